Background: an optimization exercise with open tools, aiming at small area, a short achievable clock period and few clock cycles per item. Do not read the settings as production practice. At most, simulation tests tie the RTL to the original design; equivalence was not proved. The runs stand in the order in which they began. Some may have run side by side, so a run need not build on the results above it, and the first need not be the original design. Some runs may be left out. An edit can pass the tests and still lose a function that they never use. The RTL of runs 3, 5, 7, 9, 10, 12 to 15, 17 and 19 was laid out without a check of its function. Power and IR drop assume default switching activity.

## design/flow/constraint.sdc

```tcl
create_clock -name core_clock -period 8.0 [get_ports {clk}]
set_input_delay 1.6000 -clock core_clock [delete_from_list [all_inputs] [get_ports {clk}]]
set_output_delay 1.6000 -clock core_clock [all_outputs]
set_load 0.01 [all_outputs]
```

## design/flow/design.v

```verilog
package cache_pkg;
    localparam int DEF_LINES       = 32;
    localparam int DEF_MEM_LATENCY = 4;
    typedef enum logic [1:0] {
        IDLE,
        READ_MISS,
        WRITE_THROUGH
    } state_t;
endpackage
module cache_array #(
    parameter int LINES   = 32,
    parameter int INDEX_W = 5,
    parameter int TAG_W   = 27
) (
    input  logic               i_clk,
    input  logic               i_clear,
    input  logic [INDEX_W-1:0] i_rd_index,
    output logic               o_rd_valid,
    output logic [TAG_W-1:0]   o_rd_tag,
    output logic [31:0]        o_rd_data,
    input  logic               i_we,
    input  logic [INDEX_W-1:0] i_wr_index,
    input  logic [TAG_W-1:0]   i_wr_tag,
    input  logic [31:0]        i_wr_data
);
    logic [LINES-1:0] r_valid;
    logic [TAG_W-1:0] r_tag  [LINES];
    logic [31:0]      r_data [LINES];
    always_ff @(posedge i_clk) begin
        if (i_clear)
            r_valid <= '0;
        else if (i_we)
            r_valid[i_wr_index] <= 1'b1;
    end
    always_ff @(posedge i_clk) begin
        if (i_we && !i_clear) begin
            r_tag[i_wr_index]  <= i_wr_tag;
            r_data[i_wr_index] <= i_wr_data;
        end
    end
    assign o_rd_valid = r_valid[i_rd_index];
    assign o_rd_tag   = r_tag[i_rd_index];
    assign o_rd_data  = r_data[i_rd_index];
endmodule
module data_cache #(
    parameter int LINES       = cache_pkg::DEF_LINES,
    parameter int MEM_LATENCY = cache_pkg::DEF_MEM_LATENCY
) (
    input  logic        clk,
    input  logic        rst,
    input  logic [31:0] address,
    input  logic [31:0] writeData,
    input  logic        cpuRead,
    input  logic        cpuWrite,
    output logic [31:0] readData,
    output logic        stall,
    output logic [31:0] memAddress,
    output logic [31:0] memWriteData,
    output logic        memRead,
    output logic        memWrite,
    input  logic [31:0] memReadData,
    output logic [15:0] hitCount,
    output logic [15:0] missCount
);
    localparam int         INDEX_W = $clog2(LINES);
    localparam int         TAG_W   = 32 - $clog2(LINES);
    localparam logic [3:0] LAST    = 4'(MEM_LATENCY - 1);
    cache_pkg::state_t             r_state;
    cache_pkg::state_t             w_next;
    logic [3:0]         r_count;
    logic [31:0]        r_addr;
    logic [31:0]        r_wdata;
    logic [15:0]        r_hits;
    logic [15:0]        r_misses;
    logic [INDEX_W-1:0] w_idx;
    logic [TAG_W-1:0]   w_tag;
    logic               w_valid;
    logic [TAG_W-1:0]   w_line_tag;
    logic [31:0]        w_line_data;
    logic               w_hit;
    logic               w_last;
    logic               w_we;
    logic [INDEX_W-1:0] w_wr_idx;
    logic [TAG_W-1:0]   w_wr_tag;
    logic [31:0]        w_wr_data;
    logic               w_hit_inc;
    logic               w_miss_inc;
    assign w_idx  = address[INDEX_W-1:0];
    assign w_tag  = address[31:INDEX_W];
    assign w_hit  = w_valid && (w_line_tag == w_tag);
    assign w_last = (r_count == LAST);
    cache_array #(
        .LINES   (LINES),
        .INDEX_W (INDEX_W),
        .TAG_W   (TAG_W)
    ) u_array (
        .i_clk      (clk),
        .i_clear    (rst),
        .i_rd_index (w_idx),
        .o_rd_valid (w_valid),
        .o_rd_tag   (w_line_tag),
        .o_rd_data  (w_line_data),
        .i_we       (w_we),
        .i_wr_index (w_wr_idx),
        .i_wr_tag   (w_wr_tag),
        .i_wr_data  (w_wr_data)
    );
    always_comb begin
        w_next           = r_state;
        stall        = 1'b0;
        readData     = '0;
        memAddress   = '0;
        memWriteData = '0;
        memRead      = 1'b0;
        memWrite     = 1'b0;
        w_we             = 1'b0;
        w_wr_idx         = w_idx;
        w_wr_tag         = w_tag;
        w_wr_data        = writeData;
        w_hit_inc        = 1'b0;
        w_miss_inc       = 1'b0;
        if (!rst) begin
            unique case (r_state)
                cache_pkg::IDLE: begin
                    if (cpuWrite) begin
                        stall = 1'b1;
                        w_we      = w_hit;
                        w_next    = cache_pkg::WRITE_THROUGH;
                    end else if (cpuRead) begin
                        if (w_hit) begin
                            readData = w_line_data;
                            w_hit_inc    = 1'b1;
                        end else begin
                            stall  = 1'b1;
                            w_miss_inc = 1'b1;
                            w_next     = cache_pkg::READ_MISS;
                        end
                    end
                end
                cache_pkg::READ_MISS: begin
                    memRead    = 1'b1;
                    memAddress = r_addr;
                    stall      = !w_last;
                    if (w_last) begin
                        readData = memReadData;
                        w_we         = 1'b1;
                        w_wr_idx     = r_addr[INDEX_W-1:0];
                        w_wr_tag     = r_addr[31:INDEX_W];
                        w_wr_data    = memReadData;
                        w_next       = cache_pkg::IDLE;
                    end
                end
                cache_pkg::WRITE_THROUGH: begin
                    memWrite     = 1'b1;
                    memAddress   = r_addr;
                    memWriteData = r_wdata;
                    stall        = !w_last;
                    if (w_last)
                        w_next = cache_pkg::IDLE;
                end
                default: w_next = cache_pkg::IDLE;
            endcase
        end
    end
    always_ff @(posedge clk) begin
        if (rst) begin
            r_state  <= cache_pkg::IDLE;
            r_count  <= '0;
            r_addr   <= '0;
            r_wdata  <= '0;
            r_hits   <= '0;
            r_misses <= '0;
        end else begin
            r_state <= w_next;
            if (r_state == cache_pkg::IDLE || w_last)
                r_count <= '0;
            else
                r_count <= r_count + 4'd1;
            if (r_state == cache_pkg::IDLE && (cpuRead || cpuWrite))
                r_addr <= address;
            if (r_state == cache_pkg::IDLE && cpuWrite)
                r_wdata <= writeData;
            if (w_hit_inc && r_hits != 16'hFFFF)
                r_hits <= r_hits + 16'd1;
            if (w_miss_inc && r_misses != 16'hFFFF)
                r_misses <= r_misses + 16'd1;
        end
    end
    assign hitCount  = r_hits;
    assign missCount = r_misses;
endmodule
```

## design/flow/config.mk

```make
export PLATFORM = sky130hd
export DESIGN_NAME = data_cache
export DESIGN_NICKNAME = data_cache
export VERILOG_FILES = /design/flow/design.v
export SDC_FILE = /design/flow/constraint.sdc
export NUM_CORES = 4
export LEC_CHECK = 0
export CAP_MARGIN = 20
export CORE_MARGIN = 2
export CORE_UTILIZATION = 40
export SLEW_MARGIN = 20
```

## design/flow/run.sh

```bash
#!/bin/bash
# synth_recipe.tcl (not shown) runs the flow's synth.tcl, then flattens the netlist and writes it again
# the make line also repeats each setting of config.mk as NAME=value (left out here)
make -C /OpenROAD-flow-scripts/flow DESIGN_CONFIG=/design/flow/config.mk WORK_HOME=/design/flow/orfs CLKGATE_MAP_FILE= SYNTH_SCRIPT=/design/flow/synth_recipe.tcl finish
```

==> results of run 1 <==
per-stage QoR:
stage | power [mW] | instance area, um^2 | hold slack (ns) | setup WS, ns
5_1_grt | 23.2 | 93500 | 0.468 | 0.174
4_1_cts | 22.7 | 93500 | 0.451 | 0.329
2_1_floorplan | 12.7 | 79900 | 0.418 | 1.41
6_report | 22.6 | 93500 | 0.451 | 0.307
3_5_place_dp | 13.4 | 86800 | 0.442 | 0.355
3_3_place_gp | 13.3 | 86800 | 0.432 | 0.392
area by class of cell:
| cell class | instances | area [um^2] | share of cell area |
|---|---|---|---|
| Sequential cell | 2022 | 59400 | 0.635 |
| Multi-Input combinational cell | 1691 | 19400 | 0.208 |
| Clock buffer | 264 | 5430 | 0.0581 |
| Timing Repair Buffer | 418 | 4530 | 0.0485 |
| Tap cell | 2656 | 3320 | 0.0355 |
| Clock inverter | 121 | 1240 | 0.0133 |
| Inverter | 49 | 184 | 0.00197 |
| Antenna cell | 1 | 2.50 | 0.0000268 |
registers in the layout, indices dropped and copies added, names as in the netlist:
signal and cells:
u_array.r_data 1024, u_array.r_tag 864, r_addr 32, r_wdata 32
u_array.r_valid 32, r_hits 16, r_misses 16, r_count 4
r_state 2
worst paths after layout:
| kind | start | to | slack, ns | depth (start not counted) |
|---|---|---|---|---|
| setup / recovery | address[1] | readData[24] | 0.31 | 15 |
| hold / removal | r_wdata[23]$_SDFFE_PP0P_ | r_wdata[23]$_SDFFE_PP0P_ | 0.45 | 2 |
| setup reg to reg | u_array.r_tag[15][24]$_DFFE_PP_ | u_array.r_data[1][25]$_DFFE_PP_ | 2.81 | 13 |
| hold reg to reg | r_wdata[23]$_SDFFE_PP0P_ | r_wdata[23]$_SDFFE_PP0P_ | 0.45 | 2 |
synthesized netlist by cell type (7+ instances only):
| library cell | number | area share |
|---|---|---|
| o21ai_0 | 16 | 0.0010 |
| nor2b_1 | 22 | 0.0017 |
| nor3_1 | 13 | 0.00081 |
| and3_1 | 15 | 0.0012 |
| a32oi_1 | 11 | 0.0012 |
| dfxtp_1 | 134 | 0.034 |
| or3_1 | 20 | 0.0016 |
| xnor2_1 | 17 | 0.0019 |
| nor4_1 | 7 | 0.00055 |
| mux2_2 | 106 | 0.015 |
| mux4_2 | 464 | 0.13 |
| o21a_1 | 7 | 0.00066 |
| buf_6 | 12 | 0.0017 |
| buf_1 | 35 | 0.0016 |
| nor3b_1 | 9 | 0.00085 |
| and3b_1 | 33 | 0.0036 |
| nand3_1 | 30 | 0.0019 |
| a22oi_1 | 113 | 0.011 |
| nand2_1 | 201 | 0.0094 |
| edfxtp_1 | 1888 | 0.71 |
| nor2_1 | 61 | 0.0029 |
| nand4_1 | 15 | 0.0012 |
| mux2i_1 | 199 | 0.025 |
| and2_1 | 76 | 0.0060 |
| clkbuf_1 | 127 | 0.0060 |
| xor2_1 | 14 | 0.0015 |
| ha_1 | 12 | 0.0019 |
| o32ai_1 | 31 | 0.0034 |
| a21oi_1 | 111 | 0.0070 |
| inv_1 | 49 | 0.0023 |
| buf_2 | 47 | 0.0029 |
| buf_4 | 15 | 0.0014 |
metal layers:
metal | share of wire | vias to the layer above | GRT usage
met5 | 0 | - | 0
met4 | 0.025 | 0 | 0.0586
met3 | 0.059 | 277 | 0.0279
met2 | 0.50 | 1553 | 0.357
met1 | 0.42 | 22200 | 0.297
li1 | - | 17200 | -
worst min-delay path: stages, from the launching register on:
cell and delay [ns]:
dfxtp_1 0.31, nand2_1 0.05, a21oi_1 0.05
placed cells by master, fill, tap and decap left out, types with 32 or more instances in the layout:
cell             Yosys  routed
edfxtp_1          1888    1888
mux4_2             464     464
clkdlybuf4s50_1      0     224
clkbuf_16            0     206
mux2i_1            199     199
nand2_1            201     199
dfxtp_1            134     134
buf_4               15     124
a22oi_1            113     113
a21oi_1            111     111
mux2_2             106     106
and2_1              76      74
buf_12               0      64
nor2_1              61      60
clkbuf_1           127      52
inv_1               49      49
clkinv_1             0      44
clkinv_2             0      36
and3b_4              0      32
power by group through the flow:
stage          Sequential (mW)  Clock (mW)  Combinational, mW
2_1_floorplan             11.9           0              0.867
3_3_place_gp              11.9           0               1.45
3_5_place_dp              11.9           0               1.47
4_1_cts                   11.7        9.60               1.47
5_1_grt                   11.7        10.0               1.55
6_report                  11.7        9.45               1.45
cells by family after synthesis:
group | after synthesis | synth area share
XOR/XNOR | 31 | 0.00340
AND/OR/NAND/NOR | 529 | 0.0345
flip-flops | 2022 | 0.743
buffers and inverters | 285 | 0.0160
multiplexers | 773 | 0.171
AO/OA/AOI/OAI | 346 | 0.0296
adder cells (fa/ha/maj) | 12 | 0.00188
==> run_results.csv, run 1 <==
group,metric,value,unit
synth,synth_area_per_cell,20.0,um^2
sta,fmax,0.130,GHz
clocking,clockRootBuffer,"clkbuf_16",
final_layout,drive_gt1_frac,0.244,
clocking,insertion_delay,0.87,ns
critical_path,crit_fanout,37,
sta,fin_worst_skew,0.0759,ns
routing,drcViolationCount,0,
power_and_ir_drop,p_comb_frac,0.064,
final_layout,nets,4500,
place,place_congestion,0.807,
hold_path,min_path_type,"reg -> reg",
routing,via_per_inst,5.71,
floorplan,die_h,451,um
floorplan,fp-row-count,164,
synth,syn_nets,4110,
global_routing,grtUsageTotal,0.214,
routing,wl_per_cell,30.6,um
routing,dr.first_iter.drc_count,5034,
critical_path,crit_family,"buffers and inverters",
floorplan,ios,231,
floorplan,coreArea,0.199,mm^2
floorplan,start_util,0.401,
critical_path,path_class,"in -> out",
place,io_buffer_count,230,
final_layout,stdcell_count,7222,
clocking,numClockSinks,2022,
place,dp_cells,6836,
sta,fin_crit_sh,0.962,
critical_path,start_kind,"input port",
sta,min_period,7.69,ns
run_status,status,"timing/DRC/antenna clean",
synth,ys_warn_count,2,
synth,synth_edf_count,1888,
clocking,post_cts.repair.setup_buffers,0,
flow_run,cap_violations,0,
synth,async_reset_ff_frac,0,
critical_path,required,6.40,ns
sta,worst_slew_pin_slew,1.11,ns
clocking,clk_pin_slew,0.06,ns
power_and_ir_drop,p_per_area,241,mW/mm^2
power_and_ir_drop,peakVddDrop,0.197,mV
final_layout,n_fill_cell,16500,
sta,maxSlewHeadroom,0.260,
clocking,cts.htree.levels,4,
critical_path,path_buf_inv,5,
synth,netlist_area,0.0799,mm^2
routing,drt-total-wl,221000,um
global_routing,overflow,0,
critical_path,endpoint_kind,"output port",
global_routing,grt_first_pass_wirelength,311000,um
critical_path,critPathSlowestCell,"nor4_1",
routing,postRouteAntennaNets,0,
synth,syn_inst,3998,
clocking,cts-resized-gates,0,
critical_path,cp_slowest_stage_delay,0.60,ns
synth,synth-seq-area-share,0.743,
global_routing,first_global_vias,41200,
clocking,cts_buffer_depth,3,
sta,rsz0062_at_grt,"no",
floorplan,die_w,451,um
sta,final-setup-viol-count,0,
sta,tns,0,ns
global_routing,grt_max_degree,82,
synth,synth_flop_cell,"edfxtp_1",
sta,slew_viol_final,0,
clocking,cts_buffers,206,
clocking,cts_tree,"built",
power_and_ir_drop,p_switching,5.12,mW
power_and_ir_drop,power.internal,17.4,mW
routing,drt_pass1_iterations,7,
global_routing,antenna_found_initial,7,
power_and_ir_drop,p_clk_frac,0.419,
critical_path,path_cells,"buf_8 > buf_12 > buf_4 > mux2i_1 > a22oi_1 > a21oi_1 > nor4_1 > xnor2_1 > o221ai_1 > nor4_2 > and3b_2 > buf_12 > a22oi_1 > nor2_1 > clkdlybuf4s50_1",
floorplan,die_area,0.203,mm^2
final_layout,fin_util,0.470,
critical_path,cp.arrival,6.09,ns
synth,yosysUniqueCellTypes,68,
final_layout,syn_to_final_growth,17.1,%
sta,hold_violations,0,
synth,ys_ff_latch,2022,
clocking,cts_hold_buffers,0,
power_and_ir_drop,p_sw_frac,0.227,
power_and_ir_drop,p_leak,29.7,nW
place,place_hpwl,128000,um
power_and_ir_drop,pwr-share-seq,0.517,
routing,num_vias,41300,
Testbench counts, summed over its fixed seeds: cycles 252,268, ops 64,000.
==> run 2, diff against run 1 <==
==> design/flow/design.v (replaced) <==
package cache_pkg;
    localparam int DEF_LINES       = 32;
    localparam int DEF_MEM_LATENCY = 4;
endpackage
module cache_array #(
    parameter int LINES   = 32,
    parameter int INDEX_W = 5,
    parameter int TAG_W   = 27
) (
    input  logic               i_clk,
    input  logic               i_clear,
    input  logic [INDEX_W-1:0] i_index,
    output logic               o_rd_valid,
    output logic [TAG_W-1:0]   o_rd_tag,
    output logic [31:0]        o_rd_data,
    input  logic               i_fill,
    input  logic               i_we,
    input  logic [TAG_W-1:0]   i_wr_tag,
    input  logic [31:0]        i_wr_data
);
    logic [LINES-1:0] r_valid;
    logic [TAG_W-1:0] r_tag  [LINES];
    logic [31:0]      r_data [LINES];
    always_ff @(posedge i_clk) begin
        if (i_clear)
            r_valid <= '0;
        else if (i_fill)
            r_valid[i_index] <= 1'b1;
    end
    always_ff @(posedge i_clk) begin
        if (i_fill)
            r_tag[i_index] <= i_wr_tag;
        if (i_we)
            r_data[i_index] <= i_wr_data;
    end
    assign o_rd_valid = r_valid[i_index];
    assign o_rd_tag   = r_tag[i_index];
    assign o_rd_data  = r_data[i_index];
endmodule
module data_cache #(
    parameter int LINES       = cache_pkg::DEF_LINES,
    parameter int MEM_LATENCY = cache_pkg::DEF_MEM_LATENCY
) (
    input  logic        clk,
    input  logic        rst,
    input  logic [31:0] address,
    input  logic [31:0] writeData,
    input  logic        cpuRead,
    input  logic        cpuWrite,
    output logic [31:0] readData,
    output logic        stall,
    output logic [31:0] memAddress,
    output logic [31:0] memWriteData,
    output logic        memRead,
    output logic        memWrite,
    input  logic [31:0] memReadData,
    output logic [15:0] hitCount,
    output logic [15:0] missCount
);
    localparam int         INDEX_W = $clog2(LINES);
    localparam int         TAG_W   = 32 - $clog2(LINES);
    localparam logic [1:0] LAST    = 2'(MEM_LATENCY - 2);
    logic               r_busy;    
    logic               r_wr;      
    logic               r_whit;    
    logic [1:0]         r_count;
    logic [15:0]        r_hits;
    logic [15:0]        r_misses;
    logic               w_valid;
    logic [TAG_W-1:0]   w_line_tag;
    logic [31:0]        w_line_data;
    logic               w_hit;
    logic               w_rd;
    logic               w_last;
    logic               w_fill;
    logic               w_we;
    assign w_hit  = w_valid && (w_line_tag == address[31:INDEX_W]);
    assign w_rd   = cpuRead && !cpuWrite;
    assign w_last = r_busy && (r_count == LAST);
    assign w_fill = w_last && !r_wr;
    assign w_we   = w_last && (!r_wr || r_whit);
    cache_array #(
        .LINES   (LINES),
        .INDEX_W (INDEX_W),
        .TAG_W   (TAG_W)
    ) u_array (
        .i_clk      (clk),
        .i_clear    (rst),
        .i_index    (address[INDEX_W-1:0]),
        .o_rd_valid (w_valid),
        .o_rd_tag   (w_line_tag),
        .o_rd_data  (w_line_data),
        .i_fill     (w_fill),
        .i_we       (w_we),
        .i_wr_tag   (address[31:INDEX_W]),
        .i_wr_data  (r_wr ? writeData : memReadData)
    );
    assign memAddress   = address;
    assign memWriteData = writeData;
    assign memRead      = !rst && (r_busy ? !r_wr : (w_rd && !w_hit));
    assign memWrite     = !rst && (r_busy ? r_wr : cpuWrite);
    assign stall        = r_busy ? !w_last : (cpuWrite || (cpuRead && !w_hit));
    assign readData     = r_busy ? memReadData : w_line_data;
    always_ff @(posedge clk) begin
        if (rst) begin
            r_busy   <= 1'b0;
            r_hits   <= '0;
            r_misses <= '0;
        end else begin
            if (!r_busy)
                r_busy <= cpuWrite || (cpuRead && !w_hit);
            else if (w_last)
                r_busy <= 1'b0;
            if (!r_busy && w_rd && w_hit && r_hits != 16'hFFFF)
                r_hits <= r_hits + 16'd1;
            if (w_fill && r_misses != 16'hFFFF)
                r_misses <= r_misses + 16'd1;
        end
    end
    always_ff @(posedge clk) begin
        if (!r_busy) begin
            r_count <= '0;
            r_wr    <= cpuWrite;
            r_whit  <= w_hit;
        end else begin
            r_count <= r_count + 2'd1;
        end
    end
    assign hitCount  = r_hits;
    assign missCount = r_misses;
endmodule
==> run 2 against run 1 <==
Cell count decreased by 2.1%. Area after synthesis decreased by 4.3%. Non-clock buffer count increased by 11. Hold slack got worse by 0.040 ns. Sequential power about the same. Still clean on timing, DRC and antenna. Global-route usage decreased by 0.084 points. Die area decreased by 4.3%. Largest cell class unchanged. Via count decreased by 1.7%.
==> run_results.csv, run 2 <==
group,metric,value,unit
critical_path,critPathSlowestCell,"buf_8",
run_status,status,"timing/DRC/antenna clean",
critical_path,endpoint_kind,"output port",
critical_path,path_class,"in -> out",
floorplan,start_util,0.402,
place,place_hpwl,116000,um
floorplan,die_h,441,um
power_and_ir_drop,total_power,21.3,mW
clocking,cts_buffer_depth,3,
critical_path,path_cells,"buf_8 > buf_12 > buf_12 > mux2i_1 > o22ai_1 > nor4_1 > a21oi_1 > or4_1 > nor4_2 > nand4_4 > inv_1 > o22ai_1 > nor2b_1 > clkdlybuf4s50_1",
synth,netlist_area,0.0764,mm^2
synth,netlist.area_leader.share,0.742,
critical_path,worstReg2RegEnd,"u_array.r_data[6][21]$_DFFE_PP_",
sta,slew_viol_final,0,
clocking,clk_pin_slew,0.05,ns
clocking,cts.htree.levels,4,
routing,drcViolationCount,0,
synth,async_reset_ff_frac,0,
hold_path,min_path_type,"reg -> reg",
synth,synth-seq-area-share,0.760,
power_and_ir_drop,p_per_area,240,mW/mm^2
routing,drt-total-wl,210000,um
synth,synth_flop_cell,"edfxtp_1",
sta,maxSlewHeadroom,0.221,
routing,via_per_inst,5.74,
critical_path,required,6.40,ns
synth,synth_area_per_cell,18.9,um^2
final_layout,fin_util,0.468,
final_layout,n_fill_cell,15800,
routing,wl_per_cell,29.7,um
synth,syn_nets,4160,
synth,synth_edf_count,1889,
clocking,numClockSinks,1957,
final_layout,stdcell_count,7068,
final_layout,largest_reg_flops,1024,
critical_path,crit_family,"simple AND/OR/NAND/NOR gates",
place,io_buffer_count,230,
sta,final-setup-viol-count,0,
floorplan,ios,231,
synth,syn_inst,4052,
final_layout,regArea,0.0581,mm^2
final_layout,top_register,"u_array.r_data",
synth,ys_ff_latch,1957,
global_routing,grt_first_pass_wirelength,297000,um
routing,dr.first_iter.drc_count,4888,
critical_path,worst_r2r_path_depth,5,
sta,worst_slew_pin_slew,1.17,ns
critical_path,cp_slowest_stage_delay,0.58,ns
critical_path,crit_fanout,63,
sta,min_period,7.69,ns
routing,num_vias,40600,
floorplan,fp-row-count,160,
synth,synth_compound_area_frac,0.0399,
global_routing,antenna_found_initial,4,
synth,synth_area_leaders,"edfxtp_1, mux4_2, mux2i_1, o22ai_1, dfxtp_1",
critical_path,r2r_start,"r_busy$_SDFF_PP0_",
clocking,post_cts.repair.setup_buffers,0,
sta,fmax,0.130,GHz
global_routing,overflow,0,
hold_path,min_path_cells,1,
final_layout,drive_gt1_frac,0.187,
sta,tns,0,ns
sta,fin_worst_skew,0.0364,ns
floorplan,coreArea,0.190,mm^2
routing,drt_pass1_iterations,5,
hold_path,holdPathEnd,"r_count[0]$_SDFF_PN0_",
sta,rsz0062_at_grt,"no",
critical_path,path_buf_inv,5,
hold_path,holdCritStartpoint,"r_count[0]$_SDFF_PN0_",
synth,synth-simple-area-share,0.0317,
flow_run,cap_violations,0,
power_and_ir_drop,peakVddDrop,0.239,mV
synth,yosysMostFrequentCell,"edfxtp_1",
place,place_congestion,0.796,
synth,synth_mux_area_frac,0.144,
critical_path,reg2reg_slack,3.44,ns
synth,yosys-top-cells-count,"edfxtp_1, mux2i_1, mux4_2",
final_layout,multiInputGateArea,0.0173,mm^2
final_layout,nets,4501,
final_layout,top_regs,"u_array.r_data x1024, u_array.r_tag x864, u_array.r_valid x32",
synth,ys_warn_count,2,
global_routing,grt_max_degree,125,
final_layout,layout_commonest_cell,"edfxtp_1",
final_layout,stdcell_area,0.0889,mm^2
floorplan,die_area,0.195,mm^2
synth,synth_xor_area_frac,0.00298,
final_layout,syn_to_final_growth,16.3,%
clocking,clockRootBuffer,"clkbuf_16",
floorplan,die_w,441,um
global_routing,grtUsageTotal,0.214,
clocking,cts_tree,"built",
sta,hold_violations,0,
place,placed_area,0.0828,mm^2
sta,fin_crit_sh,0.962,
global_routing,first_global_vias,40500,
final_layout,final_cell_mix,"edfxtp_1, mux2i_1, mux4_2",
synth,yosysUniqueCellTypes,61,
synth,synth_comb_area_leader,"multiplexers",
critical_path,start_kind,"input port",
clocking,insertion_delay,0.84,ns
place,dp_cells,6704,
synth,yosysTopAreaCell,"edfxtp_1",
power_and_ir_drop,p_leak,28.9,nW
clocking,cts_buffers,198,
critical_path,cp.arrival,6.09,ns
routing,postRouteAntennaNets,0,
synth,synthAdderAreaFrac,0.00131,
==> run 2: metrics by stage <==
stage,hold slack (ns),worst slack (ns)
2_1_floorplan,0.393,0.733
3_3_place_gp,0.400,0.0799
3_5_place_dp,0.406,0.102
4_1_cts,0.414,0.0971
5_1_grt,0.428,0.116
6_report,0.411,0.306
==> run 2: metal layers <==
metal / vias to the layer above / wire length (um) / global-route usage
met5: - / 0 / 0
met4: 0 / 5780 / 0.0659
met3: 331 / 14900 / 0.0334
met2: 1703 / 102000 / 0.347
met1: 21400 / 87500 / 0.297
li1: 17200 / - / -
==> run 2: how the worst max path moves through the flow <==
| stage | startpoint | endpoint | slack [ns] | cells past startpoint |
|---|---|---|---|---|
| finish | address[0] | memRead | 0.31 | 14 |
| global placement | address[0] | memRead | 0.08 | 15 |
| global route | address[0] | memRead | 0.12 | 15 |
| floorplan | address[0] | u_array.r_data[0][0]$_DFFE_PP_ | 0.73 | 12 |
| CTS | address[0] | memRead | 0.1 | 15 |
| detailed placement | address[0] | memRead | 0.10 | 15 |
==> run 2: cell families (layout without fill, tap and decap cells) <==
kind of cell,after synthesis,in the layout
AOI/OAI and AO/OA,516,516
and+or+nand+nor,473,473
muxes,766,766
DFF,1957,1957
adders and majority gates,8,8
xor gates and xnor gates,26,26
other,0,3
buffers and inverters,306,808
==> run 2: what timing repair did <==
item	CTS	global route
endpoints found under the setup margin	0	2
resized for setup	0	1
hold buffers	0	0
==> run 2: area by class of cell <==
| class | instances | share of cell area |
|---|---|---|
| Tap cell | 2511 | 0.0354 |
| Antenna cell | 3 | 0.0000845 |
| Timing Repair Buffer | 429 | 0.0463 |
| Sequential cell | 1957 | 0.654 |
| Inverter | 18 | 0.000760 |
| Multi-Input combinational cell | 1789 | 0.195 |
| Clock buffer | 252 | 0.0584 |
| Clock inverter | 109 | 0.0101 |
==> run 2: worst register-to-register path, stage by stage (launching register included) <==
cell and delay (ns):
dfxtp_4 0.93, nand2_1 0.62, a21oi_1 0.57, nand2_1 0.61, nor2_4 0.92, buf_4 0.53
==> run 2: report_power, final <==
| group | internal (mW) | leakage, nW | total [mW] | switching (mW) |
|---|---|---|---|---|
| registers | 11.3 | 17.5 | 11.4 | 0.0169 |
| logic | 0.443 | 8.39 | 1.20 | 0.753 |
| clock network | 4.83 | 2.95 | 8.75 | 3.92 |
| total | 16.6 | 28.9 | 21.3 | 4.69 |
Testbench counts for the RTL of run 2, summed over its fixed seeds: cycles 205,201, ops 64,000.
==> run 3, diff against run 2 <==
--- a/design/flow/design.v
+++ b/design/flow/design.v
@@ -10,8 +10,8 @@
     input  logic               i_clk,
     input  logic               i_clear,
     input  logic [INDEX_W-1:0] i_index,
-    output logic               o_rd_valid,
-    output logic [TAG_W-1:0]   o_rd_tag,
+    input  logic [TAG_W-1:0]   i_rd_tag,
+    output logic               o_rd_hit,
     output logic [31:0]        o_rd_data,
     input  logic               i_fill,
     input  logic               i_we,
@@ -33,8 +33,11 @@
         if (i_we)
             r_data[i_index] <= i_wr_data;
     end
-    assign o_rd_valid = r_valid[i_index];
-    assign o_rd_tag   = r_tag[i_index];
+    logic [LINES-1:0] w_match;
+    for (genvar i = 0; i < LINES; i++) begin : g_match
+        assign w_match[i] = r_valid[i] && (r_tag[i] == i_rd_tag);
+    end
+    assign o_rd_hit   = w_match[i_index];
     assign o_rd_data  = r_data[i_index];
 endmodule
 module data_cache #(
@@ -66,15 +69,12 @@
     logic [1:0]         r_count;
     logic [15:0]        r_hits;
     logic [15:0]        r_misses;
-    logic               w_valid;
-    logic [TAG_W-1:0]   w_line_tag;
     logic [31:0]        w_line_data;
     logic               w_hit;
     logic               w_rd;
     logic               w_last;
     logic               w_fill;
     logic               w_we;
-    assign w_hit  = w_valid && (w_line_tag == address[31:INDEX_W]);
     assign w_rd   = cpuRead && !cpuWrite;
     assign w_last = r_busy && (r_count == LAST);
     assign w_fill = w_last && !r_wr;
@@ -87,8 +87,8 @@
         .i_clk      (clk),
         .i_clear    (rst),
         .i_index    (address[INDEX_W-1:0]),
-        .o_rd_valid (w_valid),
-        .o_rd_tag   (w_line_tag),
+        .i_rd_tag   (address[31:INDEX_W]),
+        .o_rd_hit   (w_hit),
         .o_rd_data  (w_line_data),
         .i_fill     (w_fill),
         .i_we       (w_we),
==> run 3 against run 2 <==
Still clean. Area after synthesis rose by 4.8%. Cell area is 4.0% higher. Maximum frequency rose by 3.7%. Critical path type unchanged. Critical endpoint is now stall. Highest routed layer unchanged.
==> run_results.csv, run 3 <==
group,metric,value,unit
synth,ys_ff_latch,1957,
global_routing,grtUsageTotal,0.195,
run_status,status,"timing/DRC/antenna clean",
final_layout,syn_to_final_growth,15.4,%
synth,synth-simple-area-share,0.0446,
critical_path,cp_slowest_stage_delay,0.71,ns
synth,synth_compound_area_frac,0.0200,
floorplan,coreArea,0.199,mm^2
final_layout,final_cell_mix,"edfxtp_1, xor2_1, mux4_2",
sta,final-setup-viol-count,0,
synth,syn_nets,4533,
floorplan,die_area,0.204,mm^2
synth,synth_area_leaders,"edfxtp_1, xor2_1, mux4_2, nor4_1, dfxtp_1",
critical_path,endpoint_kind,"output port",
floorplan,die_h,451,um
final_layout,n_fill_cell,16700,
clocking,clockRootBuffer,"clkbuf_16",
final_layout,nets,4865,
synth,synth_xor_area_frac,0.0965,
clocking,cts_tree,"built",
routing,postRouteAntennaNets,0,
place,place_congestion,0.813,
routing,drt_pass1_iterations,5,
critical_path,path_cells,"buf_4 > buf_4 > xor2_1 > nor4_1 > nand3_1 > o22ai_1 > o22ai_1 > nor4_4 > nor4_4 > a211oi_1 > a21oi_1 > clkdlybuf4s50_1",
clocking,cts.htree.levels,4,
synth,synth_area_per_cell,18.1,um^2
floorplan,start_util,0.402,
global_routing,grt_max_degree,79,
final_layout,top_register,"u_array.r_data",
sta,fin_worst_skew,0.0556,ns
routing,via_per_inst,5.39,
power_and_ir_drop,peakVddDrop,0.232,mV
critical_path,critPathSlowestCell,"buf_4",
final_layout,largest_reg_flops,1024,
hold_path,min_path_type,"reg -> reg",
global_routing,antenna_found_initial,2,
clocking,clk_pin_slew,0.06,ns
place,placed_area,0.0860,mm^2
synth,synthAdderAreaFrac,0.00125,
clocking,numClockSinks,1957,
power_and_ir_drop,p_leak,29.7,nW
place,io_buffer_count,230,
global_routing,grt_first_pass_wirelength,291000,um
sta,fmax,0.135,GHz
synth,yosysTopAreaCell,"edfxtp_1",
synth,synth_edf_count,1889,
clocking,cts_buffers,202,
synth,netlist_area,0.0801,mm^2
final_layout,top_regs,"u_array.r_data x1024, u_array.r_tag x864, u_array.r_valid x32",
global_routing,overflow,0,
global_routing,first_global_vias,40800,
final_layout,stdcell_area,0.0924,mm^2
routing,wl_per_cell,26.6,um
routing,drt-total-wl,201000,um
final_layout,layout_commonest_cell,"edfxtp_1",
floorplan,fp-row-count,164,
sta,maxSlewHeadroom,0.260,
synth,synth_mux_area_frac,0.0864,
synth,yosysMostFrequentCell,"edfxtp_1",
clocking,cts_hold_buffers,0,
synth,syn_inst,4425,
clocking,cts_buffer_depth,3,
routing,num_vias,40900,
critical_path,required,6.40,ns
routing,dr.first_iter.drc_count,4091,
sta,hold_violations,0,
synth,synth_flop_cell,"edfxtp_1",
floorplan,die_w,451,um
synth,ys_warn_count,2,
sta,rsz0062_at_grt,"no",
critical_path,start_kind,"input port",
critical_path,cp.arrival,5.82,ns
sta,tns,0,ns
synth,yosys-top-cells-count,"edfxtp_1, xor2_1, mux4_2",
sta,slew_viol_final,0,
clocking,post_cts.repair.setup_buffers,0,
clocking,insertion_delay,0.85,ns
critical_path,crit_fanout,51,
place,place_hpwl,115000,um
power_and_ir_drop,p_per_area,235,mW/mm^2
flow_run,cap_violations,0,
sta,fin_crit_sh,0.927,
sta,worst_slew_pin_slew,1.11,ns
critical_path,path_class,"in -> out",
routing,drcViolationCount,0,
synth,synth_comb_area_leader,"XOR/XNOR gates",
synth,async_reset_ff_frac,0,
final_layout,drive_gt1_frac,0.183,
synth,yosysUniqueCellTypes,57,
floorplan,ios,231,
clocking,cts-resized-gates,0,
synth,synth-seq-area-share,0.725,
synth,netlist.area_leader.share,0.708,
sta,min_period,7.42,ns
[run 3: cell count changes after synthesis, sizes merged, moves of 39 or more]
cell / delta
nand2: -39
nand4: +58
a21oi: -74
o22ai: -204
a22o: +41
mux2i: -422
xor2: +787
xnor2: +68
nor4: +164
[run 3: report_power, final]
part / switching (mW) / total (mW) / internal [mW]
clock network: 3.95 / 8.98 / 5.02
registers: 0.00747 / 11.4 / 11.4
logic: 0.898 / 1.38 / 0.487
[run 3: through the flow]
stage,worst slack [ns],total power [mW],util,instances,hold WS [ns]
after floorplan,1.64,12.4,-,4425,0.393
after global placement,0.716,13.0,0.431,7206,0.400
after detailed placement,0.685,13.0,0.431,7207,0.419
after CTS,0.648,21.9,0.463,7575,0.427
after global routing,0.483,22.4,0.464,7578,0.464
final,0.581,21.7,0.464,7578,0.430
[run 3: worst max-delay path, delay by kind of cell]
family / cells / cell delay, ns
buffers and inverters: 3 / 1.65
AOI/OAI and AO/OA: 4 / 1.27
xor gates and xnor gates: 1 / 0.10
and+or+nand+nor: 4 / 1.11
[run 3: logic make-up after synthesis]
group,after synthesis
simple gates,663
xor+xnor,881
fa+ha+maj,8
buf+inv,328
mux,347
compound gates,241
flops,1957
[run 3: area by class of cell]
class	instances	area (um^2)	share of cell area
sequential	1957	58100	0.629
multi-input combinational	2140	20500	0.222
clock buffer	284	5530	0.0598
timing repair buffer	425	4100	0.0443
tap	2656	3320	0.0360
clock inverter	84	753	0.00815
inverter	31	118	0.00127
antenna	1	2.50	0.0000271
[run 3: per-layer routing]
| layer | global-route usage | vias up | routed length [um] |
|---|---|---|---|
| met5 | 0 | - | 0 |
| li1 | - | 17800 | - |
| met3 | 0.0254 | 250 | 11200 |
| met2 | 0.318 | 1266 | 97400 |
| met1 | 0.280 | 21600 | 88900 |
| met4 | 0.0468 | 0 | 3880 |
[run 3: final timing paths]
kind                            cells after the start  slack [ns]                            start                endpoint
worst min register to register                      1        0.43            r_count[0]$_SDFF_PN0_   r_count[0]$_SDFF_PN0_
worst max-delay path                               12        0.58                      address[12]                   stall
worst min-delay path                                1        0.43            r_count[0]$_SDFF_PN0_   r_count[0]$_SDFF_PN0_
worst max register to register                     10        4.16  u_array.r_tag[30][24]$_DFFE_PP_  r_hits[9]$_SDFFE_PP0P_
==> run 4, diff against run 3 <==
--- a/design/flow/design.v
+++ b/design/flow/design.v
@@ -10,8 +10,8 @@
     input  logic               i_clk,
     input  logic               i_clear,
     input  logic [INDEX_W-1:0] i_index,
-    input  logic [TAG_W-1:0]   i_rd_tag,
-    output logic               o_rd_hit,
+    output logic               o_rd_valid,
+    output logic [TAG_W-1:0]   o_rd_tag,
     output logic [31:0]        o_rd_data,
     input  logic               i_fill,
     input  logic               i_we,
@@ -33,11 +33,8 @@
         if (i_we)
             r_data[i_index] <= i_wr_data;
     end
-    logic [LINES-1:0] w_match;
-    for (genvar i = 0; i < LINES; i++) begin : g_match
-        assign w_match[i] = r_valid[i] && (r_tag[i] == i_rd_tag);
-    end
-    assign o_rd_hit   = w_match[i_index];
+    assign o_rd_valid = r_valid[i_index];
+    assign o_rd_tag   = r_tag[i_index];
     assign o_rd_data  = r_data[i_index];
 endmodule
 module data_cache #(
@@ -69,12 +66,15 @@
     logic [1:0]         r_count;
     logic [15:0]        r_hits;
     logic [15:0]        r_misses;
+    logic               w_valid;
+    logic [TAG_W-1:0]   w_line_tag;
     logic [31:0]        w_line_data;
     logic               w_hit;
     logic               w_rd;
     logic               w_last;
     logic               w_fill;
     logic               w_we;
+    assign w_hit  = w_valid && (w_line_tag == address[31:INDEX_W]);
     assign w_rd   = cpuRead && !cpuWrite;
     assign w_last = r_busy && (r_count == LAST);
     assign w_fill = w_last && !r_wr;
@@ -87,8 +87,8 @@
         .i_clk      (clk),
         .i_clear    (rst),
         .i_index    (address[INDEX_W-1:0]),
-        .i_rd_tag   (address[31:INDEX_W]),
-        .o_rd_hit   (w_hit),
+        .o_rd_valid (w_valid),
+        .o_rd_tag   (w_line_tag),
         .o_rd_data  (w_line_data),
         .i_fill     (w_fill),
         .i_we       (w_we),
--- a/design/flow/config.mk
+++ b/design/flow/config.mk
@@ -8,4 +8,5 @@
 export CAP_MARGIN = 20
 export CORE_MARGIN = 2
 export CORE_UTILIZATION = 40
+export SETUP_SLACK_MARGIN = 2.5
 export SLEW_MARGIN = 20
==> run 4 against run 3 <==
Still clean on timing, DRC and antenna. Flip-flop and latch count did not move. Hold slack got worse by 0.018 ns. Non-clock buffer count up 86. Area after synthesis is 4.5% lower. Clock skew is 0.016 ns higher. Clock power is 3.2% higher. Sequential power barely moved. Via count increased by 1.3%. Global-route usage up 2.4 points. Cell count down 5.6%. Largest power group unchanged.
==> run_results.csv, run 4 <==
group,metric,value,unit
run_status,status,"timing/DRC/antenna clean",
synth,ys_ff_latch,1957,
critical_path,required,6.40,ns
global_routing,grt_max_degree,120,
synth,ys_warn_count,2,
floorplan,fp-row-count,160,
final_layout,layout_commonest_cell,"edfxtp_1",
synth,yosysMostFrequentCell,"edfxtp_1",
routing,drt-total-wl,217000,um
final_layout,syn_to_final_growth,19.8,%
critical_path,path_class,"in -> out",
power_and_ir_drop,peakVddDrop,0.204,mV
synth,async_reset_ff_frac,0,
sta,final-setup-viol-count,0,
synth,syn_inst,4052,
floorplan,die_area,0.195,mm^2
global_routing,antenna_found_initial,3,
global_routing,first_global_vias,40800,
sta,rsz0062_at_grt,"yes",
final_layout,final_cell_mix,"edfxtp_1, mux2i_1, mux4_2",
critical_path,start_kind,"input port",
final_layout,multiInputGateArea,0.0178,mm^2
clocking,numClockSinks,1957,
synth,synth-seq-area-share,0.760,
clocking,cts_buffers,197,
synth,netlist_area,0.0764,mm^2
final_layout,largest_reg_flops,1024,
synth,synth_comb_area_leader,"multiplexers",
place,placed_area,0.0828,mm^2
sta,hold_violations,0,
power_and_ir_drop,p_per_area,240,mW/mm^2
final_layout,top_register,"u_array.r_data",
clocking,cts_buffer_depth,3,
floorplan,ios,231,
synth,synth_area_per_cell,18.9,um^2
sta,tns,0,ns
synth,yosysTopAreaCell,"edfxtp_1",
floorplan,start_util,0.402,
floorplan,die_h,441,um
synth,synth_flop_cell,"edfxtp_1",
flow_run,cap_violations,0,
sta,fmax,0.154,GHz
synth,synthAdderAreaFrac,0.00131,
critical_path,crit_top_cell,"buf_6",
critical_path,crit_fanout,6,
critical_path,reg2reg_slack,3.48,ns
global_routing,grtUsageTotal,0.220,
sta,fin_worst_skew,0.0720,ns
critical_path,endpoint_kind,"output port",
synth,yosysUniqueCellTypes,61,
sta,min_period,6.49,ns
place,place_congestion,0.804,
place,place_hpwl,116000,um
final_layout,top_regs,"u_array.r_data x1024, u_array.r_tag x864, u_array.r_valid x32",
place,io_buffer_count,230,
place,dp_slack,0.520,ns
global_routing,overflow,0,
critical_path,critPathSlowestCell,"or4b_4",
routing,dr.first_iter.drc_count,4836,
synth,synth_edf_count,1889,
synth,synth_compound_area_frac,0.0399,
critical_path,path_cells,"buf_16 > or4b_4 > buf_12 > buf_6 > o22ai_4 > nor4_4 > and3_1 > or4_4 > nor4_4 > nand4_4 > buf_6 > inv_4 > o22ai_4 > nor2b_4 > buf_6",
global_routing,grt_first_pass_wirelength,304000,um
sta,worst_slew_pin_slew,1.13,ns
clocking,insertion_delay,0.89,ns
clocking,clk_pin_slew,0.06,ns
final_layout,antenna_cells,0,
critical_path,path_buf_inv,6,
final_layout,regArea,0.0581,mm^2
final_layout,nets,4582,
synth,synth_area_leaders,"edfxtp_1, mux4_2, mux2i_1, o22ai_1, dfxtp_1",
sta,finalWorstSetupSlack,1.51,ns
routing,num_vias,41400,
floorplan,die_w,441,um
final_layout,stdcell_area,0.0915,mm^2
critical_path,crit_family,"simple AND/OR/NAND/NOR gates",
clocking,cts.htree.levels,4,
clocking,cts_hold_buffers,0,
synth,synth-simple-area-share,0.0317,
routing,drcViolationCount,0,
routing,drt_pass1_iterations,7,
sta,slew_viol_final,0,
clocking,cts_tree,"built",
floorplan,coreArea,0.190,mm^2
routing,wl_per_cell,30.3,um
synth,synth_xor_area_frac,0.00298,
synth,netlist.area_leader.share,0.742,
critical_path,cp_slowest_stage_delay,0.62,ns
final_layout,drive_gt1_frac,0.222,
critical_path,cp.arrival,4.89,ns
synth,synth_mux_area_frac,0.144,
final_layout,n_fill_cell,15500,
sta,maxSlewHeadroom,0.247,
synth,syn_nets,4160,
final_layout,fin_util,0.482,
routing,via_per_inst,5.79,
power_and_ir_drop,p_leak,30.1,nW
clocking,clockRootBuffer,"clkbuf_16",
sta,fin_crit_sh,0.811,
routing,postRouteAntennaNets,0,
synth,yosys-top-cells-count,"edfxtp_1, mux2i_1, mux4_2",
hold_path,min_path_type,"reg -> reg",
## run 4: cell count changes in the layout (fill, tap and decap cells not counted), sizes merged, moves of 39 or more
cell | before | now
a21oi | 58 | 132
a22o | 42 | 1
buf | 228 | 280
mux2i | 45 | 467
nand2 | 81 | 120
nand4 | 68 | 10
nor4 | 229 | 65
o22ai | 18 | 222
xnor2 | 78 | 10
xor2 | 803 | 16
## run 4: report_power, final
part	internal, mW	switching (mW)
clock	5.23	4.05
sequential	11.3	0.0143
combinational	0.532	0.801
total	17.1	4.86
## run 4: cell families (layout without fill, tap and decap cells)
logic type / Yosys count / count (layout)
flops: 1957 / 1957
mux: 766 / 766
compound gates: 516 / 516
simple gates: 473 / 473
buf+inv: 306 / 895
xor+xnor: 26 / 26
fa+ha+maj: 8 / 8
## run 4: path summary, 6_finish.rpt
kind                              start                               to  depth (start not counted)
hold reg to reg   r_count[0]$_SDFF_PN0_            r_count[0]$_SDFF_PN0_                          1
setup / recovery             address[1]                          memRead                         15
hold / removal    r_count[0]$_SDFF_PN0_            r_count[0]$_SDFF_PN0_                          1
setup reg to reg      r_busy$_SDFF_PP0_  u_array.r_data[18][5]$_DFFE_PP_                          5
## run 4: per-stage QoR
step	total power, mW	std cells	hold slack, ns
after CTS	22.1	7139	0.412
final	22.0	7152	0.413
after global routing	22.6	7152	0.435
after global placement	12.8	6692	0.399
after detailed placement	12.8	6698	0.403
after floorplan	12.3	4052	0.393
## run 4: what timing repair did
action                     4_1_cts  5_1_grt
setup endpoints to repair       34       33
setup buffers                   51       11
gates cloned                    24        2
hold endpoints to repair         0        0
pin swaps                       19        4
gates resized for setup        156       27
## run 4: layout make-up
type | instances | share of cell area
flip-flops and latches | 1957 | 0.635
multi-input cells | 1789 | 0.194
clock inverters | 119 | 0.0156
inverters | 18 | 0.000806
clock buffers | 247 | 0.0561
well taps | 2511 | 0.0343
repair buffers | 511 | 0.0643
## run 4: metal layers
metal,share of wire,GRT usage,vias to the layer above
met5,0.000074,0,-
met1,0.42,0.307,22000
li1,-,-,17400
met3,0.068,0.0302,317
met4,0.026,0.0632,2
met2,0.49,0.361,1740
## run 4: worst reg2reg max path, stage by stage (launching register included)
cell,delay [ns]
dfxtp_4,0.90
nand2_1,0.46
a21oi_1,0.68
nand2_1,0.67
nor2_4,0.91
buf_4,0.54
Testbench counts for the RTL of run 4, summed over its fixed seeds: cycles 205,201, ops 64,000.
==> run 5, diff against run 4 <==
--- a/design/flow/design.v
+++ b/design/flow/design.v
@@ -10,8 +10,8 @@
     input  logic               i_clk,
     input  logic               i_clear,
     input  logic [INDEX_W-1:0] i_index,
-    output logic               o_rd_valid,
-    output logic [TAG_W-1:0]   o_rd_tag,
+    input  logic [TAG_W-1:0]   i_rd_tag,
+    output logic               o_rd_hit,
     output logic [31:0]        o_rd_data,
     input  logic               i_fill,
     input  logic               i_we,
@@ -33,8 +33,11 @@
         if (i_we)
             r_data[i_index] <= i_wr_data;
     end
-    assign o_rd_valid = r_valid[i_index];
-    assign o_rd_tag   = r_tag[i_index];
+    logic [LINES-1:0] w_match;
+    for (genvar i = 0; i < LINES; i++) begin : g_match
+        assign w_match[i] = r_valid[i] && (r_tag[i] == i_rd_tag);
+    end
+    assign o_rd_hit   = w_match[i_index];
     assign o_rd_data  = r_data[i_index];
 endmodule
 module data_cache #(
@@ -66,15 +69,12 @@
     logic [1:0]         r_count;
     logic [15:0]        r_hits;
     logic [15:0]        r_misses;
-    logic               w_valid;
-    logic [TAG_W-1:0]   w_line_tag;
     logic [31:0]        w_line_data;
     logic               w_hit;
     logic               w_rd;
     logic               w_last;
     logic               w_fill;
     logic               w_we;
-    assign w_hit  = w_valid && (w_line_tag == address[31:INDEX_W]);
     assign w_rd   = cpuRead && !cpuWrite;
     assign w_last = r_busy && (r_count == LAST);
     assign w_fill = w_last && !r_wr;
@@ -87,8 +87,8 @@
         .i_clk      (clk),
         .i_clear    (rst),
         .i_index    (address[INDEX_W-1:0]),
-        .o_rd_valid (w_valid),
-        .o_rd_tag   (w_line_tag),
+        .i_rd_tag   (address[31:INDEX_W]),
+        .o_rd_hit   (w_hit),
         .o_rd_data  (w_line_data),
         .i_fill     (w_fill),
         .i_we       (w_we),
==> run 5 against run 4 <==
Clock power up 2%. Area after synthesis up 4.8%. Combinational power up 38%. Utilization up 1.8 points. Die area up 4.7%. Hold slack about the same. Total power up 3.1%. Synthesized cell count up 9.2%. Via count up 6.8%. Flip-flop and latch count unchanged. Register-to-register slack better by 0.51 ns.
==> run_results.csv, run 5 <==
group,metric,value,unit
routing,drt_pass1_iterations,5,
final_layout,layout_commonest_cell,"edfxtp_1",
sta,maxSlewHeadroom,0.278,
synth,synth_area_per_cell,18.1,um^2
global_routing,grtUsageTotal,0.226,
critical_path,path_class,"in -> out",
synth,ys_ff_latch,1957,
place,place_hpwl,115000,um
critical_path,cp.arrival,4.24,ns
critical_path,start_kind,"input port",
floorplan,fp-row-count,164,
routing,dr.first_iter.drc_count,5659,
synth,yosysMostFrequentCell,"edfxtp_1",
synth,netlist_area,0.0801,mm^2
final_layout,drive_gt1_frac,0.266,
synth,netlist.area_leader.share,0.708,
routing,postRouteAntennaNets,0,
clocking,insertion_delay,0.86,ns
sta,fin_crit_sh,0.730,
hold_path,min_path_type,"reg -> reg",
power_and_ir_drop,p_leak,32.9,nW
clocking,numClockSinks,1957,
synth,syn_inst,4425,
run_status,status,"timing/DRC/antenna clean",
final_layout,largest_reg_flops,1024,
routing,drt-total-wl,237000,um
final_layout,final_cell_mix,"edfxtp_1, xor2_1, buf_4",
sta,min_period,5.84,ns
synth,synth_flop_cell,"edfxtp_1",
global_routing,grt_first_pass_wirelength,327000,um
routing,wl_per_cell,30.1,um
global_routing,grt_max_degree,79,
final_layout,nets,5146,
sta,tns,0,ns
routing,via_per_inst,5.63,
synth,async_reset_ff_frac,0,
synth,ys_warn_count,2,
floorplan,die_area,0.204,mm^2
synth,synth_edf_count,1889,
synth,synth_area_leaders,"edfxtp_1, xor2_1, mux4_2, nor4_1, dfxtp_1",
routing,num_vias,44200,
sta,holdWs,0.413,ns
final_layout,syn_to_final_growth,24.3,%
place,place_congestion,0.803,
clocking,cts_tree,"built",
synth,yosys-top-cells-count,"edfxtp_1, xor2_1, mux4_2",
routing,drcViolationCount,0,
sta,final-setup-viol-count,0,
power_and_ir_drop,p_per_area,227,mW/mm^2
synth,yosysTopAreaCell,"edfxtp_1",
floorplan,die_h,451,um
floorplan,coreArea,0.199,mm^2
global_routing,first_global_vias,43400,
critical_path,required,6.40,ns
place,placed_area,0.0860,mm^2
sta,fin_worst_skew,0.0583,ns
final_layout,stdcell_area,0.0995,mm^2
flow_run,cap_violations,0,
power_and_ir_drop,peakVddDrop,0.234,mV
clocking,clockRootBuffer,"clkbuf_16",
sta,rsz0062_at_grt,"yes",
clocking,cts_buffers,202,
sta,fmax,0.171,GHz
final_layout,top_register,"u_array.r_data",
critical_path,crit_fanout,5,
global_routing,overflow,0,
final_layout,fin_util,0.500,
floorplan,start_util,0.402,
sta,hold_violations,0,
clocking,cts.htree.levels,4,
global_routing,antenna_found_initial,11,
floorplan,die_w,451,um
clocking,clk_pin_slew,0.06,ns
synth,yosysUniqueCellTypes,57,
place,io_buffer_count,230,
sta,slew_viol_final,0,
sta,worst_slew_pin_slew,1.07,ns
floorplan,ios,231,
clocking,cts_buffer_depth,3,
final_layout,n_fill_cell,16100,
final_layout,top_regs,"u_array.r_data x1024, u_array.r_tag x864, u_array.r_valid x32",
synth,syn_nets,4533,
clocking,cts_hold_buffers,0,
synth,synth-seq-area-share,0.725,
critical_path,endpoint_kind,"output port",
[run 5: cell count changes after synthesis, sizes merged, moves of 41 or more]
cell   previous run  this run
a22o              1        42
mux2i           467        45
xor2             16       803
nor4             65       229
o22ai           222        18
a21oi           132        58
nand4            10        68
xnor2            10        78
[run 5: critical path: stages]
cell and delay, ns:
buf_16 0.14, buf_4 0.14, xor2_1 0.25, nor4_1 0.10, nand3_1 0.18, o22ai_4 0.17, mux2i_2 0.25, o32ai_4 0.14
nor4_4 0.77, a211oi_2 0.18, a21oi_1 0.15, buf_2 0.15
[run 5: cell families (layout without fill, tap and decap cells)]
kind of cell | after synthesis | after routing | share of synthesized area
flops | 1957 | 1957 | 0.725
xor+xnor | 881 | 881 | 0.0965
simple gates | 663 | 663 | 0.0446
mux | 347 | 347 | 0.0864
buf+inv | 328 | 1104 | 0.0259
compound gates | 241 | 241 | 0.0200
fa+ha+maj | 8 | 8 | 0.00125
other cells | 0 | 2 | 0
[run 5: report_power, final]
| group | total, mW | switching (mW) | internal (mW) |
|---|---|---|---|
| combinational | 1.83 | 1.07 | 0.761 |
| clock | 9.42 | 4.01 | 5.41 |
| sequential | 11.4 | 0.0191 | 11.4 |
[run 5: cell type report]
type                       instances  area, um^2  area share
antenna                            2        5.00   0.0000503
timing repair buffer             706        9340      0.0939
sequential                      1957       58100       0.584
multi-input combinational       2140       22000       0.221
clock inverter                   113        1220      0.0122
inverter                          31         130     0.00131
tap                             2656        3320      0.0334
clock buffer                     254        5410      0.0543
[run 5: final timing paths]
kind                    startpoint                              end  cells after the start  slack [ns]
min          r_count[0]$_SDFF_PN0_            r_count[0]$_SDFF_PN0_                      1        0.41
min reg2reg  r_count[0]$_SDFF_PN0_            r_count[0]$_SDFF_PN0_                      1        0.41
max reg2reg      r_busy$_SDFF_PP0_  u_array.r_data[0][24]$_DFFE_PP_                      5        3.99
max                    address[19]                            stall                     12        2.16
[run 5: stage by stage]
stage | worst slack, ns | power [mW] | instances
6_report | 2.16 | 22.6 | 7859
5_1_grt | 2.07 | 23.2 | 7858
4_1_cts | 2.19 | 22.7 | 7781
3_5_place_dp | 0.928 | 13.0 | 7223
3_3_place_gp | 0.965 | 12.9 | 7220
2_1_floorplan | 2.53 | 12.4 | 4425
[run 5: repair_timing]
action                     4_1_cts  5_1_grt
gates cloned                    58        9
pin swaps                       47       76
resized for setup              500      124
setup buffers                  133       66
setup endpoints to repair       34       22
[run 5: metal layers]
layer | track usage | vias to the layer above | share of wire
met5 | 0 | - | 0
met4 | 0.0741 | 0 | 0.035
li1 | - | 18400 | -
met3 | 0.0336 | 360 | 0.079
met1 | 0.321 | 23400 | 0.41
met2 | 0.357 | 2022 | 0.47
==> run 6, diff against run 5 <==
--- a/design/flow/design.v
+++ b/design/flow/design.v
@@ -10,8 +10,8 @@
     input  logic               i_clk,
     input  logic               i_clear,
     input  logic [INDEX_W-1:0] i_index,
-    input  logic [TAG_W-1:0]   i_rd_tag,
-    output logic               o_rd_hit,
+    output logic               o_rd_valid,
+    output logic [TAG_W-1:0]   o_rd_tag,
     output logic [31:0]        o_rd_data,
     input  logic               i_fill,
     input  logic               i_we,
@@ -33,11 +33,8 @@
         if (i_we)
             r_data[i_index] <= i_wr_data;
     end
-    logic [LINES-1:0] w_match;
-    for (genvar i = 0; i < LINES; i++) begin : g_match
-        assign w_match[i] = r_valid[i] && (r_tag[i] == i_rd_tag);
-    end
-    assign o_rd_hit   = w_match[i_index];
+    assign o_rd_valid = r_valid[i_index];
+    assign o_rd_tag   = r_tag[i_index];
     assign o_rd_data  = r_data[i_index];
 endmodule
 module data_cache #(
@@ -69,12 +66,15 @@
     logic [1:0]         r_count;
     logic [15:0]        r_hits;
     logic [15:0]        r_misses;
+    logic               w_valid;
+    logic [TAG_W-1:0]   w_line_tag;
     logic [31:0]        w_line_data;
     logic               w_hit;
     logic               w_rd;
     logic               w_last;
     logic               w_fill;
     logic               w_we;
+    assign w_hit  = w_valid && (w_line_tag == address[31:INDEX_W]);
     assign w_rd   = cpuRead && !cpuWrite;
     assign w_last = r_busy && (r_count == LAST);
     assign w_fill = w_last && !r_wr;
@@ -87,8 +87,8 @@
         .i_clk      (clk),
         .i_clear    (rst),
         .i_index    (address[INDEX_W-1:0]),
-        .i_rd_tag   (address[31:INDEX_W]),
-        .o_rd_hit   (w_hit),
+        .o_rd_valid (w_valid),
+        .o_rd_tag   (w_line_tag),
         .o_rd_data  (w_line_data),
         .i_fill     (w_fill),
         .i_we       (w_we),
--- a/design/flow/config.mk
+++ b/design/flow/config.mk
@@ -7,6 +7,8 @@
 export LEC_CHECK = 0
 export CAP_MARGIN = 20
 export CORE_MARGIN = 2
-export CORE_UTILIZATION = 40
+export CORE_UTILIZATION = 55
+export CTS_BUF_LIST = sky130_fd_sc_hd__clkbuf_8
+export CTS_CLUSTER_SIZE = 20
 export SETUP_SLACK_MARGIN = 2.5
 export SLEW_MARGIN = 20
==> run 6 against run 5 <==
Non-clock buffer count decreased by 46. Utilization increased by 17 points. Via count shrank 2.6%. Hold slack improved by 0.0052 ns. Clock power is 17% lower. Maximum frequency shrank 7.0%. Sequential power is essentially flat. Critical path depth is 1 higher. Worst setup slack worse by 0.44 ns. Register-to-register slack worse by 0.18 ns. Cell count down 14%. Critical path type unchanged. Largest power group unchanged.
==> run_results.csv, run 6 <==
group,metric,value,unit
critical_path,required,6.40,ns
power_and_ir_drop,p_sw_frac,0.229,
synth,yosysMostFrequentCell,"edfxtp_1",
final_layout,syn_to_final_growth,21.4,%
critical_path,cp.arrival,4.68,ns
synth,yosysUniqueCellTypes,61,
final_layout,stdcell_count,6774,
hold_path,min_path_type,"reg -> reg",
synth,synth-simple-area-share,0.0317,
routing,drt-total-wl,226000,um
clocking,cts.htree.levels,5,
critical_path,endpoint_kind,"output port",
final_layout,final_cell_mix,"edfxtp_1, mux2i_1, clkbuf_8",
global_routing,first_global_vias,42600,
routing,num_vias,43100,
sta,maxSlewHeadroom,0.212,
clocking,clockRootBuffer,"clkbuf_8",
critical_path,worstReg2RegEnd,"u_array.r_tag[30][3]$_DFFE_PP_",
global_routing,antenna_found_initial,8,
synth,synth_edf_count,1889,
sta,fin_crit_sh,0.784,
routing,dr.first_iter.drc_count,5737,
synth,syn_nets,4160,
critical_path,crit_fanout,10,
critical_path,worst_r2r_path_depth,6,
final_layout,layout_commonest_cell,"edfxtp_1",
sta,tns,0,ns
final_layout,top_regs,"u_array.r_data x1024, u_array.r_tag x864, u_array.r_valid x32",
place,dp_cells,5995,
sta,fin_worst_skew,0.0354,ns
hold_path,min_path_cells,1,
place,io_buffer_count,230,
synth,netlist_area,0.0764,mm^2
floorplan,fp-row-count,136,
power_and_ir_drop,total_power,20.7,mW
synth,synth_flop_cell,"edfxtp_1",
synth,async_reset_ff_frac,0,
sta,worst_slew_pin_slew,1.18,ns
power_and_ir_drop,p_per_area,223,mW/mm^2
global_routing,grt_max_degree,70,
global_routing,overflow,0,
hold_path,holdPathEnd,"r_count[0]$_SDFF_PN0_",
critical_path,path_class,"in -> out",
routing,drcViolationCount,0,
final_layout,top_register,"u_array.r_data",
floorplan,coreArea,0.138,mm^2
synth,yosysTopAreaCell,"edfxtp_1",
synth,yosys-top-cells-count,"edfxtp_1, mux2i_1, mux4_2",
synth,synthAdderAreaFrac,0.00131,
floorplan,start_util,0.555,
floorplan,die_area,0.142,mm^2
sta,holdWs,0.418,ns
clocking,cts_hold_buffers,0,
critical_path,r2r_start,"r_busy$_SDFF_PP0_",
power_and_ir_drop,p_leak,31.5,nW
synth,netlist.area_leader.share,0.742,
synth,syn_inst,4052,
run_status,status,"timing/DRC/antenna clean",
clocking,cts_buffers,328,
routing,drt_pass1_iterations,5,
global_routing,grtUsageTotal,0.318,
flow_run,cap_violations,0,
sta,min_period,6.28,ns
synth,synth_compound_area_frac,0.0399,
sta,fmax,0.159,GHz
clocking,cts_tree,"built",
clocking,cts_buffer_depth,4,
hold_path,holdCritStartpoint,"r_count[0]$_SDFF_PN0_",
power_and_ir_drop,pwr-share-seq,0.548,
synth,synth_xor_area_frac,0.00298,
place,place_congestion,0.811,
synth,synth_mux_area_frac,0.144,
clocking,clk_pin_slew,0.06,ns
routing,wl_per_cell,33.3,um
clocking,numClockSinks,1957,
sta,slew_viol_final,0,
sta,hold_violations,0,
synth,ys_warn_count,2,
power_and_ir_drop,p_switching,4.74,mW
place,place_hpwl,116000,um
power_and_ir_drop,p_comb_frac,0.075,
synth,synth_comb_area_leader,"multiplexers",
sta,rsz0062_at_grt,"yes",
synth,synth_area_leaders,"edfxtp_1, mux4_2, mux2i_1, o22ai_1, dfxtp_1",
power_and_ir_drop,power.internal,16.0,mW
floorplan,die_h,377,um
synth,synth_area_per_cell,18.9,um^2
final_layout,largest_reg_flops,1024,
clocking,insertion_delay,1.03,ns
final_layout,n_fill_cell,9204,
power_and_ir_drop,p_clk_frac,0.376,
critical_path,start_kind,"input port",
final_layout,nets,4863,
final_layout,drive_gt1_frac,0.292,
global_routing,grt_first_pass_wirelength,315000,um
floorplan,ios,231,
routing,via_per_inst,6.36,
synth,ys_ff_latch,1957,
synth,synth-seq-area-share,0.760,
power_and_ir_drop,peakVddDrop,0.161,mV
final_layout,fin_util,0.674,
routing,postRouteAntennaNets,0,
critical_path,reg2reg_slack,3.81,ns
sta,final-setup-viol-count,0,
floorplan,die_w,377,um
run 6: cell count changes after synthesis, moves of 67 or more:
| cell | delta |
|---|---|
| nor4_1 | -164 |
| xnor2_1 | -67 |
| mux2i_1 | +422 |
| o22ai_1 | +204 |
| a21oi_1 | +74 |
| xor2_1 | -787 |
run 6: layout make-up:
type	count	area, um^2	share of cell area
antenna	5	12.5	0.000135
clock buffer	340	4680	0.0504
clock inverter	210	890	0.00959
inverter	18	67.6	0.000728
multi-input combinational	1790	18800	0.202
sequential	1957	58100	0.626
tap	1794	2240	0.0242
timing repair buffer	660	8000	0.0862
run 6: worst max path at each step:
stage / endpoint / start / slack (ns) / depth (start not counted)
final: memRead / address[2] / 1.72 / 13
after global routing: memRead / address[0] / 1.67 / 16
after global placement: memRead / address[1] / 0.55 / 13
after floorplan: u_array.r_data[16][0]$_DFFE_PP_ / address[0] / 1.97 / 12
after CTS: memRead / address[1] / 1.75 / 13
after detailed placement: memRead / address[1] / 0.55 / 13
run 6: logic make-up after synthesis:
family,Yosys count
flops,1957
mux,766
compound gates,516
simple gates,473
buf+inv,306
xor+xnor,26
fa+ha+maj,8
run 6: critical path, stage by stage:
cell and delay, ns:
buf_16 0.13, or4b_4 0.61, buf_12 0.18, o22ai_4 0.18
nor4_4 0.08, and3_1 0.18, or4_4 0.52, nor4_4 0.42
nand4_4 0.27, inv_2 0.12, o22ai_2 0.06, nor2b_4 0.15
buf_6 0.14
run 6: timing repair:
item,4_1_cts,5_1_grt
gates cloned,49,3
pin swaps,78,49
setup buffers,120,52
setup endpoints to repair,34,34
endpoints found under the hold margin,0,0
resized for setup,529,136
run 6: per-stage QoR:
| step | cell area [um^2] | setup WS, ns |
|---|---|---|
| final | 92800 | 1.72 |
| after global routing | 92800 | 1.67 |
| after CTS | 91700 | 1.75 |
| after detailed placement | 82000 | 0.552 |
| after global placement | 82000 | 0.550 |
| after floorplan | 76700 | 1.97 |
run 6: metal layers:
layer | up-vias | wire length (um) | track usage | share of wire
met2 | 2274 | 109000 | 0.513 | 0.48
met4 | 0 | 6890 | 0.101 | 0.031
met3 | 405 | 19500 | 0.0577 | 0.086
met5 | - | 0 | 0 | 0
met1 | 22400 | 90000 | 0.445 | 0.40
li1 | 17900 | - | - | -
run 6: power groups by stage:
stage                     clock network [mW]  logic, mW  registers, mW
after floorplan                            0      0.699           11.6
after global placement                     0       1.23           11.6
after detailed placement                   0       1.24           11.6
after CTS                               7.90       1.49           11.4
after global routing                    8.34       1.63           11.3
final                                   7.79       1.56           11.4
Testbench counts for the RTL of run 6, summed over its fixed seeds: cycles 205,201, ops 64,000.
==> run 7, diff against run 6 <==
--- a/design/flow/design.v
+++ b/design/flow/design.v
@@ -10,8 +10,8 @@
     input  logic               i_clk,
     input  logic               i_clear,
     input  logic [INDEX_W-1:0] i_index,
-    output logic               o_rd_valid,
-    output logic [TAG_W-1:0]   o_rd_tag,
+    input  logic [TAG_W-1:0]   i_rd_tag,
+    output logic               o_rd_hit,
     output logic [31:0]        o_rd_data,
     input  logic               i_fill,
     input  logic               i_we,
@@ -33,8 +33,11 @@
         if (i_we)
             r_data[i_index] <= i_wr_data;
     end
-    assign o_rd_valid = r_valid[i_index];
-    assign o_rd_tag   = r_tag[i_index];
+    logic [LINES-1:0] w_match;
+    for (genvar i = 0; i < LINES; i++) begin : g_match
+        assign w_match[i] = r_valid[i] && (r_tag[i] == i_rd_tag);
+    end
+    assign o_rd_hit   = w_match[i_index];
     assign o_rd_data  = r_data[i_index];
 endmodule
 module data_cache #(
@@ -66,15 +69,12 @@
     logic [1:0]         r_count;
     logic [15:0]        r_hits;
     logic [15:0]        r_misses;
-    logic               w_valid;
-    logic [TAG_W-1:0]   w_line_tag;
     logic [31:0]        w_line_data;
     logic               w_hit;
     logic               w_rd;
     logic               w_last;
     logic               w_fill;
     logic               w_we;
-    assign w_hit  = w_valid && (w_line_tag == address[31:INDEX_W]);
     assign w_rd   = cpuRead && !cpuWrite;
     assign w_last = r_busy && (r_count == LAST);
     assign w_fill = w_last && !r_wr;
@@ -87,8 +87,8 @@
         .i_clk      (clk),
         .i_clear    (rst),
         .i_index    (address[INDEX_W-1:0]),
-        .o_rd_valid (w_valid),
-        .o_rd_tag   (w_line_tag),
+        .i_rd_tag   (address[31:INDEX_W]),
+        .o_rd_hit   (w_hit),
         .o_rd_data  (w_line_data),
         .i_fill     (w_fill),
         .i_we       (w_we),
==> design/flow/config.mk (replaced) <==
export PLATFORM = sky130hd
export DESIGN_NAME = data_cache
export DESIGN_NICKNAME = data_cache
export VERILOG_FILES = /design/flow/design.v
export SDC_FILE = /design/flow/constraint.sdc
export NUM_CORES = 4
export LEC_CHECK = 0
export ABC_CLOCK_PERIOD_IN_PS = 2500
export CAP_MARGIN = 20
export CORE_MARGIN = 2
export CORE_UTILIZATION = 55
export SETUP_SLACK_MARGIN = 2.5
export SLEW_MARGIN = 20
==> run 7 against run 6 <==
Still clean on timing, DRC and antenna. Synthesized cell count grew 9.2%. Clock-buffer cell count is 79 lower. Non-clock buffer count down 28. Die area up 4.7%. First-iteration DRC count down 21%. Area after synthesis is 4.8% higher. Cell count rose by 3.8%. Critical path depth down 1. Sequential power is essentially flat. Global-route usage shrank 2.3 points. Highest routed layer is now met5.
==> run_results.csv, run 7 <==
group,metric,value,unit
critical_path,path_cells,"buf_16 > buf_4 > xor2_1 > nor4_2 > nand4_1 > o22ai_2 > nor2_1 > o32ai_4 > nor4_4 > a211oi_2 > a21oi_4 > buf_6",
flow_run,cap_violations,0,
critical_path,critPathCapture,"stall",
floorplan,ios,231,
critical_path,endpoint_kind,"output port",
final_layout,largest_reg_flops,1024,
critical_path,crit_start,"address[18]",
clocking,numClockSinks,1957,
sta,min_period,5.93,ns
critical_path,reg2reg_slack,3.61,ns
clocking,cts_hold_buffers,0,
hold_path,min_path_type,"reg -> reg",
floorplan,start_util,0.552,
critical_path,crit_family,"compound AO/OA/AOI/OAI gates",
final_layout,multiInputGateArea,0.0213,mm^2
global_routing,antenna_found_initial,3,
synth,synth_edf_count,1889,
global_routing,grtUsageTotal,0.295,
final_layout,syn_to_final_growth,19.5,%
critical_path,critPathSlowestCell,"nor4_2",
critical_path,cp.arrival,4.33,ns
critical_path,worstReg2RegEnd,"u_array.r_tag[15][6]$_DFFE_PP_",
power_and_ir_drop,p_leak,31.7,nW
critical_path,crit_cells,12,
global_routing,overflow,0,
global_routing,grt_max_degree,82,
sta,hold_violations,0,
routing,drt-total-wl,224000,um
final_layout,final_cell_mix,"edfxtp_1, xor2_1, mux4_2",
final_layout,fin_util,0.660,
critical_path,r2r_start,"r_busy$_SDFF_PP0_",
run_status,status,"timing/DRC/antenna clean",
critical_path,worst_r2r_path_depth,6,
floorplan,fp-row-count,140,
synth,yosysMostFrequentCell,"edfxtp_1",
sta,rsz0062_at_grt,"yes",
critical_path,start_kind,"input port",
final_layout,drive_gt1_frac,0.241,
synth,syn_nets,4533,
synth,synth-seq-area-share,0.725,
sta,tns,0,ns
sta,finalWorstSetupSlack,2.07,ns
critical_path,cp_slowest_stage_delay,0.43,ns
final_layout,regArea,0.0581,mm^2
clocking,cts_tree,"built",
critical_path,path_class,"in -> out",
synth,netlist.area_leader.share,0.708,
floorplan,die_w,386,um
synth,synth_flop_cell,"edfxtp_1",
global_routing,first_global_vias,42000,
sta,maxSlewHeadroom,0.201,
sta,slew_viol_final,0,
power_and_ir_drop,p_per_area,228,mW/mm^2
routing,drcViolationCount,0,
synth,netlist_area,0.0801,mm^2
routing,wl_per_cell,31.8,um
power_and_ir_drop,total_power,21.8,mW
place,place_congestion,0.831,
synth,async_reset_ff_frac,0,
routing,postRouteAntennaNets,0,
place,dp_slack,0.887,ns
final_layout,top_regs,"u_array.r_data x1024, u_array.r_tag x864, u_array.r_valid x32",
synth,ys_warn_count,2,
sta,fmax,0.169,GHz
clocking,cts.htree.levels,4,
sta,final-setup-viol-count,0,
global_routing,grt_first_pass_wirelength,309000,um
final_layout,top_register,"u_array.r_data",
synth,yosysUniqueCellTypes,57,
floorplan,die_area,0.149,mm^2
clocking,cts_buffer_depth,3,
clocking,clockRootBuffer,"clkbuf_16",
critical_path,crit_fanout,21,
place,io_buffer_count,230,
critical_path,path_buf_inv,3,
sta,worst_slew_pin_slew,1.20,ns
clocking,cts_buffers,197,
floorplan,die_h,386,um
routing,drt_pass1_iterations,5,
sta,fin_worst_skew,0.0172,ns
synth,yosys-top-cells-count,"edfxtp_1, xor2_1, mux4_2",
final_layout,layout_commonest_cell,"edfxtp_1",
routing,dr.first_iter.drc_count,4523,
power_and_ir_drop,peakVddDrop,0.193,mV
routing,num_vias,42800,
clocking,insertion_delay,0.82,ns
place,place_hpwl,119000,um
clocking,clk_pin_slew,0.06,ns
synth,synth_area_leaders,"edfxtp_1, xor2_1, mux4_2, nor4_1, dfxtp_1",
critical_path,required,6.40,ns
synth,syn_inst,4425,
final_layout,n_fill_cell,9919,
synth,synth_area_per_cell,18.1,um^2
floorplan,coreArea,0.145,mm^2
routing,via_per_inst,6.09,
synth,ys_ff_latch,1957,
sta,fin_crit_sh,0.741,
synth,yosysTopAreaCell,"edfxtp_1",
final_layout,nets,5067,
==> run 7: worst register-to-register path, stage by stage (launching register included) <==
cell     delay (ns)
dfxtp_4        0.59
buf_4          0.68
nand2_1        0.25
nor2_1         0.52
nand2_1        0.71
nor2_2         0.97
buf_4          0.36
==> run 7: repair_timing <==
item / in CTS / in global routing
pin swaps: 36 / 42
gates cloned: 27 / 11
setup buffers: 90 / 46
gates resized for setup: 369 / 113
endpoints found under the hold margin: 0 / 0
setup endpoints to repair: 34 / 31
==> run 7: final cells by class <==
cell class | count | area share
sequential | 1957 | 0.607
clock buffer | 261 | 0.0554
timing repair buffer | 632 | 0.0808
tap | 1917 | 0.0251
multi-input combinational | 2140 | 0.222
antenna | 1 | 0.0000261
inverter | 31 | 0.00131
clock inverter | 92 | 0.00799
==> run 7: metal layers <==
| metal | vias up | track usage | part of all wire |
|---|---|---|---|
| met2 | 1674 | 0.487 | 0.49 |
| met4 | 4 | 0.0798 | 0.029 |
| met5 | - | 0 | 0.00011 |
| met3 | 323 | 0.0414 | 0.067 |
| met1 | 22600 | 0.416 | 0.41 |
| li1 | 18200 | - | - |
==> run 7: kinds of logic after synthesis <==
| logic type | after synthesis | share of synthesized area |
|---|---|---|
| multiplexers | 347 | 0.0864 |
| adder cells (fa/ha/maj) | 8 | 0.00125 |
| AND/OR/NAND/NOR | 663 | 0.0446 |
| buffers and inverters | 328 | 0.0259 |
| flip-flops | 1957 | 0.725 |
| XOR/XNOR | 881 | 0.0965 |
| AO/OA/AOI/OAI | 241 | 0.0200 |
==> run 7: where the power goes <==
group / total [mW] / switching [mW] / leakage, nW / internal [mW]
Clock: 8.79 / 3.88 / 2.98 / 4.91
Sequential: 11.4 / 0.0177 / 17.5 / 11.4
Combinational: 1.66 / 0.998 / 11.2 / 0.667
==> run 7: through the flow <==
step	hold slack [ns]	instance area, um^2	instances
2_1_floorplan	0.393	80100	4425
3_3_place_gp	0.400	85200	6500
6_report	0.420	95700	7031
5_1_grt	0.440	95700	7030
4_1_cts	0.424	94500	6971
3_5_place_dp	0.415	85200	6501
==> run 7: worst min path at each step <==
stage / startpoint / cells past startpoint / end / slack (ns)
final: r_count[0]$_SDFF_PN0_ / 1 / r_count[0]$_SDFF_PN0_ / 0.42
after global routing: r_count[0]$_SDFF_PN0_ / 1 / r_count[0]$_SDFF_PN0_ / 0.44
after CTS: r_count[0]$_SDFF_PN0_ / 1 / r_count[0]$_SDFF_PN0_ / 0.42
after detailed placement: r_count[0]$_SDFF_PN0_ / 1 / r_count[0]$_SDFF_PN0_ / 0.42
after global placement: r_count[0]$_SDFF_PN0_ / 1 / r_count[0]$_SDFF_PN0_ / 0.40
after floorplan: r_count[0]$_SDFF_PN0_ / 1 / r_count[0]$_SDFF_PN0_ / 0.39
==> run 8, diff against run 7 <==
==> design/flow/design.v (replaced) <==
package cache_pkg;
    localparam int DEF_LINES       = 32;
    localparam int DEF_MEM_LATENCY = 4;
endpackage
module cache_array #(
    parameter int LINES   = 32,
    parameter int INDEX_W = 5,
    parameter int TAG_W   = 27
) (
    input  logic               i_clk,
    input  logic               i_clear,
    input  logic [INDEX_W-1:0] i_index,
    output logic               o_rd_valid,
    output logic [TAG_W-1:0]   o_rd_tag,
    output logic [31:0]        o_rd_data,
    input  logic               i_fill,
    input  logic               i_we,
    input  logic [TAG_W-1:0]   i_wr_tag,
    input  logic [31:0]        i_wr_data
);
    logic [LINES-1:0] r_valid;
    logic [TAG_W-1:0] r_tag  [LINES];
    logic [31:0]      r_data [LINES];
    always_ff @(posedge i_clk) begin
        if (i_clear)
            r_valid <= '0;
        else if (i_fill)
            r_valid[i_index] <= 1'b1;
    end
    always_ff @(posedge i_clk) begin
        if (i_fill)
            r_tag[i_index] <= i_wr_tag;
        if (i_we)
            r_data[i_index] <= i_wr_data;
    end
    assign o_rd_valid = r_valid[i_index];
    assign o_rd_tag   = r_tag[i_index];
    assign o_rd_data  = r_data[i_index];
endmodule
module data_cache #(
    parameter int LINES       = cache_pkg::DEF_LINES,
    parameter int MEM_LATENCY = cache_pkg::DEF_MEM_LATENCY
) (
    input  logic        clk,
    input  logic        rst,
    input  logic [31:0] address,
    input  logic [31:0] writeData,
    input  logic        cpuRead,
    input  logic        cpuWrite,
    output logic [31:0] readData,
    output logic        stall,
    output logic [31:0] memAddress,
    output logic [31:0] memWriteData,
    output logic        memRead,
    output logic        memWrite,
    input  logic [31:0] memReadData,
    output logic [15:0] hitCount,
    output logic [15:0] missCount
);
    localparam int         INDEX_W = $clog2(LINES);
    localparam int         TAG_W   = 32 - $clog2(LINES);
    localparam logic [2:0] WR_LAST = 3'(MEM_LATENCY - 1);
    localparam logic [2:0] RD_LAST = 3'(MEM_LATENCY);
    logic [2:0]         r_phase;
    logic               r_wr;      
    logic               r_hit;     
    logic               r_done;    
    logic               r_memrd;   
    logic               r_memwr;   
    logic [31:0]        r_rdata;   
    logic [15:0]        r_hits;
    logic [15:0]        r_misses;
    logic               w_valid;
    logic [TAG_W-1:0]   w_line_tag;
    logic [31:0]        w_line_data;
    logic               w_hit;
    logic               w_lookup;
    logic               w_fill;
    logic               w_we;
    logic [2:0]         w_phase;
    assign w_hit    = w_valid && (w_line_tag == address[31:INDEX_W]);
    assign w_lookup = (r_phase == 3'd0);
    assign w_fill   = (r_phase == RD_LAST);
    assign w_we     = w_fill || ((r_phase == 3'd1) && r_wr && r_hit);
    cache_array #(
        .LINES   (LINES),
        .INDEX_W (INDEX_W),
        .TAG_W   (TAG_W)
    ) u_array (
        .i_clk      (clk),
        .i_clear    (rst),
        .i_index    (address[INDEX_W-1:0]),
        .o_rd_valid (w_valid),
        .o_rd_tag   (w_line_tag),
        .o_rd_data  (w_line_data),
        .i_fill     (w_fill),
        .i_we       (w_we),
        .i_wr_tag   (address[31:INDEX_W]),
        .i_wr_data  (r_wr ? writeData : memReadData)
    );
    assign memAddress   = address;
    assign memWriteData = writeData;
    assign memRead      = !rst && r_memrd;
    assign memWrite     = !rst && (w_lookup ? cpuWrite : r_memwr);
    assign stall        = !r_done;
    assign readData     = r_memrd ? memReadData : r_rdata;
    always_comb begin
        w_phase = r_phase + 3'd1;
        if (w_lookup && !(cpuRead || cpuWrite))
            w_phase = 3'd0;
        if (r_done)
            w_phase = 3'd0;
    end
    always_ff @(posedge clk) begin
        if (rst) begin
            r_phase  <= 3'd0;
            r_done   <= 1'b0;
            r_memrd  <= 1'b0;
            r_memwr  <= 1'b0;
            r_hits   <= '0;
            r_misses <= '0;
        end else begin
            r_phase <= w_phase;
            if (w_lookup) begin
                r_done  <= !cpuWrite && cpuRead && w_hit;
                r_memrd <= !cpuWrite && cpuRead && !w_hit;
                r_memwr <= cpuWrite;
            end else begin
                r_done  <= !r_done && (w_phase == (r_wr ? WR_LAST : RD_LAST));
                if (r_done) begin
                    r_memrd <= 1'b0;
                    r_memwr <= 1'b0;
                end
            end
            if (r_done && !r_wr && !r_memrd && r_hits != 16'hFFFF)
                r_hits <= r_hits + 16'd1;
            if (w_fill && r_misses != 16'hFFFF)
                r_misses <= r_misses + 16'd1;
        end
    end
    always_ff @(posedge clk) begin
        if (w_lookup) begin
            r_wr  <= cpuWrite;
            r_hit <= w_hit;
        end
        r_rdata <= w_line_data;
    end
    assign hitCount  = r_hits;
    assign missCount = r_misses;
endmodule
==> design/flow/config.mk (replaced) <==
export PLATFORM = sky130hd
export DESIGN_NAME = data_cache
export DESIGN_NICKNAME = data_cache
export VERILOG_FILES = /design/flow/design.v
export SDC_FILE = /design/flow/constraint.sdc
export NUM_CORES = 4
export LEC_CHECK = 0
export CAP_MARGIN = 20
export CORE_MARGIN = 2
export CORE_UTILIZATION = 55
export CTS_BUF_LIST = sky130_fd_sc_hd__clkbuf_16
export CTS_CLUSTER_DIAMETER = 150
export CTS_CLUSTER_SIZE = 30
export SETUP_SLACK_MARGIN = 4.5
export SLEW_MARGIN = 20
==> run 8 against run 7 <==
Critical path depth decreased by 8. First-iteration DRC count up 28%. Clock skew grew 0.0024 ns. Clock-buffer cell count is 183 lower. Cell area decreased by 7.8%. Global-route usage rose by 1.3 points. Sequential share of layout area rose by 6.0 points. Hold slack improved by 0.063 ns. Non-clock buffer count down 91. Die area decreased by 3.7%. Largest power group unchanged.
==> run_results.csv, run 8 <==
group,metric,value,unit
run_status,status,"timing/DRC/antenna clean",
synth,synth-seq-area-share,0.763,
sta,tns,0,ns
synth,yosys-top-cells-count,"edfxtp_1, mux2i_1, mux4_2",
sta,fin_crit_sh,0.471,
sta,final-setup-viol-count,0,
power_and_ir_drop,power.internal,14.0,mW
clocking,clk_pin_slew,0.11,ns
sta,finalWorstSetupSlack,4.23,ns
synth,synth_area_leaders,"edfxtp_1, mux4_2, mux2i_1, dfxtp_1, o22ai_1",
synth,syn_nets,4069,
power_and_ir_drop,p_leak,29.3,nW
final_layout,layout_commonest_cell,"edfxtp_1",
final_layout,final_cell_mix,"edfxtp_1, mux2i_1, mux4_2",
routing,dr.first_iter.drc_count,5787,
clocking,insertion_delay,0.73,ns
critical_path,path_class,"in -> out",
clocking,cts_hold_buffers,0,
synth,synth_area_per_cell,19.5,um^2
place,placed_area,0.0819,mm^2
synth,synth_edf_count,1890,
synth,ys_warn_count,2,
synth,syn_inst,3960,
final_layout,n_fill_cell,9607,
routing,num_vias,41200,
final_layout,top_register,"u_array.r_data",
power_and_ir_drop,p_switching,3.97,mW
synth,yosysMostFrequentCell,"edfxtp_1",
floorplan,fp-row-count,137,
clocking,numClockSinks,1992,
final_layout,regArea,0.0588,mm^2
critical_path,endpoint_kind,"output port",
final_layout,stdcell_area,0.0882,mm^2
sta,rsz0062_at_grt,"yes",
sta,maxSlewHeadroom,0.172,
power_and_ir_drop,p_comb_frac,0.084,
sta,fin_worst_skew,0.0196,ns
final_layout,top_regs,"u_array.r_data x1024, u_array.r_tag x864",
sta,slew_viol_final,0,
critical_path,crit_fanout,3,
floorplan,die_area,0.143,mm^2
place,place_hpwl,107000,um
routing,postRouteAntennaNets,0,
critical_path,cp.arrival,2.17,ns
routing,drcViolationCount,0,
final_layout,multiInputGateArea,0.0180,mm^2
power_and_ir_drop,p_clk_frac,0.271,
power_and_ir_drop,total_power,18.0,mW
routing,via_per_inst,6.61,
critical_path,required,6.40,ns
place,io_buffer_count,230,
hold_path,min_path_type,"reg -> reg",
place,place_congestion,0.827,
clocking,cts_buffer_depth,3,
flow_run,cap_violations,0,
global_routing,antenna_found_initial,3,
clocking,cts_tree,"built",
floorplan,start_util,0.553,
sta,min_period,3.77,ns
place,dp_cells,5919,
routing,wl_per_cell,36.0,um
routing,drt_pass1_iterations,6,
final_layout,syn_to_final_growth,14.4,%
synth,netlist.area_leader.share,0.736,
power_and_ir_drop,p_sw_frac,0.221,
final_layout,stdcell_count,6239,
floorplan,coreArea,0.139,mm^2
global_routing,grt_max_degree,80,
clocking,clockRootBuffer,"clkbuf_16",
floorplan,die_w,378,um
synth,yosysUniqueCellTypes,62,
final_layout,nets,4417,
place,dp_slack,2.32,ns
global_routing,grt_first_pass_wirelength,306000,um
synth,netlist_area,0.0771,mm^2
power_and_ir_drop,p_per_area,204,mW/mm^2
sta,worst_slew_pin_slew,1.23,ns
clocking,cts_buffers,76,
routing,drt-total-wl,225000,um
synth,async_reset_ff_frac,0,
critical_path,start_kind,"input port",
final_layout,largest_reg_flops,1024,
global_routing,first_global_vias,40500,
final_layout,drive_gt1_frac,0.256,
synth,synth_flop_cell,"edfxtp_1",
sta,fmax,0.266,GHz
synth,yosysTopAreaCell,"edfxtp_1",
global_routing,grtUsageTotal,0.308,
synth,ys_ff_latch,1992,
power_and_ir_drop,pwr-share-seq,0.645,
floorplan,ios,231,
power_and_ir_drop,peakVddDrop,0.176,mV
global_routing,overflow,0,
sta,hold_violations,0,
clocking,cts.htree.levels,3,
floorplan,die_h,378,um
run 8: per-layer routing:
layer  vias up  part of all wire  wire length [um]  global-route usage
met2      2164              0.50            113000               0.521
li1      16800                 -                 -                   -
met3       413             0.080             18000              0.0500
met5         -          0.000045                10                   0
met1     21800              0.38             86000               0.417
met4         2             0.035              7890              0.0880
run 8: final timing paths:
| check | from | to | slack, ns | depth (start not counted) |
|---|---|---|---|---|
| setup / recovery | rst | memWrite | 4.23 | 4 |
| hold / removal | u_array.r_valid[30]$_SDFFE_PP0P_ | u_array.r_valid[30]$_SDFFE_PP0P_ | 0.48 | 2 |
| setup reg to reg | r_memrd$_SDFFE_PP0P_ | r_hits[13]$_SDFFE_PP0P_ | 4.64 | 7 |
| hold reg to reg | u_array.r_valid[30]$_SDFFE_PP0P_ | u_array.r_valid[30]$_SDFFE_PP0P_ | 0.48 | 2 |
run 8: logic make-up (layout without fill, tap and decap cells):
kind of cell,count (synthesis),in the layout,share of synthesized area
buf+inv,290,688,0.0212
simple gates,442,446,0.0291
flops,1992,1992,0.763
fa+ha+maj,9,9,0.00146
compound gates,419,419,0.0363
mux,782,782,0.146
other cells,0,1,0
xor+xnor,26,26,0.00295
run 8: critical path, stage by stage:
cell	delay [ns]
buf_12	0.10
buf_16	0.13
a21oi_4	0.19
buf_6	0.14
run 8: metrics by stage:
stage	hold slack [ns]	util
after detailed placement	0.458	0.588
after global routing	0.511	0.633
after global placement	0.442	0.588
after floorplan	0.431	-
final	0.483	0.633
after CTS	0.485	0.623
run 8: final cells by class:
| type | count | share of cell area |
|---|---|---|
| sequential | 1992 | 0.667 |
| timing repair buffer | 541 | 0.0771 |
| inverter | 15 | 0.000695 |
| antenna | 1 | 0.0000284 |
| multi-input combinational | 1682 | 0.204 |
| tap | 1876 | 0.0266 |
| clock buffer | 78 | 0.0221 |
| clock inverter | 54 | 0.00285 |
run 8: power groups by stage:
| stage | registers (mW) | logic, mW | clock network [mW] |
|---|---|---|---|
| after floorplan | 11.8 | 0.774 | 0 |
| after global placement | 11.8 | 1.21 | 0 |
| after detailed placement | 11.9 | 1.25 | 0 |
| after CTS | 11.6 | 1.44 | 4.95 |
| after global routing | 11.6 | 1.60 | 5.26 |
| final | 11.6 | 1.52 | 4.88 |
run 8: timing repair:
| action | CTS | global route |
|---|---|---|
| cloned | 37 | 16 |
| resized for setup | 1149 | 119 |
| pin swaps | 14 | 31 |
| setup endpoints to repair | 2033 | 299 |
| hold endpoints to repair | 0 | 0 |
| setup buffers | 68 | 66 |
Testbench counts for the RTL of run 8, summed over its fixed seeds: cycles 246,981, ops 64,000.
==> run 9, diff against run 8 <==
--- a/design/flow/design.v
+++ b/design/flow/design.v
@@ -33,9 +33,18 @@
         if (i_we)
             r_data[i_index] <= i_wr_data;
     end
-    assign o_rd_valid = r_valid[i_index];
-    assign o_rd_tag   = r_tag[i_index];
-    assign o_rd_data  = r_data[i_index];
+    logic [LINES-1:0] w_sel;
+    assign w_sel = LINES'(1) << i_index;
+    always_comb begin
+        o_rd_valid = 1'b0;
+        o_rd_tag   = '0;
+        o_rd_data  = '0;
+        for (int i = 0; i < LINES; i++) begin
+            o_rd_valid = o_rd_valid | (r_valid[i] & w_sel[i]);
+            o_rd_tag   = o_rd_tag | (r_tag[i] & {TAG_W{w_sel[i]}});
+            o_rd_data  = o_rd_data | (r_data[i] & {32{w_sel[i]}});
+        end
+    end
 endmodule
 module data_cache #(
     parameter int LINES       = cache_pkg::DEF_LINES,
--- a/design/flow/config.mk
+++ b/design/flow/config.mk
@@ -10,6 +10,6 @@
 export CORE_UTILIZATION = 55
 export CTS_BUF_LIST = sky130_fd_sc_hd__clkbuf_16
 export CTS_CLUSTER_DIAMETER = 150
-export CTS_CLUSTER_SIZE = 30
-export SETUP_SLACK_MARGIN = 4.5
+export CTS_CLUSTER_SIZE = 24
+export SETUP_SLACK_MARGIN = 4.3
 export SLEW_MARGIN = 20
==> run 9 against run 8 <==
Clock-buffer cell count increased by 16. Critical path depth increased by 8. Sequential share of layout area increased by 1.2 points. Wire length is 26% higher. Critical path type is now in -> reg. Largest power group unchanged. Highest routed layer unchanged.
==> run_results.csv, run 9 <==
group,metric,value,unit
final_layout,top_regs,"u_array.r_data x1024, u_array.r_tag x864",
critical_path,cp.arrival,4.83,ns
critical_path,crit_fanout,17,
synth,ys_ff_latch,1992,
synth,yosys-top-cells-count,"edfxtp_1, a22oi_1, clkbuf_1",
sta,maxSlewHeadroom,0.182,
critical_path,critPathSlowestCell,"mux2i_1",
critical_path,endpoint_kind,"flop",
sta,hold_violations,0,
synth,async_reset_ff_frac,0,
sta,fin_crit_sh,0.519,
critical_path,reg2reg_slack,4.48,ns
sta,final-setup-viol-count,0,
routing,drcViolationCount,0,
synth,netlist.area_leader.share,0.758,
critical_path,worstReg2RegEnd,"u_array.r_data[4][9]$_DFFE_PP_",
routing,wl_met1,98400,um
sta,tns,0,ns
floorplan,die_w,373,um
routing,wl_per_cell,43.2,um
clocking,cts_hold_buffers,0,
critical_path,r2r_start,"r_phase[0]$_SDFF_PP0_",
critical_path,start_kind,"input port",
clocking,clk_pin_slew,0.09,ns
routing,drt-total-wl,283000,um
routing,num_vias,48500,
global_routing,grt_first_pass_wirelength,378000,um
final_layout,layout_commonest_cell,"edfxtp_1",
place,place_congestion,0.958,
final_layout,nets,4811,
hold_path,min_path_type,"reg -> reg",
floorplan,ios,231,
power_and_ir_drop,p_per_area,213,mW/mm^2
place,dp_slack,1.55,ns
synth,ys_warn_count,2,
clocking,clockRootBuffer,"clkbuf_16",
run_status,status,"timing/DRC/antenna clean",
power_and_ir_drop,p_switching,4.21,mW
final_layout,largest_reg_flops,1024,
critical_path,crit_top_cell,"nand4_1",
place,place_hpwl,147000,um
power_and_ir_drop,pwr-share-seq,0.629,
routing,postRouteAntennaNets,0,
clocking,numClockSinks,1992,
final_layout,fin_util,0.641,
sta,fmax,0.241,GHz
final_layout,top_register,"u_array.r_data",
power_and_ir_drop,p_clk_frac,0.290,
routing,met2_length,126000,um
critical_path,cp_slowest_stage_delay,0.64,ns
floorplan,die_h,373,um
global_routing,grtUsageTotal,0.399,
sta,worst_slew_pin_slew,1.22,ns
clocking,insertion_delay,0.77,ns
power_and_ir_drop,peakVddDrop,0.183,mV
routing,dr_wl_met3,38500,um
power_and_ir_drop,power.internal,14.3,mW
hold_path,min_path_cells,2,
floorplan,coreArea,0.135,mm^2
sta,finalWorstSetupSlack,3.85,ns
global_routing,overflow,0,
synth,synth_area_per_cell,17.5,um^2
final_layout,syn_to_final_growth,15.8,%
synth,synth_edf_count,1890,
final_layout,n_fill_cell,9537,
critical_path,crit_family,"simple AND/OR/NAND/NOR gates",
floorplan,fp-row-count,135,
critical_path,required,8.68,ns
critical_path,path_class,"in -> reg",
power_and_ir_drop,p_comb_frac,0.082,
floorplan,start_util,0.553,
global_routing,first_global_vias,44400,
clocking,cts_buffer_depth,3,
sta,rsz0062_at_grt,"yes",
routing,top_layer,"met5",
sta,slew_viol_final,0,
power_and_ir_drop,total_power,18.5,mW
sta,min_period,4.15,ns
global_routing,antenna_found_initial,18,
hold_path,holdPathEnd,"u_array.r_valid[2]$_SDFFE_PP0P_",
floorplan,die_area,0.139,mm^2
global_routing,grt_max_degree,42,
synth,syn_inst,4283,
place,io_buffer_count,230,
power_and_ir_drop,p_leak,28.0,nW
power_and_ir_drop,p_sw_frac,0.228,
routing,dr.first_iter.drc_count,10300,
synth,synth_area_leaders,"edfxtp_1, a22oi_1, dfxtp_1, mux2_2, a22o_1",
critical_path,worst_r2r_path_depth,8,
final_layout,drive_gt1_frac,0.213,
clocking,cts.htree.levels,3,
critical_path,path_buf_inv,3,
synth,yosysUniqueCellTypes,83,
synth,netlist_area,0.0749,mm^2
synth,yosysMostFrequentCell,"edfxtp_1",
synth,yosysTopAreaCell,"edfxtp_1",
routing,via_per_inst,7.40,
routing,drt_pass1_iterations,9,
clocking,cts_tree,"built",
clocking,cts_buffers,92,
synth,synth_flop_cell,"edfxtp_1",
final_layout,final_cell_mix,"edfxtp_1, a22oi_1, buf_4",
sta,fin_worst_skew,0.0341,ns
synth,syn_nets,4394,
synth,synth-seq-area-share,0.785,
critical_path,path_cells,"buf_16 > bufbuf_16 > mux2i_1 > a2bb2oi_1 > nand4_1 > nor4_1 > xnor2_1 > a211oi_2 > nand4_1 > nor4_4 > buf_6 > o2bb2ai_2",
flow_run,cap_violations,0,
hold_path,holdCritStartpoint,"u_array.r_valid[2]$_SDFFE_PP0P_",
==> run 9: cell types whose count changed in the layout (fill, tap and decap cells not counted), sizes merged, moves of 62 or more <==
cell,delta
a221oi,+137
a22oi,+409
a22o,+142
o22ai,-190
mux4,-263
mux2i,-390
nand4,+62
nand3,+85
==> run 9: worst reg2reg max path: cells and delay by family (launching register included) <==
kind,cells,cell delay [ns]
AND/OR/NAND/NOR,3,1.46
buffers and inverters,3,0.99
adder cells (fa/ha/maj),1,0.25
AO/OA/AOI/OAI,1,0.04
flip-flops,1,0.36
==> run 9: timing repair <==
item                        CTS  global route
setup buffers               145            44
setup endpoints to repair  1544           172
pin swaps                    42            34
gates cloned                 42             3
resized for setup           915            72
==> run 9: stage by stage <==
stage	instance area, um^2	hold WS, ns	instances
2_1_floorplan	75800	0.431	4283
3_3_place_gp	80200	0.447	6151
3_5_place_dp	80200	0.454	6153
4_1_cts	85900	0.476	6491
5_1_grt	86600	0.495	6540
6_report	86700	0.478	6554
==> run 9: layout make-up <==
cell class	instances	area, um^2	area share
diodes	16	40.0	0.000462
multi-input cells	1946	16000	0.184
inverters	22	114	0.00131
clock buffers	94	2350	0.0271
repair buffers	646	6960	0.0803
flip-flops and latches	1992	58800	0.678
clock inverters	57	226	0.00261
well taps	1781	2230	0.0257
==> run 9: worst max path at each step <==
stage / start / endpoint / slack (ns) / cells after the start
4_1_cts: address[3] / r_memrd$_SDFFE_PP0P_ / 3.94 / 13
3_5_place_dp: address[0] / r_hit$_DFFE_PP_ / 1.55 / 12
5_1_grt: address[3] / r_done$_SDFF_PP0_ / 3.83 / 13
3_3_place_gp: address[0] / r_hit$_DFFE_PP_ / 1.64 / 13
6_report: address[4] / r_done$_SDFF_PP0_ / 3.85 / 12
2_1_floorplan: address[2] / r_done$_SDFF_PP0_ / 3.54 / 16
==> run 9: cell families (layout without fill, tap and decap cells) <==
kind of cell,count (synthesis),after routing,synth area share
XOR/XNOR,36,36,0.00421
multiplexers,189,189,0.0284
adder cells (fa/ha/maj),11,11,0.00184
flip-flops,1992,1992,0.785
AO/OA/AOI/OAI,1054,1054,0.110
AND/OR/NAND/NOR,644,656,0.0469
other,0,16,0
buffers and inverters,357,819,0.0235
==> run 9: power by group through the flow <==
stage	sequential, mW	combinational, mW	clock (mW)
floorplan	11.8	0.617	0
global placement	11.8	1.20	0
detailed placement	11.8	1.21	0
CTS	11.6	1.42	5.34
global route	11.6	1.53	5.66
finish	11.6	1.51	5.35
==> run 9: metal layers <==
metal,vias to the layer above,track usage
met2,4388,0.596
met1,24500,0.531
met3,1063,0.105
li1,18500,-
met5,-,0
met4,12,0.231
==> run 10, diff against run 9 <==
--- a/design/flow/config.mk
+++ b/design/flow/config.mk
@@ -11,5 +11,5 @@
 export CTS_BUF_LIST = sky130_fd_sc_hd__clkbuf_16
 export CTS_CLUSTER_DIAMETER = 150
 export CTS_CLUSTER_SIZE = 24
-export SETUP_SLACK_MARGIN = 4.3
+export SETUP_SLACK_MARGIN = 4.0
 export SLEW_MARGIN = 20
==> run 10 against run 9 <==
Still clean on timing, DRC and antenna. Synthesized cell count unchanged. Maximum frequency fell by 2.4%. Utilization shrank 0.40 points. Critical path depth grew 1. Largest cell class unchanged. Global-route usage rose by 0.28 points.
==> run_results.csv, run 10 <==
group,metric,value,unit
critical_path,endpoint_kind,"flop",
synth,synth_area_per_cell,17.5,um^2
sta,holdWs,0.480,ns
critical_path,path_class,"in -> reg",
floorplan,start_util,0.553,
critical_path,crit_fanout,19,
final_layout,nets,4741,
synth,syn_inst,4283,
place,place_congestion,0.963,
synth,syn_nets,4394,
final_layout,final_cell_mix,"edfxtp_1, a22oi_1, buf_4",
sta,hold_violations,0,
place,place_hpwl,151000,um
sta,min_period,4.25,ns
place,io_buffer_count,230,
sta,rsz0062_at_grt,"yes",
floorplan,die_w,373,um
synth,ys_ff_latch,1992,
synth,synth_area_leaders,"edfxtp_1, a22oi_1, dfxtp_1, mux2_2, a22o_1",
floorplan,die_area,0.139,mm^2
global_routing,grtUsageTotal,0.401,
sta,final-setup-viol-count,0,
flow_run,cap_violations,0,
routing,wl_per_cell,44.1,um
routing,drt_pass1_iterations,7,
sta,tns,0,ns
synth,netlist_area,0.0749,mm^2
routing,drt-total-wl,286000,um
clocking,clockRootBuffer,"clkbuf_16",
synth,yosysTopAreaCell,"edfxtp_1",
synth,synth_edf_count,1890,
sta,fmax,0.235,GHz
sta,slew_viol_final,0,
routing,drcViolationCount,0,
synth,async_reset_ff_frac,0,
routing,num_vias,48600,
power_and_ir_drop,total_power,18.5,mW
global_routing,grt_max_degree,43,
clocking,clk_pin_slew,0.11,ns
clocking,cts.htree.levels,3,
hold_path,min_path_type,"reg -> reg",
run_status,status,"timing/DRC/antenna clean",
routing,postRouteAntennaNets,0,
clocking,cts_buffer_depth,3,
routing,dr.first_iter.drc_count,10000,
power_and_ir_drop,p_leak,27.5,nW
clocking,cts_buffers,92,
routing,via_per_inst,7.50,
synth,ys_warn_count,2,
power_and_ir_drop,peakVddDrop,0.167,mV
critical_path,start_kind,"input port",
clocking,insertion_delay,0.77,ns
floorplan,fp-row-count,135,
clocking,cts_tree,"built",
final_layout,drive_gt1_frac,0.181,
global_routing,antenna_found_initial,14,
sta,worst_slew_pin_slew,1.24,ns
final_layout,largest_reg_flops,1024,
synth,synth_flop_cell,"edfxtp_1",
final_layout,layout_commonest_cell,"edfxtp_1",
global_routing,grt_first_pass_wirelength,380000,um
floorplan,die_h,373,um
sta,fin_crit_sh,0.532,
floorplan,ios,231,
synth,netlist.area_leader.share,0.758,
synth,synth-seq-area-share,0.785,
sta,maxSlewHeadroom,0.173,
floorplan,coreArea,0.135,mm^2
synth,yosysMostFrequentCell,"edfxtp_1",
final_layout,top_register,"u_array.r_data",
final_layout,syn_to_final_growth,15.0,%
clocking,numClockSinks,1992,
critical_path,cp.arrival,4.93,ns
synth,yosys-top-cells-count,"edfxtp_1, a22oi_1, clkbuf_1",
global_routing,overflow,0,
sta,fin_worst_skew,0.0280,ns
power_and_ir_drop,p_per_area,215,mW/mm^2
synth,yosysUniqueCellTypes,83,
critical_path,required,8.68,ns
final_layout,top_regs,"u_array.r_data x1024, u_array.r_tag x864",
global_routing,first_global_vias,44300,
-- run 10: worst paths after layout --
path | startpoint | to | slack, ns | cells past startpoint
setup / recovery | address[4] | r_done$_SDFF_PP0_ | 3.75 | 13
hold / removal | u_array.r_valid[12]$_SDFFE_PP0P_ | u_array.r_valid[12]$_SDFFE_PP0P_ | 0.48 | 2
setup reg to reg | r_phase[0]$_SDFF_PP0_ | u_array.r_data[24][30]$_DFFE_PP_ | 4.24 | 8
hold reg to reg | u_array.r_valid[12]$_SDFFE_PP0P_ | u_array.r_valid[12]$_SDFFE_PP0P_ | 0.48 | 2
-- run 10: metal layers --
layer / vias to the layer above / routed length [um] / global-route usage
li1: 18400 / - / -
met1: 24800 / 104000 / 0.573
met2: 4610 / 122000 / 0.575
met3: 842 / 44500 / 0.121
met4: 8 / 15200 / 0.174
met5: - / 59 / 0
-- run 10: layout make-up --
cell class	instances	area, um^2
multi-input cells	1945	15900
inverters	22	110
well taps	1781	2230
fillers	9591	49200
diodes	12	30.0
clock buffers	94	2350
repair buffers	577	6490
flip-flops and latches	1992	58800
clock inverters	52	234
-- run 10: worst max-delay path, stage by stage --
cell and delay [ns]:
buf_16 0.11, buf_12 0.20, buf_12 0.21, mux2i_1 0.41, nor3_1 0.15, a21oi_1 0.31, nand4_1 0.23, nor4_2 0.35
xor2_1 0.30, nand4_1 0.34, nor4_4 0.38, buf_6 0.18, o2bb2ai_1 0.11
-- run 10: cells by family (layout without fill, tap and decap cells) --
| family | after synthesis | after routing | share of synthesized area |
|---|---|---|---|
| DFF | 1992 | 1992 | 0.785 |
| AOI/OAI and AO/OA | 1054 | 1054 | 0.110 |
| and+or+nand+nor | 644 | 655 | 0.0469 |
| buffers and inverters | 357 | 745 | 0.0235 |
| muxes | 189 | 189 | 0.0284 |
| xor gates and xnor gates | 36 | 36 | 0.00421 |
| adders and majority gates | 11 | 11 | 0.00184 |
| other | 0 | 12 | 0 |
-- run 10: timing repair --
action                     4_1_cts  5_1_grt
gates cloned                    40        3
hold buffers                     0        0
setup endpoints to repair     1605      111
resized for setup              598       56
setup buffers                   99       19
pin swaps                       44       26
-- run 10: per-stage QoR --
stage               area, um^2  utilization  std cells  setup slack, ns
floorplan                75300            -       4283             3.51
global placement         80000        0.591       6154             1.57
detailed placement       80100        0.592       6156             1.51
CTS                      85600        0.633       6441             3.96
global route             86100        0.636       6465             3.82
finish                   86100        0.637       6475             3.75
-- run 10: power breakdown --
part / internal [mW] / total, mW / leakage, nW / switching, mW
registers: 11.6 / 11.6 / 17.8 / 0.0222
logic: 0.512 / 1.52 / 8.26 / 1.00
clock network: 2.15 / 5.38 / 1.44 / 3.23
total: 14.2 / 18.5 / 27.5 / 4.26
==> run 11, diff against run 10 <==
--- a/design/flow/design.v
+++ b/design/flow/design.v
@@ -33,18 +33,9 @@
         if (i_we)
             r_data[i_index] <= i_wr_data;
     end
-    logic [LINES-1:0] w_sel;
-    assign w_sel = LINES'(1) << i_index;
-    always_comb begin
-        o_rd_valid = 1'b0;
-        o_rd_tag   = '0;
-        o_rd_data  = '0;
-        for (int i = 0; i < LINES; i++) begin
-            o_rd_valid = o_rd_valid | (r_valid[i] & w_sel[i]);
-            o_rd_tag   = o_rd_tag | (r_tag[i] & {TAG_W{w_sel[i]}});
-            o_rd_data  = o_rd_data | (r_data[i] & {32{w_sel[i]}});
-        end
-    end
+    assign o_rd_valid = r_valid[i_index];
+    assign o_rd_tag   = r_tag[i_index];
+    assign o_rd_data  = r_data[i_index];
 endmodule
 module data_cache #(
     parameter int LINES       = cache_pkg::DEF_LINES,
--- a/design/flow/config.mk
+++ b/design/flow/config.mk
@@ -10,6 +10,6 @@
 export CORE_UTILIZATION = 55
 export CTS_BUF_LIST = sky130_fd_sc_hd__clkbuf_16
 export CTS_CLUSTER_DIAMETER = 150
-export CTS_CLUSTER_SIZE = 24
-export SETUP_SLACK_MARGIN = 4.0
+export CTS_CLUSTER_SIZE = 26
+export SETUP_SLACK_MARGIN = 4.5
 export SLEW_MARGIN = 20
==> run 11 against run 10 <==
Still clean. Global-route usage decreased by 8.9 points. Clock power down 4.3%. Utilization decreased by 0.42 points. Clock-buffer cell count fell by 5. Critical path depth down 2. Sequential share of layout area fell by 1.5 points.
==> run_results.csv, run 11 <==
group,metric,value,unit
final_layout,drive_gt1_frac,0.249,
critical_path,start_kind,"input port",
synth,yosysUniqueCellTypes,62,
hold_path,min_path_type,"reg -> reg",
clocking,clockRootBuffer,"clkbuf_16",
synth,netlist_area,0.0771,mm^2
sta,rsz0062_at_grt,"yes",
synth,netlist.area_leader.share,0.736,
sta,slew_viol_final,0,
routing,dr.first_iter.drc_count,5580,
power_and_ir_drop,peakVddDrop,0.171,mV
power_and_ir_drop,p_per_area,207,mW/mm^2
synth,yosysTopAreaCell,"edfxtp_1",
synth,synth-seq-area-share,0.763,
sta,min_period,3.78,ns
routing,drt-total-wl,224000,um
routing,drcViolationCount,0,
global_routing,overflow,0,
global_routing,grt_max_degree,74,
floorplan,die_h,378,um
hold_path,min_path_cells,2,
synth,synth_area_leaders,"edfxtp_1, mux4_2, mux2i_1, dfxtp_1, o22ai_1",
final_layout,syn_to_final_growth,14.3,%
global_routing,grtUsageTotal,0.312,
final_layout,top_regs,"u_array.r_data x1024, u_array.r_tag x864",
routing,via_per_inst,6.61,
floorplan,die_w,378,um
final_layout,top_register,"u_array.r_data",
clocking,cts.htree.levels,3,
final_layout,n_fill_cell,9652,
final_layout,largest_reg_flops,1024,
floorplan,die_area,0.143,mm^2
clocking,cts_hold_buffers,0,
power_and_ir_drop,p_leak,29.4,nW
sta,hold_violations,0,
routing,num_vias,41200,
synth,syn_nets,4069,
critical_path,worst_r2r_path_depth,6,
floorplan,coreArea,0.139,mm^2
critical_path,crit_fanout,13,
sta,fin_worst_skew,0.0280,ns
global_routing,grt_first_pass_wirelength,310000,um
clocking,insertion_delay,0.74,ns
routing,wl_per_cell,36.0,um
sta,fin_crit_sh,0.472,
sta,worst_slew_pin_slew,1.21,ns
sta,holdWs,0.477,ns
clocking,cts_tree,"built",
synth,synth_flop_cell,"edfxtp_1",
synth,synth_area_per_cell,19.5,um^2
synth,ys_warn_count,2,
critical_path,endpoint_kind,"flop",
global_routing,first_global_vias,41000,
clocking,cts_buffer_depth,3,
sta,maxSlewHeadroom,0.190,
synth,syn_inst,3960,
clocking,cts_buffers,86,
sta,tns,0,ns
floorplan,start_util,0.553,
place,place_congestion,0.827,
critical_path,required,8.64,ns
global_routing,antenna_found_initial,2,
place,place_hpwl,107000,um
sta,final-setup-viol-count,0,
synth,yosysMostFrequentCell,"edfxtp_1",
clocking,numClockSinks,1992,
floorplan,fp-row-count,137,
flow_run,cap_violations,0,
final_layout,multiInputGateArea,0.0178,mm^2
place,io_buffer_count,230,
run_status,status,"timing/DRC/antenna clean",
synth,ys_ff_latch,1992,
critical_path,cp.arrival,4.42,ns
sta,fmax,0.265,GHz
synth,yosys-top-cells-count,"edfxtp_1, mux2i_1, mux4_2",
critical_path,reg2reg_slack,4.57,ns
final_layout,final_cell_mix,"edfxtp_1, mux2i_1, mux4_2",
routing,postRouteAntennaNets,0,
clocking,clk_pin_slew,0.10,ns
routing,drt_pass1_iterations,6,
synth,synth_edf_count,1890,
critical_path,path_class,"in -> reg",
final_layout,regArea,0.0588,mm^2
synth,async_reset_ff_frac,0,
final_layout,layout_commonest_cell,"edfxtp_1",
final_layout,nets,4411,
floorplan,ios,231,
-- run 11: timing repair --
item,4_1_cts,5_1_grt
setup buffers,101,25
pin swaps,23,10
resized for setup,1184,31
setup endpoints to repair,2033,132
cloned,42,3
-- run 11: cells by family (layout without fill, tap and decap cells) --
family                   after synthesis  count (layout)  synth area share
multiplexers                         782             782             0.146
AND/OR/NAND/NOR                      442             445            0.0291
adder cells (fa/ha/maj)                9               9           0.00146
AO/OA/AOI/OAI                        419             419            0.0363
other                                  0               1                 0
XOR/XNOR                              26              26           0.00295
flip-flops                          1992            1992             0.763
buffers and inverters                290             687            0.0212
-- run 11: worst paths after layout --
path / startpoint / endpoint
hold / removal: u_array.r_valid[30]$_SDFFE_PP0P_ / u_array.r_valid[30]$_SDFFE_PP0P_
setup / recovery: address[0] / r_memrd$_SDFFE_PP0P_
setup reg to reg: r_phase[0]$_SDFF_PP0_ / u_array.r_data[23][12]$_DFFE_PP_
hold reg to reg: u_array.r_valid[30]$_SDFFE_PP0P_ / u_array.r_valid[30]$_SDFFE_PP0P_
-- run 11: through the flow --
| stage | utilization | worst slack, ns | cell area, um^2 | cells | power, mW |
|---|---|---|---|---|---|
| 3_3_place_gp | 0.588 | 2.36 | 81900 | 5918 | 13.1 |
| 2_1_floorplan | - | 3.89 | 78000 | 3960 | 12.6 |
| 4_1_cts | 0.629 | 3.86 | 87700 | 6208 | 18.3 |
| 5_1_grt | 0.632 | 4.26 | 88100 | 6236 | 18.8 |
| 6_report | 0.632 | 4.22 | 88100 | 6237 | 18.3 |
| 3_5_place_dp | 0.588 | 2.32 | 81900 | 5919 | 13.1 |
-- run 11: layout make-up --
| type | count | share of cell area |
|---|---|---|
| clock inverter | 57 | 0.00274 |
| antenna | 1 | 0.0000284 |
| tap | 1876 | 0.0266 |
| clock buffer | 89 | 0.0253 |
| timing repair buffer | 526 | 0.0749 |
| inverter | 15 | 0.000696 |
| multi-input combinational | 1681 | 0.202 |
| sequential | 1992 | 0.667 |
-- run 11: worst max-delay path, cell delays in order --
cell and delay, ns:
buf_16 0.12, buf_12 0.17, or4b_4 0.30, o22ai_1 0.23, or2_2 0.37, or4_4 0.55, a222oi_1 0.49, and4_1 0.26
nand4_1 0.12, inv_1 0.12, o21ai_1 0.07
-- run 11: layer usage --
layer,GRT usage,share of wire,up-vias
li1,-,-,16800
met3,0.0477,0.078,411
met4,0.104,0.037,0
met5,0,0,-
met2,0.522,0.50,2124
met1,0.423,0.38,21900
-- run 11: where the power goes --
part | leakage (nW) | total (mW) | internal, mW | switching [mW]
sequential | 17.8 | 11.6 | 11.6 | 0.0292
combinational | 10.2 | 1.51 | 0.633 | 0.879
clock | 1.40 | 5.15 | 2.04 | 3.11
total | 29.4 | 18.3 | 14.3 | 4.02
Testbench counts for the RTL of run 11, summed over its fixed seeds: cycles 246,981, ops 64,000.
==> run 12, diff against run 11 <==
--- a/design/flow/design.v
+++ b/design/flow/design.v
@@ -10,12 +10,11 @@
     input  logic               i_clk,
     input  logic               i_clear,
     input  logic [INDEX_W-1:0] i_index,
-    output logic               o_rd_valid,
-    output logic [TAG_W-1:0]   o_rd_tag,
+    input  logic [TAG_W-1:0]   i_tag,
+    output logic               o_rd_hit,
     output logic [31:0]        o_rd_data,
     input  logic               i_fill,
     input  logic               i_we,
-    input  logic [TAG_W-1:0]   i_wr_tag,
     input  logic [31:0]        i_wr_data
 );
     logic [LINES-1:0] r_valid;
@@ -29,13 +28,22 @@
     end
     always_ff @(posedge i_clk) begin
         if (i_fill)
-            r_tag[i_index] <= i_wr_tag;
+            r_tag[i_index] <= i_tag;
         if (i_we)
             r_data[i_index] <= i_wr_data;
     end
-    assign o_rd_valid = r_valid[i_index];
-    assign o_rd_tag   = r_tag[i_index];
-    assign o_rd_data  = r_data[i_index];
+    logic [LINES-1:0] w_sel;
+    logic [LINES-1:0] w_match;
+    assign w_sel = LINES'(1) << i_index;
+    for (genvar i = 0; i < LINES; i++) begin : g_match
+        assign w_match[i] = r_valid[i] && (r_tag[i] == i_tag);
+    end
+    always_comb begin
+        o_rd_hit  = |(w_match & w_sel);
+        o_rd_data = '0;
+        for (int i = 0; i < LINES; i++)
+            o_rd_data = o_rd_data | (r_data[i] & {32{w_sel[i]}});
+    end
 endmodule
 module data_cache #(
     parameter int LINES       = cache_pkg::DEF_LINES,
@@ -70,15 +78,12 @@
     logic [31:0]        r_rdata;   
     logic [15:0]        r_hits;
     logic [15:0]        r_misses;
-    logic               w_valid;
-    logic [TAG_W-1:0]   w_line_tag;
     logic [31:0]        w_line_data;
     logic               w_hit;
     logic               w_lookup;
     logic               w_fill;
     logic               w_we;
     logic [2:0]         w_phase;
-    assign w_hit    = w_valid && (w_line_tag == address[31:INDEX_W]);
     assign w_lookup = (r_phase == 3'd0);
     assign w_fill   = (r_phase == RD_LAST);
     assign w_we     = w_fill || ((r_phase == 3'd1) && r_wr && r_hit);
@@ -90,12 +95,11 @@
         .i_clk      (clk),
         .i_clear    (rst),
         .i_index    (address[INDEX_W-1:0]),
-        .o_rd_valid (w_valid),
-        .o_rd_tag   (w_line_tag),
+        .i_tag      (address[31:INDEX_W]),
+        .o_rd_hit   (w_hit),
         .o_rd_data  (w_line_data),
         .i_fill     (w_fill),
         .i_we       (w_we),
-        .i_wr_tag   (address[31:INDEX_W]),
         .i_wr_data  (r_wr ? writeData : memReadData)
     );
     assign memAddress   = address;
==> run 12 against run 11 <==
Worst setup slack gained 0.050 ns. Combinational power is essentially flat. First-iteration DRC count grew 12%. Clock-buffer cell count is the same. Cell count grew 12%. Clock skew grew 0.020 ns. Die area grew 2.3%. Critical endpoint is now memWrite.
==> run_results.csv, run 12 <==
group,metric,value,unit
global_routing,grt_max_degree,46,
floorplan,ios,231,
synth,yosysTopAreaCell,"edfxtp_1",
critical_path,cp.arrival,2.13,ns
floorplan,fp-row-count,138,
clocking,cts_buffer_depth,3,
final_layout,nets,5119,
synth,yosysUniqueCellTypes,56,
critical_path,path_class,"in -> out",
sta,fin_worst_skew,0.0475,ns
place,place_congestion,0.809,
sta,fmax,0.268,GHz
synth,synth_xor_area_frac,0.0990,
sta,maxSlewHeadroom,0.302,
global_routing,overflow,0,
sta,hold_violations,0,
place,place_hpwl,121000,um
synth,netlist_area,0.0789,mm^2
critical_path,start_kind,"input port",
final_layout,final_cell_mix,"edfxtp_1, xnor2_1, a22oi_1",
place,io_buffer_count,230,
critical_path,critPathSlowestCell,"mux2i_4",
hold_path,min_path_type,"reg -> reg",
place,dp_slack,2.35,ns
critical_path,cp_slowest_stage_delay,0.24,ns
sta,fin_crit_sh,0.466,
synth,synth_area_leaders,"edfxtp_1, xnor2_1, a22oi_1, dfxtp_1, nand4_1",
power_and_ir_drop,p_per_area,206,mW/mm^2
global_routing,grt_first_pass_wirelength,346000,um
clocking,cts.htree.levels,3,
final_layout,drive_gt1_frac,0.158,
synth,synth_compound_area_frac,0.0594,
synth,yosysMostFrequentCell,"edfxtp_1",
global_routing,antenna_found_initial,5,
floorplan,die_h,383,um
sta,holdWs,0.459,ns
sta,tns,0,ns
synth,synth_flop_cell,"edfxtp_1",
clocking,cts_tree,"built",
floorplan,start_util,0.556,
final_layout,top_regs,"u_array.r_data x1024, u_array.r_tag x864",
run_status,status,"timing/DRC/antenna clean",
synth,async_reset_ff_frac,0,
critical_path,path_cells,"buf_12 > mux2i_4 > nor2_4 > buf_6",
sta,min_period,3.73,ns
floorplan,coreArea,0.142,mm^2
sta,rsz0062_at_grt,"yes",
hold_path,holdCritStartpoint,"r_phase[0]$_SDFF_PP0_",
routing,dr.first_iter.drc_count,6228,
sta,finalWorstSetupSlack,4.27,ns
routing,drcViolationCount,0,
critical_path,crit_start,"cpuWrite",
synth,syn_inst,4746,
clocking,cts_hold_buffers,0,
clocking,clk_pin_slew,0.11,ns
critical_path,endpoint_kind,"output port",
critical_path,required,6.40,ns
synth,synth_edf_count,1890,
routing,drt_pass1_iterations,7,
synth,synth_mux_area_frac,0.00952,
clocking,clockRootBuffer,"clkbuf_16",
synth,synth-seq-area-share,0.745,
final_layout,stdcell_count,6963,
routing,postRouteAntennaNets,0,
routing,wl_per_cell,36.3,um
final_layout,largest_reg_flops,1024,
place,dp_cells,6675,
routing,num_vias,45600,
critical_path,crit_fanout,3,
synth,synth_comb_area_leader,"XOR/XNOR gates",
global_routing,first_global_vias,42500,
synth,synthAdderAreaFrac,0.00174,
critical_path,r2r_start,"r_phase[0]$_SDFF_PP0_",
final_layout,layout_commonest_cell,"edfxtp_1",
clocking,insertion_delay,0.75,ns
synth,synth_area_per_cell,16.6,um^2
floorplan,die_area,0.146,mm^2
final_layout,top_register,"u_array.r_data",
power_and_ir_drop,peakVddDrop,0.230,mV
routing,via_per_inst,6.55,
synth,netlist.area_leader.share,0.719,
synth,syn_nets,4857,
floorplan,die_w,383,um
routing,drt-total-wl,253000,um
synth,ys_ff_latch,1992,
final_layout,fin_util,0.628,
clocking,numClockSinks,1992,
global_routing,grtUsageTotal,0.342,
sta,worst_slew_pin_slew,1.05,ns
sta,final-setup-viol-count,0,
sta,slew_viol_final,0,
synth,synth-simple-area-share,0.0600,
flow_run,cap_violations,0,
synth,yosys-top-cells-count,"edfxtp_1, xnor2_1, a22oi_1",
clocking,cts_buffers,86,
power_and_ir_drop,p_leak,27.8,nW
synth,ys_warn_count,2,
final_layout,syn_to_final_growth,13.0,%
## run 12: cell count changes after synthesis, sizes merged, moves of 46 or more
cell,change
xnor2,+794
mux2i,-444
mux4,-269
a22oi,+217
o22ai,-208
nand4,+207
a221oi,+110
a22o,+110
nand3,+110
xor2,+72
nor4,+46
## run 12: cell type report
type	count	area [um^2]
clock buffers	89	2230
multi-input cells	2412	19300
inverters	15	61.3
fillers	10300	52800
clock inverters	60	263
well taps	1890	2360
repair buffers	501	6090
diodes	4	10.0
flip-flops and latches	1992	58800
## run 12: path summary, 6_finish.rpt
kind                                            to  slack (ns)  cells past startpoint
setup / recovery                          memWrite        4.27                      4
hold / removal               r_phase[0]$_SDFF_PP0_        0.46                      1
setup reg to reg  u_array.r_data[28][16]$_DFFE_PP_        4.64                      8
hold reg to reg              r_phase[0]$_SDFF_PP0_        0.46                      1
## run 12: critical path: cells and delay by family
kind	cells	cell delay, ns
buffers and inverters	2	0.24
and+or+nand+nor	1	0.04
muxes	1	0.24
## run 12: cell families after synthesis
group / count (synthesis)
buf+inv: 347
flops: 1992
mux: 67
xor+xnor: 892
fa+ha+maj: 11
simple gates: 849
compound gates: 588
## run 12: routing by layer
metal / vias to the layer above / GRT usage / part of all wire
li1: 18900 / - / -
met4: 2 / 0.113 / 0.039
met3: 417 / 0.0507 / 0.084
met5: - / 0 / 0.000051
met2: 2413 / 0.560 / 0.48
met1: 23900 / 0.472 / 0.39
## run 12: timing repair
action                     in CTS  in global routing
pin swaps                      10                  4
resized for setup             947                 37
setup buffers                  77                  9
gates cloned                   49                  0
setup endpoints to repair    1508                216
## run 12: power breakdown
part / total [mW] / switching [mW] / internal [mW]
clock: 5.22 / 3.17 / 2.05
combinational: 1.52 / 0.941 / 0.581
sequential: 11.6 / 0.0321 / 11.6
total: 18.3 / 4.15 / 14.2
## run 12: stage by stage
stage	area, um^2	power [mW]
detailed placement	83500	13.1
finish	89100	18.3
CTS	88900	18.3
floorplan	79600	12.5
global route	89100	18.8
global placement	83500	13.1
==> run 13, diff against run 12 <==
--- a/design/flow/config.mk
+++ b/design/flow/config.mk
@@ -7,7 +7,7 @@
 export LEC_CHECK = 0
 export CAP_MARGIN = 20
 export CORE_MARGIN = 2
-export CORE_UTILIZATION = 55
+export CORE_UTILIZATION = 65
 export CTS_BUF_LIST = sky130_fd_sc_hd__clkbuf_16
 export CTS_CLUSTER_DIAMETER = 150
 export CTS_CLUSTER_SIZE = 26
==> run 13 against run 12 <==
Flip-flop and latch count unchanged. Highest routed layer unchanged. Critical path type unchanged. Clock skew down 0.014 ns. Combinational power about the same. Sequential share of layout area up 0.087 points. Still clean on timing, DRC and antenna. Critical path depth unchanged. Via count up 1.7%.
==> run_results.csv, run 13 <==
group,metric,value,unit
routing,drcViolationCount,0,
place,dp_slack,2.47,ns
final_layout,nets,5129,
sta,tns,0,ns
synth,synth_compound_area_frac,0.0594,
floorplan,ios,231,
sta,slew_viol_final,0,
synth,synthAdderAreaFrac,0.00174,
routing,via_per_inst,6.93,
floorplan,start_util,0.657,
sta,finalWorstSetupSlack,4.26,ns
synth,synth_area_leaders,"edfxtp_1, xnor2_1, a22oi_1, dfxtp_1, nand4_1",
routing,num_vias,46400,
final_layout,syn_to_final_growth,12.8,%
sta,fmax,0.267,GHz
synth,async_reset_ff_frac,0,
clocking,numClockSinks,1992,
synth,synth_flop_cell,"edfxtp_1",
synth,yosys-top-cells-count,"edfxtp_1, xnor2_1, a22oi_1",
global_routing,grtUsageTotal,0.386,
sta,hold_violations,0,
place,place_congestion,0.840,
clocking,cts.htree.levels,3,
flow_run,cap_violations,0,
place,place_hpwl,115000,um
synth,syn_inst,4746,
final_layout,top_register,"u_array.r_data",
critical_path,crit_family,"buffers and inverters",
sta,maxSlewHeadroom,0.119,
final_layout,final_cell_mix,"edfxtp_1, xnor2_1, a22oi_1",
place,io_buffer_count,230,
routing,drt_pass1_iterations,5,
global_routing,antenna_found_initial,7,
global_routing,grt_first_pass_wirelength,335000,um
sta,fin_worst_skew,0.0334,ns
critical_path,path_buf_inv,2,
critical_path,endpoint_kind,"output port",
final_layout,largest_reg_flops,1024,
floorplan,coreArea,0.120,mm^2
floorplan,die_w,352,um
critical_path,path_class,"in -> out",
final_layout,layout_commonest_cell,"edfxtp_1",
place,dp_cells,6392,
critical_path,cp.arrival,2.14,ns
clocking,cts_tree,"built",
routing,drt-total-wl,244000,um
sta,worst_slew_pin_slew,1.32,ns
global_routing,grt_max_degree,43,
place,placed_area,0.0831,mm^2
synth,synth_xor_area_frac,0.0990,
critical_path,start_kind,"input port",
routing,dr.first_iter.drc_count,7188,
clocking,cts_buffer_depth,3,
power_and_ir_drop,p_leak,27.9,nW
final_layout,drive_gt1_frac,0.161,
clocking,clk_pin_slew,0.10,ns
final_layout,n_fill_cell,7269,
synth,synth_area_per_cell,16.6,um^2
floorplan,die_area,0.124,mm^2
synth,netlist.area_leader.share,0.719,
synth,yosysTopAreaCell,"edfxtp_1",
sta,min_period,3.74,ns
run_status,status,"timing/DRC/antenna clean",
synth,synth_comb_area_leader,"XOR/XNOR gates",
sta,final-setup-viol-count,0,
final_layout,stdcell_count,6696,
critical_path,cp_slowest_stage_delay,0.21,ns
critical_path,required,6.40,ns
synth,ys_ff_latch,1992,
synth,netlist_area,0.0789,mm^2
clocking,cts_hold_buffers,0,
synth,synth-seq-area-share,0.745,
synth,synth_mux_area_frac,0.00952,
clocking,cts_buffers,86,
critical_path,path_cells,"buf_4 > mux2i_4 > nor2_4 > buf_6",
sta,fin_crit_sh,0.468,
power_and_ir_drop,p_per_area,206,mW/mm^2
synth,yosysMostFrequentCell,"edfxtp_1",
power_and_ir_drop,peakVddDrop,0.182,mV
critical_path,crit_fanout,4,
synth,ys_warn_count,2,
hold_path,min_path_type,"reg -> reg",
synth,syn_nets,4857,
floorplan,fp-row-count,127,
floorplan,die_h,352,um
final_layout,stdcell_area,0.0890,mm^2
clocking,clockRootBuffer,"clkbuf_16",
sta,rsz0062_at_grt,"yes",
final_layout,top_regs,"u_array.r_data x1024, u_array.r_tag x864",
critical_path,critPathSlowestCell,"mux2i_4",
global_routing,first_global_vias,43800,
routing,wl_per_cell,36.4,um
global_routing,overflow,0,
synth,synth-simple-area-share,0.0600,
routing,postRouteAntennaNets,0,
synth,synth_edf_count,1890,
synth,yosysUniqueCellTypes,56,
clocking,insertion_delay,0.73,ns
run 13: cell counts after synthesis:
Identical to the previous run, type by type.
run 13: repair_timing:
| action | CTS | global route |
|---|---|---|
| resized for setup | 981 | 29 |
| setup endpoints to repair | 1515 | 128 |
| setup buffers | 89 | 8 |
| gates cloned | 49 | 4 |
| pin swaps | 13 | 6 |
run 13: through the flow:
step           power [mW]  hold slack (ns)   util
2_1_floorplan        12.5            0.428      -
3_3_place_gp         13.0            0.455  0.692
3_5_place_dp         13.0            0.464  0.692
4_1_cts              18.3            0.447  0.739
5_1_grt              18.7            0.459  0.741
6_report             18.3            0.447  0.741
run 13: cell type report:
type	count	area, um^2	share of cell area
multi-input combinational	2414	19400	0.218
antenna	2	5.00	0.0000562
clock inverter	61	262	0.00294
timing repair buffer	509	6210	0.0698
clock buffer	91	2280	0.0256
sequential	1992	58800	0.661
tap	1612	2020	0.0227
inverter	15	61.3	0.000689
run 13: routing by layer:
metal / up-vias / share of wire / routed length, um / track usage
met5: - / 0.00019 / 46 / 0
met4: 6 / 0.064 / 15600 / 0.196
met3: 666 / 0.12 / 28500 / 0.0758
met2: 3350 / 0.47 / 113000 / 0.609
met1: 23500 / 0.35 / 86300 / 0.521
li1: 18900 / - / - / -
run 13: final timing paths:
check | startpoint | to | slack (ns) | depth (start not counted)
worst max-delay path | cpuWrite | memWrite | 4.26 | 4
worst min-delay path | r_phase[0]$_SDFF_PP0_ | r_phase[0]$_SDFF_PP0_ | 0.45 | 1
worst max register to register | r_phase[0]$_SDFF_PP0_ | u_array.r_data[16][0]$_DFFE_PP_ | 4.59 | 8
worst min register to register | r_phase[0]$_SDFF_PP0_ | r_phase[0]$_SDFF_PP0_ | 0.45 | 1
run 13: where the power goes:
group / switching, mW / internal (mW)
registers: 0.0338 / 11.6
logic: 0.922 / 0.588
clock network: 3.11 / 2.08
total: 4.07 / 14.2
run 13: kinds of logic after synthesis:
family | count (synthesis)
mux | 67
simple gates | 849
xor+xnor | 892
flops | 1992
buf+inv | 347
fa+ha+maj | 11
compound gates | 588
==> run 14, diff against run 13 <==
--- a/design/flow/design.v
+++ b/design/flow/design.v
@@ -12,14 +12,10 @@
     input  logic [INDEX_W-1:0] i_index,
     input  logic [TAG_W-1:0]   i_tag,
     output logic               o_rd_hit,
-    output logic [31:0]        o_rd_data,
-    input  logic               i_fill,
-    input  logic               i_we,
-    input  logic [31:0]        i_wr_data
+    input  logic               i_fill
 );
     logic [LINES-1:0] r_valid;
-    logic [TAG_W-1:0] r_tag  [LINES];
-    logic [31:0]      r_data [LINES];
+    logic [TAG_W-1:0] r_tag [LINES];
     always_ff @(posedge i_clk) begin
         if (i_clear)
             r_valid <= '0;
@@ -29,8 +25,6 @@
     always_ff @(posedge i_clk) begin
         if (i_fill)
             r_tag[i_index] <= i_tag;
-        if (i_we)
-            r_data[i_index] <= i_wr_data;
     end
     logic [LINES-1:0] w_sel;
     logic [LINES-1:0] w_match;
@@ -38,11 +32,66 @@
     for (genvar i = 0; i < LINES; i++) begin : g_match
         assign w_match[i] = r_valid[i] && (r_tag[i] == i_tag);
     end
+    assign o_rd_hit = |(w_match & w_sel);
+endmodule
+module cache_data_ring #(
+    parameter int LINES        = 32,
+    parameter int INDEX_W      = 5,
+    parameter int HEAD_SPACING = 4
+) (
+    input  logic               i_clk,
+    input  logic               i_clear,
+    input  logic [INDEX_W-1:0] i_index,
+    output logic [31:0]        o_rd_data,
+    input  logic               i_we,
+    input  logic [31:0]        i_wr_data
+);
+    localparam int HS_W = $clog2(HEAD_SPACING);
+    logic [31:0]        r_slot [LINES];
+    logic [INDEX_W-1:0] r_rot;
+    logic               r_pend;
+    logic [INDEX_W-1:0] r_pend_index;
+    logic [31:0]        r_pend_data;
+    logic [INDEX_W-1:0] w_rd_slot;
+    logic [INDEX_W-1:0] w_dst_slot;
+    logic               w_drain;
+    logic [LINES-1:0]   w_sel;
+    assign w_dst_slot = r_pend_index + r_rot + INDEX_W'(1);
+    assign w_drain    = r_pend && (w_dst_slot[HS_W-1:0] == '0);
+    always_ff @(posedge i_clk) begin
+        for (int s = 0; s < LINES; s++) begin
+            if (s % HEAD_SPACING == 0 && w_drain && w_dst_slot == INDEX_W'(s))
+                r_slot[s] <= r_pend_data;
+            else
+                r_slot[s] <= r_slot[(s + LINES - 1) % LINES];
+        end
+    end
+    always_ff @(posedge i_clk) begin
+        if (i_clear) begin
+            r_rot  <= '0;
+            r_pend <= 1'b0;
+        end else begin
+            r_rot <= r_rot + INDEX_W'(1);
+            if (i_we)
+                r_pend <= 1'b1;
+            else if (w_drain)
+                r_pend <= 1'b0;
+        end
+    end
+    always_ff @(posedge i_clk) begin
+        if (i_we) begin
+            r_pend_index <= i_index;
+            r_pend_data  <= i_wr_data;
+        end
+    end
+    assign w_rd_slot = i_index + r_rot;
+    assign w_sel     = LINES'(1) << w_rd_slot;
     always_comb begin
-        o_rd_hit  = |(w_match & w_sel);
         o_rd_data = '0;
-        for (int i = 0; i < LINES; i++)
-            o_rd_data = o_rd_data | (r_data[i] & {32{w_sel[i]}});
+        for (int s = 0; s < LINES; s++)
+            o_rd_data = o_rd_data | (r_slot[s] & {32{w_sel[s]}});
+        if (r_pend && r_pend_index == i_index)
+            o_rd_data = r_pend_data;
     end
 endmodule
 module data_cache #(
@@ -86,7 +135,7 @@
     logic [2:0]         w_phase;
     assign w_lookup = (r_phase == 3'd0);
     assign w_fill   = (r_phase == RD_LAST);
-    assign w_we     = w_fill || ((r_phase == 3'd1) && r_wr && r_hit);
+    assign w_we     = r_done && (r_wr ? r_hit : r_memrd);
     cache_array #(
         .LINES   (LINES),
         .INDEX_W (INDEX_W),
@@ -97,10 +146,19 @@
         .i_index    (address[INDEX_W-1:0]),
         .i_tag      (address[31:INDEX_W]),
         .o_rd_hit   (w_hit),
-        .o_rd_data  (w_line_data),
-        .i_fill     (w_fill),
-        .i_we       (w_we),
-        .i_wr_data  (r_wr ? writeData : memReadData)
+        .i_fill     (w_fill)
+    );
+    cache_data_ring #(
+        .LINES        (LINES),
+        .INDEX_W      (INDEX_W),
+        .HEAD_SPACING (MEM_LATENCY)
+    ) u_data (
+        .i_clk     (clk),
+        .i_clear   (rst),
+        .i_index   (address[INDEX_W-1:0]),
+        .o_rd_data (w_line_data),
+        .i_we      (w_we),
+        .i_wr_data (r_wr ? writeData : memReadData)
     );
     assign memAddress   = address;
     assign memWriteData = writeData;
--- a/design/flow/config.mk
+++ b/design/flow/config.mk
@@ -7,7 +7,7 @@
 export LEC_CHECK = 0
 export CAP_MARGIN = 20
 export CORE_MARGIN = 2
-export CORE_UTILIZATION = 65
+export CORE_UTILIZATION = 55
 export CTS_BUF_LIST = sky130_fd_sc_hd__clkbuf_16
 export CTS_CLUSTER_DIAMETER = 150
 export CTS_CLUSTER_SIZE = 26
==> run 14 against run 13 <==
Via count increased by 2.2%. Synthesized cell count increased by 7.3%. Still clean. Flip-flop and latch count increased by 43. Critical path type is now in -> reg.
==> run_results.csv, run 14 <==
group,metric,value,unit
sta,fin_crit_sh,0.502,
power_and_ir_drop,total_power,18.1,mW
global_routing,antenna_found_initial,7,
place,io_buffer_count,230,
synth,yosysUniqueCellTypes,74,
routing,dr.first_iter.drc_count,5921,
final_layout,layout_commonest_cell,"dfxtp_1",
flow_run,cap_violations,0,
synth,async_reset_ff_frac,0,
run_status,status,"timing/DRC/antenna clean",
global_routing,grt_first_pass_wirelength,355000,um
global_routing,first_global_vias,46000,
sta,fmax,0.249,GHz
floorplan,die_w,369,um
routing,drt_pass1_iterations,10,
routing,via_per_inst,6.37,
clocking,insertion_delay,0.75,ns
synth,synth_area_leaders,"edfxtp_1, dfxtp_1, xor2_1, mux2_2, xnor2_1",
floorplan,die_area,0.136,mm^2
power_and_ir_drop,p_per_area,205,mW/mm^2
clocking,cts_buffers,88,
critical_path,crit_start,"address[0]",
critical_path,start_kind,"input port",
critical_path,required,8.61,ns
final_layout,stdcell_count,7447,
clocking,clk_pin_slew,0.10,ns
final_layout,top_regs,"u_data.r_slot x1024, u_array.r_tag x864",
final_layout,top_register,"u_data.r_slot",
critical_path,crit_fanout,7,
critical_path,r2r_start,"u_data.r_rot[0]$_SDFF_PP0_",
final_layout,stdcell_area,0.0883,mm^2
final_layout,n_fill_cell,9351,
clocking,cts_buffer_depth,3,
place,placed_area,0.0779,mm^2
critical_path,endpoint_kind,"flop",
power_and_ir_drop,p_leak,31.7,nW
final_layout,multiInputGateArea,0.0239,mm^2
synth,yosysMostFrequentCell,"dfxtp_1",
clocking,numClockSinks,2035,
clocking,cts_tree,"built",
clocking,clockRootBuffer,"clkbuf_16",
routing,wl_per_cell,34.9,um
synth,synth_area_per_cell,14.4,um^2
final_layout,final_cell_mix,"dfxtp_1, edfxtp_1, xor2_1",
clocking,cts_hold_buffers,0,
synth,synth_edf_count,903,
final_layout,nets,5763,
sta,hold_violations,0,
floorplan,start_util,0.555,
synth,ys_warn_count,4,
sta,worst_slew_pin_slew,0.949,ns
synth,ys_ff_latch,2035,
synth,synth-seq-area-share,0.680,
synth,yosys-top-cells-count,"dfxtp_1, edfxtp_1, xor2_1",
floorplan,die_h,369,um
routing,num_vias,47400,
hold_path,holdCritStartpoint,"u_data.r_slot[14][16]$_DFF_P_",
sta,fin_worst_skew,0.0284,ns
final_layout,largest_reg_flops,1024,
hold_path,min_path_cells,0,
sta,rsz0062_at_grt,"yes",
floorplan,ios,231,
synth,synth_flop_cell,"dfxtp_1",
synth,netlist.area_leader.share,0.371,
global_routing,grt_max_degree,40,
floorplan,fp-row-count,133,
final_layout,drive_gt1_frac,0.261,
hold_path,min_path_type,"reg -> reg",
routing,drt-total-wl,260000,um
routing,drcViolationCount,0,
sta,tns,0,ns
sta,final-setup-viol-count,0,
critical_path,cp.arrival,4.63,ns
global_routing,grtUsageTotal,0.370,
final_layout,regArea,0.0498,mm^2
routing,postRouteAntennaNets,0,
critical_path,path_class,"in -> reg",
final_layout,syn_to_final_growth,20.7,%
place,dp_cells,6897,
place,place_congestion,0.881,
critical_path,worst_r2r_path_depth,16,
power_and_ir_drop,peakVddDrop,0.179,mV
sta,maxSlewHeadroom,0.368,
synth,syn_nets,5214,
synth,syn_inst,5093,
synth,netlist_area,0.0732,mm^2
place,place_hpwl,128000,um
sta,slew_viol_final,0,
floorplan,coreArea,0.132,mm^2
sta,min_period,4.01,ns
synth,yosysTopAreaCell,"edfxtp_1",
clocking,cts.htree.levels,3,
global_routing,overflow,0,
final_layout,fin_util,0.670,
==> run 14: cell count changes in the layout (fill, tap and decap cells not counted), sizes merged, moves of 39 or more <==
cell	delta
dfxtp	+1030
edfxtp	-987
xor2	+422
xnor2	-410
buf	+284
mux2	+258
a22oi	-107
nor4	+67
nand3	-51
nor3	+44
nand4	-40
nor2	-40
a21oi	+39
==> run 14: critical path, cell delays in order <==
cell and delay [ns]:
buf_6 0.08, buf_12 0.13, ha_4 0.15, inv_2 0.04
fa_2 0.41, nor2b_4 0.19, o21ai_4 0.11, buf_4 0.14
buf_6 0.11, a21oi_4 0.31, nor4_4 0.11, buf_4 0.17
buf_6 0.16, buf_12 0.14, a22o_1 0.17, a221oi_1 0.26
nand4_1 0.13, o22a_1 0.21
==> run 14: stage by stage <==
step	hold WS [ns]	setup slack (ns)
global placement	0.333	2.01
detailed placement	0.336	1.91
finish	0.336	3.99
CTS	0.339	4.17
floorplan	0.324	3.87
global route	0.347	3.98
==> run 14: cells by family (layout without fill, tap and decap cells) <==
group | Yosys count | in the layout | synth area share
buffers and inverters | 362 | 953 | 0.0243
flip-flops | 2035 | 2035 | 0.680
AO/OA/AOI/OAI | 667 | 669 | 0.0723
multiplexers | 331 | 331 | 0.0508
AND/OR/NAND/NOR | 773 | 776 | 0.0602
other | 0 | 3 | 0
adder cells (fa/ha/maj) | 21 | 21 | 0.00369
XOR/XNOR | 904 | 904 | 0.108
==> run 14: what timing repair did <==
item	in CTS	in global routing
setup buffers	291	56
pin swaps	121	73
setup endpoints to repair	859	134
gates resized for setup	1347	117
gates cloned	57	6
==> run 14: where the power goes <==
group / switching [mW] / internal, mW / total (mW)
Clock: 3.23 / 2.06 / 5.29
Combinational: 1.13 / 0.763 / 1.89
Sequential: 0.0311 / 10.9 / 10.9
==> run 14: path summary, 6_finish.rpt <==
kind / endpoint / slack, ns
worst max-delay path: r_rdata[1]$_DFF_P_ / 3.99
worst min-delay path: u_data.r_slot[15][16]$_DFF_P_ / 0.34
worst max register to register: r_rdata[1]$_DFF_P_ / 4.57
worst min register to register: u_data.r_slot[15][16]$_DFF_P_ / 0.34
==> run 14: final cells by class <==
| type | instances | share of cell area |
|---|---|---|
| Antenna cell | 3 | 0.0000850 |
| Clock buffer | 90 | 0.0255 |
| Clock inverter | 47 | 0.00244 |
| Inverter | 24 | 0.00115 |
| Multi-Input combinational cell | 2701 | 0.271 |
| Sequential cell | 2035 | 0.564 |
| Tap cell | 1755 | 0.0249 |
| Timing Repair Buffer | 792 | 0.111 |
==> run 14: per-layer routing <==
metal,up-vias,GRT usage,part of all wire,routed length [um]
li1,19900,-,-,-
met1,24100,0.473,0.38,99300
met2,2614,0.611,0.47,123000
met3,756,0.0638,0.084,21800
met4,10,0.184,0.061,15700
met5,-,0,0.00030,77
==> run 15, diff against run 14 <==
--- a/design/flow/design.v
+++ b/design/flow/design.v
@@ -3,75 +3,61 @@
     localparam int DEF_MEM_LATENCY = 4;
 endpackage
 module cache_array #(
-    parameter int LINES   = 32,
-    parameter int INDEX_W = 5,
-    parameter int TAG_W   = 27
+    parameter int LINES        = 32,
+    parameter int INDEX_W      = 5,
+    parameter int TAG_W        = 27,
+    parameter int HEAD_SPACING = 4
 ) (
     input  logic               i_clk,
     input  logic               i_clear,
     input  logic [INDEX_W-1:0] i_index,
     input  logic [TAG_W-1:0]   i_tag,
     output logic               o_rd_hit,
-    input  logic               i_fill
-);
-    logic [LINES-1:0] r_valid;
-    logic [TAG_W-1:0] r_tag [LINES];
-    always_ff @(posedge i_clk) begin
-        if (i_clear)
-            r_valid <= '0;
-        else if (i_fill)
-            r_valid[i_index] <= 1'b1;
-    end
-    always_ff @(posedge i_clk) begin
-        if (i_fill)
-            r_tag[i_index] <= i_tag;
-    end
-    logic [LINES-1:0] w_sel;
-    logic [LINES-1:0] w_match;
-    assign w_sel = LINES'(1) << i_index;
-    for (genvar i = 0; i < LINES; i++) begin : g_match
-        assign w_match[i] = r_valid[i] && (r_tag[i] == i_tag);
-    end
-    assign o_rd_hit = |(w_match & w_sel);
-endmodule
-module cache_data_ring #(
-    parameter int LINES        = 32,
-    parameter int INDEX_W      = 5,
-    parameter int HEAD_SPACING = 4
-) (
-    input  logic               i_clk,
-    input  logic               i_clear,
-    input  logic [INDEX_W-1:0] i_index,
     output logic [31:0]        o_rd_data,
     input  logic               i_we,
     input  logic [31:0]        i_wr_data
 );
     localparam int HS_W = $clog2(HEAD_SPACING);
-    logic [31:0]        r_slot [LINES];
-    logic [INDEX_W-1:0] r_rot;
+    logic [LINES-1:0]   r_valid;
+    logic [TAG_W-1:0]   r_tag  [LINES];
+    logic [31:0]        r_data [LINES];
+    logic [HS_W-1:0]    r_rot;
     logic               r_pend;
     logic [INDEX_W-1:0] r_pend_index;
+    logic [TAG_W-1:0]   r_pend_tag;
     logic [31:0]        r_pend_data;
     logic [INDEX_W-1:0] w_rd_slot;
     logic [INDEX_W-1:0] w_dst_slot;
     logic               w_drain;
     logic [LINES-1:0]   w_sel;
-    assign w_dst_slot = r_pend_index + r_rot + INDEX_W'(1);
+    logic [LINES-1:0]   w_match;
+    logic               w_pend_hit;
+    assign w_dst_slot = {r_pend_index[INDEX_W-1:HS_W], r_pend_index[HS_W-1:0] + r_rot + HS_W'(1)};
     assign w_drain    = r_pend && (w_dst_slot[HS_W-1:0] == '0);
     always_ff @(posedge i_clk) begin
         for (int s = 0; s < LINES; s++) begin
-            if (s % HEAD_SPACING == 0 && w_drain && w_dst_slot == INDEX_W'(s))
-                r_slot[s] <= r_pend_data;
-            else
-                r_slot[s] <= r_slot[(s + LINES - 1) % LINES];
+            if (s % HEAD_SPACING == 0 && w_drain && w_dst_slot == INDEX_W'(s)) begin
+                r_tag[s]  <= r_pend_tag;
+                r_data[s] <= r_pend_data;
+            end else begin
+                r_tag[s]  <= r_tag[s - s % HEAD_SPACING + (s + HEAD_SPACING - 1) % HEAD_SPACING];
+                r_data[s] <= r_data[s - s % HEAD_SPACING + (s + HEAD_SPACING - 1) % HEAD_SPACING];
+            end
         end
     end
     always_ff @(posedge i_clk) begin
         if (i_clear) begin
-            r_rot  <= '0;
-            r_pend <= 1'b0;
+            r_valid <= '0;
+            r_rot   <= '0;
+            r_pend  <= 1'b0;
         end else begin
-            r_rot <= r_rot + INDEX_W'(1);
+            for (int s = 0; s < LINES; s++) begin
+                if (s % HEAD_SPACING == 0 && w_drain && w_dst_slot == INDEX_W'(s))
+                    r_valid[s] <= 1'b1;
+                else
+                    r_valid[s] <= r_valid[s - s % HEAD_SPACING + (s + HEAD_SPACING - 1) % HEAD_SPACING];
+            end
+            r_rot <= r_rot + HS_W'(1);
             if (i_we)
                 r_pend <= 1'b1;
             else if (w_drain)
@@ -81,17 +67,25 @@
     always_ff @(posedge i_clk) begin
         if (i_we) begin
             r_pend_index <= i_index;
+            r_pend_tag   <= i_tag;
             r_pend_data  <= i_wr_data;
         end
     end
-    assign w_rd_slot = i_index + r_rot;
-    assign w_sel     = LINES'(1) << w_rd_slot;
+    assign w_rd_slot  = {i_index[INDEX_W-1:HS_W], i_index[HS_W-1:0] + r_rot};
+    assign w_sel      = LINES'(1) << w_rd_slot;
+    assign w_pend_hit = r_pend && (r_pend_index == i_index);
+    for (genvar s = 0; s < LINES; s++) begin : g_match
+        assign w_match[s] = r_valid[s] && (r_tag[s] == i_tag);
+    end
     always_comb begin
+        o_rd_hit  = |(w_match & w_sel);
         o_rd_data = '0;
         for (int s = 0; s < LINES; s++)
-            o_rd_data = o_rd_data | (r_slot[s] & {32{w_sel[s]}});
-        if (r_pend && r_pend_index == i_index)
+            o_rd_data = o_rd_data | (r_data[s] & {32{w_sel[s]}});
+        if (w_pend_hit) begin
+            o_rd_hit  = (r_pend_tag == i_tag);
             o_rd_data = r_pend_data;
+        end
     end
 endmodule
 module data_cache #(
@@ -137,28 +131,19 @@
     assign w_fill   = (r_phase == RD_LAST);
     assign w_we     = r_done && (r_wr ? r_hit : r_memrd);
     cache_array #(
-        .LINES   (LINES),
-        .INDEX_W (INDEX_W),
-        .TAG_W   (TAG_W)
+        .LINES        (LINES),
+        .INDEX_W      (INDEX_W),
+        .TAG_W        (TAG_W),
+        .HEAD_SPACING (MEM_LATENCY)
     ) u_array (
         .i_clk      (clk),
         .i_clear    (rst),
         .i_index    (address[INDEX_W-1:0]),
         .i_tag      (address[31:INDEX_W]),
         .o_rd_hit   (w_hit),
-        .i_fill     (w_fill)
-    );
-    cache_data_ring #(
-        .LINES        (LINES),
-        .INDEX_W      (INDEX_W),
-        .HEAD_SPACING (MEM_LATENCY)
-    ) u_data (
-        .i_clk     (clk),
-        .i_clear   (rst),
-        .i_index   (address[INDEX_W-1:0]),
-        .o_rd_data (w_line_data),
-        .i_we      (w_we),
-        .i_wr_data (r_wr ? writeData : memReadData)
+        .o_rd_data  (w_line_data),
+        .i_we       (w_we),
+        .i_wr_data  (r_wr ? writeData : memReadData)
     );
     assign memAddress   = address;
     assign memWriteData = writeData;
==> run 15 against run 14 <==
Combinational power shrank 34%. Hold slack gained 0.0062 ns. First-iteration DRC count shrank 19%. Cell area shrank 14%. Cell count shrank 3.5%. Die area shrank 8.5%. Utilization shrank 3.7 points. Total power shrank 6.5%. Maximum frequency grew 6.5%. Flip-flop and latch count grew 24. Sequential share of layout area shrank 1.4 points. Critical path type is now in -> out.
==> run_results.csv, run 15 <==
group,metric,value,unit
final_layout,top_register,"u_array.r_data",
synth,synth_edf_count,66,
power_and_ir_drop,p_leak,28.3,nW
power_and_ir_drop,peakVddDrop,0.183,mV
sta,min_period,3.77,ns
floorplan,die_area,0.124,mm^2
final_layout,final_cell_mix,"dfxtp_1, xnor2_1, mux2_2",
clocking,numClockSinks,2059,
synth,synth_area_per_cell,12.6,um^2
clocking,insertion_delay,0.73,ns
synth,yosysTopAreaCell,"dfxtp_1",
clocking,clk_pin_slew,0.10,ns
critical_path,start_kind,"input port",
critical_path,cp.arrival,2.17,ns
floorplan,fp-row-count,127,
final_layout,stdcell_area,0.0761,mm^2
sta,fin_worst_skew,0.0298,ns
routing,via_per_inst,6.02,
global_routing,antenna_found_initial,6,
global_routing,grt_first_pass_wirelength,314000,um
synth,yosysUniqueCellTypes,58,
synth,netlist.area_leader.share,0.597,
floorplan,die_h,353,um
routing,drt_pass1_iterations,8,
flow_run,cap_violations,0,
clocking,cts_tree,"built",
final_layout,n_fill_cell,9442,
routing,wl_per_cell,31.2,um
synth,synth_flop_cell,"dfxtp_1",
final_layout,drive_gt1_frac,0.220,
final_layout,top_regs,"u_array.r_data x1024, u_array.r_tag x864",
global_routing,grt_max_degree,52,
synth,syn_nets,5426,
critical_path,endpoint_kind,"output port",
place,dp_slack,2.36,ns
sta,finalWorstSetupSlack,4.23,ns
final_layout,regArea,0.0419,mm^2
critical_path,path_class,"in -> out",
synth,async_reset_ff_frac,0,
global_routing,grtUsageTotal,0.350,
final_layout,nets,5647,
synth,netlist_area,0.0669,mm^2
sta,slew_viol_final,0,
clocking,cts.htree.levels,3,
final_layout,syn_to_final_growth,13.9,%
synth,synth-seq-area-share,0.626,
sta,holdWs,0.342,ns
floorplan,start_util,0.556,
synth,synth_area_leaders,"dfxtp_1, xnor2_1, mux2_2, edfxtp_1, nand4_1",
critical_path,required,6.40,ns
final_layout,multiInputGateArea,0.0241,mm^2
synth,yosysMostFrequentCell,"dfxtp_1",
sta,rsz0062_at_grt,"yes",
place,placed_area,0.0706,mm^2
run_status,status,"timing/DRC/antenna clean",
sta,tns,0,ns
routing,drt-total-wl,224000,um
sta,maxSlewHeadroom,0.216,
global_routing,overflow,0,
place,place_hpwl,137000,um
clocking,cts_buffer_depth,3,
final_layout,layout_commonest_cell,"dfxtp_1",
hold_path,min_path_type,"reg -> reg",
sta,hold_violations,0,
sta,fin_crit_sh,0.471,
floorplan,die_w,353,um
floorplan,coreArea,0.120,mm^2
routing,dr.first_iter.drc_count,4824,
routing,drcViolationCount,0,
routing,postRouteAntennaNets,0,
clocking,clockRootBuffer,"clkbuf_16",
sta,final-setup-viol-count,0,
sta,fmax,0.266,GHz
clocking,cts_buffers,89,
synth,yosys-top-cells-count,"dfxtp_1, xnor2_1, mux2_2",
routing,num_vias,43300,
synth,ys_warn_count,4,
place,io_buffer_count,230,
sta,worst_slew_pin_slew,1.18,ns
critical_path,crit_fanout,2,
synth,syn_inst,5321,
global_routing,first_global_vias,42500,
final_layout,largest_reg_flops,1024,
synth,ys_ff_latch,2059,
floorplan,ios,231,
place,place_congestion,0.854,
final_layout,fin_util,0.633,
power_and_ir_drop,p_per_area,222,mW/mm^2
run 15: cell count changes after synthesis, sizes merged, moves of 38 or more:
cell	before	now
a221oi	142	73
mux2	322	536
xnor2	393	790
nor4	156	62
edfxtp	903	66
xor2	511	130
buf	219	257
nand4	194	280
nand2	82	165
dfxtp	1132	1993
a22o	130	60
run 15: stage by stage:
step,power [mW],instances
after floorplan,11.2,5321
after global placement,11.6,6911
after detailed placement,11.6,6912
after CTS,16.9,7149
after global routing,17.3,7185
final,16.9,7186
run 15: critical path, cell delays in order:
cell    delay [ns]
buf_12        0.11
mux2_4        0.31
buf_6         0.14
run 15: worst paths after layout:
check | from | to | slack (ns) | cells after the start
hold / removal | u_array.r_data[29][11]$_DFF_P_ | u_array.r_data[30][11]$_DFF_P_ | 0.34 | 0
setup reg to reg | u_array.r_rot[1]$_SDFF_PP0_ | r_memrd$_SDFFE_PP0P_ | 4.63 | 10
hold reg to reg | u_array.r_data[29][11]$_DFF_P_ | u_array.r_data[30][11]$_DFF_P_ | 0.34 | 0
setup / recovery | memReadData[30] | readData[30] | 4.23 | 3
run 15: area by class of cell:
cell class,instances,share of cell area
Sequential cell,2059,0.550
Clock inverter,33,0.00263
Antenna cell,1,0.0000329
Clock buffer,89,0.0293
Tap cell,1612,0.0265
Timing Repair Buffer,505,0.0740
Multi-Input combinational cell,2873,0.317
Inverter,14,0.000690
run 15: cells by family after synthesis:
logic type,Yosys count,synth area share
xor gates and xnor gates,922,0.121
adders and majority gates,5,0.000936
muxes,553,0.0928
DFF,2059,0.626
AOI/OAI and AO/OA,581,0.0654
buffers and inverters,395,0.0284
and+or+nand+nor,806,0.0648
run 15: what timing repair did:
| action | CTS | global route |
|---|---|---|
| pin swaps | 37 | 24 |
| hold buffers | 0 | 0 |
| resized for setup | 1038 | 59 |
| setup endpoints to repair | 134 | 66 |
| cloned | 28 | 2 |
| setup buffers | 87 | 34 |
run 15: metal layers:
layer | track usage | vias up | wire length (um)
li1 | - | 19100 | -
met1 | 0.465 | 21800 | 93700
met2 | 0.571 | 1957 | 104000
met3 | 0.0531 | 451 | 15500
met4 | 0.141 | 4 | 10800
met5 | 0 | - | 34
run 15: report_power, final:
| part | internal, mW | total [mW] | leakage (nW) | switching (mW) |
|---|---|---|---|---|
| logic | 0.530 | 1.24 | 10.3 | 0.711 |
| registers | 10.4 | 10.4 | 16.7 | 0.0459 |
| clock network | 2.05 | 5.26 | 1.28 | 3.21 |
| total | 12.9 | 16.9 | 28.3 | 3.97 |
==> run 16, diff against run 15 <==
--- a/design/flow/design.v
+++ b/design/flow/design.v
@@ -21,7 +21,7 @@
     logic [LINES-1:0]   r_valid;
     logic [TAG_W-1:0]   r_tag  [LINES];
     logic [31:0]        r_data [LINES];
-    logic [HS_W-1:0]    r_rot;
+    logic [INDEX_W-1:0] r_rot;
     logic               r_pend;
     logic [INDEX_W-1:0] r_pend_index;
     logic [TAG_W-1:0]   r_pend_tag;
@@ -32,7 +32,7 @@
     logic [LINES-1:0]   w_sel;
     logic [LINES-1:0]   w_match;
     logic               w_pend_hit;
-    assign w_dst_slot = {r_pend_index[INDEX_W-1:HS_W], r_pend_index[HS_W-1:0] + r_rot + HS_W'(1)};
+    assign w_dst_slot = r_pend_index + r_rot + INDEX_W'(1);
     assign w_drain    = r_pend && (w_dst_slot[HS_W-1:0] == '0);
     always_ff @(posedge i_clk) begin
         for (int s = 0; s < LINES; s++) begin
@@ -40,8 +40,8 @@
                 r_tag[s]  <= r_pend_tag;
                 r_data[s] <= r_pend_data;
             end else begin
-                r_tag[s]  <= r_tag[s - s % HEAD_SPACING + (s + HEAD_SPACING - 1) % HEAD_SPACING];
-                r_data[s] <= r_data[s - s % HEAD_SPACING + (s + HEAD_SPACING - 1) % HEAD_SPACING];
+                r_tag[s]  <= r_tag[(s + LINES - 1) % LINES];
+                r_data[s] <= r_data[(s + LINES - 1) % LINES];
             end
         end
     end
@@ -55,9 +55,9 @@
                 if (s % HEAD_SPACING == 0 && w_drain && w_dst_slot == INDEX_W'(s))
                     r_valid[s] <= 1'b1;
                 else
-                    r_valid[s] <= r_valid[s - s % HEAD_SPACING + (s + HEAD_SPACING - 1) % HEAD_SPACING];
+                    r_valid[s] <= r_valid[(s + LINES - 1) % LINES];
             end
-            r_rot <= r_rot + HS_W'(1);
+            r_rot <= r_rot + INDEX_W'(1);
             if (i_we)
                 r_pend <= 1'b1;
             else if (w_drain)
@@ -71,7 +71,7 @@
             r_pend_data  <= i_wr_data;
         end
     end
-    assign w_rd_slot  = {i_index[INDEX_W-1:HS_W], i_index[HS_W-1:0] + r_rot};
+    assign w_rd_slot  = i_index + r_rot;
     assign w_sel      = LINES'(1) << w_rd_slot;
     assign w_pend_hit = r_pend && (r_pend_index == i_index);
     for (genvar s = 0; s < LINES; s++) begin : g_match
==> run 16 against run 15 <==
Highest routed layer unchanged. Still clean on timing, DRC and antenna. Global-route usage up 2.5 points. Combinational power up 3%. Critical path type is now in -> reg. Clock-buffer cell count up 2.
==> run_results.csv, run 16 <==
group,metric,value,unit
run_status,status,"timing/DRC/antenna clean",
floorplan,die_area,0.125,mm^2
place,placed_area,0.0712,mm^2
critical_path,crit_top_cell,"buf_12",
critical_path,start_kind,"input port",
clocking,cts_buffers,89,
routing,wl_per_cell,33.4,um
synth,synth_edf_count,66,
routing,drt_pass1_iterations,9,
clocking,cts_buffer_depth,3,
floorplan,coreArea,0.122,mm^2
critical_path,path_buf_inv,9,
sta,worst_slew_pin_slew,1.14,ns
final_layout,nets,5692,
routing,postRouteAntennaNets,0,
place,io_buffer_count,230,
floorplan,ios,231,
sta,slew_viol_final,0,
sta,rsz0062_at_grt,"yes",
clocking,clockRootBuffer,"clkbuf_16",
synth,ys_ff_latch,2062,
sta,maxSlewHeadroom,0.235,
routing,drt-total-wl,242000,um
sta,fin_crit_sh,0.484,
global_routing,grt_max_degree,53,
place,place_hpwl,142000,um
critical_path,path_class,"in -> reg",
final_layout,stdcell_area,0.0778,mm^2
synth,yosysMostFrequentCell,"dfxtp_1",
synth,synth_area_per_cell,12.7,um^2
synth,yosys-top-cells-count,"dfxtp_1, xnor2_1, mux2_2",
synth,netlist.area_leader.share,0.593,
final_layout,final_cell_mix,"dfxtp_1, xnor2_1, mux2_2",
synth,ys_warn_count,4,
hold_path,min_path_cells,0,
final_layout,n_fill_cell,9460,
floorplan,die_w,354,um
hold_path,holdPathEnd,"u_array.r_data[2][14]$_DFF_P_",
global_routing,grtUsageTotal,0.374,
flow_run,cap_violations,0,
final_layout,multiInputGateArea,0.0248,mm^2
sta,tns,0,ns
final_layout,top_register,"u_array.r_data",
synth,syn_nets,5411,
critical_path,cp_slowest_stage_delay,0.44,ns
synth,synth_area_leaders,"dfxtp_1, xnor2_1, mux2_2, a22oi_1, nand4_1",
clocking,insertion_delay,0.72,ns
critical_path,cp.arrival,4.54,ns
synth,async_reset_ff_frac,0,
sta,fin_worst_skew,0.0308,ns
global_routing,overflow,0,
critical_path,critPathSlowestCell,"a2111o_2",
routing,num_vias,44200,
sta,fmax,0.258,GHz
floorplan,fp-row-count,128,
synth,syn_inst,5297,
clocking,cts_tree,"built",
synth,yosysUniqueCellTypes,72,
critical_path,crit_fanout,8,
final_layout,largest_reg_flops,1024,
critical_path,worst_r2r_path_depth,8,
critical_path,reg2reg_slack,4.52,ns
synth,synth_flop_cell,"dfxtp_1",
hold_path,holdCritStartpoint,"u_array.r_data[1][14]$_DFF_P_",
critical_path,path_cells,"buf_12 > ha_4 > inv_2 > fa_2 > buf_6 > xnor2_4 > a2111o_2 > buf_12 > buf_4 > a221oi_4 > buf_12 > buf_12 > clkbuf_16 > buf_4 > a22oi_1 > nand4_1 > nor4_2 > a21oi_1",
power_and_ir_drop,peakVddDrop,0.256,mV
critical_path,crit_family,"buffers and inverters",
critical_path,r2r_start,"u_array.r_pend_index[1]$_DFFE_PP_",
clocking,numClockSinks,2062,
synth,synth-seq-area-share,0.623,
routing,drcViolationCount,0,
final_layout,top_regs,"u_array.r_data x1024, u_array.r_tag x864",
floorplan,die_h,354,um
clocking,cts_hold_buffers,0,
hold_path,min_path_type,"reg -> reg",
global_routing,antenna_found_initial,13,
sta,final-setup-viol-count,0,
critical_path,worstReg2RegEnd,"u_array.r_data[8][7]$_DFF_P_",
synth,netlist_area,0.0674,mm^2
place,place_congestion,0.901,
synth,yosysTopAreaCell,"dfxtp_1",
power_and_ir_drop,p_leak,28.5,nW
clocking,clk_pin_slew,0.10,ns
routing,via_per_inst,6.10,
power_and_ir_drop,p_per_area,217,mW/mm^2
routing,dr.first_iter.drc_count,5005,
final_layout,syn_to_final_growth,15.4,%
critical_path,endpoint_kind,"flop",
sta,hold_violations,0,
sta,min_period,3.87,ns
global_routing,first_global_vias,44200,
critical_path,required,8.66,ns
final_layout,regArea,0.0419,mm^2
floorplan,start_util,0.554,
final_layout,drive_gt1_frac,0.241,
clocking,cts.htree.levels,3,
final_layout,layout_commonest_cell,"dfxtp_1",
global_routing,grt_first_pass_wirelength,335000,um
-- run 16: changes by cell type in the layout (fill, tap and decap cells not counted), moves of 17 or more --
cell,before,now
nand2_1,161,86
buf_12,22,78
xnor2_1,790,839
a221oi_1,70,24
a22oi_2,0,44
xor2_1,130,90
nand4_1,280,318
a21oi_1,91,61
o21ai_0,37,9
a22oi_1,205,230
nor3_1,23,45
nor2_4,27,7
a222oi_1,44,61
buf_2,68,85
-- run 16: how the worst max path moves through the flow --
stage / slack (ns) / endpoint / startpoint / depth (start not counted)
2_1_floorplan: 3.78 / r_rdata[19]$_DFF_P_ / address[2] / 11
3_3_place_gp: 2.18 / r_done$_SDFF_PP0_ / address[0] / 13
3_5_place_dp: 2.11 / r_hit$_DFFE_PP_ / address[0] / 13
4_1_cts: 4.21 / memWrite / cpuWrite / 4
5_1_grt: 4.10 / r_rdata[10]$_DFF_P_ / address[0] / 17
6_report: 4.13 / r_rdata[11]$_DFF_P_ / address[0] / 18
-- run 16: final cells by class --
cell class | count | share of cell area
sequential | 2062 | 0.539
clock inverter | 34 | 0.00204
timing repair buffer | 560 | 0.0837
tap | 1625 | 0.0261
clock buffer | 91 | 0.0293
antenna | 7 | 0.000225
multi-input combinational | 2843 | 0.318
inverter | 22 | 0.00106
-- run 16: kinds of logic (layout without fill, tap and decap cells) --
kind of cell / after synthesis / after routing / synth area share
DFF: 2062 / 2062 / 0.623
and+or+nand+nor: 769 / 775 / 0.0643
AOI/OAI and AO/OA: 571 / 572 / 0.0680
other: 0 / 7 / 0
buffers and inverters: 399 / 707 / 0.0292
adders and majority gates: 14 / 14 / 0.00271
xor gates and xnor gates: 936 / 936 / 0.122
muxes: 546 / 546 / 0.0911
-- run 16: power by group --
group	internal [mW]	leakage, nW	switching [mW]	total, mW
sequential	10.3	16.7	0.0100	10.3
clock	2.08	1.30	3.22	5.30
combinational	0.521	10.6	0.762	1.28
total	12.9	28.5	3.99	16.9
-- run 16: stage by stage --
stage          hold slack [ns]  power [mW]  setup WS [ns]   util  instances
5_1_grt                  0.353        17.3           4.10  0.639       7237
3_3_place_gp             0.330        11.5           2.18  0.585       6903
3_5_place_dp             0.331        11.5           2.11  0.585       6903
4_1_cts                  0.347        16.9           4.21  0.632       7193
6_report                 0.341        16.9           4.13  0.639       7244
2_1_floorplan            0.326        11.1           3.78      -       5297
-- run 16: what timing repair did --
action | 4_1_cts | 5_1_grt
setup buffers | 137 | 37
endpoints found under the setup margin | 417 | 313
cloned | 28 | 6
gates resized for setup | 1061 | 73
pin swaps | 96 | 86
-- run 16: metal layers --
| layer | part of all wire | routed length [um] | global-route usage |
|---|---|---|---|
| met5 | 0.00047 | 114 | 0 |
| met4 | 0.063 | 15200 | 0.199 |
| met3 | 0.075 | 18200 | 0.0636 |
| met2 | 0.47 | 113000 | 0.616 |
| met1 | 0.40 | 95700 | 0.472 |
Testbench counts for the RTL of run 16, summed over its fixed seeds: cycles 246,981, ops 64,000.
==> run 17, diff against run 16 <==
--- a/design/flow/design.v
+++ b/design/flow/design.v
@@ -21,7 +21,7 @@
     logic [LINES-1:0]   r_valid;
     logic [TAG_W-1:0]   r_tag  [LINES];
     logic [31:0]        r_data [LINES];
-    logic [INDEX_W-1:0] r_rot;
+    logic [HS_W-1:0]    r_rot;
     logic               r_pend;
     logic [INDEX_W-1:0] r_pend_index;
     logic [TAG_W-1:0]   r_pend_tag;
@@ -30,9 +30,10 @@
     logic [INDEX_W-1:0] w_dst_slot;
     logic               w_drain;
     logic [LINES-1:0]   w_sel;
-    logic [LINES-1:0]   w_match;
+    logic               w_valid;
+    logic [TAG_W-1:0]   w_tag;
     logic               w_pend_hit;
-    assign w_dst_slot = r_pend_index + r_rot + INDEX_W'(1);
+    assign w_dst_slot = {r_pend_index[INDEX_W-1:HS_W], r_pend_index[HS_W-1:0] + r_rot + HS_W'(1)};
     assign w_drain    = r_pend && (w_dst_slot[HS_W-1:0] == '0);
     always_ff @(posedge i_clk) begin
         for (int s = 0; s < LINES; s++) begin
@@ -40,8 +41,8 @@
                 r_tag[s]  <= r_pend_tag;
                 r_data[s] <= r_pend_data;
             end else begin
-                r_tag[s]  <= r_tag[(s + LINES - 1) % LINES];
-                r_data[s] <= r_data[(s + LINES - 1) % LINES];
+                r_tag[s]  <= r_tag[s - s % HEAD_SPACING + (s + HEAD_SPACING - 1) % HEAD_SPACING];
+                r_data[s] <= r_data[s - s % HEAD_SPACING + (s + HEAD_SPACING - 1) % HEAD_SPACING];
             end
         end
     end
@@ -55,9 +56,9 @@
                 if (s % HEAD_SPACING == 0 && w_drain && w_dst_slot == INDEX_W'(s))
                     r_valid[s] <= 1'b1;
                 else
-                    r_valid[s] <= r_valid[(s + LINES - 1) % LINES];
+                    r_valid[s] <= r_valid[s - s % HEAD_SPACING + (s + HEAD_SPACING - 1) % HEAD_SPACING];
             end
-            r_rot <= r_rot + INDEX_W'(1);
+            r_rot <= r_rot + HS_W'(1);
             if (i_we)
                 r_pend <= 1'b1;
             else if (w_drain)
@@ -71,17 +72,18 @@
             r_pend_data  <= i_wr_data;
         end
     end
-    assign w_rd_slot  = i_index + r_rot;
+    assign w_rd_slot  = {i_index[INDEX_W-1:HS_W], i_index[HS_W-1:0] + r_rot};
     assign w_sel      = LINES'(1) << w_rd_slot;
     assign w_pend_hit = r_pend && (r_pend_index == i_index);
-    for (genvar s = 0; s < LINES; s++) begin : g_match
-        assign w_match[s] = r_valid[s] && (r_tag[s] == i_tag);
-    end
     always_comb begin
-        o_rd_hit  = |(w_match & w_sel);
+        w_valid   = |(r_valid & w_sel);
+        w_tag     = '0;
         o_rd_data = '0;
-        for (int s = 0; s < LINES; s++)
+        for (int s = 0; s < LINES; s++) begin
+            w_tag     = w_tag | (r_tag[s] & {TAG_W{w_sel[s]}});
             o_rd_data = o_rd_data | (r_data[s] & {32{w_sel[s]}});
+        end
+        o_rd_hit  = w_valid && (w_tag == i_tag);
         if (w_pend_hit) begin
             o_rd_hit  = (r_pend_tag == i_tag);
             o_rd_data = r_pend_data;
==> run 17 against run 16 <==
Die area fell by 3.6%. Largest cell class unchanged. Sequential share of layout area fell by 0.070 points. Still clean. Critical path depth fell by 1. Utilization rose by 2.2 points. Critical path type unchanged. Critical endpoint is now r_memrd$_SDFFE_PP0P_.
==> run_results.csv, run 17 <==
group,metric,value,unit
sta,tns,0,ns
synth,syn_inst,5136,
clocking,clockRootBuffer,"clkbuf_16",
sta,fin_crit_sh,0.556,
routing,via_per_inst,6.58,
place,dp_cells,6663,
power_and_ir_drop,p_comb_frac,0.117,
synth,netlist_area,0.0649,mm^2
sta,holdWs,0.341,ns
final_layout,syn_to_final_growth,19.8,%
final_layout,stdcell_count,7150,
routing,drt-total-wl,253000,um
synth,synth_flop_cell,"dfxtp_1",
floorplan,start_util,0.552,
critical_path,start_kind,"input port",
floorplan,ios,231,
place,place_congestion,0.949,
synth,synth_area_leaders,"dfxtp_1, mux2_2, edfxtp_1, a22oi_1, mux2i_1",
global_routing,overflow,0,
final_layout,regArea,0.0419,mm^2
final_layout,n_fill_cell,8937,
hold_path,min_path_type,"reg -> reg",
floorplan,coreArea,0.118,mm^2
critical_path,cp.arrival,5.09,ns
final_layout,multiInputGateArea,0.0230,mm^2
power_and_ir_drop,p_per_area,230,mW/mm^2
sta,final-setup-viol-count,0,
clocking,cts.htree.levels,3,
clocking,insertion_delay,0.75,ns
final_layout,fin_util,0.661,
floorplan,die_h,348,um
synth,synth-seq-area-share,0.645,
critical_path,endpoint_kind,"flop",
final_layout,top_regs,"u_array.r_data x1024, u_array.r_tag x864",
global_routing,first_global_vias,45500,
synth,ys_warn_count,4,
global_routing,grt_max_degree,51,
clocking,numClockSinks,2059,
final_layout,nets,5672,
synth,async_reset_ff_frac,0,
critical_path,worst_r2r_path_depth,12,
hold_path,min_path_cells,0,
global_routing,grtUsageTotal,0.403,
sta,fmax,0.225,GHz
clocking,cts_buffers,89,
synth,yosysUniqueCellTypes,82,
power_and_ir_drop,pwr-share-seq,0.584,
routing,drt_pass1_iterations,9,
sta,min_period,4.45,ns
critical_path,required,8.64,ns
power_and_ir_drop,peakVddDrop,0.232,mV
global_routing,grt_first_pass_wirelength,347000,um
routing,dr.first_iter.drc_count,6410,
sta,fin_worst_skew,0.0249,ns
final_layout,top_register,"u_array.r_data",
final_layout,drive_gt1_frac,0.296,
routing,num_vias,47000,
routing,postRouteAntennaNets,0,
sta,rsz0062_at_grt,"yes",
sta,hold_violations,0,
flow_run,cap_violations,0,
power_and_ir_drop,p_leak,30.5,nW
synth,yosys-top-cells-count,"dfxtp_1, mux2_2, nand2_1",
routing,drcViolationCount,0,
power_and_ir_drop,p_sw_frac,0.254,
floorplan,die_area,0.121,mm^2
critical_path,crit_fanout,11,
place,place_hpwl,143000,um
floorplan,die_w,348,um
sta,slew_viol_final,0,
clocking,cts_buffer_depth,3,
power_and_ir_drop,p_clk_frac,0.300,
final_layout,final_cell_mix,"dfxtp_1, mux2_2, buf_4",
place,io_buffer_count,230,
clocking,cts_tree,"built",
floorplan,fp-row-count,126,
sta,worst_slew_pin_slew,1.16,ns
synth,yosysTopAreaCell,"dfxtp_1",
synth,synth_edf_count,66,
synth,syn_nets,5241,
critical_path,path_class,"in -> reg",
synth,yosysMostFrequentCell,"dfxtp_1",
synth,netlist.area_leader.share,0.615,
run_status,status,"timing/DRC/antenna clean",
final_layout,layout_commonest_cell,"dfxtp_1",
sta,maxSlewHeadroom,0.226,
routing,wl_per_cell,35.4,um
synth,synth_area_per_cell,12.6,um^2
power_and_ir_drop,p_switching,4.54,mW
clocking,clk_pin_slew,0.10,ns
final_layout,largest_reg_flops,1024,
clocking,cts_hold_buffers,0,
synth,ys_ff_latch,2059,
global_routing,antenna_found_initial,5,
power_and_ir_drop,power.internal,13.3,mW
==> run 17: power groups by stage <==
stage	registers (mW)	clock network (mW)	logic [mW]
2_1_floorplan	10.6	0	0.764
3_3_place_gp	10.7	0	1.32
3_5_place_dp	10.7	0	1.32
4_1_cts	10.4	5.36	1.91
5_1_grt	10.4	5.73	2.08
6_report	10.4	5.36	2.08
==> run 17: path summary, 6_finish.rpt <==
path / slack (ns) / to / from
worst max-delay path: 3.55 / r_memrd$_SDFFE_PP0P_ / address[0]
worst min-delay path: 0.34 / u_array.r_tag[19][7]$_DFF_P_ / u_array.r_tag[18][7]$_DFF_P_
worst max register to register: 3.73 / r_memrd$_SDFFE_PP0P_ / u_array.r_rot[1]$_SDFF_PP0_
worst min register to register: 0.34 / u_array.r_tag[19][7]$_DFF_P_ / u_array.r_tag[18][7]$_DFF_P_
==> run 17: metrics by stage <==
step / power (mW) / instance area, um^2 / worst slack [ns]
global route: 18.2 / 77800 / 3.57
CTS: 17.7 / 76200 / 3.65
global placement: 12.0 / 69000 / 1.71
detailed placement: 12.0 / 69000 / 1.72
finish: 17.9 / 77800 / 3.55
floorplan: 11.4 / 65600 / 3.75
==> run 17: final cells by class <==
cell class | count | area share
antenna | 3 | 0.0000965
clock buffer | 91 | 0.0293
clock inverter | 44 | 0.00315
inverter | 15 | 0.000820
multi-input combinational | 2666 | 0.295
sequential | 2059 | 0.539
tap | 1536 | 0.0247
timing repair buffer | 736 | 0.108
==> run 17: critical path, cell delays in order <==
cell and delay, ns:
buf_8 0.10, ha_4 0.23, buf_12 0.16, buf_12 0.13, buf_16 0.16, nor2b_1 0.13
buf_4 0.24, nand2_1 0.28, o22ai_1 0.14, a221oi_1 0.24, o2111a_1 0.22, o21ai_1 0.11
xnor2_1 0.32, nand4_1 0.35, o31a_1 0.49, inv_2 0.11, o21ai_2 0.05
==> run 17: timing repair <==
action	in CTS	in global routing
pin swaps	98	119
gates cloned	39	6
resized for setup	1272	169
endpoints found under the setup margin	161	166
setup buffers	229	75
==> run 17: cells by family after synthesis <==
group / share of synthesized area
AO/OA/AOI/OAI: 0.122
XOR/XNOR: 0.0121
adder cells (fa/ha/maj): 0.000964
buffers and inverters: 0.0314
flip-flops: 0.645
multiplexers: 0.130
AND/OR/NAND/NOR: 0.0585
==> run 17: per-layer routing <==
layer / share of wire / track usage / vias to the layer above / wire length (um)
met1: 0.39 / 0.522 / 23400 / 99400
met5: 0.00025 / 0 / - / 64
li1: - / - / 19700 / -
met4: 0.075 / 0.255 / 10 / 18900
met2: 0.44 / 0.627 / 3062 / 112000
met3: 0.090 / 0.0704 / 838 / 22800
==> run 18, diff against run 17 <==
--- a/design/flow/design.v
+++ b/design/flow/design.v
@@ -30,8 +30,7 @@
     logic [INDEX_W-1:0] w_dst_slot;
     logic               w_drain;
     logic [LINES-1:0]   w_sel;
-    logic               w_valid;
-    logic [TAG_W-1:0]   w_tag;
+    logic [LINES-1:0]   w_match;
     logic               w_pend_hit;
     assign w_dst_slot = {r_pend_index[INDEX_W-1:HS_W], r_pend_index[HS_W-1:0] + r_rot + HS_W'(1)};
     assign w_drain    = r_pend && (w_dst_slot[HS_W-1:0] == '0);
@@ -75,15 +74,14 @@
     assign w_rd_slot  = {i_index[INDEX_W-1:HS_W], i_index[HS_W-1:0] + r_rot};
     assign w_sel      = LINES'(1) << w_rd_slot;
     assign w_pend_hit = r_pend && (r_pend_index == i_index);
+    for (genvar s = 0; s < LINES; s++) begin : g_match
+        assign w_match[s] = r_valid[s] && (r_tag[s] == i_tag);
+    end
     always_comb begin
-        w_valid   = |(r_valid & w_sel);
-        w_tag     = '0;
+        o_rd_hit  = |(w_match & w_sel);
         o_rd_data = '0;
-        for (int s = 0; s < LINES; s++) begin
-            w_tag     = w_tag | (r_tag[s] & {TAG_W{w_sel[s]}});
+        for (int s = 0; s < LINES; s++)
             o_rd_data = o_rd_data | (r_data[s] & {32{w_sel[s]}});
-        end
-        o_rd_hit  = w_valid && (w_tag == i_tag);
         if (w_pend_hit) begin
             o_rd_hit  = (r_pend_tag == i_tag);
             o_rd_data = r_pend_data;
@@ -152,7 +150,7 @@
     assign memRead      = !rst && r_memrd;
     assign memWrite     = !rst && (w_lookup ? cpuWrite : r_memwr);
     assign stall        = !r_done;
-    assign readData     = r_memrd ? memReadData : r_rdata;
+    assign readData     = (memReadData & {32{r_memrd}}) | r_rdata;
     always_comb begin
         w_phase = r_phase + 3'd1;
         if (w_lookup && !(cpuRead || cpuWrite))
@@ -192,7 +190,7 @@
             r_wr  <= cpuWrite;
             r_hit <= w_hit;
         end
-        r_rdata <= w_line_data;
+        r_rdata <= w_lookup ? w_line_data : '0;
     end
     assign hitCount  = r_hits;
     assign missCount = r_misses;
==> run 18 against run 17 <==
Critical path depth decreased by 12. Clock-buffer cell count decreased by 1. Non-clock buffer count decreased by 230. Highest routed layer unchanged.
==> run_results.csv, run 18 <==
group,metric,value,unit
run_status,status,"timing/DRC/antenna clean",
critical_path,path_class,"in -> out",
synth,netlist.area_leader.share,0.597,
hold_path,min_path_type,"reg -> reg",
global_routing,first_global_vias,43100,
final_layout,largest_reg_flops,1024,
synth,synth_area_per_cell,12.6,um^2
sta,slew_viol_final,0,
final_layout,n_fill_cell,9523,
critical_path,required,6.40,ns
synth,syn_inst,5325,
synth,yosysMostFrequentCell,"dfxtp_1",
synth,ys_warn_count,4,
clocking,cts_buffer_depth,3,
floorplan,start_util,0.556,
synth,synth_comb_area_leader,"XOR/XNOR gates",
synth,synthAdderAreaFrac,0.000935,
power_and_ir_drop,peakVddDrop,0.229,mV
clocking,clk_pin_slew,0.10,ns
clocking,cts_tree,"built",
sta,hold_violations,0,
synth,synth-simple-area-share,0.0639,
flow_run,cap_violations,0,
critical_path,crit_fanout,2,
global_routing,grt_max_degree,46,
critical_path,reg2reg_slack,4.62,ns
critical_path,crit_start,"rst",
final_layout,stdcell_area,0.0760,mm^2
routing,drt-total-wl,230000,um
final_layout,syn_to_final_growth,13.6,%
final_layout,drive_gt1_frac,0.216,
synth,yosysUniqueCellTypes,64,
synth,yosys-top-cells-count,"dfxtp_1, xnor2_1, mux2_2",
power_and_ir_drop,p_leak,28.5,nW
hold_path,min_path_cells,0,
critical_path,worst_r2r_path_depth,6,
final_layout,layout_commonest_cell,"dfxtp_1",
floorplan,die_h,353,um
routing,drt_pass1_iterations,9,
sta,min_period,3.78,ns
place,place_hpwl,135000,um
clocking,clockRootBuffer,"clkbuf_16",
floorplan,ios,231,
sta,tns,0,ns
critical_path,worstReg2RegEnd,"u_array.r_tag[16][4]$_DFF_P_",
hold_path,holdPathEnd,"u_array.r_data[26][4]$_DFF_P_",
final_layout,fin_util,0.632,
sta,fmax,0.264,GHz
clocking,numClockSinks,2059,
synth,ys_ff_latch,2059,
synth,synth-seq-area-share,0.626,
critical_path,cp.arrival,2.18,ns
sta,maxSlewHeadroom,0.265,
floorplan,coreArea,0.120,mm^2
synth,synth_edf_count,66,
sta,worst_slew_pin_slew,1.10,ns
synth,synth_area_leaders,"dfxtp_1, xnor2_1, mux2_2, edfxtp_1, nand4_1",
critical_path,r2r_start,"u_array.r_rot[1]$_SDFF_PP0_",
floorplan,die_area,0.124,mm^2
sta,fin_crit_sh,0.473,
final_layout,multiInputGateArea,0.0239,mm^2
critical_path,start_kind,"input port",
global_routing,antenna_found_initial,17,
synth,netlist_area,0.0669,mm^2
routing,wl_per_cell,32.0,um
synth,synth_mux_area_frac,0.0868,
global_routing,overflow,0,
routing,postRouteAntennaNets,0,
sta,final-setup-viol-count,0,
final_layout,final_cell_mix,"dfxtp_1, xnor2_1, mux2_2",
final_layout,top_regs,"u_array.r_data x1024, u_array.r_tag x864",
clocking,insertion_delay,0.73,ns
sta,rsz0062_at_grt,"yes",
synth,yosysTopAreaCell,"dfxtp_1",
routing,via_per_inst,6.01,
sta,fin_worst_skew,0.0237,ns
floorplan,fp-row-count,127,
power_and_ir_drop,p_per_area,222,mW/mm^2
floorplan,die_w,353,um
hold_path,holdCritStartpoint,"u_array.r_data[25][4]$_DFF_P_",
synth,synth_compound_area_frac,0.0717,
clocking,cts_hold_buffers,0,
synth,synth_flop_cell,"dfxtp_1",
routing,dr.first_iter.drc_count,4802,
routing,num_vias,43200,
clocking,cts_buffers,89,
final_layout,nets,5647,
place,io_buffer_count,230,
final_layout,top_register,"u_array.r_data",
critical_path,endpoint_kind,"output port",
place,place_congestion,0.866,
clocking,cts.htree.levels,3,
final_layout,regArea,0.0419,mm^2
synth,syn_nets,5430,
synth,synth_xor_area_frac,0.121,
global_routing,grt_first_pass_wirelength,320000,um
global_routing,grtUsageTotal,0.358,
place,placed_area,0.0705,mm^2
synth,async_reset_ff_frac,0,
routing,drcViolationCount,0,
==> run 18: kinds of logic after synthesis <==
family | after synthesis
multiplexers | 517
AND/OR/NAND/NOR | 802
flip-flops | 2059
adder cells (fa/ha/maj) | 5
buffers and inverters | 402
AO/OA/AOI/OAI | 618
XOR/XNOR | 922
==> run 18: what timing repair did <==
item | CTS | global route
endpoints found under the setup margin | 134 | 168
cloned | 25 | 6
setup buffers | 100 | 23
pin swaps | 57 | 14
gates resized for setup | 994 | 72
==> run 18: how the worst max path moves through the flow <==
stage	end	slack, ns	depth (start not counted)
floorplan	r_rdata[11]$_SDFF_PN0_	4.39	11
global placement	r_hit$_DFFE_PP_	2.26	9
detailed placement	r_done$_SDFF_PP0_	2.37	9
CTS	memWrite	4.21	5
global route	memWrite	4.21	5
finish	memWrite	4.22	5
==> run 18: area by class of cell <==
type                       count  area share
timing repair buffer         506      0.0741
clock buffer                  90      0.0296
inverter                      18    0.000939
antenna                        6    0.000198
sequential                  2059       0.551
tap                         1612      0.0265
clock inverter                30     0.00252
multi-input combinational   2868       0.315
==> run 18: per-stage QoR <==
step	setup WS, ns	std cells	power [mW]	hold slack (ns)
floorplan	4.39	5325	11.2	0.326
global placement	2.26	6908	11.6	0.332
detailed placement	2.37	6909	11.6	0.336
CTS	4.21	7154	16.9	0.339
global route	4.21	7183	17.3	0.341
finish	4.22	7189	16.9	0.338
==> run 18: critical path, stage by stage <==
cell and delay (ns):
buf_16 0.11, buf_16 0.12, buf_6 0.11, a21oi_4 0.13, buf_6 0.12
==> run 18: power breakdown <==
| group | switching [mW] | leakage (nW) | internal, mW |
|---|---|---|---|
| Clock | 3.21 | 1.28 | 2.06 |
| Sequential | 0.0365 | 16.7 | 10.3 |
| Combinational | 0.738 | 10.5 | 0.517 |
==> run 18: metal layers <==
metal  share of wire  track usage  routed length, um
met2            0.47        0.597             108000
met4           0.046        0.149              10500
met5         0.00050            0                116
met1            0.41        0.462              94100
met3           0.073       0.0613              16700
Testbench counts for the RTL of run 18, summed over its fixed seeds: cycles 246,981, ops 64,000.
==> run 19, diff against run 18 <==
--- a/design/flow/design.v
+++ b/design/flow/design.v
@@ -30,7 +30,6 @@
     logic [INDEX_W-1:0] w_dst_slot;
     logic               w_drain;
     logic [LINES-1:0]   w_sel;
-    logic [LINES-1:0]   w_match;
     logic               w_pend_hit;
     assign w_dst_slot = {r_pend_index[INDEX_W-1:HS_W], r_pend_index[HS_W-1:0] + r_rot + HS_W'(1)};
     assign w_drain    = r_pend && (w_dst_slot[HS_W-1:0] == '0);
@@ -74,11 +73,27 @@
     assign w_rd_slot  = {i_index[INDEX_W-1:HS_W], i_index[HS_W-1:0] + r_rot};
     assign w_sel      = LINES'(1) << w_rd_slot;
     assign w_pend_hit = r_pend && (r_pend_index == i_index);
-    for (genvar s = 0; s < LINES; s++) begin : g_match
-        assign w_match[s] = r_valid[s] && (r_tag[s] == i_tag);
-    end
+    localparam int RINGS = LINES / HEAD_SPACING;
+    logic [RINGS-1:0]        w_ring_sel;
+    logic [HEAD_SPACING-1:0] w_pos_sel;
+    logic [HEAD_SPACING-1:0] w_pos_valid;
+    logic [TAG_W-1:0]        w_pos_tag [HEAD_SPACING];
+    logic [HEAD_SPACING-1:0] w_pos_match;
+    assign w_ring_sel = RINGS'(1) << i_index[INDEX_W-1:HS_W];
+    assign w_pos_sel  = HEAD_SPACING'(1) << w_rd_slot[HS_W-1:0];
     always_comb begin
-        o_rd_hit  = |(w_match & w_sel);
+        for (int p = 0; p < HEAD_SPACING; p++) begin
+            w_pos_valid[p] = 1'b0;
+            w_pos_tag[p]   = '0;
+            for (int g = 0; g < RINGS; g++) begin
+                w_pos_valid[p] = w_pos_valid[p] | (r_valid[g * HEAD_SPACING + p] & w_ring_sel[g]);
+                w_pos_tag[p]   = w_pos_tag[p] | (r_tag[g * HEAD_SPACING + p] & {TAG_W{w_ring_sel[g]}});
+            end
+            w_pos_match[p] = w_pos_valid[p] && (w_pos_tag[p] == i_tag);
+        end
+    end
+    always_comb begin
+        o_rd_hit  = |(w_pos_match & w_pos_sel);
         o_rd_data = '0;
         for (int s = 0; s < LINES; s++)
             o_rd_data = o_rd_data | (r_data[s] & {32{w_sel[s]}});
==> run 19 against run 18 <==
Combinational power fell by 23%. Sequential power barely moved. Wire length fell by 11%.
==> run_results.csv, run 19 <==
group,metric,value,unit
run_status,status,"timing/DRC/antenna clean",
routing,dr_wl_met3,12900,um
critical_path,crit_fanout,6,
clocking,cts_hold_buffers,0,
floorplan,die_h,346,um
hold_path,min_path_type,"reg -> reg",
critical_path,cp.arrival,4.55,ns
final_layout,antenna_cells,0,
power_and_ir_drop,p_switching,3.80,mW
place,place_hpwl,116000,um
routing,dr.first_iter.drc_count,3881,
synth,ys_ff_latch,2059,
final_layout,top_register,"u_array.r_data",
floorplan,die_w,346,um
power_and_ir_drop,peakVddDrop,0.227,mV
sta,holdWs,0.334,ns
routing,met2_length,96800,um
clocking,cts_buffers,89,
clocking,numClockSinks,2059,
sta,slew_viol_final,0,
place,place_congestion,0.924,
power_and_ir_drop,pwr-share-seq,0.623,
synth,synth-seq-area-share,0.650,
final_layout,drive_gt1_frac,0.272,
flow_run,cap_violations,0,
synth,synth-simple-area-share,0.0386,
synth,netlist.area_leader.share,0.620,
synth,yosys-top-cells-count,"dfxtp_1, mux2_2, clkbuf_1",
synth,synth_area_per_cell,13.7,um^2
routing,via_per_inst,6.23,
routing,wl_met1,85200,um
synth,synth_compound_area_frac,0.0958,
sta,maxSlewHeadroom,0.251,
sta,worst_slew_pin_slew,1.12,ns
clocking,clockRootBuffer,"clkbuf_16",
synth,yosysTopAreaCell,"dfxtp_1",
final_layout,fin_util,0.626,
floorplan,start_util,0.554,
sta,fin_worst_skew,0.0248,ns
synth,synth_mux_area_frac,0.164,
final_layout,stdcell_area,0.0728,mm^2
synth,synth_edf_count,66,
global_routing,overflow,0,
power_and_ir_drop,p_comb_frac,0.058,
synth,synth_area_leaders,"dfxtp_1, mux2_2, mux4_2, edfxtp_1, a221oi_1",
place,io_buffer_count,230,
sta,fmax,0.254,GHz
synth,synth_flop_cell,"dfxtp_1",
synth,syn_inst,4695,
power_and_ir_drop,p_leak,28.7,nW
clocking,insertion_delay,0.72,ns
routing,wl_per_cell,31.7,um
routing,drcViolationCount,0,
clocking,clk_pin_slew,0.11,ns
synth,netlist_area,0.0644,mm^2
synth,yosysUniqueCellTypes,69,
final_layout,top_regs,"u_array.r_data x1024, u_array.r_tag x864",
final_layout,nets,4969,
sta,fin_crit_sh,0.493,
synth,syn_nets,4800,
routing,top_layer,"met5",
global_routing,grt_max_degree,48,
global_routing,grtUsageTotal,0.332,
critical_path,endpoint_kind,"flop",
synth,ys_warn_count,5,
final_layout,largest_reg_flops,1024,
routing,drt_pass1_iterations,8,
synth,synth_comb_area_leader,"multiplexers",
floorplan,ios,231,
power_and_ir_drop,power.internal,12.9,mW
sta,min_period,3.94,ns
clocking,cts.htree.levels,3,
floorplan,coreArea,0.116,mm^2
critical_path,start_kind,"input port",
place,placed_area,0.0681,mm^2
power_and_ir_drop,total_power,16.7,mW
critical_path,path_class,"in -> reg",
clocking,cts_tree,"built",
critical_path,required,8.60,ns
global_routing,grt_first_pass_wirelength,290000,um
routing,drt-total-wl,204000,um
power_and_ir_drop,p_per_area,229,mW/mm^2
sta,tns,0,ns
synth,yosysMostFrequentCell,"dfxtp_1",
final_layout,final_cell_mix,"dfxtp_1, mux2_2, a22oi_1",
power_and_ir_drop,p_clk_frac,0.319,
routing,num_vias,40100,
synth,synth_xor_area_frac,0.0205,
sta,final-setup-viol-count,0,
floorplan,die_area,0.120,mm^2
global_routing,first_global_vias,40300,
global_routing,antenna_found_initial,2,
floorplan,fp-row-count,125,
final_layout,layout_commonest_cell,"dfxtp_1",
final_layout,syn_to_final_growth,13.0,%
sta,hold_violations,0,
routing,postRouteAntennaNets,0,
synth,async_reset_ff_frac,0,
synth,synthAdderAreaFrac,0.000972,
sta,rsz0062_at_grt,"yes",
clocking,cts_buffer_depth,3,
power_and_ir_drop,p_sw_frac,0.228,
## run 19: path summary, 6_finish.rpt
path | startpoint | to | slack (ns) | cells after the start
worst min-delay path | u_array.r_tag[21][26]$_DFF_P_ | u_array.r_tag[22][26]$_DFF_P_ | 0.33 | 0
worst max register to register | u_array.r_rot[1]$_SDFF_PP0_ | u_array.r_tag[24][14]$_DFF_P_ | 4.74 | 7
worst max-delay path | address[3] | r_memrd$_SDFFE_PP0P_ | 4.06 | 11
worst min register to register | u_array.r_tag[21][26]$_DFF_P_ | u_array.r_tag[22][26]$_DFF_P_ | 0.33 | 0
## run 19: critical path, cell delays in order
cell and delay, ns:
buf_16 0.14, buf_16 0.14, mux4_2 0.52, mux2i_2 0.22, xor2_2 0.35, nand3_1 0.15, or4_1 0.43, or4_4 0.44
o311ai_4 0.09, o22ai_4 0.18, a32o_1 0.25
## run 19: power groups by stage
stage	logic [mW]	clock network, mW	registers (mW)
finish	0.968	5.31	10.4
global placement	0.791	0	10.6
CTS	0.930	5.37	10.4
detailed placement	0.795	0	10.6
floorplan	0.459	0	10.6
global route	0.992	5.71	10.4
## run 19: area by class of cell
type | count | area (um^2)
Fill cell | 8948 | 43400
Timing Repair Buffer | 451 | 4730
Sequential cell | 2059 | 41900
Multi-Input combinational cell | 2245 | 21600
Inverter | 18 | 90.1
Clock buffer | 94 | 2350
Tap cell | 1524 | 1910
Clock inverter | 40 | 189
## run 19: metrics by stage
| step | worst slack, ns | instances |
|---|---|---|
| detailed placement | 2.25 | 6156 |
| floorplan | 3.77 | 4695 |
| global route | 4.10 | 6431 |
| global placement | 2.15 | 6154 |
| CTS | 4.15 | 6412 |
| finish | 4.06 | 6431 |
## run 19: timing repair
action / 4_1_cts / 5_1_grt
pin swaps: 47 / 6
gates cloned: 29 / 2
setup buffers: 93 / 17
endpoints found under the setup margin: 134 / 65
gates resized for setup: 1026 / 35
## run 19: kinds of logic after synthesis
group,after synthesis
compound gates,787
xor+xnor,151
fa+ha+maj,5
buf+inv,397
flops,2059
mux,822
simple gates,474
## run 19: layer usage
layer	vias up	global-route usage
met4	4	0.130
li1	17600	-
met5	-	0
met2	1656	0.557
met1	20400	0.437
met3	425	0.0458
==> run 20, diff against run 19 <==
--- a/design/flow/design.v
+++ b/design/flow/design.v
@@ -138,10 +138,13 @@
     logic [15:0]        r_misses;
     logic [31:0]        w_line_data;
     logic               w_hit;
+    logic               w_hit_raw;
+    logic               r_rst;     
     logic               w_lookup;
     logic               w_fill;
     logic               w_we;
     logic [2:0]         w_phase;
+    assign w_hit    = w_hit_raw && !r_rst;
     assign w_lookup = (r_phase == 3'd0);
     assign w_fill   = (r_phase == RD_LAST);
     assign w_we     = r_done && (r_wr ? r_hit : r_memrd);
@@ -152,10 +155,10 @@
         .HEAD_SPACING (MEM_LATENCY)
     ) u_array (
         .i_clk      (clk),
-        .i_clear    (rst),
+        .i_clear    (r_rst),
         .i_index    (address[INDEX_W-1:0]),
         .i_tag      (address[31:INDEX_W]),
-        .o_rd_hit   (w_hit),
+        .o_rd_hit   (w_hit_raw),
         .o_rd_data  (w_line_data),
         .i_we       (w_we),
         .i_wr_data  (r_wr ? writeData : memReadData)
@@ -179,8 +182,6 @@
             r_done   <= 1'b0;
             r_memrd  <= 1'b0;
             r_memwr  <= 1'b0;
-            r_hits   <= '0;
-            r_misses <= '0;
         end else begin
             r_phase <= w_phase;
             if (w_lookup) begin
@@ -194,6 +195,14 @@
                     r_memwr <= 1'b0;
                 end
             end
+        end
+    end
+    always_ff @(posedge clk) begin
+        r_rst <= rst;
+        if (r_rst) begin
+            r_hits   <= '0;
+            r_misses <= '0;
+        end else begin
             if (r_done && !r_wr && !r_memrd && r_hits != 16'hFFFF)
                 r_hits <= r_hits + 16'd1;
             if (w_fill && r_misses != 16'hFFFF)
@@ -207,6 +216,6 @@
         end
         r_rdata <= w_lookup ? w_line_data : '0;
     end
-    assign hitCount  = r_hits;
-    assign missCount = r_misses;
+    assign hitCount  = r_hits & {16{!r_rst}};
+    assign missCount = r_misses & {16{!r_rst}};
 endmodule
--- a/design/flow/config.mk
+++ b/design/flow/config.mk
@@ -11,5 +11,5 @@
 export CTS_BUF_LIST = sky130_fd_sc_hd__clkbuf_16
 export CTS_CLUSTER_DIAMETER = 150
 export CTS_CLUSTER_SIZE = 26
-export SETUP_SLACK_MARGIN = 4.5
+export SETUP_SLACK_MARGIN = 5.0
 export SLEW_MARGIN = 20
==> run 20 against run 19 <==
Still clean on timing, DRC and antenna. Non-clock buffer count increased by 101. Clock power about the same. Cell area increased by 3.3%. Worst setup slack got worse by 0.086 ns. Flip-flop and latch count increased by 1. Via count increased by 2.3%. Clock skew about the same. Sequential power about the same.
==> run_results.csv, run 20 <==
group,metric,value,unit
place,place_hpwl,116000,um
synth,syn_inst,4752,
routing,wl_per_cell,32.0,um
synth,ys_ff_latch,2060,
final_layout,regArea,0.0419,mm^2
place,placed_area,0.0681,mm^2
critical_path,path_cells,"bufbuf_16 > buf_16 > buf_4 > nor2b_4 > a22oi_1 > o22ai_1 > xor2_1 > nor2_1 > nand4_1 > or4_4 > a31o_4 > a22o_1",
final_layout,n_fill_cell,8737,
synth,yosysUniqueCellTypes,66,
routing,postRouteAntennaNets,0,
synth,netlist.area_leader.share,0.617,
final_layout,multiInputGateArea,0.0222,mm^2
critical_path,cp_slowest_stage_delay,0.48,ns
synth,yosysMostFrequentCell,"dfxtp_1",
sta,holdWs,0.341,ns
sta,min_period,4.03,ns
sta,hold_violations,0,
final_layout,largest_reg_flops,1024,
critical_path,cp.arrival,4.64,ns
clocking,clockRootBuffer,"clkbuf_16",
sta,rsz0062_at_grt,"yes",
final_layout,stdcell_area,0.0752,mm^2
floorplan,start_util,0.556,
clocking,insertion_delay,0.73,ns
sta,tns,0,ns
synth,ys_warn_count,5,
floorplan,coreArea,0.116,mm^2
synth,synth_flop_cell,"dfxtp_1",
clocking,cts.htree.levels,3,
final_layout,drive_gt1_frac,0.301,
synth,syn_nets,4857,
sta,final-setup-viol-count,0,
global_routing,first_global_vias,41000,
place,io_buffer_count,230,
power_and_ir_drop,total_power,16.8,mW
final_layout,layout_commonest_cell,"dfxtp_1",
clocking,cts_hold_buffers,0,
critical_path,crit_fanout,12,
critical_path,endpoint_kind,"flop",
critical_path,path_class,"in -> reg",
synth,netlist_area,0.0647,mm^2
critical_path,critPathSlowestCell,"or4_4",
sta,fin_worst_skew,0.0250,ns
critical_path,required,8.61,ns
global_routing,grtUsageTotal,0.338,
sta,fin_crit_sh,0.504,
power_and_ir_drop,p_per_area,223,mW/mm^2
run_status,status,"timing/DRC/antenna clean",
global_routing,overflow,0,
clocking,cts_tree,"built",
critical_path,r2r_start,"u_array.r_tag[12][9]$_DFF_P_",
routing,drt_pass1_iterations,6,
final_layout,nets,5123,
global_routing,antenna_found_initial,1,
synth,yosysTopAreaCell,"dfxtp_1",
critical_path,path_buf_inv,3,
hold_path,min_path_type,"reg -> reg",
synth,synth_area_per_cell,13.6,um^2
global_routing,grt_max_degree,57,
clocking,numClockSinks,2060,
critical_path,crit_family,"simple AND/OR/NAND/NOR gates",
routing,num_vias,41000,
final_layout,top_regs,"u_array.r_data x1024, u_array.r_tag x864",
flow_run,cap_violations,0,
final_layout,final_cell_mix,"dfxtp_1, mux2_2, a22oi_1",
place,dp_cells,6204,
floorplan,ios,231,
floorplan,die_h,347,um
place,place_congestion,0.869,
hold_path,holdCritStartpoint,"u_array.r_tag[30][20]$_DFF_P_",
critical_path,crit_start,"address[2]",
sta,slew_viol_final,0,
floorplan,die_w,347,um
sta,maxSlewHeadroom,0.293,
global_routing,grt_first_pass_wirelength,296000,um
routing,via_per_inst,6.22,
floorplan,fp-row-count,125,
clocking,cts_buffers,89,
synth,synth_area_leaders,"dfxtp_1, mux2_2, mux4_2, edfxtp_1, a22oi_1",
final_layout,stdcell_count,6589,
final_layout,syn_to_final_growth,16.2,%
power_and_ir_drop,peakVddDrop,0.162,mV
synth,async_reset_ff_frac,0,
floorplan,die_area,0.120,mm^2
power_and_ir_drop,p_leak,29.8,nW
clocking,clk_pin_slew,0.11,ns
synth,synth-seq-area-share,0.648,
sta,worst_slew_pin_slew,1.06,ns
final_layout,top_register,"u_array.r_data",
routing,dr.first_iter.drc_count,4204,
clocking,cts_buffer_depth,3,
critical_path,start_kind,"input port",
synth,yosys-top-cells-count,"dfxtp_1, mux2_2, a22oi_1",
sta,fmax,0.248,GHz
synth,synth_edf_count,66,
routing,drcViolationCount,0,
routing,drt-total-wl,211000,um
run 20: changes by cell type after synthesis, sizes merged, moves of 31 or more:
cell,before,now
nand3,55,110
a22oi,167,246
buf,194,233
nor2b,33,65
clkbuf,185,154
a22o,160,111
xor2,56,88
run 20: routing by layer:
layer	global-route usage	up-vias	wire, um
met5	0	-	0
met4	0.132	0	10200
met3	0.0467	462	14300
met2	0.563	1854	99300
met1	0.448	20800	87000
li1	-	17900	-
run 20: repair_timing:
action                     in CTS  in global routing
hold endpoints to repair        0                  0
setup endpoints to repair     239                274
pin swaps                      93                 41
gates cloned                   26                  8
gates resized for setup      1361                165
setup buffers                 137                 76
run 20: path summary, 6_finish.rpt:
path	to	slack [ns]	cells after the start
setup / recovery	r_memrd$_SDFFE_PP0P_	3.97	12
hold / removal	u_array.r_tag[31][20]$_DFF_P_	0.34	0
setup reg to reg	r_memrd$_SDFFE_PP0P_	4.97	9
hold reg to reg	u_array.r_tag[31][20]$_DFF_P_	0.34	0
run 20: stage by stage:
stage	util	worst slack (ns)
floorplan	-	3.93
global placement	0.585	2.09
detailed placement	0.585	2.05
CTS	0.632	4.07
global route	0.646	4.07
finish	0.646	3.97
run 20: area by class of cell:
cell class,count,share of cell area
clock inverter,43,0.00253
timing repair buffer,552,0.0867
multi-input combinational,2299,0.295
antenna,1,0.0000333
inverter,16,0.00117
sequential,2060,0.558
tap,1524,0.0254
clock buffer,94,0.0313
run 20: worst register-to-register path, delay by kind of cell, from the launching register on:
kind,cells,cell delay (ns)
xor+xnor,1,0.23
compound gates,2,0.46
simple gates,4,1.15
flops,1,0.33
mux,2,0.76
run 20: logic make-up (layout without fill, tap and decap cells):
family	count (synthesis)	after routing	synth area share
flip-flops	2060	2060	0.648
multiplexers	820	820	0.163
AO/OA/AOI/OAI	774	774	0.0927
AND/OR/NAND/NOR	526	536	0.0412
buffers and inverters	403	705	0.0319
XOR/XNOR	164	164	0.0224
adder cells (fa/ha/maj)	5	5	0.000967
other	0	1	0
run 20: power by group:
group / switching [mW] / leakage, nW / internal [mW]
Sequential: 0.0342 / 16.7 / 10.3
Clock: 3.20 / 1.39 / 2.14
Combinational: 0.616 / 11.8 / 0.450
Total: 3.85 / 29.8 / 12.9
Testbench counts for the RTL of run 20, summed over its fixed seeds: cycles 246,981, ops 64,000.
==> run 21, diff against run 20 <==
--- a/design/flow/design.v
+++ b/design/flow/design.v
@@ -30,6 +30,7 @@
     logic [INDEX_W-1:0] w_dst_slot;
     logic               w_drain;
     logic [LINES-1:0]   w_sel;
+    logic [LINES-1:0]   w_match;
     logic               w_pend_hit;
     assign w_dst_slot = {r_pend_index[INDEX_W-1:HS_W], r_pend_index[HS_W-1:0] + r_rot + HS_W'(1)};
     assign w_drain    = r_pend && (w_dst_slot[HS_W-1:0] == '0);
@@ -73,27 +74,11 @@
     assign w_rd_slot  = {i_index[INDEX_W-1:HS_W], i_index[HS_W-1:0] + r_rot};
     assign w_sel      = LINES'(1) << w_rd_slot;
     assign w_pend_hit = r_pend && (r_pend_index == i_index);
-    localparam int RINGS = LINES / HEAD_SPACING;
-    logic [RINGS-1:0]        w_ring_sel;
-    logic [HEAD_SPACING-1:0] w_pos_sel;
-    logic [HEAD_SPACING-1:0] w_pos_valid;
-    logic [TAG_W-1:0]        w_pos_tag [HEAD_SPACING];
-    logic [HEAD_SPACING-1:0] w_pos_match;
-    assign w_ring_sel = RINGS'(1) << i_index[INDEX_W-1:HS_W];
-    assign w_pos_sel  = HEAD_SPACING'(1) << w_rd_slot[HS_W-1:0];
+    for (genvar s = 0; s < LINES; s++) begin : g_match
+        assign w_match[s] = r_valid[s] && (r_tag[s] == i_tag);
+    end
     always_comb begin
-        for (int p = 0; p < HEAD_SPACING; p++) begin
-            w_pos_valid[p] = 1'b0;
-            w_pos_tag[p]   = '0;
-            for (int g = 0; g < RINGS; g++) begin
-                w_pos_valid[p] = w_pos_valid[p] | (r_valid[g * HEAD_SPACING + p] & w_ring_sel[g]);
-                w_pos_tag[p]   = w_pos_tag[p] | (r_tag[g * HEAD_SPACING + p] & {TAG_W{w_ring_sel[g]}});
-            end
-            w_pos_match[p] = w_pos_valid[p] && (w_pos_tag[p] == i_tag);
-        end
-    end
-    always_comb begin
-        o_rd_hit  = |(w_pos_match & w_pos_sel);
+        o_rd_hit  = |(w_match & w_sel);
         o_rd_data = '0;
         for (int s = 0; s < LINES; s++)
             o_rd_data = o_rd_data | (r_data[s] & {32{w_sel[s]}});
==> run 21 against run 20 <==
Still clean on timing, DRC and antenna. Worst setup slack improved by 0.34 ns. Flip-flop and latch count did not move. Area after synthesis rose by 3.3%. Cell count rose by 11%. Combinational power rose by 18%. Register-to-register slack improved by 0.08 ns. Sequential share of layout area fell by 3.2 points. Die area rose by 3.2%. Clock power barely moved. Critical path type is now in -> out. Highest routed layer is now met5.
==> run_results.csv, run 21 <==
group,metric,value,unit
synth,async_reset_ff_frac,0,
critical_path,worst_r2r_path_depth,4,
synth,yosys-top-cells-count,"dfxtp_1, xnor2_1, mux2_2",
floorplan,die_w,352,um
synth,synth_mux_area_frac,0.0869,
final_layout,nets,5756,
floorplan,ios,231,
final_layout,top_register,"u_array.r_data",
global_routing,grt_max_degree,49,
power_and_ir_drop,total_power,17.0,mW
synth,synth-seq-area-share,0.627,
final_layout,drive_gt1_frac,0.276,
final_layout,final_cell_mix,"dfxtp_1, xnor2_1, mux2_2",
sta,fin_crit_sh,0.461,
power_and_ir_drop,p_clk_frac,0.314,
power_and_ir_drop,power.internal,13.0,mW
synth,ys_ff_latch,2060,
sta,tns,0,ns
global_routing,first_global_vias,43100,
critical_path,crit_cells,3,
floorplan,coreArea,0.120,mm^2
critical_path,path_cells,"buf_12 > a21o_4 > buf_6",
final_layout,layout_commonest_cell,"dfxtp_1",
sta,slew_viol_final,0,
critical_path,path_class,"in -> out",
sta,rsz0062_at_grt,"yes",
place,place_congestion,0.886,
clocking,clockRootBuffer,"clkbuf_16",
synth,netlist.area_leader.share,0.598,
critical_path,crit_family,"buffers and inverters",
routing,postRouteAntennaNets,0,
power_and_ir_drop,p_leak,30.0,nW
critical_path,cp_slowest_stage_delay,0.24,ns
clocking,cts_buffers,89,
sta,finalWorstSetupSlack,4.31,ns
clocking,numClockSinks,2060,
final_layout,syn_to_final_growth,19.3,%
run_status,status,"timing/DRC/antenna clean",
global_routing,antenna_found_initial,11,
floorplan,die_area,0.124,mm^2
synth,synth_edf_count,66,
flow_run,cap_violations,0,
synth,synth_xor_area_frac,0.121,
sta,fin_worst_skew,0.0259,ns
synth,netlist_area,0.0668,mm^2
floorplan,start_util,0.556,
place,dp_cells,6849,
final_layout,stdcell_count,7319,
critical_path,endpoint_kind,"output port",
critical_path,r2r_start,"u_array.r_pend$_SDFFE_PP0P_",
global_routing,grt_first_pass_wirelength,323000,um
synth,synth_area_leaders,"dfxtp_1, xnor2_1, mux2_2, edfxtp_1, nand4_1",
clocking,cts_hold_buffers,0,
clocking,cts_buffer_depth,3,
critical_path,crit_fanout,2,
critical_path,critPathSlowestCell,"a21o_4",
synth,yosysMostFrequentCell,"dfxtp_1",
place,io_buffer_count,230,
hold_path,min_path_cells,0,
clocking,cts_tree,"built",
floorplan,die_h,352,um
critical_path,start_kind,"input port",
sta,min_period,3.69,ns
sta,fmax,0.271,GHz
synth,syn_nets,5368,
clocking,insertion_delay,0.72,ns
synth,ys_warn_count,4,
hold_path,min_path_type,"reg -> reg",
sta,holdWs,0.337,ns
synth,synthAdderAreaFrac,0.000937,
synth,yosysUniqueCellTypes,56,
critical_path,required,6.40,ns
routing,dr.first_iter.drc_count,5089,
routing,drt_pass1_iterations,8,
synth,synth_flop_cell,"dfxtp_1",
critical_path,crit_start,"memReadData[29]",
critical_path,path_buf_inv,2,
synth,synth-simple-area-share,0.0629,
clocking,clk_pin_slew,0.10,ns
synth,synth_comb_area_leader,"XOR/XNOR gates",
place,place_hpwl,132000,um
power_and_ir_drop,peakVddDrop,0.180,mV
floorplan,fp-row-count,127,
routing,via_per_inst,6.02,
routing,drt-total-wl,233000,um
power_and_ir_drop,pwr-share-seq,0.612,
global_routing,grtUsageTotal,0.361,
clocking,cts.htree.levels,3,
critical_path,cp.arrival,2.09,ns
sta,hold_violations,0,
routing,wl_per_cell,31.9,um
sta,worst_slew_pin_slew,1.07,ns
place,dp_slack,2.43,ns
global_routing,overflow,0,
routing,num_vias,44000,
power_and_ir_drop,p_comb_frac,0.074,
final_layout,top_regs,"u_array.r_data x1024, u_array.r_tag x864",
synth,syn_inst,5263,
synth,synth_area_per_cell,12.7,um^2
routing,drcViolationCount,0,
sta,maxSlewHeadroom,0.287,
final_layout,largest_reg_flops,1024,
synth,yosysTopAreaCell,"dfxtp_1",
power_and_ir_drop,p_switching,3.96,mW
sta,final-setup-viol-count,0,
power_and_ir_drop,p_per_area,213,mW/mm^2
synth,synth_compound_area_frac,0.0711,
power_and_ir_drop,p_sw_frac,0.233,
hold_path,holdCritStartpoint,"u_array.r_data[22][22]$_DFF_P_",
==> run 21: what timing repair did <==
item / in CTS / in global routing
setup buffers: 215 / 71
gates resized for setup: 1379 / 174
cloned: 31 / 6
pin swaps: 169 / 85
setup endpoints to repair: 310 / 199
==> run 21: worst paths after layout <==
check                                                      end  slack (ns)
worst min register to register  u_array.r_data[23][22]$_DFF_P_        0.34
worst max register to register    u_array.r_tag[4][13]$_DFF_P_        5.05
worst min-delay path            u_array.r_data[23][22]$_DFF_P_        0.34
worst max-delay path                              readData[29]        4.31
==> run 21: routing by layer <==
metal | global-route usage | wire [um] | vias up
met3 | 0.0518 | 16300 | 532
li1 | - | - | 19300
met1 | 0.480 | 97200 | 22100
met2 | 0.589 | 108000 | 2141
met5 | 0 | 26 | -
met4 | 0.155 | 11600 | 4
==> run 21: kinds of logic (layout without fill, tap and decap cells) <==
family / count (synthesis) / count (layout)
DFF: 2060 / 2060
xor gates and xnor gates: 921 / 921
and+or+nand+nor: 757 / 759
AOI/OAI and AO/OA: 608 / 608
muxes: 516 / 516
buffers and inverters: 396 / 822
adders and majority gates: 5 / 5
other: 0 / 16
==> run 21: through the flow <==
step / cell area (um^2) / util
2_1_floorplan: 67600 / -
3_3_place_gp: 70600 / 0.588
3_5_place_dp: 70600 / 0.588
4_1_cts: 77900 / 0.649
5_1_grt: 79700 / 0.663
6_report: 79700 / 0.663
==> run 21: final cells by class <==
cell class                 count  area (um^2)
inverter                      15         56.3
antenna                       16         40.0
clock inverter                38          169
multi-input combinational   2809        24800
timing repair buffer         676         8370
sequential                  2060        41900
tap                         1612         2020
clock buffer                  93         2330
fill                        9010        40400
==> run 21: power groups by stage <==
| stage | Combinational (mW) | Clock (mW) | Sequential, mW |
|---|---|---|---|
| after floorplan | 0.574 | 0 | 10.6 |
| after global placement | 0.913 | 0 | 10.6 |
| after detailed placement | 0.913 | 0 | 10.6 |
| after CTS | 1.17 | 5.35 | 10.4 |
| after global routing | 1.29 | 5.71 | 10.4 |
| final | 1.26 | 5.33 | 10.4 |
Testbench counts for the RTL of run 21, summed over its fixed seeds: cycles 246,981, ops 64,000.
==> run 22, diff against run 21 <==
--- a/design/flow/design.v
+++ b/design/flow/design.v
@@ -123,13 +123,10 @@
     logic [15:0]        r_misses;
     logic [31:0]        w_line_data;
     logic               w_hit;
-    logic               w_hit_raw;
-    logic               r_rst;     
     logic               w_lookup;
     logic               w_fill;
     logic               w_we;
     logic [2:0]         w_phase;
-    assign w_hit    = w_hit_raw && !r_rst;
     assign w_lookup = (r_phase == 3'd0);
     assign w_fill   = (r_phase == RD_LAST);
     assign w_we     = r_done && (r_wr ? r_hit : r_memrd);
@@ -140,10 +137,10 @@
         .HEAD_SPACING (MEM_LATENCY)
     ) u_array (
         .i_clk      (clk),
-        .i_clear    (r_rst),
+        .i_clear    (rst),
         .i_index    (address[INDEX_W-1:0]),
         .i_tag      (address[31:INDEX_W]),
-        .o_rd_hit   (w_hit_raw),
+        .o_rd_hit   (w_hit),
         .o_rd_data  (w_line_data),
         .i_we       (w_we),
         .i_wr_data  (r_wr ? writeData : memReadData)
@@ -167,6 +164,8 @@
             r_done   <= 1'b0;
             r_memrd  <= 1'b0;
             r_memwr  <= 1'b0;
+            r_hits   <= '0;
+            r_misses <= '0;
         end else begin
             r_phase <= w_phase;
             if (w_lookup) begin
@@ -180,14 +179,6 @@
                     r_memwr <= 1'b0;
                 end
             end
-        end
-    end
-    always_ff @(posedge clk) begin
-        r_rst <= rst;
-        if (r_rst) begin
-            r_hits   <= '0;
-            r_misses <= '0;
-        end else begin
             if (r_done && !r_wr && !r_memrd && r_hits != 16'hFFFF)
                 r_hits <= r_hits + 16'd1;
             if (w_fill && r_misses != 16'hFFFF)
@@ -201,6 +192,6 @@
         end
         r_rdata <= w_lookup ? w_line_data : '0;
     end
-    assign hitCount  = r_hits & {16{!r_rst}};
-    assign missCount = r_misses & {16{!r_rst}};
+    assign hitCount  = r_hits;
+    assign missCount = r_misses;
 endmodule
==> run 22 against run 21 <==
Sequential share of layout area increased by 0.10 points. Highest routed layer unchanged. Largest power group unchanged. Critical path depth grew 1. Combinational power is 15% higher. Clock-buffer cell count stayed put. Non-clock buffer count up 9. Critical endpoint is now memWrite. Still clean. Wire length up 2.4%. Sequential power about the same. Synthesized cell count up 1.2%.
==> run_results.csv, run 22 <==
group,metric,value,unit
routing,dr.first_iter.drc_count,5360,
synth,synth_edf_count,66,
place,io_buffer_count,230,
critical_path,cp.arrival,1.98,ns
routing,num_vias,44500,
global_routing,met3_usage,0.0547,
floorplan,die_h,353,um
flow_run,cap_violations,0,
sta,hold_violations,0,
floorplan,fp-row-count,127,
power_and_ir_drop,p_leak,30.2,nW
place,place_hpwl,136000,um
synth,synthAdderAreaFrac,0.000935,
synth,yosys-top-cells-count,"dfxtp_1, xnor2_1, mux2_2",
clocking,cts_buffers,89,
final_layout,syn_to_final_growth,19.0,%
synth,synth_area_per_cell,12.6,um^2
critical_path,endpoint_kind,"output port",
sta,maxSlewHeadroom,0.238,
clocking,insertion_delay,0.73,ns
final_layout,nets,5830,
sta,rsz0062_at_grt,"yes",
final_layout,final_cell_mix,"dfxtp_1, xnor2_1, mux2_2",
sta,final-setup-viol-count,0,
floorplan,ios,231,
floorplan,coreArea,0.120,mm^2
critical_path,path_class,"in -> out",
final_layout,layout_commonest_cell,"dfxtp_1",
synth,synth_mux_area_frac,0.0868,
sta,min_period,3.58,ns
critical_path,critPathSlowestCell,"a21oi_4",
global_routing,grt-busiest-layer,"met2",
power_and_ir_drop,peakVddDrop,0.193,mV
clocking,clockRootBuffer,"clkbuf_16",
critical_path,crit_family,"buffers and inverters",
place,dp_cells,6908,
sta,tns,0,ns
synth,synth_comb_area_leader,"XOR/XNOR gates",
sta,worst_slew_pin_slew,1.14,ns
synth,yosysTopAreaCell,"dfxtp_1",
clocking,clk_pin_slew,0.10,ns
critical_path,required,6.40,ns
routing,wl_per_cell,32.4,um
final_layout,top_register,"u_array.r_data",
synth,yosysUniqueCellTypes,64,
global_routing,grt_max_degree,54,
synth,synth-seq-area-share,0.626,
synth,synth_area_leaders,"dfxtp_1, xnor2_1, mux2_2, edfxtp_1, nand4_1",
sta,fin_crit_sh,0.448,
global_routing,overflow,0,
clocking,cts_tree,"built",
synth,ys_warn_count,4,
critical_path,crit_fanout,2,
synth,syn_nets,5430,
synth,syn_inst,5325,
routing,postRouteAntennaNets,0,
synth,netlist_area,0.0669,mm^2
global_routing,antenna_found_initial,10,
final_layout,fin_util,0.662,
synth,synth_flop_cell,"dfxtp_1",
critical_path,path_cells,"buf_8 > nand2_4 > a21oi_4 > buf_6",
final_layout,stdcell_count,7368,
floorplan,die_area,0.124,mm^2
run_status,status,"timing/DRC/antenna clean",
global_routing,grtUsageTotal,0.364,
sta,fin_worst_skew,0.0257,ns
critical_path,cp_slowest_stage_delay,0.13,ns
clocking,numClockSinks,2059,
synth,synth_compound_area_frac,0.0717,
global_routing,grt_first_pass_wirelength,326000,um
synth,yosysMostFrequentCell,"dfxtp_1",
clocking,cts_buffer_depth,3,
synth,synth-simple-area-share,0.0639,
hold_path,min_path_type,"reg -> reg",
global_routing,grt_use_met1,0.471,
routing,drcViolationCount,0,
critical_path,start_kind,"input port",
place,place_congestion,0.881,
sta,fmax,0.279,GHz
routing,drt_pass1_iterations,9,
floorplan,start_util,0.556,
global_routing,first_global_vias,43700,
power_and_ir_drop,p_per_area,215,mW/mm^2
routing,via_per_inst,6.05,
global_routing,grtUsageMet2,0.597,
clocking,cts.htree.levels,3,
synth,async_reset_ff_frac,0,
synth,synth_xor_area_frac,0.121,
synth,netlist.area_leader.share,0.597,
final_layout,drive_gt1_frac,0.266,
final_layout,top_regs,"u_array.r_data x1024, u_array.r_tag x864",
final_layout,largest_reg_flops,1024,
sta,slew_viol_final,0,
critical_path,path_buf_inv,2,
floorplan,die_w,353,um
synth,ys_ff_latch,2059,
routing,drt-total-wl,239000,um
run 22: per-stage QoR:
step | total power, mW | instance area (um^2) | setup WS [ns] | hold slack, ns
finish | 17.1 | 79600 | 4.42 | 0.344
detailed placement | 11.6 | 70600 | 2.58 | 0.335
floorplan | 11.2 | 67400 | 4.39 | 0.326
CTS | 17.0 | 77700 | 4.32 | 0.346
global placement | 11.6 | 70500 | 2.45 | 0.333
global route | 17.6 | 79600 | 4.40 | 0.356
run 22: timing repair:
action                                   CTS  global route
pin swaps                                152           100
hold buffers                               0             0
setup buffers                            192           100
endpoints found under the setup margin   408           355
cloned                                    38             8
gates resized for setup                 1310           163
run 22: area by class of cell:
class	count	area, um^2
diodes	3	7.51
clock buffers	93	2330
clock inverters	26	134
fillers	9184	40700
inverters	18	72.6
multi-input cells	2872	24800
flip-flops and latches	2059	41900
well taps	1612	2020
repair buffers	685	8320
run 22: worst paths after layout:
kind / startpoint / endpoint / slack [ns] / depth (start not counted)
setup reg to reg: u_array.r_rot[1]$_SDFF_PP0_ / r_done$_SDFF_PP0_ / 4.83 / 11
hold / removal: u_array.r_data[4][3]$_DFF_P_ / u_array.r_data[5][3]$_DFF_P_ / 0.34 / 0
hold reg to reg: u_array.r_data[4][3]$_DFF_P_ / u_array.r_data[5][3]$_DFF_P_ / 0.34 / 0
setup / recovery: cpuWrite / memWrite / 4.42 / 4
run 22: worst reg2reg max path, stage by stage, from the launching register on:
cell and delay (ns):
dfxtp_1 0.57, xnor3_4 0.68, buf_12 0.19, buf_12 0.12
nor3_2 0.33, buf_12 0.26, nand3_1 0.18, nand4_1 0.30
nor4_4 0.07, buf_4 0.14, and4_1 0.16, nor2_1 0.10
run 22: cells by family (layout without fill, tap and decap cells):
family                     after synthesis  in the layout
muxes                                  517            517
xor gates and xnor gates               922            924
AOI/OAI and AO/OA                      618            618
other                                    0              3
and+or+nand+nor                        802            808
DFF                                   2059           2059
buffers and inverters                  402            822
adders and majority gates                5              5
run 22: routing by layer:
metal	vias up	wire length, um
met4	4	13900
met3	597	18300
met1	22300	95800
li1	19500	-
met2	2213	111000
met5	-	36
run 22: where the power goes:
| part | total [mW] | internal, mW | switching [mW] |
|---|---|---|---|
| registers | 10.4 | 10.3 | 0.0363 |
| logic | 1.45 | 0.654 | 0.797 |
| clock network | 5.31 | 2.11 | 3.20 |
Testbench counts for the RTL of run 22, summed over its fixed seeds: cycles 246,981, ops 64,000.
==> run 23, diff against run 22 <==
--- a/design/flow/config.mk
+++ b/design/flow/config.mk
@@ -7,7 +7,7 @@
 export LEC_CHECK = 0
 export CAP_MARGIN = 20
 export CORE_MARGIN = 2
-export CORE_UTILIZATION = 55
+export CORE_UTILIZATION = 45
 export CTS_BUF_LIST = sky130_fd_sc_hd__clkbuf_16
 export CTS_CLUSTER_DIAMETER = 150
 export CTS_CLUSTER_SIZE = 26
==> run 23 against run 22 <==
Still clean on timing, DRC and antenna. Cell area shrank 0.71%. Clock power barely moved. Area after synthesis stayed put. Flip-flop and latch count unchanged. Combinational power fell by 6%. Sequential share of layout area is 0.39 points higher. Via count is 1.4% lower. Clock-buffer cell count down 2. Worst setup slack got worse by 0.082 ns. Non-clock buffer count shrank 63. Largest power group unchanged. Highest routed layer unchanged.
==> run_results.csv, run 23 <==
group,metric,value,unit
synth,async_reset_ff_frac,0,
floorplan,coreArea,0.148,mm^2
critical_path,endpoint_kind,"output port",
clocking,clk_pin_slew,0.10,ns
flow_run,cap_violations,0,
power_and_ir_drop,p_per_area,216,mW/mm^2
clocking,numClockSinks,2059,
routing,drt_pass1_iterations,8,
power_and_ir_drop,power.internal,13.0,mW
synth,yosys-top-cells-count,"dfxtp_1, xnor2_1, mux2_2",
routing,dr.first_iter.drc_count,4953,
power_and_ir_drop,p_clk_frac,0.312,
clocking,clockRootBuffer,"clkbuf_16",
final_layout,top_register,"u_array.r_data",
synth,netlist.area_leader.share,0.597,
sta,hold_violations,0,
place,dp_slack,2.31,ns
hold_path,min_path_type,"reg -> reg",
synth,yosysMostFrequentCell,"dfxtp_1",
synth,synth_area_per_cell,12.6,um^2
synth,yosysUniqueCellTypes,64,
sta,min_period,3.66,ns
routing,via_per_inst,5.76,
place,place_hpwl,137000,um
critical_path,crit_fanout,2,
clocking,cts.htree.levels,3,
critical_path,required,6.40,ns
final_layout,layout_commonest_cell,"dfxtp_1",
power_and_ir_drop,p_switching,4.06,mW
power_and_ir_drop,pwr-share-seq,0.608,
routing,drt-total-wl,235000,um
final_layout,syn_to_final_growth,18.1,%
global_routing,overflow,0,
routing,drcViolationCount,0,
routing,postRouteAntennaNets,0,
synth,ys_warn_count,4,
critical_path,path_cells,"buf_8 > a21o_4 > buf_6",
sta,fin_crit_sh,0.458,
final_layout,largest_reg_flops,1024,
place,io_buffer_count,230,
final_layout,top_regs,"u_array.r_data x1024, u_array.r_tag x864",
floorplan,die_w,390,um
sta,tns,0,ns
sta,fmax,0.273,GHz
synth,syn_nets,5430,
floorplan,ios,231,
routing,wl_per_cell,30.8,um
synth,syn_inst,5325,
critical_path,path_class,"in -> out",
sta,fin_worst_skew,0.0432,ns
critical_path,critPathSlowestCell,"a21o_4",
power_and_ir_drop,p_sw_frac,0.238,
synth,synth_area_leaders,"dfxtp_1, xnor2_1, mux2_2, edfxtp_1, nand4_1",
power_and_ir_drop,p_comb_frac,0.080,
sta,worst_slew_pin_slew,1.16,ns
synth,synth-seq-area-share,0.626,
floorplan,die_h,390,um
floorplan,start_util,0.453,
global_routing,first_global_vias,43500,
sta,maxSlewHeadroom,0.225,
clocking,cts_hold_buffers,0,
synth,ys_ff_latch,2059,
power_and_ir_drop,p_leak,29.6,nW
power_and_ir_drop,peakVddDrop,0.212,mV
critical_path,cp_slowest_stage_delay,0.23,ns
routing,num_vias,43900,
synth,synth_flop_cell,"dfxtp_1",
synth,synth_edf_count,66,
final_layout,drive_gt1_frac,0.260,
critical_path,start_kind,"input port",
synth,yosysTopAreaCell,"dfxtp_1",
clocking,cts_buffer_depth,3,
critical_path,cp.arrival,2.06,ns
global_routing,antenna_found_initial,7,
global_routing,grtUsageTotal,0.294,
clocking,insertion_delay,0.77,ns
critical_path,reg2reg_slack,4.94,ns
sta,finalWorstSetupSlack,4.34,ns
final_layout,nets,5768,
clocking,cts_buffers,89,
sta,slew_viol_final,0,
global_routing,grt_max_degree,55,
place,place_congestion,0.865,
run_status,status,"timing/DRC/antenna clean",
sta,final-setup-viol-count,0,
floorplan,fp-row-count,141,
floorplan,die_area,0.152,mm^2
final_layout,final_cell_mix,"dfxtp_1, xnor2_1, mux2_2",
global_routing,grt_first_pass_wirelength,321000,um
clocking,cts_tree,"built",
sta,rsz0062_at_grt,"yes",
synth,netlist_area,0.0669,mm^2
run 23: worst paths after layout:
path | start | cells past startpoint | end
max | memReadData[13] | 3 | readData[13]
min | u_array.r_tag[10][13]$_DFF_P_ | 0 | u_array.r_tag[11][13]$_DFF_P_
max reg2reg | u_array.r_rot[1]$_SDFF_PP0_ | 10 | r_hit$_DFFE_PP_
min reg2reg | u_array.r_tag[10][13]$_DFF_P_ | 0 | u_array.r_tag[11][13]$_DFF_P_
run 23: layer usage:
metal	global-route usage	vias up	routed length [um]	part of all wire
met5	0	-	12	0.000051
met4	0.109	2	9840	0.042
met3	0.0368	475	16300	0.069
met2	0.502	2001	112000	0.48
met1	0.381	22100	97000	0.41
li1	-	19300	-	-
run 23: power by group through the flow:
stage	clock network [mW]	logic [mW]	registers, mW
global placement	0	1.03	10.6
finish	5.32	1.37	10.4
detailed placement	0	1.02	10.6
floorplan	0	0.621	10.6
global route	5.71	1.41	10.4
CTS	5.36	1.24	10.4
run 23: final cells by class:
cell class	count	area, um^2
antenna	3	7.51
clock buffer	91	2280
clock inverter	29	173
fill	12500	68600
inverter	18	75.1
multi-input combinational	2873	24700
sequential	2059	42000
tap	1930	2410
timing repair buffer	622	7400
run 23: kinds of logic (layout without fill, tap and decap cells):
family,count (synthesis),in the layout,synth area share
buf+inv,402,760,0.0293
xor+xnor,922,924,0.121
compound gates,618,618,0.0717
other cells,0,3,0
mux,517,517,0.0868
flops,2059,2059,0.626
simple gates,802,809,0.0639
fa+ha+maj,5,5,0.000935
run 23: critical path: cells and delay by family:
family | cells | cell delay [ns]
buf+inv | 2 | 0.23
compound gates | 1 | 0.23
run 23: stage by stage:
| step | power (mW) | utilization | cell area, um^2 | hold slack, ns | instances |
|---|---|---|---|---|---|
| 2_1_floorplan | 11.2 | - | 67400 | 0.326 | 5325 |
| 3_3_place_gp | 11.6 | 0.480 | 70900 | 0.332 | 7213 |
| 3_5_place_dp | 11.6 | 0.480 | 70900 | 0.335 | 7213 |
| 4_1_cts | 17.0 | 0.521 | 76900 | 0.341 | 7535 |
| 5_1_grt | 17.5 | 0.535 | 79000 | 0.341 | 7622 |
| 6_report | 17.1 | 0.535 | 79000 | 0.336 | 7625 |
run 23: repair_timing:
action / 4_1_cts / 5_1_grt
setup buffers: 179 / 76
cloned: 23 / 11
hold endpoints to repair: 0 / 0
endpoints found under the setup margin: 240 / 382
gates resized for setup: 1228 / 254
pin swaps: 73 / 136
==> run 24, diff against run 23 <==
--- a/design/flow/config.mk
+++ b/design/flow/config.mk
@@ -7,9 +7,9 @@
 export LEC_CHECK = 0
 export CAP_MARGIN = 20
 export CORE_MARGIN = 2
-export CORE_UTILIZATION = 45
+export CORE_UTILIZATION = 55
 export CTS_BUF_LIST = sky130_fd_sc_hd__clkbuf_16
 export CTS_CLUSTER_DIAMETER = 150
-export CTS_CLUSTER_SIZE = 26
+export CTS_CLUSTER_SIZE = 30
 export SETUP_SLACK_MARGIN = 5.0
 export SLEW_MARGIN = 20
==> run 24 against run 23 <==
Utilization increased by 12 points. Total power decreased by 1.3%. Largest cell class unchanged. Global-route usage increased by 7.3 points. Still clean on timing, DRC and antenna. Highest routed layer unchanged. Combinational power increased by 7%. Synthesized cell count unchanged.
==> run_results.csv, run 24 <==
group,metric,value,unit
run_status,status,"timing/DRC/antenna clean",
final_layout,syn_to_final_growth,18.5,%
synth,netlist.area_leader.share,0.597,
synth,yosysMostFrequentCell,"dfxtp_1",
clocking,clk_pin_slew,0.11,ns
place,place_hpwl,136000,um
clocking,cts_tree,"built",
synth,syn_inst,5325,
synth,netlist_area,0.0669,mm^2
power_and_ir_drop,peakVddDrop,0.215,mV
power_and_ir_drop,p_clk_frac,0.297,
sta,maxSlewHeadroom,0.277,
sta,slew_viol_final,0,
synth,synth_edf_count,66,
sta,fin_crit_sh,0.447,
place,io_buffer_count,230,
final_layout,top_regs,"u_array.r_data x1024, u_array.r_tag x864",
place,dp_cells,6908,
floorplan,die_w,353,um
final_layout,largest_reg_flops,1024,
place,place_congestion,0.881,
final_layout,top_register,"u_array.r_data",
place,placed_area,0.0706,mm^2
floorplan,coreArea,0.120,mm^2
floorplan,die_h,353,um
flow_run,cap_violations,0,
critical_path,required,6.40,ns
synth,synth_area_per_cell,12.6,um^2
sta,tns,0,ns
synth,synth_flop_cell,"dfxtp_1",
final_layout,drive_gt1_frac,0.265,
global_routing,grtUsageTotal,0.367,
synth,synth-seq-area-share,0.626,
synth,ys_ff_latch,2059,
routing,wl_per_cell,32.4,um
clocking,clockRootBuffer,"clkbuf_16",
global_routing,overflow,0,
power_and_ir_drop,p_leak,30.1,nW
routing,num_vias,44700,
floorplan,ios,231,
clocking,numClockSinks,2059,
clocking,insertion_delay,0.72,ns
power_and_ir_drop,power.internal,12.9,mW
power_and_ir_drop,p_switching,3.99,mW
final_layout,fin_util,0.659,
synth,yosysUniqueCellTypes,64,
place,dp_slack,2.58,ns
synth,async_reset_ff_frac,0,
power_and_ir_drop,p_per_area,213,mW/mm^2
routing,dr.first_iter.drc_count,5254,
global_routing,grt_max_degree,54,
power_and_ir_drop,p_sw_frac,0.237,
sta,hold_violations,0,
routing,drt_pass1_iterations,9,
critical_path,crit_fanout,2,
critical_path,endpoint_kind,"output port",
power_and_ir_drop,p_comb_frac,0.087,
final_layout,nets,5824,
synth,synth_area_leaders,"dfxtp_1, xnor2_1, mux2_2, edfxtp_1, nand4_1",
final_layout,stdcell_area,0.0793,mm^2
sta,fmax,0.279,GHz
routing,drt-total-wl,238000,um
synth,syn_nets,5430,
critical_path,start_kind,"input port",
synth,yosys-top-cells-count,"dfxtp_1, xnor2_1, mux2_2",
synth,ys_warn_count,4,
hold_path,min_path_type,"reg -> reg",
critical_path,path_class,"in -> out",
routing,via_per_inst,6.07,
global_routing,first_global_vias,43700,
sta,final-setup-viol-count,0,
clocking,cts_buffer_depth,3,
floorplan,start_util,0.556,
clocking,cts.htree.levels,3,
routing,drcViolationCount,0,
sta,worst_slew_pin_slew,1.08,ns
floorplan,fp-row-count,127,
sta,holdWs,0.345,ns
sta,finalWorstSetupSlack,4.42,ns
sta,rsz0062_at_grt,"yes",
sta,fin_worst_skew,0.0367,ns
power_and_ir_drop,total_power,16.8,mW
critical_path,cp.arrival,1.98,ns
clocking,cts_buffers,78,
global_routing,antenna_found_initial,9,
routing,postRouteAntennaNets,0,
synth,yosysTopAreaCell,"dfxtp_1",
power_and_ir_drop,pwr-share-seq,0.616,
final_layout,layout_commonest_cell,"dfxtp_1",
global_routing,grt_first_pass_wirelength,328000,um
final_layout,final_cell_mix,"dfxtp_1, xnor2_1, mux2_2",
final_layout,stdcell_count,7365,
floorplan,die_area,0.124,mm^2
sta,min_period,3.58,ns
==> run 24: cell types whose count changed in the layout (fill, tap and decap cells not counted), sizes merged <==
cell | previous run | this run
diode | 3 | 6
bufbuf | 12 | 26
buf | 568 | 627
and4b | 2 | 3
or4 | 3 | 4
dlygate4sd2 | 0 | 24
nand3 | 77 | 74
clkdlybuf4s15 | 29 | 8
clkbuf | 103 | 85
clkinv | 0 | 1
inv | 47 | 44
==> run 24: critical path, cell delays in order <==
cell,delay [ns]
buf_8,0.08
nand2_4,0.04
a21oi_4,0.13
buf_6,0.12
==> run 24: final cells by class <==
cell class                      count  area, um^2
Sequential cell                  2059       41900
Fill cell                        9156       41000
Multi-Input combinational cell   2872       24800
Timing Repair Buffer              690        8320
Clock buffer                       81        2030
Tap cell                         1612        2020
Clock inverter                     27         134
Inverter                           18        72.6
Antenna cell                        6        15.0
==> run 24: what timing repair did <==
item	CTS	global route
cloned	41	2
endpoints found under the setup margin	410	346
resized for setup	1295	166
pin swaps	137	88
setup buffers	222	78
hold buffers	0	0
==> run 24: power by group through the flow <==
stage | clock network, mW | registers [mW] | logic [mW]
detailed placement | 0 | 10.6 | 1.00
finish | 5.01 | 10.4 | 1.46
global placement | 0 | 10.6 | 1.00
CTS | 5.03 | 10.4 | 1.35
global route | 5.37 | 10.4 | 1.50
floorplan | 0 | 10.6 | 0.621
==> run 24: logic make-up (layout without fill, tap and decap cells) <==
family	after synthesis	in the layout	share of synthesized area
AOI/OAI and AO/OA	618	618	0.0717
xor gates and xnor gates	922	924	0.121
adders and majority gates	5	5	0.000935
buffers and inverters	402	816	0.0293
DFF	2059	2059	0.626
muxes	517	517	0.0868
other	0	6	0
and+or+nand+nor	802	808	0.0639
==> run 24: path summary, 6_finish.rpt <==
path / from / end / slack, ns / cells after the start
max: cpuWrite / memWrite / 4.42 / 4
min: u_array.r_data[6][31]$_DFF_P_ / u_array.r_data[7][31]$_DFF_P_ / 0.35 / 0
max reg2reg: u_array.r_rot[1]$_SDFF_PP0_ / r_rdata[17]$_SDFF_PN0_ / 4.98 / 13
min reg2reg: u_array.r_data[6][31]$_DFF_P_ / u_array.r_data[7][31]$_DFF_P_ / 0.35 / 0
==> run 24: metal layers <==
layer  up-vias  global-route usage  share of wire
met4         2               0.168          0.055
met5         -                   0       0.000063
met2      2215               0.607           0.47
met3       592              0.0572          0.077
li1      19500                   -              -
met1     22400               0.474           0.40
==> run 25, diff against run 24 <==
--- a/design/flow/config.mk
+++ b/design/flow/config.mk
@@ -7,9 +7,9 @@
 export LEC_CHECK = 0
 export CAP_MARGIN = 20
 export CORE_MARGIN = 2
-export CORE_UTILIZATION = 55
+export CORE_UTILIZATION = 60
 export CTS_BUF_LIST = sky130_fd_sc_hd__clkbuf_16
 export CTS_CLUSTER_DIAMETER = 150
-export CTS_CLUSTER_SIZE = 30
+export CTS_CLUSTER_SIZE = 26
 export SETUP_SLACK_MARGIN = 5.0
 export SLEW_MARGIN = 20
==> run 25 against run 24 <==
Still clean. Area after synthesis unchanged. Register-to-register slack worse by 0.09 ns. Hold slack worse by 0.014 ns. Clock-buffer cell count up 10. Sequential share of layout area down 0.45 points. Largest cell class unchanged.
==> run_results.csv, run 25 <==
group,metric,value,unit
run_status,status,"timing/DRC/antenna clean",
final_layout,largest_reg_flops,1024,
final_layout,n_fill_cell,7542,
critical_path,reg2reg_slack,4.89,ns
power_and_ir_drop,peakVddDrop,0.257,mV
critical_path,endpoint_kind,"output port",
hold_path,holdPathEnd,"u_array.r_data[19][5]$_DFF_P_",
place,io_buffer_count,230,
floorplan,die_area,0.114,mm^2
final_layout,multiInputGateArea,0.0249,mm^2
synth,synth-seq-area-share,0.626,
hold_path,min_path_cells,0,
routing,postRouteAntennaNets,0,
synth,synth_mux_area_frac,0.0868,
critical_path,crit_family,"buffers and inverters",
critical_path,r2r_start,"u_array.r_rot[1]$_SDFF_PP0_",
clocking,clockRootBuffer,"clkbuf_16",
floorplan,coreArea,0.111,mm^2
sta,rsz0062_at_grt,"yes",
routing,dr.first_iter.drc_count,5459,
routing,drcViolationCount,0,
place,place_congestion,0.868,
sta,fin_crit_sh,0.473,
synth,synth_area_per_cell,12.6,um^2
synth,yosysTopAreaCell,"dfxtp_1",
power_and_ir_drop,p_leak,30.4,nW
critical_path,cp.arrival,2.18,ns
clocking,insertion_delay,0.73,ns
final_layout,syn_to_final_growth,19.6,%
critical_path,path_cells,"buf_16 > buf_16 > buf_6 > a21oi_4 > buf_6",
clocking,cts.htree.levels,3,
critical_path,critPathSlowestCell,"buf_16",
critical_path,worstReg2RegEnd,"r_rdata[2]$_SDFF_PN0_",
floorplan,die_h,338,um
synth,ys_ff_latch,2059,
critical_path,worst_r2r_path_depth,12,
place,place_hpwl,131000,um
synth,synth_comb_area_leader,"XOR/XNOR gates",
synth,syn_inst,5325,
place,placed_area,0.0703,mm^2
synth,netlist.area_leader.share,0.597,
sta,fin_worst_skew,0.0281,ns
synth,yosys-top-cells-count,"dfxtp_1, xnor2_1, mux2_2",
final_layout,layout_commonest_cell,"dfxtp_1",
clocking,cts_tree,"built",
clocking,cts_buffer_depth,3,
final_layout,top_register,"u_array.r_data",
routing,via_per_inst,6.23,
sta,maxSlewHeadroom,0.266,
global_routing,grt_max_degree,50,
critical_path,required,6.40,ns
critical_path,start_kind,"input port",
sta,final-setup-viol-count,0,
power_and_ir_drop,power.internal,13.1,mW
synth,synthAdderAreaFrac,0.000935,
power_and_ir_drop,p_clk_frac,0.309,
critical_path,path_buf_inv,4,
power_and_ir_drop,total_power,17.1,mW
hold_path,holdCritStartpoint,"u_array.r_data[18][5]$_DFF_P_",
sta,min_period,3.78,ns
hold_path,min_path_type,"reg -> reg",
clocking,cts_buffers,89,
global_routing,grtUsageTotal,0.392,
final_layout,drive_gt1_frac,0.270,
floorplan,ios,231,
global_routing,grt_first_pass_wirelength,318000,um
sta,tns,0,ns
power_and_ir_drop,pwr-share-seq,0.607,
power_and_ir_drop,p_comb_frac,0.084,
final_layout,regArea,0.0419,mm^2
final_layout,top_regs,"u_array.r_data x1024, u_array.r_tag x864",
synth,async_reset_ff_frac,0,
critical_path,crit_fanout,2,
critical_path,crit_cells,5,
synth,syn_nets,5430,
power_and_ir_drop,p_sw_frac,0.236,
clocking,numClockSinks,2059,
floorplan,start_util,0.604,
synth,synth_compound_area_frac,0.0717,
synth,synth_flop_cell,"dfxtp_1",
synth,synth_edf_count,66,
synth,synth-simple-area-share,0.0639,
routing,drt-total-wl,233000,um
synth,synth_area_leaders,"dfxtp_1, xnor2_1, mux2_2, edfxtp_1, nand4_1",
global_routing,first_global_vias,43900,
flow_run,cap_violations,0,
global_routing,overflow,0,
routing,drt_pass1_iterations,7,
final_layout,final_cell_mix,"dfxtp_1, xnor2_1, mux2_2",
synth,synth_xor_area_frac,0.121,
synth,yosysMostFrequentCell,"dfxtp_1",
critical_path,path_class,"in -> out",
power_and_ir_drop,p_switching,4.03,mW
sta,fmax,0.264,GHz
routing,num_vias,45200,
synth,netlist_area,0.0669,mm^2
synth,ys_warn_count,4,
routing,wl_per_cell,32.1,um
power_and_ir_drop,p_per_area,214,mW/mm^2
critical_path,cp_slowest_stage_delay,0.12,ns
synth,yosysUniqueCellTypes,64,
clocking,clk_pin_slew,0.10,ns
floorplan,fp-row-count,122,
global_routing,antenna_found_initial,7,
final_layout,stdcell_area,0.0800,mm^2
sta,hold_violations,0,
sta,worst_slew_pin_slew,1.10,ns
sta,slew_viol_final,0,
floorplan,die_w,338,um
final_layout,nets,5839,
==> run 25: cell types whose count changed in the layout (fill, tap and decap cells not counted), sizes merged <==
cell,before,now
and3,7,6
or4,4,3
nor2,102,106
bufbuf,26,20
xnor3,2,3
dlygate4sd2,24,11
clkdlybuf4s15,8,19
buf,627,632
inv,44,45
clkbuf,85,99
==> run 25: logic make-up (layout without fill, tap and decap cells) <==
kind of cell	after synthesis	count (layout)
adders and majority gates	5	5
other	0	6
xor gates and xnor gates	922	925
and+or+nand+nor	802	810
buffers and inverters	402	828
AOI/OAI and AO/OA	618	618
muxes	517	517
DFF	2059	2059
==> run 25: worst max path at each step <==
stage,startpoint,end,slack [ns]
2_1_floorplan,address[0],r_hit$_DFFE_PP_,4.39
3_3_place_gp,address[0],r_rdata[10]$_SDFF_PN0_,2.30
3_5_place_dp,address[0],r_rdata[10]$_SDFF_PN0_,2.25
4_1_cts,rst,memWrite,4.22
5_1_grt,rst,memWrite,4.19
6_report,rst,memWrite,4.22
==> run 25: repair_timing <==
action	CTS	global route
setup buffers	217	95
pin swaps	167	119
cloned	42	7
hold buffers	0	0
gates resized for setup	1356	228
setup endpoints to repair	272	362
==> run 25: power groups by stage <==
stage / Sequential (mW) / Clock [mW] / Combinational [mW]
floorplan: 10.6 / 0 / 0.621
global placement: 10.6 / 0 / 0.980
detailed placement: 10.6 / 0 / 0.981
CTS: 10.4 / 5.26 / 1.29
global route: 10.4 / 5.61 / 1.47
finish: 10.4 / 5.27 / 1.44
==> run 25: layout make-up <==
cell class | instances | area share
Timing Repair Buffer | 691 | 0.110
Sequential cell | 2059 | 0.524
Inverter | 18 | 0.000939
Clock buffer | 91 | 0.0285
Clock inverter | 28 | 0.00183
Tap cell | 1488 | 0.0233
Multi-Input combinational cell | 2875 | 0.311
Antenna cell | 6 | 0.000188
==> run 25: metrics by stage <==
step,worst slack (ns),hold WS [ns],std cells,utilization
after CTS,4.22,0.344,7147,0.705
after floorplan,4.39,0.326,5325,-
after global routing,4.19,0.348,7250,0.723
after global placement,2.30,0.332,6768,0.635
after detailed placement,2.25,0.334,6769,0.635
final,4.22,0.331,7256,0.723
==> run 25: metal layers <==
layer / GRT usage / share of wire
met5: 0 / 0.00014
met3: 0.0731 / 0.084
met4: 0.210 / 0.065
met2: 0.641 / 0.46
met1: 0.494 / 0.39

[separate check: timing with driven ports]
The results above use ideal ports. As a check the final layouts listed here were re-extracted and re-timed, cells and wires unchanged.
Step 1, drivers: a clkbuf_16 drives clk and a buf_2 each remaining input, both assumed.
Step 2 times the ports against the registers' clock, not the clock port: input delays grow and output delays shrink by t, the midpoint of the rising clock arrivals with the driver on.
Slacks: no drivers / after step 1 / after step 2; pairs: no drivers / after step 1.
| run | shift t [ns] | slack for setup (ns) | hold WS [ns] | pins driven straight from the clock port |
|---|---|---|---|---|
| run 1 | 0.917 | 0.307 / 0.237 / 0.237 | 0.451 / 0.451 / 0.451 | 1 |
| run 2 | 0.903 | 0.306 / 0.148 / 0.148 | 0.411 / 0.411 / 0.411 | 1 |
| run 3 | 0.919 | 0.581 / 0.555 / 0.555 | 0.430 / 0.430 / 0.430 | 1 |
| run 4 | 0.934 | 1.514 / 1.127 / 1.127 | 0.413 / 0.413 / 0.413 | 1 |
| run 5 | 0.918 | 2.164 / 1.814 / 1.814 | 0.413 / 0.413 / 0.413 | 1 |
| run 6 | 1.083 | 1.724 / 1.391 / 1.391 | 0.418 / 0.418 / 0.418 | 1 |
| run 7 | 0.898 | 2.072 / 1.754 / 1.754 | 0.420 / 0.420 / 0.420 | 1 |
| run 8 | 0.800 | 4.235 / 4.001 / 3.200 | 0.483 / 0.483 / 0.483 | 1 |
| run 9 | 0.833 | 3.847 / 3.633 / 2.800 | 0.478 / 0.478 / 0.478 | 1 |
| run 10 | 0.837 | 3.746 / 3.587 / 2.750 | 0.480 / 0.480 / 0.480 | 1 |
| run 11 | 0.814 | 4.223 / 3.974 / 3.160 | 0.477 / 0.477 / 0.477 | 1 |
| run 12 | 0.813 | 4.273 / 4.216 / 3.480 | 0.459 / 0.459 / 0.459 | 1 |
| run 13 | 0.798 | 4.259 / 4.111 / 3.459 | 0.447 / 0.447 / 0.447 | 1 |
| run 14 | 0.818 | 3.988 / 4.034 / 3.217 | 0.336 / 0.336 / 0.336 | 1 |
| run 15 | 0.797 | 4.234 / 4.187 / 3.589 | 0.342 / 0.342 / 0.342 | 1 |
| run 16 | 0.788 | 4.127 / 4.070 / 3.350 | 0.341 / 0.341 / 0.341 | 1 |
| run 17 | 0.821 | 3.551 / 3.408 / 2.587 | 0.341 / 0.341 / 0.341 | 1 |
| run 18 | 0.786 | 4.217 / 4.114 / 3.571 | 0.338 / 0.338 / 0.338 | 1 |
| run 19 | 0.789 | 4.057 / 3.702 / 2.913 | 0.334 / 0.334 / 0.334 | 1 |
| run 20 | 0.796 | 3.970 / 3.743 / 2.947 | 0.341 / 0.341 / 0.341 | 1 |
| run 21 | 0.788 | 4.308 / 4.257 / 3.740 | 0.337 / 0.337 / 0.337 | 1 |
| run 22 | 0.794 | 4.419 / 4.284 / 3.663 | 0.344 / 0.344 / 0.344 | 1 |
| run 23 | 0.825 | 4.337 / 4.233 / 3.749 | 0.336 / 0.336 / 0.336 | 1 |
| run 24 | 0.782 | 4.421 / 4.312 / 3.773 | 0.345 / 0.345 / 0.345 | 1 |
| run 25 | 0.796 | 4.218 / 4.118 / 3.717 | 0.331 / 0.331 / 0.331 | 1 |
After both steps every run listed still meets setup and hold. For run 19, which loses most, drivers alone change the setup slack by -0.355 ns; drivers and shift together by -1.144 ns.
